This is an optimization exercise on Yosys and OpenROAD, whose aim is small area, a short achievable clock period and few clock cycles per item, not a production implementation. RTL that was checked went through simulation tests only; none was proved equivalent to the original. Order is by start time. A run may have started before the one above it ended, and the first run may already hold edits. The series may have gaps, and a smaller design here may also do less where the tests do not look. Function not checked in runs 1 and 2: the RTL went through the layout flow alone. Power figures rest on the tool's default switching activity, not on a simulated workload.

==> design/flow/run.sh <==
#!/bin/bash
# synth_recipe.tcl (not shown) runs the flow's synth.tcl, then flattens the netlist and writes it again
# the make line also repeats each setting of config.mk as NAME=value (left out here)
make -C /OpenROAD-flow-scripts/flow DESIGN_CONFIG=/design/flow/config.mk WORK_HOME=/design/flow/orfs CLKGATE_MAP_FILE= SYNTH_SCRIPT=/design/flow/synth_recipe.tcl finish
==> design/flow/config.mk <==
export PLATFORM = sky130hd
export DESIGN_NAME = mesh_line
export DESIGN_NICKNAME = mesh_line
export VERILOG_FILES = /design/flow/design.v
export SDC_FILE = /design/flow/constraint.sdc
export NUM_CORES = 4
export LEC_CHECK = 0
export ABC_CLOCK_PERIOD_IN_PS = 1800
export CAP_MARGIN = 20
export CORE_MARGIN = 2
export CORE_UTILIZATION = 40
export PLACE_DENSITY = 0.6
export SETUP_SLACK_MARGIN = 2.4
export SLEW_MARGIN = 20
==> design/flow/constraint.sdc <==
create_clock -name core_clock -period 4.5 [get_ports {clock}]
set_input_delay 0.9000 -clock core_clock [delete_from_list [all_inputs] [get_ports {clock}]]
set_output_delay 0.9000 -clock core_clock [all_outputs]
set_load 0.01 [all_outputs]
==> design/flow/design.v <==
package mesh_pkg;
    localparam int WORD_WIDTH = 16;
    localparam int HOP_WIDTH = 4;
    typedef logic [WORD_WIDTH-1:0] word_t;
    typedef logic [HOP_WIDTH-1:0]  hop_t;
    typedef struct packed {
        word_t data;
        hop_t  hops;
    } flit_t;
    localparam logic [1:0] OP_PASS = 2'd0;
    localparam logic [1:0] OP_ADD  = 2'd1;
    localparam logic [1:0] OP_XOR  = 2'd2;
    typedef struct packed {
        logic [1:0] op;
        word_t      operand;
    } node_cfg_t;
endpackage
module mesh_pipe (
    input  logic        add,
    input  logic [15:0] m,
    input  logic [15:0] x,
    output logic [15:0] y
);
    logic [15:0] p;
    logic [15:0] g;
    assign p = x ^ m;
    assign g = x & m & {16{add}};
    assign y = p + {g[14:0], 1'b0};
endmodule
module mesh_hop (
    input  logic        clock,
    input  logic        rst,
    input  logic        add0,
    input  logic [15:0] m0,
    input  logic        add1,
    input  logic [15:0] m1,
    input  logic        add2,
    input  logic [15:0] m2,
    input  logic        add3,
    input  logic [15:0] m3,
    input  logic        in_valid,
    input  logic [15:0] in_data,
    output logic        in_credit,
    output logic        out_valid,
    output logic [15:0] out_data,
    input  logic        out_credit
);
    logic        in_v;
    logic [15:0] in_d;
    logic [15:0] w;
    logic [15:0] q [4];
    logic [3:0]  qv;
    logic [2:0]  sink_cnt;
    logic        pop;
    logic [15:0] a_in, b_in, c_in;
    logic        a_v, b_v, c_v;
    logic [15:0] a_d, b_d, c_d;
    logic        credit_q;
    always_ff @(posedge clock) begin
        in_d <= in_data;
        if (rst) begin
            in_v <= 1'b0;
        end else begin
            in_v <= in_valid;
        end
    end
    mesh_pipe u_op0 (.add(add0), .m(m0), .x(in_d), .y(w));
    assign pop = qv[0] && ((sink_cnt != 3'd0) || out_credit);
    always_ff @(posedge clock) begin
        if (rst) begin
            qv       <= '0;
            sink_cnt <= 3'd4;
            credit_q <= 1'b0;
        end else begin
            case ({in_v, pop})
                2'b10:   qv <= {qv[2:0], 1'b1};
                2'b01:   qv <= {1'b0, qv[3:1]};
                default: qv <= qv;
            endcase
            sink_cnt <= sink_cnt - 3'(pop) + 3'(out_credit);
            credit_q <= pop;
        end
    end
    always_ff @(posedge clock) begin
        for (int i = 0; i < 4; i++) begin
            if (pop) begin
                if (in_v && (i == 3 ? qv[3] : (qv[i] && !qv[i+1]))) begin
                    q[i] <= w;
                end else if (i < 3) begin
                    q[i] <= q[(i < 3) ? i + 1 : i];
                end
            end else if (in_v && !qv[i] && (i == 0 || qv[(i > 0) ? i - 1 : 0])) begin
                q[i] <= w;
            end
        end
    end
    mesh_pipe u_op1 (.add(add1), .m(m1), .x(q[0]), .y(a_in));
    mesh_pipe u_op2 (.add(add2), .m(m2), .x(a_d),  .y(b_in));
    mesh_pipe u_op3 (.add(add3), .m(m3), .x(b_d),  .y(c_in));
    always_ff @(posedge clock) begin
        a_d <= a_in;
        b_d <= b_in;
        c_d <= c_in;
        if (rst) begin
            a_v <= 1'b0;
            b_v <= 1'b0;
            c_v <= 1'b0;
        end else begin
            a_v <= pop;
            b_v <= a_v;
            c_v <= b_v;
        end
    end
    assign out_valid = c_v;
    assign out_data  = c_d;
    assign in_credit = credit_q;
endmodule
module mesh_node (
    input  logic        clock,
    input  logic        load,       
    input  logic        add_in,     
    input  logic [15:0] m_in,       
    output logic        add,
    output logic [15:0] m
);
    always_ff @(posedge clock) begin
        if (load) begin
            add <= add_in;
            m   <= m_in;
        end
    end
endmodule
module mesh_line #(
    parameter int NODE_COUNT = 4
) (
    input  logic                      clock,
    input  logic                      rst,
    input  logic                      fwd_in_valid,
    input  logic [15:0]               fwd_in_data,
    output logic                      fwd_in_credit,
    output logic                      fwd_out_valid,
    output logic [15:0]               fwd_out_data,
    output logic [3:0]                fwd_out_hops,
    input  logic                      fwd_out_credit,
    input  logic                      bwd_in_valid,
    input  logic [15:0]               bwd_in_data,
    output logic                      bwd_in_credit,
    output logic                      bwd_out_valid,
    output logic [15:0]               bwd_out_data,
    output logic [3:0]                bwd_out_hops,
    input  logic                      bwd_out_credit,
    input  logic [NODE_COUNT-1:0]     cfg_wren,
    input  logic [1:0]                cfg_op,
    input  logic [15:0]               cfg_operand
);
    logic        add_in;
    logic [15:0] m_in;
    logic        add0, add1, add2, add3;
    logic [15:0] m0, m1, m2, m3;
    assign add_in = !rst && (cfg_op == mesh_pkg::OP_ADD);
    assign m_in   = (!rst && (cfg_op != mesh_pkg::OP_PASS)) ? cfg_operand : 16'd0;
    mesh_node node0 (.clock(clock), .load(rst || cfg_wren[0]), .add_in(add_in), .m_in(m_in), .add(add0), .m(m0));
    mesh_node node1 (.clock(clock), .load(rst || cfg_wren[1]), .add_in(add_in), .m_in(m_in), .add(add1), .m(m1));
    mesh_node node2 (.clock(clock), .load(rst || cfg_wren[2]), .add_in(add_in), .m_in(m_in), .add(add2), .m(m2));
    mesh_node node3 (.clock(clock), .load(rst || cfg_wren[3]), .add_in(add_in), .m_in(m_in), .add(add3), .m(m3));
    mesh_hop fwd (
        .clock      (clock),
        .rst        (rst),
        .add0       (add0), .m0 (m0),
        .add1       (add1), .m1 (m1),
        .add2       (add2), .m2 (m2),
        .add3       (add3), .m3 (m3),
        .in_valid   (fwd_in_valid),
        .in_data    (fwd_in_data),
        .in_credit  (fwd_in_credit),
        .out_valid  (fwd_out_valid),
        .out_data   (fwd_out_data),
        .out_credit (fwd_out_credit)
    );
    mesh_hop bwd (
        .clock      (clock),
        .rst        (rst),
        .add0       (add3), .m0 (m3),
        .add1       (add2), .m1 (m2),
        .add2       (add1), .m2 (m1),
        .add3       (add0), .m3 (m0),
        .in_valid   (bwd_in_valid),
        .in_data    (bwd_in_data),
        .in_credit  (bwd_in_credit),
        .out_valid  (bwd_out_valid),
        .out_data   (bwd_out_data),
        .out_credit (bwd_out_credit)
    );
    assign fwd_out_hops = 4'(NODE_COUNT);
    assign bwd_out_hops = 4'(NODE_COUNT);
endmodule
==> qor.csv, run 1 <==
stage;metric;value;unit
setup_path;crit_path_start_kind;register;
route;dr.pass1.iters;5;
sta;rsz0062_at_grt;true;
synth;synth_top_cell_area_share;31.9;%
placed_design;io_buffers;95;
synth;yosys_register_bits;346;
power_and_ir_drop;p_leak;10.4;nW
global_routing;antenna_found_initial;1;
global_routing;grt_pass1_wl;71.4;mm
placed_design;dp_hpwl;32.0;mm
placed_design;placed_cells;2280;
synth;synthTopCellsByArea;edfxtp_1, dfxtp_1, ha_1;
clock_tree;clk_pin_slew_worst_paths;0.06;ns
sta;slew_headroom;40.4;%
global_routing;overflow;0;
synth;post_synth.cell_area_avg;11.4;um^2
power_and_ir_drop;max-vdd-ir-drop;0.287;mV
setup_path;timing.reg2reg.setup_slack;1.67;ns
route;drt_drc_violations_left;0;
sta;fin_tns_setup;0;ns
global_routing;grt_pass1_vias;12900;
clock_tree;clock_latency;0.56;ns
floorplan;initial_core_util;40.5;%
synth;synth_flop_cell;edfxtp_1;
synth;yosysWarnings;4;
sta;setup_viol;0;
sta;max_slew.worst_pin.slew;0.893;ns
sta;clock.fmax;353;MHz
setup_path;rr_startpoint;node2.m[0]$_DFFE_PP_;
route;drtIter0Drc;842;
clock_tree;cts_hold_buf;0;
synth;synth_edf_count;196;
synth;yosysUniqueCellTypes;69;
sta;slew_violations;0;
synth;synthTopCellsByCount;ha_1, edfxtp_1, dfxtp_1;
synth;async_reset_ff_share;0;%
clock_tree;clock_sinks;346;
floorplan;die_x;219;um
cells_and_area;fin_cells;2486;
route;avgViaCountPerCell;5.26;
setup_path;crit_start;node2.m[0]$_DFFE_PP_;
global_routing;track_usage;19.3;%
setup_path;r2r_end;bwd.a_d[15]$_DFF_P_;
power_and_ir_drop;p_per_area;533;nW/um^2
setup_path;reg2reg_depth;10;
setup_path;critPathCaptureType;register;
route;vias;13100;
setup_path;worst-path-max-fanout;3;
status;run_status;no timing/DRC/antenna violations;
clock_tree;ctsHtreeMaxLevel;2;
flow_run;cap_violations;0;
floorplan;fp-row-count;78;
floorplan;die_height;219;um
sta;layout_min_cycle_time;2.83;ns
cells_and_area;syn2layout_area_growth;35.9;%
synth;synthCells;1622;
clock_tree;numCtsBuffers;39;
route;postRouteAntennaNets;0;
floorplan;dieArea;47800;um^2
setup_path;endpoint;bwd.a_d[15]$_DFF_P_;
setup_path;required;4.99;ns
clock_tree;root_buffer;clkbuf_16;
cells_and_area;num-nets-final;2162;
sta;min_period_over_period;62.9;%
route;post_drt_wl_per_cell;18.9;um
synth;synth_area_leader_cell;edfxtp_1;
setup_path;cp.arrival;3.32;ns
cells_and_area;drive_above_1_share;31.2;%
setup_path;critPathKind;reg2reg;
synth;synth_area;18400;um^2
route;routed_wirelength;47.0;mm
synth;synth_most_common_cell;ha_1;
sta;hold_viol;0;
placed_design;place.gp.congestion;0.856;
floorplan;core-area;45500;um^2
floorplan;ioPinCount;104;
clock_tree;cts_max_path_buffers;3;
min_path;min_path_type;reg2reg;
synth;yosysSeqAreaShare;48.2;%
sta;skew;0.0163;ns
clock_tree;cts_tree;done;
global_routing;grt_max_degree;25;
## layout make-up
cell class / count / area [um^2]
diodes: 1 / 2.50
clock buffers: 55 / 1130
clock inverters: 17 / 150
fillers: 3806 / 20400
inverters: 41 / 171
multi-input cells: 1199 / 11800
flip-flops and latches: 346 / 8890
well taps: 600 / 751
repair buffers: 227 / 2180
## worst max-delay path, stage by stage, from the launching register on
cell and delay, ns:
edfxtp_1 0.42, ha_2 0.20, and2_4 0.16, ha_4 0.15
fa_2 0.35, a211o_1 0.30, a21oi_2 0.21, o21ai_2 0.10
o31a_1 0.29, or4_1 0.47, nand4_1 0.09
## through the flow
step / hold slack [ns] / utilization [%] / area, um^2 / total power, mW / setup WS, ns
after CTS: 0.457 / 53.0 / 24100 / 13.1 / 1.67
after detailed placement: 0.435 / 45.8 / 20800 / 9.32 / 1.16
final: 0.453 / 55.1 / 25100 / 13.4 / 1.67
after global placement: 0.439 / 45.8 / 20800 / 9.25 / 1.22
after floorplan: 0.414 / - / 19500 / 8.00 / 1.78
after global routing: 0.467 / 55.1 / 25100 / 14.2 / 1.60
## sequential cells by signal, indices dropped and copies added, names as in the netlist, 16 cells and up
signal,count
bwd.a_d,16
bwd.b_d,16
bwd.c_d,16
bwd.in_d,16
bwd.q,64
fwd.a_d,16
fwd.b_d,16
fwd.c_d,16
fwd.in_d,16
fwd.q,64
node0.m,16
node1.m,16
node2.m,16
node3.m,16
## power by group
| part | switching (mW) | total (mW) | internal [mW] |
|---|---|---|---|
| clock network | 1.31 | 3.18 | 1.87 |
| logic | 2.84 | 5.41 | 2.57 |
| registers | 0.410 | 4.77 | 4.36 |
## logic make-up after synthesis
| group | count (synthesis) | share of synthesized area [%] |
|---|---|---|
| AO/OA/AOI/OAI | 320 | 11.4 |
| XOR/XNOR | 103 | 4.89 |
| adder cells (fa/ha/maj) | 248 | 17.2 |
| buffers and inverters | 86 | 2.04 |
| flip-flops | 346 | 48.2 |
| multiplexers | 55 | 3.33 |
| other | 2 | 0.0407 |
| AND/OR/NAND/NOR | 462 | 12.9 |
## layout by cell type, fill, tap and decap left out, types with 56 or more instances in the layout
cell and instances:
a21oi_1 57, buf_6 57, edfxtp_1 196, ha_4 69, and2_1 102, ha_1 156
clkdlybuf4s50_1 56, dfxtp_1 148, buf_4 69, nor2_1 84, nand2_1 89
## per-layer routing
metal | track usage (%) | routed length [um] | vias to the layer above
li1 | - | - | 6353
met1 | 27.0 | 21800 | 6347
met2 | 30.9 | 21900 | 302
met3 | 2.74 | 2140 | 74
met4 | 5.72 | 1120 | 0
met5 | 0 | 0 | -
## how the worst min path moves through the flow
stage / start / cells past startpoint / end / slack, ns
4_1_cts: fwd.b_v$_SDFF_PP0_ / 1 / fwd.c_v$_SDFF_PP0_ / 0.46
3_5_place_dp: bwd.b_v$_SDFF_PP0_ / 1 / bwd.c_v$_SDFF_PP0_ / 0.44
6_report: fwd.b_v$_SDFF_PP0_ / 1 / fwd.c_v$_SDFF_PP0_ / 0.45
2_1_floorplan: bwd.b_v$_SDFF_PP0_ / 1 / bwd.c_v$_SDFF_PP0_ / 0.41
5_1_grt: fwd.b_v$_SDFF_PP0_ / 1 / fwd.c_v$_SDFF_PP0_ / 0.47
3_3_place_gp: fwd.b_v$_SDFF_PP0_ / 1 / fwd.c_v$_SDFF_PP0_ / 0.44
## repair_timing
action                     4_1_cts  5_1_grt
pin swaps                      118       90
setup endpoints to repair      462      185
cloned                           4        0
setup buffers                   90       39
resized for setup              278      130
==> inputs of run 2 (changes only) <==
--- a/design/flow/config.mk
+++ b/design/flow/config.mk
@@ -7,3 +7,2 @@
 export LEC_CHECK = 0
-export ABC_CLOCK_PERIOD_IN_PS = 1800
 export CAP_MARGIN = 20
@@ -12,3 +11,2 @@
 export PLACE_DENSITY = 0.6
-export SETUP_SLACK_MARGIN = 2.4
 export SLEW_MARGIN = 20
==> run 2 against run 1 <==
  * Clock skew increased by 0.0037 ns
  * Synthesized cell count unchanged
  * Combinational power decreased by 26%
  * Critical path type unchanged
  * Global-route usage decreased by 2.1 points
  * Cell count decreased by 5.1%
  * Flip-flop and latch count unchanged
==> qor.csv, run 2 <==
stage;metric;value;unit;change
status;run_status;no timing/DRC/antenna violations;;
setup_path;cp.arrival;3.59;ns;+0.27 ns
route;drt_drc_violations_left;0;;unchanged
sta;setup_viol;0;;unchanged
route;drtIter0Drc;784;;-6.9%
cells_and_area;antenna_cells;0;;-1
route;post_drt_wl_per_cell;17.3;um;-8.7%
synth;yosys_register_bits;346;;unchanged
clock_tree;numCtsBuffers;40;;+2.6%
cells_and_area;drive_above_1_share;7.85;%;-23 points
clock_tree;clock_sinks;346;;unchanged
placed_design;dp_hpwl;30.7;mm;-3.9%
clock_tree;post_cts_buffers;0;;-100%
global_routing;track_usage;17.2;%;-2.1 points
setup_path;critPathTopFamily;compound AO/OA/AOI/OAI gates;;
synth;async_reset_ff_share;0;%;unchanged
global_routing;antenna_found_initial;1;;unchanged
floorplan;die_height;219;um;unchanged
clock_tree;cts_hold_buf;0;;unchanged
floorplan;fp-row-count;78;;unchanged
synth;synthTopCellsByArea;edfxtp_1, dfxtp_1, ha_1;;
cells_and_area;syn2layout_area_growth;15.5;%;
sta;hold_slack;0.450;ns;-0.00241 ns
min_path;min_path_type;reg2reg;;
sta;layout_min_cycle_time;3.32;ns;+0.490 ns
global_routing;overflow;0;;unchanged
cells_and_area;mostFrequentLayoutCell;ha_1;;
synth;synth_top_cell_area_share;31.9;%;unchanged
clock_tree;cts_max_path_buffers;3;;unchanged
floorplan;ioPinCount;104;;unchanged
synth;synth_area;18400;um^2;unchanged
floorplan;die_x;219;um;unchanged
floorplan;core-area;45500;um^2;unchanged
setup_path;critPathKind;reg2reg;;
sta;clock.fmax;301;MHz;-15%
route;dr.pass1.iters;5;;unchanged
global_routing;grt_pass1_vias;11700;;-8.7%
clock_tree;cts_tree;done;;
global_routing;grt_max_degree;31;;+24%
route;postRouteAntennaNets;0;;unchanged
synth;synth_most_common_cell;ha_1;;
synth;post_synth.cell_area_avg;11.4;um^2;unchanged
cells_and_area;mostFrequentLayoutCells;ha_1, edfxtp_1, dfxtp_1;;
sta;fin_tns_setup;0;ns;unchanged
sta;hold_viol;0;;unchanged
placed_design;place.gp.congestion;0.834;;-2.7%
clock_tree;clock_latency;0.55;ns;about the same
setup_path;required;4.77;ns;-0.22 ns
sta;skew;0.0199;ns;+0.00365 ns
setup_path;crit_slowest_cell;edfxtp_1;;
cells_and_area;num-nets-final;2036;;-5.8%
power_and_ir_drop;p_per_area;563;nW/um^2;+5.5%
synth;synth_area_leader_cell;edfxtp_1;;
synth;yosysUniqueCellTypes;69;;unchanged
setup_path;path_buf_inv;0;;unchanged
clock_tree;root_buffer;clkbuf_16;;
power_and_ir_drop;max-vdd-ir-drop;0.264;mV;-8.0%
sta;slew_violations;0;;unchanged
power_and_ir_drop;p_leak;9.09;nW;-12%
floorplan;dieArea;47800;um^2;unchanged
cells_and_area;reg.largest.list;bwd.q x64, fwd.q x64;;
floorplan;initial_core_util;40.5;%;unchanged
synth;synth_edf_count;196;;unchanged
sta;max_slew.worst_pin.slew;1.02;ns;+0.122 ns
route;avgViaCountPerCell;5.18;;-1.6%
clock_tree;cts_resized;0;;-100%
setup_path;crit_chain;and2_1 > ha_1 > fa_1 > a211oi_1 > nor2_1 > o22a_2 > a221oi_4 > o211ai_1;;
setup_path;worst_path_largest_cell_delay;0.71;ns;+0.24 ns
route;routed_wirelength;40.7;mm;-13%
synth;yosysSeqAreaShare;48.2;%;unchanged
route;vias;12200;;-6.7%
sta;rsz0062_at_grt;false;;
setup_path;timing.reg2reg.setup_slack;1.18;ns;-0.49 ns
setup_path;crit_path_start_kind;register;;
synth;yosysWarnings;4;;unchanged
clock_tree;ctsHtreeMaxLevel;2;;unchanged
global_routing;grt_pass1_wl;63.5;mm;-11%
synth;synth_flop_cell;edfxtp_1;;
clock_tree;clk_pin_slew_worst_paths;0.06;ns;about the same
placed_design;io_buffers;95;;unchanged
setup_path;critPathCaptureType;register;;
sta;min_period_over_period;73.8;%;+11 points
synth;synthCells;1622;;unchanged
synth;synthTopCellsByCount;ha_1, edfxtp_1, dfxtp_1;;
sta;slew_headroom;32.3;%;-8.1 points
flow_run;cap_violations;0;;unchanged
setup_path;worst-path-max-fanout;30;;+27
==> run 2: cell count changes in the layout (fill, tap and decap cells not counted), moves of 18 or more <==
cell	previous run	this run
a21oi_1	57	99
a21oi_2	34	0
and2_1	102	134
and2_4	31	0
buf_4	69	8
buf_6	57	0
clkdlybuf4s50_1	56	95
dlygate4sd2_1	36	0
ha_1	156	238
ha_4	69	0
mux2_2	14	51
mux2_4	37	0
nor2_1	84	102
o21ai_0	35	61
==> run 2: worst paths after layout <==
kind | depth (start not counted) | from | to
worst min register to register | 1 | fwd.a_d[0]$_DFF_P_ | fwd.b_d[0]$_DFF_P_
worst max-delay path | 8 | node0.add$_DFFE_PP_ | fwd.q[3][15]$_DFFE_PP_
worst min-delay path | 1 | fwd.a_d[0]$_DFF_P_ | fwd.b_d[0]$_DFF_P_
worst max register to register | 8 | node0.add$_DFFE_PP_ | fwd.q[3][15]$_DFFE_PP_
==> run 2: layout make-up <==
cell class | count | area (um^2)
fillers | 4212 | 24200
inverters | 41 | 154
flip-flops and latches | 346 | 8890
repair buffers | 103 | 1010
well taps | 600 | 751
clock inverters | 14 | 146
clock buffers | 58 | 1140
multi-input cells | 1196 | 9200
==> run 2: logic make-up after synthesis <==
| logic type | after synthesis | synth area share [%] |
|---|---|---|
| other cells | 2 | 0.0407 |
| buf+inv | 86 | 2.04 |
| fa+ha+maj | 248 | 17.2 |
| simple gates | 462 | 12.9 |
| flops | 346 | 48.2 |
| xor+xnor | 103 | 4.89 |
| mux | 55 | 3.33 |
| compound gates | 320 | 11.4 |
==> run 2: metrics by stage <==
step	utilization, %	std cells	area, um^2	setup WS, ns	power (mW)
floorplan	-	1628	18500	1.56	7.58
global placement	44.0	2286	20000	1.13	8.79
detailed placement	44.0	2286	20000	1.05	8.88
CTS	46.8	2358	21300	1.16	12.1
global route	46.8	2358	21300	0.936	12.8
finish	46.8	2358	21300	1.18	12.0
==> run 2: where the power goes <==
part           switching (mW)  internal (mW)
combinational            2.18           1.85
sequential              0.384           4.36
clock                    1.29           1.93
total                    3.85           8.13
==> run 2: metal layers <==
layer  track usage [%]  vias up  routed length (um)
met5                 0        -                   0
met4              6.01        0                1140
met3              2.39       64                1640
met2              28.8      242               19500
met1              22.8     5802               18500
li1                  -     6096                   -
==> inputs of run 3 (changes only) <==
--- a/design/flow/design.v
+++ b/design/flow/design.v
@@ -23,7 +23,3 @@
 );
-    logic [15:0] p;
-    logic [15:0] g;
-    assign p = x ^ m;
-    assign g = x & m & {16{add}};
-    assign y = p + {g[14:0], 1'b0};
+    assign y = add ? x + m : x ^ m;
 endmodule
@@ -52,3 +48,3 @@
     logic [3:0]  qv;
-    logic [2:0]  sink_cnt;
+    logic [3:0]  sink_cnt;    
     logic        pop;
@@ -58,4 +54,5 @@
     logic        credit_q;
+    mesh_pipe u_op0 (.add(add0), .m(m0), .x(in_data), .y(w));
     always_ff @(posedge clock) begin
-        in_d <= in_data;
+        in_d <= w;
         if (rst) begin
@@ -66,4 +63,3 @@
     end
-    mesh_pipe u_op0 (.add(add0), .m(m0), .x(in_d), .y(w));
-    assign pop = qv[0] && ((sink_cnt != 3'd0) || out_credit);
+    assign pop = qv[0] && (sink_cnt[0] || out_credit);
     always_ff @(posedge clock) begin
@@ -71,3 +67,3 @@
             qv       <= '0;
-            sink_cnt <= 3'd4;
+            sink_cnt <= 4'b1111;
             credit_q <= 1'b0;
@@ -79,3 +75,7 @@
             endcase
-            sink_cnt <= sink_cnt - 3'(pop) + 3'(out_credit);
+            case ({out_credit, pop})
+                2'b10:   sink_cnt <= {sink_cnt[2:0], 1'b1};
+                2'b01:   sink_cnt <= {1'b0, sink_cnt[3:1]};
+                default: sink_cnt <= sink_cnt;
+            endcase
             credit_q <= pop;
@@ -87,3 +87,3 @@
                 if (in_v && (i == 3 ? qv[3] : (qv[i] && !qv[i+1]))) begin
-                    q[i] <= w;
+                    q[i] <= in_d;
                 end else if (i < 3) begin
@@ -92,3 +92,3 @@
             end else if (in_v && !qv[i] && (i == 0 || qv[(i > 0) ? i - 1 : 0])) begin
-                q[i] <= w;
+                q[i] <= in_d;
             end
==> run 3 against run 2 <==
  * Still clean
  * Via count shrank 7.0%
  * Wire length shrank 0.30%
  * Non-clock buffer count grew 2
  * Combinational power shrank about 10%
  * Maximum frequency grew 26%
  * Utilization grew 0.11 points
  * Sequential share of layout area grew 3.8 points
  * Sequential power shrank 2%
  * Cell count shrank 12%
  * Critical endpoint is now fwd.b_d[12]$_DFF_P_
==> qor.csv, run 3 <==
stage;metric;value;unit;change
global_routing;grt_pass1_wl;62.6;mm;-1.5%
route;vias;11400;;-7.0%
synth;synth-simple-area-share;9.30;%;-3.6 points
sta;max_slew.worst_pin.slew;1.02;ns;+0.00255 ns
power_and_ir_drop;p_per_area;586;nW/um^2;+4.1%
cells_and_area;mostFrequentLayoutCell;edfxtp_1;;
placed_design;place.gp.congestion;0.869;;+4.2%
sta;fin_tns_setup;0;ns;unchanged
floorplan;die_x;209;um;-4.3%
setup_path;reg2reg_depth;5;;-3
setup_path;crit_chain;o21ai_0 > nor3b_1 > a31o_2 > a211oi_1 > a311oi_1;;
clock_tree;clk_pin_slew_worst_paths;0.06;ns;about the same
route;postRouteAntennaNets;0;;unchanged
sta;layout_min_cycle_time;2.63;ns;-0.687 ns
global_routing;track_usage;18.4;%;+1.2 points
sta;min_period_over_period;58.5;%;-15 points
status;run_status;no timing/DRC/antenna violations;;
route;avgViaCountPerCell;5.44;;+5.2%
floorplan;initial_core_util;40.3;%;-0.20 points
synth;synth_most_common_cell;edfxtp_1;;
cells_and_area;reg.largest.list;bwd.q x64, fwd.q x64;;
cells_and_area;nFillCells;3758;;-11%
synth;synth_comb_area_leader;compound AO/OA/AOI/OAI gates;;
setup_path;timing.reg2reg.setup_slack;1.87;ns;+0.69 ns
sta;setup_viol;0;;unchanged
synth;post_synth.cell_area_avg;11.9;um^2;+4.6%
synth;synth_area_leader_cell;edfxtp_1;;
synth;yosysSeqAreaShare;53.0;%;+4.8 points
sta;skew;0.0197;ns;-0.000254 ns
route;post_drt_wl_per_cell;19.5;um;+13%
global_routing;antenna_found_initial;0;;-1
global_routing;overflow;0;;unchanged
synth;synth_flop_cell;edfxtp_1;;
clock_tree;clock_sinks;348;;+0.58%
min_path;hold_depth;1;;unchanged
setup_path;required;4.96;ns;+0.19 ns
synth;async_reset_ff_share;0;%;unchanged
sta;clock.fmax;380;MHz;+26%
synth;yosys.area_share.xor_xnor;5.93;%;+1.0 points
setup_path;crit_path_start_kind;register;;
clock_tree;cts_max_path_buffers;3;;unchanged
synth;synth_fa_ha_area_share;10.2;%;-7.1 points
floorplan;core-area;41800;um^2;-8.2%
setup_path;rr_startpoint;node2.add$_DFFE_PP_;;
setup_path;worst_path_largest_cell_delay;0.87;ns;+0.16 ns
synth;synthMuxAreaShare;7.70;%;+4.4 points
synth;synth_area;16800;um^2;-8.6%
synth;synth_edf_count;196;;unchanged
setup_path;r2r_end;fwd.b_d[12]$_DFF_P_;;
route;drt_drc_violations_left;0;;unchanged
min_path;min_to;fwd.c_v$_SDFF_PP0_;;
synth;synthTopCellsByArea;edfxtp_1, dfxtp_1, ha_1;;
synth;synth_compound_area_share;12.0;%;+0.59 points
clock_tree;clock_latency;0.55;ns;about the same
min_path;hp-start;fwd.b_v$_SDFF_PP0_;;
cells_and_area;antenna_cells;0;;unchanged
floorplan;ioPinCount;104;;unchanged
cells_and_area;mostFrequentLayoutCells;edfxtp_1, dfxtp_1, nand2_1, ha_1, mux2_2;;
cells_and_area;drive_above_1_share;13.4;%;+5.5 points
floorplan;dieArea;43800;um^2;-8.5%
global_routing;grt_max_degree;30;;-3.2%
synth;yosysUniqueCellTypes;68;;-1.4%
floorplan;die_height;209;um;-4.3%
setup_path;critPathTopFamily;simple AND/OR/NAND/NOR gates;;
power_and_ir_drop;p_leak;7.37;nW;-19%
placed_design;io_buffers;95;;unchanged
sta;slew_violations;0;;unchanged
placed_design;dp_hpwl;30.3;mm;-1.3%
cells_and_area;num-nets-final;1708;;-16%
clock_tree;cts_tree;done;;
global_routing;grt_pass1_vias;10900;;-7.1%
setup_path;critPathCaptureType;register;;
route;dr.pass1.iters;7;;+2
setup_path;crit_slowest_cell;nor3b_1;;
synth;synthTopCellsByCount;edfxtp_1, dfxtp_1, ha_1, nand2_1, mux2_2;;
setup_path;worst-path-max-fanout;22;;-27%
synth;synth_top_cell_area_share;35.0;%;+3.0 points
sta;hold_viol;0;;unchanged
min_path;min_path_type;reg2reg;;
setup_path;path_buf_inv;0;;unchanged
cells_and_area;fin_util;46.9;%;+0.11 points
setup_path;cp.arrival;3.09;ns;-0.50 ns
setup_path;critPathKind;reg2reg;;
cells_and_area;multi_input_area;7620;um^2;-17%
clock_tree;numCtsBuffers;40;;unchanged
synth;synthCells;1416;;-13%
synth;yosys_register_bits;348;;+0.58%
clock_tree;post_cts_buffers;0;;unchanged
clock_tree;root_buffer;clkbuf_16;;
flow_run;cap_violations;0;;unchanged
clock_tree;cts_hold_buf;0;;unchanged
cells_and_area;seqCellArea;8930;um^2;+0.45%
sta;rsz0062_at_grt;false;;
route;routed_wirelength;40.6;mm;-0.30%
synth;yosysWarnings;4;;unchanged
cells_and_area;syn2layout_area_growth;16.4;%;
route;drtIter0Drc;961;;+23%
sta;slew_headroom;32.0;%;-0.32 points
power_and_ir_drop;max-vdd-ir-drop;0.232;mV;-12%
floorplan;fp-row-count;75;;-3.8%
clock_tree;ctsHtreeMaxLevel;2;;unchanged
clock_tree;cts_resized;0;;unchanged
==> run 3: changes by cell type in the layout (fill, tap and decap cells not counted), sizes merged, moves of 11 or more <==
cell   delta
ha      -114
nand2    +21
mux2     +57
a21o     -38
inv      -27
and2    -106
nor2     -35
nor2b    -14
xor2     +17
a32oi    +11
==> run 3: worst reg2reg max path: cells and delay by family, from the launching register on <==
family | cells | cell delay, ns
simple gates | 1 | 0.87
flops | 1 | 0.86
compound gates | 4 | 0.82
==> run 3: worst max-delay path by stage <==
stage | from | to | cells past startpoint
after floorplan | fwd_in_data[0] | fwd.in_d[12]$_DFF_P_ | 7
after global placement | bwd_in_data[1] | bwd.in_d[11]$_DFF_P_ | 7
after detailed placement | bwd_out_credit | bwd.q[0][12]$_DFFE_PP_ | 5
after CTS | bwd_out_credit | bwd.q[0][2]$_DFFE_PP_ | 5
after global routing | node2.add$_DFFE_PP_ | fwd.b_d[12]$_DFF_P_ | 5
final | node2.add$_DFFE_PP_ | fwd.b_d[12]$_DFF_P_ | 5
==> run 3: cell type report <==
type	count	share of cell area, %
Sequential cell	348	45.6
Multi-Input combinational cell	1005	38.9
Clock buffer	50	5.56
Timing Repair Buffer	105	5.24
Tap cell	539	3.44
Clock inverter	22	1.02
Inverter	16	0.307
==> run 3: report_power, final <==
part	leakage (nW)	internal [mW]	total (mW)	switching [mW]
clock	0.621	1.89	3.20	1.31
combinational	3.55	1.62	3.62	1.99
sequential	3.20	4.27	4.66	0.397
total	7.37	7.78	11.5	3.70
==> run 3: cell families (layout without fill, tap and decap cells) <==
| kind of cell | count (synthesis) | count (layout) |
|---|---|---|
| buffers and inverters | 69 | 193 |
| multiplexers | 116 | 116 |
| adder cells (fa/ha/maj) | 132 | 132 |
| other | 2 | 8 |
| AND/OR/NAND/NOR | 331 | 331 |
| XOR/XNOR | 114 | 114 |
| AO/OA/AOI/OAI | 304 | 304 |
| flip-flops | 348 | 348 |
==> run 3: stage by stage <==
step | worst slack, ns | power, mW | hold slack, ns | instances | cell area [um^2]
after floorplan | 1.98 | 7.09 | 0.414 | 1422 | 16900
after global placement | 1.39 | 8.30 | 0.427 | 2013 | 18300
after detailed placement | 1.33 | 8.34 | 0.429 | 2013 | 18300
after CTS | 1.92 | 11.6 | 0.449 | 2085 | 19600
after global routing | 1.73 | 12.1 | 0.462 | 2085 | 19600
final | 1.87 | 11.5 | 0.444 | 2085 | 19600
==> run 3: layer usage <==
layer	vias up	global-route usage, %	part of all wire [%]
li1	5468	-	-
met1	5486	27.1	47
met2	342	27.9	44
met3	54	3.62	6.7
met4	0	4.51	1.9
met5	-	0	0
Testbench counts for the RTL of run 3, summed over its fixed seeds: cycles 3,704, words 6,144.
==> inputs of run 4 (changes only) <==
--- a/design/flow/config.mk
+++ b/design/flow/config.mk
@@ -9,4 +9,5 @@
 export CORE_MARGIN = 2
-export CORE_UTILIZATION = 40
-export PLACE_DENSITY = 0.6
+export CORE_UTILIZATION = 55
+export PLACE_DENSITY = 0.65
+export SETUP_SLACK_MARGIN = 2.2
 export SLEW_MARGIN = 20
==> run 4 against run 3 <==
  * Via count rose by 1.6%
  * Still clean on timing, DRC and antenna
  * Critical endpoint is now bwd.a_d[15]$_DFF_P_
  * Synthesized cell count did not move
  * Wire length barely moved
  * Highest routed layer unchanged
  * Global-route usage rose by 6.6 points
  * Critical path depth rose by 1
  * Maximum frequency rose by 13%
  * Cell area rose by 3.2%
  * Setup slack improved by 0.30 ns
  * Largest cell class unchanged
==> qor.csv, run 4 <==
stage;metric;value;unit;change
synth;synth_most_common_cell;edfxtp_1;;
sta;slew_violations;0;;unchanged
synth;synth_flop_cell;edfxtp_1;;
route;dr.pass1.iters;5;;-2
synth;post_synth.cell_area_avg;11.9;um^2;unchanged
global_routing;grt_pass1_wl;60.8;mm;-2.9%
cells_and_area;final_area;20200;um^2;+3.2%
power_and_ir_drop;p_seq_share;40.6;%;about the same
floorplan;initial_core_util;55.5;%;+15 points
power_and_ir_drop;p_leak;7.75;nW;+5.2%
synth;synth_top_cell_area_share;35.0;%;unchanged
clock_tree;cts_max_path_buffers;3;;unchanged
placed_design;dp_hpwl;29.3;mm;-3.3%
global_routing;overflow;0;;unchanged
route;postRouteAntennaNets;0;;unchanged
cells_and_area;reg.largest.list;bwd.q x64, fwd.q x64;;
setup_path;r2r_end;bwd.a_d[15]$_DFF_P_;;
sta;setup_viol;0;;unchanged
setup_path;required;4.89;ns;-0.07 ns
setup_path;crit_path_start_kind;register;;
sta;rsz0062_at_grt;true;;
synth;synthTopCellsByArea;edfxtp_1, dfxtp_1, ha_1;;
setup_path;cp.arrival;2.72;ns;-0.37 ns
synth;synthTopCellsByCount;edfxtp_1, dfxtp_1, ha_1, nand2_1, mux2_2;;
power_and_ir_drop;intPower;7.91;mW;+1.7%
floorplan;dieArea;32000;um^2;-27%
setup_path;timing.reg2reg.setup_slack;2.16;ns;+0.30 ns
cells_and_area;antenna_cells;0;;unchanged
synth;yosysUniqueCellTypes;68;;unchanged
clock_tree;ctsHtreeMaxLevel;2;;unchanged
global_routing;antenna_found_initial;0;;unchanged
setup_path;crit_slowest_cell;edfxtp_1;;
clock_tree;root_buffer;clkbuf_16;;
clock_tree;cts_hold_buf;0;;unchanged
status;run_status;no timing/DRC/antenna violations;;
setup_path;endpoint;bwd.a_d[15]$_DFF_P_;;
cells_and_area;fin_cells;1957;;-6.1%
floorplan;core-area;30300;um^2;-27%
power_and_ir_drop;clkPwrFrac;27.3;%;-0.6 points
cells_and_area;num-nets-final;1722;;+0.82%
sta;clock.fmax;428;MHz;+13%
placed_design;io_buffers;95;;unchanged
cells_and_area;fin_util;66.6;%;+20 points
power_and_ir_drop;p_comb_share;32.1;%;+0.6 points
synth;synthCells;1416;;unchanged
route;avgViaCountPerCell;5.89;;+8.2%
route;drt_drc_violations_left;0;;unchanged
cells_and_area;nFillCells;2294;;-39%
sta;layout_min_cycle_time;2.34;ns;-0.297 ns
clock_tree;numCtsBuffers;39;;-2.5%
floorplan;ioPinCount;104;;unchanged
sta;skew;0.0136;ns;-0.00613 ns
clock_tree;cts_tree;done;;
cells_and_area;mostFrequentLayoutCells;edfxtp_1, dfxtp_1, nand2_1;;
sta;max_slew.worst_pin.slew;0.747;ns;-0.271 ns
setup_path;critPathKind;reg2reg;;
route;post_drt_wl_per_cell;20.8;um;+6.6%
synth;synth_area;16800;um^2;unchanged
clock_tree;clk_pin_slew_worst_paths;0.06;ns;about the same
synth;synth_area_leader_cell;edfxtp_1;;
placed_design;placed_area;18200;um^2;-0.83%
sta;min_period_over_period;51.9;%;-6.6 points
power_and_ir_drop;p_sw_share;32.2;%;-0.074 points
synth;yosysSeqAreaShare;53.0;%;unchanged
placed_design;placed_cells;1866;;-7.3%
cells_and_area;mostFrequentLayoutCell;edfxtp_1;;
floorplan;die_x;179;um;-14%
setup_path;rr_startpoint;bwd.q[0][2]$_DFFE_PP_;;
setup_path;reg2reg_depth;6;;+1
floorplan;fp-row-count;64;;-15%
min_path;min_path_type;reg2reg;;
floorplan;die_height;179;um;-14%
sta;fin_tns_setup;0;ns;unchanged
route;drtIter0Drc;1048;;+9.1%
cells_and_area;drive_above_1_share;19.0;%;+5.6 points
setup_path;critPathCaptureType;register;;
synth;yosysWarnings;4;;unchanged
sta;hold_viol;0;;unchanged
synth;yosys_register_bits;348;;unchanged
setup_path;crit_chain;ha_1 > o21ai_1 > o32ai_2 > a31oi_1 > o41ai_2 > xnor2_1;;
clock_tree;clock_sinks;348;;unchanged
synth;synth_edf_count;196;;unchanged
global_routing;track_usage;25.1;%;+6.6 points
synth;async_reset_ff_share;0;%;unchanged
global_routing;grt_max_degree;30;;unchanged
sta;slew_headroom;50.1;%;+18 points
route;routed_wirelength;40.6;mm;about the same
setup_path;crit_start;bwd.q[0][2]$_DFFE_PP_;;
power_and_ir_drop;switchingPower;3.75;mW;+1.4%
global_routing;grt_pass1_vias;10900;;-0.15%
route;vias;11500;;+1.6%
placed_design;place.gp.congestion;0.909;;+4.6%
power_and_ir_drop;max-vdd-ir-drop;0.363;mV;+56%
setup_path;worst-path-max-fanout;3;;-86%
clock_tree;clock_latency;0.52;ns;-0.03 ns
power_and_ir_drop;p_per_area;577;nW/um^2;-1.6%
flow_run;cap_violations;0;;unchanged
cells_and_area;syn2layout_area_growth;20.1;%;
setup_path;worst_path_largest_cell_delay;0.47;ns;-0.40 ns
## run 4: cell counts after synthesis
Identical to the previous run, type by type.
## run 4: how the worst min path moves through the flow
stage                             startpoint  depth (start not counted)                 end  slack, ns
after floorplan           bwd.b_v$_SDFF_PP0_                          1  bwd.c_v$_SDFF_PP0_       0.41
after global placement    fwd.b_v$_SDFF_PP0_                          1  fwd.c_v$_SDFF_PP0_       0.42
after detailed placement  fwd.b_v$_SDFF_PP0_                          1  fwd.c_v$_SDFF_PP0_       0.43
after CTS                 fwd.b_v$_SDFF_PP0_                          1  fwd.c_v$_SDFF_PP0_       0.44
after global routing      fwd.b_v$_SDFF_PP0_                          1  fwd.c_v$_SDFF_PP0_       0.46
final                     fwd.b_v$_SDFF_PP0_                          1  fwd.c_v$_SDFF_PP0_       0.43
## run 4: final cells by class
type | count | area, um^2 | share of cell area [%]
Sequential cell | 348 | 8930 | 44.2
Multi-Input combinational cell | 1005 | 8250 | 40.8
Timing Repair Buffer | 120 | 1200 | 5.96
Clock buffer | 53 | 1050 | 5.19
Tap cell | 396 | 495 | 2.45
Clock inverter | 19 | 229 | 1.13
Inverter | 16 | 63.8 | 0.316
## run 4: kinds of logic (layout without fill, tap and decap cells)
| group | after synthesis | in the layout | share of synthesized area (%) |
|---|---|---|---|
| buffers and inverters | 69 | 208 | 1.89 |
| AND/OR/NAND/NOR | 331 | 331 | 9.30 |
| multiplexers | 116 | 116 | 7.70 |
| other | 2 | 8 | 0.0446 |
| XOR/XNOR | 114 | 114 | 5.93 |
| AO/OA/AOI/OAI | 304 | 304 | 12.0 |
| adder cells (fa/ha/maj) | 132 | 132 | 10.2 |
| flip-flops | 348 | 348 | 53.0 |
## run 4: power by group through the flow
stage | Clock [mW] | Combinational (mW) | Sequential [mW]
6_report | 3.19 | 3.74 | 4.74
5_1_grt | 3.38 | 4.12 | 4.80
4_1_cts | 3.24 | 3.60 | 4.74
3_5_place_dp | 0 | 3.48 | 4.79
3_3_place_gp | 0 | 3.44 | 4.79
2_1_floorplan | 0 | 2.48 | 4.63
## run 4: timing repair
action | CTS | global route
gates resized for setup | 43 | 88
setup buffers | 12 | 7
pin swaps | 16 | 22
endpoints found under the setup margin | 183 | 118
## run 4: metrics by stage
step,setup slack (ns),hold slack (ns),power [mW]
after floorplan,2.07,0.414,7.10
after global placement,1.45,0.422,8.23
after detailed placement,1.37,0.425,8.28
after CTS,2.16,0.439,11.6
after global routing,2.12,0.458,12.3
final,2.16,0.435,11.7
## run 4: critical path: cells and delay by family, from the launching register on
family | cells | cell delay [ns]
AO/OA/AOI/OAI | 4 | 1.19
flip-flops | 1 | 0.47
adder cells (fa/ha/maj) | 1 | 0.38
XOR/XNOR | 1 | 0.15
## run 4: routing by layer
| layer | part of all wire, % | routed length, um | vias to the layer above | GRT usage, % |
|---|---|---|---|---|
| met2 | 45 | 18300 | 330 | 38.6 |
| met3 | 6.1 | 2470 | 61 | 4.50 |
| met4 | 2.1 | 869 | 0 | 6.23 |
| met5 | 0 | 0 | - | 0 |
| met1 | 47 | 19000 | 5646 | 36.6 |
| li1 | - | - | 5493 | - |
==> inputs of run 5 (changes only) <==
--- a/design/flow/config.mk
+++ b/design/flow/config.mk
@@ -11,3 +11,3 @@
 export PLACE_DENSITY = 0.65
-export SETUP_SLACK_MARGIN = 2.2
+export SETUP_SLACK_MARGIN = 2.8
 export SLEW_MARGIN = 20
==> run 5 against run 4 <==
  * Still clean
  * Clock skew is 0.011 ns higher
  * Sequential share of layout area down 6.1 points
  * Die area did not move
  * Clock power about the same
  * Critical path type unchanged
  * Largest cell class is now multi-input combinational cells
==> qor.csv, run 5 <==
stage;metric;value;unit;change
setup_path;critPathKind;reg2reg;;
floorplan;core-area;30300;um^2;unchanged
setup_path;worst-path-max-fanout;3;;unchanged
clock_tree;ctsHtreeMaxLevel;2;;unchanged
route;avgViaCountPerCell;5.85;;-0.67%
route;vias;12300;;+6.4%
global_routing;grt_pass1_wl;68.9;mm;+13%
power_and_ir_drop;max-vdd-ir-drop;0.370;mV;+2.1%
clock_tree;clock_sinks;348;;unchanged
route;drt_drc_violations_left;0;;unchanged
synth;synth_area_leader_cell;edfxtp_1;;
global_routing;antenna_found_initial;0;;unchanged
clock_tree;cts_hold_buf;0;;unchanged
setup_path;endpoint;fwd.b_d[14]$_DFF_P_;;
cells_and_area;nFillCells;1864;;-19%
synth;yosysUniqueCellTypes;68;;unchanged
setup_path;cp.arrival;2.58;ns;-0.14 ns
synth;yosysWarnings;4;;unchanged
floorplan;initial_core_util;55.5;%;unchanged
placed_design;place.gp.congestion;0.862;;-5.1%
route;post_drt_wl_per_cell;21.9;um;+5.6%
setup_path;rr_startpoint;node2.m[0]$_DFFE_PP_;;
cells_and_area;mostFrequentLayoutCell;edfxtp_1;;
cells_and_area;drive_above_1_share;39.2;%;+20 points
sta;min_period_over_period;48.5;%;-3.4 points
power_and_ir_drop;power;13.0;mW;+12%
clock_tree;clock_latency;0.54;ns;+0.02 ns
clock_tree;cts_tree;done;;
status;run_status;no timing/DRC/antenna violations;;
synth;synth_flop_cell;edfxtp_1;;
synth;synthTopCellsByCount;edfxtp_1, dfxtp_1, ha_1, nand2_1, mux2_2;;
sta;rsz0062_at_grt;true;;
synth;yosysSeqAreaShare;53.0;%;unchanged
setup_path;crit_path_start_kind;register;;
sta;clock.fmax;458;MHz;+7.0%
route;postRouteAntennaNets;0;;unchanged
setup_path;crit_slowest_cell;edfxtp_1;;
floorplan;die_x;179;um;unchanged
sta;layout_min_cycle_time;2.18;ns;-0.152 ns
synth;synth_top_cell_area_share;35.0;%;unchanged
cells_and_area;reg.largest.list;bwd.q x64, fwd.q x64;;
floorplan;die_height;179;um;unchanged
cells_and_area;num-nets-final;1864;;+8.2%
clock_tree;root_buffer;clkbuf_16;;
route;drtIter0Drc;1085;;+3.5%
setup_path;critPathCaptureType;register;;
min_path;min_path_type;reg2reg;;
floorplan;dieArea;32000;um^2;unchanged
sta;setup_viol;0;;unchanged
setup_path;required;4.90;ns;about the same
sta;fin_tns_setup;0;ns;unchanged
power_and_ir_drop;p_per_area;554;nW/um^2;-4.0%
synth;synthTopCellsByArea;edfxtp_1, dfxtp_1, ha_1;;
placed_design;dp_hpwl;30.0;mm;+2.3%
sta;slew_headroom;44.3;%;-5.7 points
global_routing;track_usage;28.4;%;+3.3 points
synth;synthCells;1416;;unchanged
clock_tree;numCtsBuffers;39;;unchanged
synth;synth_most_common_cell;edfxtp_1;;
setup_path;crit_chain;ha_4 > fa_2 > a211oi_4 > nor3b_4 > buf_4 > a32oi_1 > nand2_1 > xor2_1;;
route;dr.pass1.iters;5;;unchanged
sta;slew_violations;0;;unchanged
power_and_ir_drop;p_leak;9.12;nW;+18%
flow_run;cap_violations;0;;unchanged
cells_and_area;fin_util;77.5;%;+11 points
cells_and_area;mostFrequentLayoutCells;edfxtp_1, dfxtp_1, buf_4;;
global_routing;grt_pass1_vias;12200;;+12%
clock_tree;clk_pin_slew_worst_paths;0.06;ns;about the same
floorplan;ioPinCount;104;;unchanged
setup_path;reg2reg_depth;8;;+2
cells_and_area;multi_input_area;10300;um^2;+25%
sta;skew;0.0245;ns;+0.0110 ns
cells_and_area;antenna_cells;0;;unchanged
synth;synth_edf_count;196;;unchanged
synth;yosys_register_bits;348;;unchanged
global_routing;grt_max_degree;18;;-40%
synth;async_reset_ff_share;0;%;unchanged
setup_path;worst_path_largest_cell_delay;0.44;ns;-0.03 ns
sta;max_slew.worst_pin.slew;0.835;ns;+0.0879 ns
synth;synth_area;16800;um^2;unchanged
setup_path;crit_start;node2.m[0]$_DFFE_PP_;;
global_routing;overflow;0;;unchanged
clock_tree;cts_max_path_buffers;3;;unchanged
cells_and_area;seqCellArea;8950;um^2;+0.27%
route;routed_wirelength;46.0;mm;+13%
sta;hold_viol;0;;unchanged
floorplan;fp-row-count;64;;unchanged
setup_path;timing.reg2reg.setup_slack;2.32;ns;+0.15 ns
cells_and_area;syn2layout_area_growth;39.6;%;
setup_path;r2r_end;fwd.b_d[14]$_DFF_P_;;
synth;post_synth.cell_area_avg;11.9;um^2;unchanged
placed_design;io_buffers;95;;unchanged
-- run 5: through the flow --
step	cells	area (um^2)	worst slack, ns	hold slack (ns)
floorplan	1422	18100	2.07	0.414
global route	2097	23500	2.24	0.461
detailed placement	1863	19200	1.42	0.432
finish	2097	23500	2.32	0.442
CTS	2056	22700	2.35	0.449
global placement	1863	19200	1.52	0.415
-- run 5: layout make-up --
type / count / area share, %
Clock buffer: 55 / 4.50
Sequential cell: 348 / 38.1
Timing Repair Buffer: 257 / 10.3
Inverter: 16 / 0.314
Clock inverter: 15 / 0.883
Multi-Input combinational cell: 1010 / 43.8
Tap cell: 396 / 2.11
-- run 5: layer usage --
layer / up-vias / wire (um) / global-route usage, %
met2: 365 / 21300 / 44.7
met3: 88 / 2740 / 5.05
met1: 6046 / 20700 / 40.1
met5: - / 0 / 0
met4: 0 / 1220 / 8.37
li1: 5773 / - / -
-- run 5: worst max-delay path: cells and delay by family, from the launching register on --
family | cells | cell delay (ns)
adder cells (fa/ha/maj) | 2 | 0.61
AO/OA/AOI/OAI | 2 | 0.49
flip-flops | 1 | 0.44
AND/OR/NAND/NOR | 2 | 0.20
buffers and inverters | 1 | 0.16
XOR/XNOR | 1 | 0.16
-- run 5: where the power goes --
part / internal [mW] / switching (mW) / total (mW)
clock: 1.88 / 1.30 / 3.18
combinational: 2.51 / 2.53 / 5.04
sequential: 4.28 / 0.520 / 4.80
total: 8.68 / 4.35 / 13.0
-- run 5: kinds of logic (layout without fill, tap and decap cells) --
| family | count (synthesis) | count (layout) | share of synthesized area (%) |
|---|---|---|---|
| DFF | 348 | 348 | 53.0 |
| and+or+nand+nor | 331 | 336 | 9.30 |
| adders and majority gates | 132 | 132 | 10.2 |
| muxes | 116 | 116 | 7.70 |
| AOI/OAI and AO/OA | 304 | 304 | 12.0 |
| xor gates and xnor gates | 114 | 114 | 5.93 |
| buffers and inverters | 69 | 343 | 1.89 |
| other | 2 | 8 | 0.0446 |
-- run 5: worst min-delay path by stage --
stage | start | end | slack (ns) | cells after the start
6_report | bwd.b_v$_SDFF_PP0_ | bwd.c_v$_SDFF_PP0_ | 0.44 | 1
5_1_grt | bwd.b_v$_SDFF_PP0_ | bwd.c_v$_SDFF_PP0_ | 0.46 | 1
4_1_cts | bwd.b_v$_SDFF_PP0_ | bwd.c_v$_SDFF_PP0_ | 0.45 | 1
3_5_place_dp | bwd.b_v$_SDFF_PP0_ | bwd.c_v$_SDFF_PP0_ | 0.43 | 1
3_3_place_gp | fwd.b_v$_SDFF_PP0_ | fwd.c_v$_SDFF_PP0_ | 0.41 | 1
2_1_floorplan | bwd.b_v$_SDFF_PP0_ | bwd.c_v$_SDFF_PP0_ | 0.41 | 1
-- run 5: what timing repair did --
action                     in CTS  in global routing
pin swaps                     136                 91
gates cloned                    8                  0
setup endpoints to repair     510                300
setup buffers                 115                 41
gates resized for setup       415                102
==> inputs of run 6 (changes only) <==
--- a/design/flow/config.mk
+++ b/design/flow/config.mk
@@ -9,5 +9,5 @@
 export CORE_MARGIN = 2
-export CORE_UTILIZATION = 55
-export PLACE_DENSITY = 0.65
-export SETUP_SLACK_MARGIN = 2.8
+export CORE_UTILIZATION = 70
+export PLACE_DENSITY = 0.8
+export SETUP_SLACK_MARGIN = 2.2
 export SLEW_MARGIN = 20
==> run 6 against run 5 <==
  * Still clean on timing, DRC and antenna
  * Total power decreased by 9.5%
  * Sequential share of layout area rose by 6.4 points
  * Global-route usage rose by 4.8 points
  * Flip-flop and latch count unchanged
  * Clock skew is 0.012 ns lower
  * Critical endpoint is now fwd.in_d[13]$_DFF_P_
  * Highest routed layer unchanged
==> qor.csv, run 6 <==
stage;metric;value;unit;change
cells_and_area;syn2layout_area_growth;19.2;%;
flow_run;cap_violations;0;;unchanged
sta;layout_min_cycle_time;2.31;ns;+0.127 ns
route;avgViaCountPerCell;6.52;;+11%
global_routing;grt_pass1_vias;11800;;-3.8%
route;drt_drc_violations_left;0;;unchanged
cells_and_area;reg.largest.list;bwd.q x64, fwd.q x64;;
setup_path;crit_slowest_cell;clkdlybuf4s50_1;;
floorplan;dieArea;25300;um^2;-21%
sta;max_slew.worst_pin.slew;0.800;ns;-0.0344 ns
clock_tree;clk_pin_slew_worst_paths;0.06;ns;about the same
synth;synth_area_leader_cell;edfxtp_1;;
clock_tree;numCtsBuffers;37;;-5.1%
setup_path;timing.reg2reg.setup_slack;2.25;ns;-0.07 ns
synth;synth_most_common_cell;edfxtp_1;;
power_and_ir_drop;power;11.8;mW;-9.5%
min_path;hold_depth;1;;unchanged
setup_path;worst-path-max-fanout;4;;+1
status;run_status;no timing/DRC/antenna violations;;
sta;min_period_over_period;51.3;%;+2.8 points
setup_path;reg2reg_depth;7;;-1
setup_path;worst_path_largest_cell_delay;0.45;ns;about the same
global_routing;grt_max_degree;31;;+13
global_routing;track_usage;33.2;%;+4.8 points
floorplan;ioPinCount;104;;unchanged
sta;rsz0062_at_grt;true;;
cells_and_area;num-nets-final;1724;;-7.5%
setup_path;crit_start;fwd_in_data[4];;
synth;async_reset_ff_share;0;%;unchanged
clock_tree;ctsHtreeMaxLevel;2;;unchanged
floorplan;initial_core_util;71.5;%;+16 points
route;dr.pass1.iters;6;;+1
synth;synth_edf_count;196;;unchanged
placed_design;io_buffers;95;;unchanged
floorplan;fp-row-count;56;;-13%
route;drtIter0Drc;1335;;+23%
power_and_ir_drop;p_leak;7.69;nW;-16%
global_routing;antenna_found_initial;1;;+1
setup_path;critPathCaptureType;register;;
route;vias;12300;;-0.065%
min_path;hp-start;bwd.a_d[0]$_DFF_P_;;
power_and_ir_drop;p_per_area;588;nW/um^2;+6.1%
setup_path;rr_startpoint;node2.m[0]$_DFFE_PP_;;
synth;yosysWarnings;4;;unchanged
global_routing;grt_pass1_wl;65.2;mm;-5.3%
placed_design;place.gp.congestion;0.957;;+11%
synth;synth_top_cell_area_share;35.0;%;unchanged
setup_path;critPathKind;in2reg;;
setup_path;critPathTopFamily;compound AO/OA/AOI/OAI gates;;
synth;synthCells;1416;;unchanged
synth;synth_flop_cell;edfxtp_1;;
clock_tree;cts_max_path_buffers;3;;unchanged
clock_tree;clock_sinks;348;;unchanged
setup_path;crit_path_start_kind;input port;;
floorplan;die_x;159;um;-11%
min_path;min_to;bwd.b_d[0]$_DFF_P_;;
cells_and_area;mostFrequentLayoutCell;edfxtp_1;;
sta;slew_violations;0;;unchanged
route;postRouteAntennaNets;0;;unchanged
clock_tree;root_buffer;clkbuf_16;;
global_routing;grt-busiest-layer;met2;;
setup_path;cp.arrival;2.74;ns;+0.16 ns
sta;clock.fmax;433;MHz;-5.5%
sta;hold_viol;0;;unchanged
cells_and_area;mostFrequentLayoutCells;edfxtp_1, dfxtp_1, nand2_1;;
route;post_drt_wl_per_cell;24.1;um;+9.7%
sta;slew_headroom;46.5;%;+2.2 points
clock_tree;clock_latency;0.53;ns;about the same
floorplan;die_height;159;um;-11%
synth;yosys_register_bits;348;;unchanged
sta;setup_viol;0;;unchanged
synth;yosysSeqAreaShare;53.0;%;unchanged
global_routing;grt_use_met3;8.86;%;+3.8 points
global_routing;overflow;0;;unchanged
power_and_ir_drop;max-vdd-ir-drop;0.534;mV;+44%
cells_and_area;drive_above_1_share;19.2;%;-20 points
min_path;min_path_type;reg2reg;;
clock_tree;cts_tree;done;;
synth;synthTopCellsByArea;edfxtp_1, dfxtp_1, ha_1;;
synth;synth_area;16800;um^2;unchanged
global_routing;use_met2;52.0;%;+7.2 points
synth;synthTopCellsByCount;edfxtp_1, dfxtp_1, ha_1, nand2_1, mux2_2;;
setup_path;crit_chain;clkdlybuf4s50_1 > ha_4 > nand2_1 > o32ai_4 > nand4_1 > nor2b_1 > o311ai_1;;
global_routing;grt_use_met1;45.3;%;+5.2 points
floorplan;core-area;23500;um^2;-22%
route;routed_wirelength;45.2;mm;-1.6%
sta;skew;0.0129;ns;-0.0117 ns
setup_path;path_buf_inv;1;;unchanged
placed_design;dp_hpwl;29.3;mm;-2.6%
synth;post_synth.cell_area_avg;11.9;um^2;unchanged
setup_path;r2r_end;bwd.a_d[12]$_DFF_P_;;
synth;yosysUniqueCellTypes;68;;unchanged
sta;fin_tns_setup;0;ns;unchanged
setup_path;required;4.93;ns;+0.03 ns
## run 6: cell counts after synthesis
No cell type changed its count.
## run 6: routing by layer
| layer | up-vias | wire length (um) |
|---|---|---|
| li1 | 5498 | - |
| met4 | 0 | 1370 |
| met3 | 109 | 4200 |
| met2 | 676 | 21300 |
| met1 | 5981 | 18400 |
| met5 | - | 0 |
## run 6: cell families (layout without fill, tap and decap cells)
group | after synthesis | count (layout) | synth area share, %
AO/OA/AOI/OAI | 304 | 304 | 12.0
adder cells (fa/ha/maj) | 132 | 132 | 10.2
other | 2 | 9 | 0.0446
multiplexers | 116 | 116 | 7.70
flip-flops | 348 | 348 | 53.0
AND/OR/NAND/NOR | 331 | 331 | 9.30
buffers and inverters | 69 | 208 | 1.89
XOR/XNOR | 114 | 114 | 5.93
## run 6: area by class of cell
type | count | area [um^2]
repair buffers | 124 | 1210
clock inverters | 21 | 244
clock buffers | 47 | 1010
well taps | 319 | 399
fillers | 1196 | 3470
inverters | 16 | 67.6
flip-flops and latches | 348 | 8930
diodes | 1 | 2.50
multi-input cells | 1005 | 8210
## run 6: worst max-delay path by stage
stage / cells after the start / end
3_5_place_dp: 5 / fwd.q[0][8]$_DFFE_PP_
2_1_floorplan: 7 / fwd.in_d[12]$_DFF_P_
5_1_grt: 7 / bwd.in_d[13]$_DFF_P_
4_1_cts: 7 / bwd.in_d[13]$_DFF_P_
6_report: 7 / fwd.in_d[13]$_DFF_P_
3_3_place_gp: 5 / bwd.q[0][4]$_DFFE_PP_
## run 6: worst reg2reg max path: stages, from the launching register on
cell and delay (ns):
edfxtp_1 0.43, ha_1 0.26, fa_1 0.42, nand3_1 0.16, a21oi_1 0.19, and3_1 0.25, a311oi_1 0.31, xnor2_1 0.16
## run 6: through the flow
stage | hold WS, ns | area [um^2] | setup WS, ns | utilization [%] | cells
2_1_floorplan | 0.414 | 16900 | 2.07 | - | 1422
3_3_place_gp | 0.419 | 18000 | 1.49 | 76.6 | 1787
3_5_place_dp | 0.429 | 18000 | 1.38 | 76.6 | 1787
4_1_cts | 0.445 | 19500 | 2.17 | 83.0 | 1865
5_1_grt | 0.475 | 20100 | 2.10 | 85.3 | 1880
6_report | 0.465 | 20100 | 2.19 | 85.3 | 1881
## run 6: timing repair
item                       in CTS  in global routing
setup buffers                  10                 15
pin swaps                      12                 19
hold buffers                    0                  0
setup endpoints to repair     168                163
gates resized for setup        39                 85
## run 6: power by group
group	total (mW)	internal, mW	switching (mW)
Combinational	3.85	1.73	2.12
Clock	3.15	1.85	1.30
Sequential	4.79	4.27	0.520
==> inputs of run 7 (changes only) <==
--- a/design/flow/config.mk
+++ b/design/flow/config.mk
@@ -9,4 +9,6 @@
 export CORE_MARGIN = 2
-export CORE_UTILIZATION = 70
-export PLACE_DENSITY = 0.8
+export CORE_UTILIZATION = 55
+export CTS_CLUSTER_DIAMETER = 100
+export CTS_CLUSTER_SIZE = 30
+export PLACE_DENSITY = 0.65
 export SETUP_SLACK_MARGIN = 2.2
==> run 7 against run 6 <==
  * Combinational power decreased by 5%
  * Area after synthesis unchanged
  * Die area increased by 27%
  * Register-to-register slack about the same
  * Hold slack got worse by 0.017 ns
  * Flip-flop and latch count unchanged
  * Cell area decreased by 4.0%
  * Global-route usage decreased by 8.8 points
  * Synthesized cell count unchanged
  * Critical path depth unchanged
  * Largest cell class unchanged
  * Highest routed layer unchanged
==> qor.csv, run 7 <==
stage;metric;value;unit;change
setup_path;crit_slowest_cell;clkdlybuf4s50_1;;
cells_and_area;mostFrequentLayoutCell;edfxtp_1;;
sta;fin_ws;2.21;ns;+0.0233 ns
sta;min_period_over_period;50.8;%;-0.52 points
sta;layout_min_cycle_time;2.29;ns;-0.0233 ns
floorplan;core-area;30300;um^2;+29%
sta;setup_viol;0;;unchanged
min_path;hp-start;fwd.b_v$_SDFF_PP0_;;
sta;slew_headroom;49.6;%;+3.1 points
synth;synthMuxAreaShare;7.70;%;unchanged
placed_design;dp_hpwl;29.3;mm;+0.33%
clock_tree;clock_latency;0.53;ns;about the same
placed_design;place.gp.congestion;0.909;;-5.0%
synth;synth_edf_count;196;;unchanged
setup_path;critPathKind;in2reg;;
power_and_ir_drop;p_sw_share;34.3;%;+0.81 points
synth;synth_area;16800;um^2;unchanged
min_path;min_to;fwd.c_v$_SDFF_PP0_;;
power_and_ir_drop;max-vdd-ir-drop;0.293;mV;-45%
power_and_ir_drop;power;10.1;mW;-14%
power_and_ir_drop;clkPwrFrac;17.1;%;-9.6 points
floorplan;initial_core_util;55.5;%;-16 points
setup_path;path_buf_inv;1;;unchanged
min_path;hold_depth;1;;unchanged
setup_path;cp.arrival;2.73;ns;about the same
setup_path;worst_path_largest_cell_delay;0.45;ns;about the same
route;drtIter0Drc;1027;;-23%
clock_tree;clk_pin_slew_worst_paths;0.11;ns;+0.05 ns
global_routing;antenna_found_initial;0;;-1
min_path;min_path_type;reg2reg;;
route;post_drt_wl_per_cell;20.7;um;-14%
synth;async_reset_ff_share;0;%;unchanged
clock_tree;ctsHtreeMaxLevel;1;;-1
power_and_ir_drop;p_comb_share;36.2;%;+3.6 points
clock_tree;cts_tree;done;;
setup_path;critPathCaptureType;register;;
global_routing;grt_pass1_wl;59.4;mm;-8.9%
synth;yosysWarnings;4;;unchanged
setup_path;crit_path_start_kind;input port;;
flow_run;cap_violations;0;;unchanged
sta;slew_violations;0;;unchanged
synth;synth_top_cell_area_share;35.0;%;unchanged
power_and_ir_drop;switchingPower;3.46;mW;-12%
synth;synth_fa_ha_area_share;10.2;%;unchanged
setup_path;critPathTopFamily;compound AO/OA/AOI/OAI gates;;
synth;yosysUniqueCellTypes;68;;unchanged
clock_tree;cts_max_path_buffers;3;;unchanged
route;dr.pass1.iters;5;;-1
setup_path;rr_startpoint;node2.m[0]$_DFFE_PP_;;
synth;synth_compound_area_share;12.0;%;unchanged
status;run_status;no timing/DRC/antenna violations;;
power_and_ir_drop;p_leak;7.33;nW;-4.6%
synth;post_synth.cell_area_avg;11.9;um^2;unchanged
setup_path;crit_chain;clkdlybuf4s50_1 > ha_4 > nand2_1 > o32ai_4 > a32oi_2 > o31ai_2 > xor2_1;;
route;vias;11300;;-8.1%
setup_path;cp.depth;7;;unchanged
clock_tree;clock_sinks;348;;unchanged
power_and_ir_drop;p_per_area;524;nW/um^2;-11%
synth;synthTopCellsByCount;edfxtp_1, dfxtp_1, ha_1, nand2_1, mux2_2;;
power_and_ir_drop;intPower;6.64;mW;-15%
global_routing;grt_max_degree;32;;+3.2%
synth;synth_flop_cell;edfxtp_1;;
synth;synth_most_common_cell;edfxtp_1;;
synth;synth_area_leader_cell;edfxtp_1;;
cells_and_area;mostFrequentLayoutCells;edfxtp_1, dfxtp_1, nand2_1;;
cells_and_area;fin_util;63.5;%;-22 points
setup_path;worst-path-max-fanout;6;;+2
cells_and_area;seqCellArea;8930;um^2;unchanged
cells_and_area;multi_input_area;8150;um^2;-0.76%
setup_path;r2r_end;fwd.b_d[12]$_DFF_P_;;
cells_and_area;drive_above_1_share;16.4;%;-2.8 points
power_and_ir_drop;p_seq_share;46.7;%;+6.1 points
route;avgViaCountPerCell;5.91;;-9.3%
setup_path;reg2reg_depth;7;;unchanged
synth;yosys.area_share.xor_xnor;5.93;%;unchanged
sta;max_slew.worst_pin.slew;0.754;ns;-0.0462 ns
cells_and_area;final_area;19300;um^2;-4.0%
global_routing;grt_pass1_vias;10500;;-11%
cells_and_area;reg.largest.list;bwd.q x64, fwd.q x64;;
synth;yosysSeqAreaShare;53.0;%;unchanged
clock_tree;numCtsBuffers;16;;-57%
sta;hold_viol;0;;unchanged
synth;synth_comb_area_leader;compound AO/OA/AOI/OAI gates;;
floorplan;die_x;179;um;+12%
placed_design;io_buffers;95;;unchanged
placed_design;placed_area;18200;um^2;+0.62%
sta;clock.fmax;437;MHz;+1.0%
setup_path;timing.reg2reg.setup_slack;2.24;ns;about the same
cells_and_area;syn2layout_area_growth;14.4;%;
floorplan;fp-row-count;64;;+14%
sta;fin_tns_setup;0;ns;unchanged
route;postRouteAntennaNets;0;;unchanged
global_routing;overflow;0;;unchanged
setup_path;required;4.94;ns;about the same
route;routed_wirelength;39.5;mm;-13%
sta;skew;0.0142;ns;+0.00131 ns
synth;synth-simple-area-share;9.30;%;unchanged
placed_design;pre_cts_ws;1.37;ns;-0.00815 ns
floorplan;dieArea;32000;um^2;+27%
sta;rsz0062_at_grt;true;;
clock_tree;root_buffer;clkbuf_16;;
route;drt_drc_violations_left;0;;unchanged
floorplan;die_height;179;um;+12%
floorplan;ioPinCount;104;;unchanged
global_routing;track_usage;24.4;%;-8.8 points
cells_and_area;antenna_cells;0;;-1
cells_and_area;nFillCells;2391;;+100%
synth;synthTopCellsByArea;edfxtp_1, dfxtp_1, ha_1;;
synth;yosys_register_bits;348;;unchanged
cells_and_area;num-nets-final;1694;;-1.7%
synth;synthCells;1416;;unchanged
## run 7: changes by cell type in the layout (fill, tap and decap cells not counted), sizes merged
| cell | previous run | this run |
|---|---|---|
| inv | 17 | 15 |
| bufinv | 4 | 0 |
| dlymetal6s2s | 17 | 23 |
| diode | 1 | 0 |
| clkdlybuf4s50 | 72 | 53 |
| clkinv | 12 | 5 |
| clkinvlp | 4 | 1 |
| clkbuf | 47 | 22 |
| dlygate4sd2 | 5 | 18 |
| buf | 29 | 20 |
## run 7: worst max-delay path by stage
stage                                     from               endpoint  slack, ns
after floorplan                 fwd_in_data[0]   fwd.in_d[12]$_DFF_P_       2.07
after detailed placement        bwd_out_credit  bwd.q[0][5]$_DFFE_PP_       1.37
after global routing      node1.m[0]$_DFFE_PP_    bwd.b_d[12]$_DFF_P_       2.14
final                           bwd_in_data[4]   bwd.in_d[13]$_DFF_P_       2.21
after global placement          bwd_out_credit  bwd.q[0][2]$_DFFE_PP_       1.45
after CTS                 node3.m[0]$_DFFE_PP_    fwd.c_d[14]$_DFF_P_       2.15
## run 7: what timing repair did
item	CTS	global route
gates resized for setup	53	74
setup buffers	8	6
endpoints found under the setup margin	169	119
hold buffers	0	0
pin swaps	14	16
## run 7: per-layer routing
layer | GRT usage (%) | up-vias | routed length, um
li1 | - | 5410 | -
met1 | 36.2 | 5528 | 18800
met2 | 37.6 | 289 | 17700
met3 | 3.90 | 47 | 2230
met4 | 5.62 | 0 | 799
met5 | 0 | - | 0
## run 7: kinds of logic after synthesis
family / Yosys count
xor+xnor: 114
mux: 116
buf+inv: 69
simple gates: 331
flops: 348
other cells: 2
fa+ha+maj: 132
compound gates: 304
## run 7: per-stage QoR
step | hold WS [ns] | std cells
detailed placement | 0.425 | 1866
global route | 0.472 | 1907
floorplan | 0.414 | 1422
global placement | 0.422 | 1866
finish | 0.447 | 1907
CTS | 0.454 | 1901
## run 7: power groups by stage
stage / clock network, mW / logic, mW / registers [mW]
2_1_floorplan: 0 / 2.48 / 4.63
3_3_place_gp: 0 / 3.44 / 4.79
3_5_place_dp: 0 / 3.48 / 4.79
4_1_cts: 1.78 / 3.54 / 4.72
5_1_grt: 1.89 / 4.04 / 4.78
6_report: 1.73 / 3.66 / 4.71
## run 7: area by class of cell
cell class	count	area share, %
Multi-Input combinational cell	1005	42.3
Sequential cell	348	46.3
Clock buffer	22	2.31
Clock inverter	5	0.286
Tap cell	396	2.57
Timing Repair Buffer	115	5.90
Inverter	16	0.325
==> inputs of run 8 (changes only) <==
--- a/design/flow/config.mk
+++ b/design/flow/config.mk
@@ -9,6 +9,6 @@
 export CORE_MARGIN = 2
-export CORE_UTILIZATION = 55
-export CTS_CLUSTER_DIAMETER = 100
-export CTS_CLUSTER_SIZE = 30
-export PLACE_DENSITY = 0.65
+export CORE_UTILIZATION = 70
+export CTS_CLUSTER_DIAMETER = 80
+export CTS_CLUSTER_SIZE = 24
+export PLACE_DENSITY = 0.8
 export SETUP_SLACK_MARGIN = 2.2
==> run 8 against run 7 <==
  * Clock power up 4%
  * Via count is 4.2% higher
  * Cell area is 0.74% lower
  * Register-to-register slack hardly changed
  * Critical path type unchanged
  * Synthesized cell count stayed put
  * Still clean
  * Global-route usage is 6.8 points higher
  * First-iteration DRC count is 17% higher
  * Combinational power barely moved
  * Wire length increased by 3.6%
  * Critical endpoint is now bwd.in_d[15]$_DFF_P_
  * Critical path depth unchanged
  * Setup slack got worse by 0.036 ns
  * Area after synthesis stayed put
==> qor.csv, run 8 <==
stage;metric;value;unit;change
setup_path;path_buf_inv;1;;unchanged
power_and_ir_drop;switchingPower;3.54;mW;+2.3%
sta;fin_tns_setup;0;ns;unchanged
floorplan;fp-row-count;56;;-13%
synth;synthTopCellsByArea;edfxtp_1, dfxtp_1, ha_1;;
route;vias;11800;;+4.2%
sta;clock.fmax;430;MHz;-1.6%
sta;min_period_over_period;51.6;%;+0.81 points
sta;slew_headroom;49.7;%;+0.084 points
placed_design;io_buffers;95;;unchanged
sta;hold_slack;0.454;ns;+0.00647 ns
synth;yosysSeqAreaShare;53.0;%;unchanged
clock_tree;clock_sinks;348;;unchanged
power_and_ir_drop;p_leak;7.38;nW;+0.66%
synth;synth_most_common_cell;edfxtp_1;;
power_and_ir_drop;intPower;6.69;mW;+0.81%
floorplan;die_x;159;um;-11%
sta;fin_ws;2.18;ns;-0.0364 ns
placed_design;placed_cells;1787;;-4.2%
route;post_drt_wl_per_cell;22.3;um;+7.7%
floorplan;core-area;23500;um^2;-22%
synth;synth_top_cell_area_share;35.0;%;unchanged
setup_path;worst-path-max-fanout;7;;+1
power_and_ir_drop;p_seq_share;46.4;%;-0.3 points
setup_path;critPathCaptureType;register;;
clock_tree;numCtsBuffers;18;;+2
clock_tree;root_buffer;clkbuf_16;;
setup_path;critPathTopFamily;compound AO/OA/AOI/OAI gates;;
synth;yosys_register_bits;348;;unchanged
sta;slew_violations;0;;unchanged
global_routing;track_usage;31.2;%;+6.8 points
synth;synth_area;16800;um^2;unchanged
synth;yosysWarnings;4;;unchanged
floorplan;dieArea;25300;um^2;-21%
cells_and_area;antenna_cells;0;;unchanged
global_routing;antenna_found_initial;1;;+1
cells_and_area;seqCellArea;8930;um^2;unchanged
route;drt_drc_violations_left;0;;unchanged
setup_path;cp.arrival;2.78;ns;+0.05 ns
cells_and_area;fin_cells;1835;;-3.8%
setup_path;crit_path_start_kind;input port;;
global_routing;grt_max_degree;31;;-3.1%
floorplan;ioPinCount;104;;unchanged
cells_and_area;nFillCells;1398;;-42%
clock_tree;clock_latency;0.56;ns;+0.03 ns
min_path;min_path_type;reg2reg;;
route;routed_wirelength;41.0;mm;+3.6%
synth;yosysUniqueCellTypes;68;;unchanged
synth;post_synth.cell_area_avg;11.9;um^2;unchanged
flow_run;cap_violations;0;;unchanged
setup_path;crit_slowest_cell;clkdlybuf4s50_1;;
synth;synth_area_leader_cell;edfxtp_1;;
cells_and_area;mostFrequentLayoutCells;edfxtp_1, dfxtp_1, nand2_1;;
power_and_ir_drop;p_sw_share;34.6;%;+0.33 points
placed_design;place.gp.congestion;0.957;;+5.3%
power_and_ir_drop;max-vdd-ir-drop;0.370;mV;+26%
setup_path;worst_path_largest_cell_delay;0.42;ns;-0.03 ns
setup_path;required;4.95;ns;about the same
cells_and_area;final_area;19100;um^2;-0.74%
placed_design;placed_area;18000;um^2;-0.61%
setup_path;crit_chain;clkdlybuf4s50_1 > ha_1 > a21oi_1 > o21ai_0 > a21oi_1 > o211ai_1 > xnor2_1;;
cells_and_area;fin_util;81.2;%;+18 points
floorplan;die_height;159;um;-11%
route;postRouteAntennaNets;0;;unchanged
route;avgViaCountPerCell;6.40;;+8.3%
placed_design;dp_hpwl;29.3;mm;-0.33%
setup_path;cpMostUsedCell;a21oi_1;;
sta;rsz0062_at_grt;true;;
cells_and_area;num-nets-final;1696;;+0.12%
global_routing;grt_pass1_vias;11200;;+6.3%
clock_tree;cts_max_path_buffers;3;;unchanged
synth;synthCells;1416;;unchanged
sta;setup_viol;0;;unchanged
power_and_ir_drop;p_per_area;535;nW/um^2;+2.1%
cells_and_area;reg.largest.list;bwd.q x64, fwd.q x64;;
floorplan;initial_core_util;71.5;%;+16 points
synth;synthTopCellsByCount;edfxtp_1, dfxtp_1, ha_1, nand2_1, mux2_2;;
power_and_ir_drop;p_comb_share;36.1;%;about the same
cells_and_area;syn2layout_area_growth;13.6;%;
global_routing;overflow;0;;unchanged
clock_tree;cts_tree;done;;
clock_tree;clk_pin_slew_worst_paths;0.10;ns;about the same
sta;max_slew.worst_pin.slew;0.753;ns;-0.00126 ns
route;drtIter0Drc;1198;;+17%
clock_tree;ctsHtreeMaxLevel;1;;unchanged
global_routing;grt_pass1_wl;61.9;mm;+4.2%
sta;skew;0.0427;ns;+0.0285 ns
cells_and_area;drive_above_1_share;15.6;%;-0.78 points
placed_design;pre_cts_ws;1.38;ns;+0.00815 ns
synth;async_reset_ff_share;0;%;unchanged
synth;synth_edf_count;196;;unchanged
power_and_ir_drop;clkPwrFrac;17.5;%;+0.4 points
setup_path;critPathKind;in2reg;;
sta;hold_viol;0;;unchanged
status;run_status;no timing/DRC/antenna violations;;
cells_and_area;multi_input_area;8030;um^2;-1.4%
cells_and_area;mostFrequentLayoutCell;edfxtp_1;;
sta;layout_min_cycle_time;2.32;ns;+0.0364 ns
power_and_ir_drop;power;10.2;mW;+1.3%
route;dr.pass1.iters;7;;+2
synth;synth_flop_cell;edfxtp_1;;
-- run 8: changes by cell type in the layout (fill, tap and decap cells not counted), moves of 5 or more --
| cell | before | now |
|---|---|---|
| clkbuf_1 | 5 | 10 |
| dlymetal6s2s_1 | 23 | 28 |
| ha_4 | 9 | 4 |
| clkdlybuf4s50_1 | 53 | 58 |
| dlygate4sd2_1 | 18 | 9 |
| ha_1 | 105 | 112 |
-- run 8: cell type report --
cell class              count  share of cell area (%)
flip-flops and latches    348                    46.7
multi-input cells        1005                    42.0
repair buffers            115                    6.10
clock buffers              28                    2.55
well taps                 319                    2.09
inverters                  16                   0.340
clock inverters             4                   0.249
-- run 8: logic make-up (layout without fill, tap and decap cells) --
kind of cell	count (synthesis)	in the layout	share of synthesized area, %
other	2	8	0.0446
AOI/OAI and AO/OA	304	304	12.0
DFF	348	348	53.0
adders and majority gates	132	132	10.2
and+or+nand+nor	331	331	9.30
buffers and inverters	69	163	1.89
xor gates and xnor gates	114	114	5.93
muxes	116	116	7.70
-- run 8: repair_timing --
action | 4_1_cts | 5_1_grt
hold buffers | 0 | 0
setup buffers | 10 | 6
pin swaps | 7 | 14
endpoints found under the setup margin | 171 | 173
resized for setup | 34 | 74
-- run 8: power groups by stage --
stage | combinational (mW) | clock [mW] | sequential (mW)
2_1_floorplan | 2.48 | 0 | 4.63
3_3_place_gp | 3.38 | 0 | 4.79
3_5_place_dp | 3.47 | 0 | 4.81
4_1_cts | 3.56 | 1.80 | 4.74
5_1_grt | 4.03 | 1.91 | 4.80
6_report | 3.69 | 1.80 | 4.75
-- run 8: layer usage --
layer	vias to the layer above	routed length (um)	part of all wire [%]	track usage, %
li1	5412	-	-	-
met1	5751	17800	43	46.3
met2	518	18800	46	48.6
met3	69	3220	7.9	4.61
met5	-	14	0.034	0
met4	2	1140	2.8	8.51
-- run 8: path summary, 6_finish.rpt --
kind / startpoint / to / slack, ns / cells after the start
worst max register to register: node0.m[0]$_DFFE_PP_ / bwd.c_d[12]$_DFF_P_ / 2.24 / 7
worst max-delay path: bwd_in_data[10] / bwd.in_d[15]$_DFF_P_ / 2.18 / 7
worst min register to register: bwd.b_v$_SDFF_PP0_ / bwd.c_v$_SDFF_PP0_ / 0.45 / 1
worst min-delay path: bwd.b_v$_SDFF_PP0_ / bwd.c_v$_SDFF_PP0_ / 0.45 / 1
-- run 8: worst register-to-register path, delay by kind of cell, from the launching register on --
family                     cells  cell delay, ns
DFF                            1            0.46
AOI/OAI and AO/OA              3            0.56
adders and majority gates      2            0.72
and+or+nand+nor                2            0.37
==> inputs of run 9 (changes only) <==
==> design/flow/flow/run.sh (new file) <==
#!/bin/bash
# The standard layout, with two changes to how it is made:
#  - the buffer that every input and output port gets is a plain buf_2
#    (the default pick is a slow delay cell);
#  - clock tree synthesis clusters more sinks per buffer and adds no dummy loads.
# Each tool's full output stays in orfs/logs; make's own output goes to standard.log.
set -euo pipefail
export BUFFER_PORTS_ARGS="-buffer_cell sky130_fd_sc_hd__buf_2"
export CTS_ARGS="-sink_clustering_enable -repair_clock_nets -sink_clustering_size 30 -sink_clustering_max_diameter 100 -dont_use_dummy_load"
bash standard.sh > standard.log 2>&1
==> design/flow/standard.sh (new file) <==
#!/bin/bash
# synth_recipe.tcl (not shown) runs the flow's synth.tcl, then flattens the netlist and writes it again
# the make line also repeats each setting of config.mk as NAME=value (left out here)
make -C /OpenROAD-flow-scripts/flow DESIGN_CONFIG=/design/flow/config.mk WORK_HOME=/design/flow/orfs CLKGATE_MAP_FILE= SYNTH_SCRIPT=/design/flow/synth_recipe.tcl "${@:-finish}"
--- a/design/flow/config.mk
+++ b/design/flow/config.mk
@@ -9,6 +9,6 @@
 export CORE_MARGIN = 2
-export CORE_UTILIZATION = 70
-export CTS_CLUSTER_DIAMETER = 80
-export CTS_CLUSTER_SIZE = 24
-export PLACE_DENSITY = 0.8
+export CORE_UTILIZATION = 55
+export CTS_CLUSTER_DIAMETER = 100
+export CTS_CLUSTER_SIZE = 30
+export PLACE_DENSITY = 0.65
 export SETUP_SLACK_MARGIN = 2.2
removed: design/flow/run.sh
==> run 9 against run 8 <==
  * Still clean on timing, DRC and antenna
  * Sequential share of layout area up 1.9 points
  * Utilization down 21 points
  * Setup slack better by 0.046 ns
  * Clock skew is 0.022 ns higher
  * Via count fell by 4.7%
  * Clock-buffer cell count decreased by 12
  * Cell count increased by 3.3%
  * Die area up 27%
  * Critical path type is now reg2reg
  * Largest cell class unchanged
  * Largest power group unchanged
==> qor.csv, run 9 <==
stage;metric;value;unit;change
setup_path;crit_chain;ha_1 > a211oi_2 > o32ai_2 > a41oi_1 > o22ai_1 > xor2_1;;
setup_path;critPathKind;reg2reg;;
sta;setup_viol;0;;unchanged
flow_run;cap_violations;0;;unchanged
cells_and_area;mostFrequentLayoutCell;edfxtp_1;;
sta;slew_headroom;32.7;%;-17 points
route;postRouteAntennaNets;0;;unchanged
global_routing;grt_use_met1;37.5;%;-8.7 points
min_path;hp-start;bwd.b_v$_SDFF_PP0_;;
floorplan;die_height;179;um;+12%
global_routing;grt_max_degree;31;;unchanged
setup_path;crit_slowest_cell;edfxtp_1;;
cells_and_area;fin_cells;1896;;+3.3%
route;dr.pass1.iters;5;;-2
clock_tree;root_buffer;clkbuf_16;;
floorplan;fp-row-count;64;;+14%
sta;fin_tns_setup;0;ns;unchanged
setup_path;crit_path_start_kind;register;;
power_and_ir_drop;max-vdd-ir-drop;0.325;mV;-12%
global_routing;grt_pass1_vias;10600;;-5.7%
power_and_ir_drop;p_leak;7.03;nW;-4.8%
sta;clock.fmax;439;MHz;+2.0%
sta;min_period_over_period;50.6;%;-1.0 points
setup_path;cp.arrival;2.66;ns;-0.12 ns
route;drt_drc_violations_left;0;;unchanged
synth;yosys_register_bits;348;;unchanged
global_routing;use_met2;38.4;%;-10 points
floorplan;core-area;30300;um^2;+29%
route;vias;11200;;-4.7%
route;drtIter0Drc;877;;-27%
synth;synthTopCellsByArea;edfxtp_1, dfxtp_1, ha_1;;
synth;synth_area;16800;um^2;unchanged
synth;synth_top_cell_area_share;35.0;%;unchanged
clock_tree;ctsHtreeMaxLevel;1;;unchanged
route;avgViaCountPerCell;5.91;;-7.7%
synth;post_synth.cell_area_avg;11.9;um^2;unchanged
sta;hold_slack;0.448;ns;-0.00576 ns
sta;layout_min_cycle_time;2.28;ns;-0.0457 ns
global_routing;antenna_found_initial;5;;+4
min_path;hold_depth;1;;unchanged
power_and_ir_drop;clkPwrFrac;16.1;%;-1.4 points
setup_path;reg2reg_depth;6;;-1
route;routed_wirelength;39.9;mm;-2.6%
synth;synth_area_leader_cell;edfxtp_1;;
global_routing;track_usage;24.9;%;-6.3 points
global_routing;grt_pass1_wl;60.5;mm;-2.3%
clock_tree;cts_max_path_buffers;3;;unchanged
clock_tree;clock_sinks;348;;unchanged
clock_tree;cts_tree;done;;
cells_and_area;num-nets-final;1691;;-0.29%
power_and_ir_drop;intPower;6.41;mW;-4.1%
setup_path;worst_path_largest_cell_delay;0.50;ns;+0.08 ns
route;post_drt_wl_per_cell;21.0;um;-5.8%
global_routing;grt-busiest-layer;met2;;
floorplan;dieArea;32000;um^2;+27%
floorplan;initial_core_util;55.5;%;-16 points
setup_path;timing.reg2reg.setup_slack;2.22;ns;-0.02 ns
placed_design;placed_cells;1863;;+4.3%
clock_tree;clock_latency;0.53;ns;-0.03 ns
placed_design;io_buffers;95;;unchanged
cells_and_area;syn2layout_area_growth;9.15;%;
power_and_ir_drop;p_seq_share;48.3;%;+1.9 points
placed_design;dp_hpwl;29.5;mm;+0.90%
synth;async_reset_ff_share;0;%;unchanged
floorplan;ioPinCount;104;;unchanged
global_routing;overflow;0;;unchanged
status;run_status;no timing/DRC/antenna violations;;
min_path;min_path_type;reg2reg;;
synth;yosysSeqAreaShare;53.0;%;unchanged
floorplan;die_x;179;um;+12%
setup_path;rr_startpoint;node1.m[1]$_DFFE_PP_;;
synth;yosysWarnings;4;;unchanged
power_and_ir_drop;p_comb_share;35.6;%;-0.5 points
global_routing;grt_use_met3;3.31;%;-1.3 points
sta;hold_viol;0;;unchanged
cells_and_area;nFillCells;2516;;+80%
power_and_ir_drop;switchingPower;3.38;mW;-4.6%
setup_path;r2r_end;bwd.b_d[11]$_DFF_P_;;
setup_path;critPathCaptureType;register;;
cells_and_area;mostFrequentLayoutCells;edfxtp_1, dfxtp_1, nand2_1;;
min_path;min_to;bwd.c_v$_SDFF_PP0_;;
sta;max_slew.worst_pin.slew;1.01;ns;+0.253 ns
cells_and_area;fin_util;60.6;%;-21 points
setup_path;required;4.88;ns;-0.07 ns
setup_path;worst-path-max-fanout;4;;-3
placed_design;place.gp.congestion;0.881;;-7.9%
synth;synthCells;1416;;unchanged
clock_tree;numCtsBuffers;16;;-2
synth;synth_most_common_cell;edfxtp_1;;
power_and_ir_drop;p_per_area;533;nW/um^2;-0.43%
sta;slew_violations;0;;unchanged
sta;skew;0.0648;ns;+0.0221 ns
synth;synthTopCellsByCount;edfxtp_1, dfxtp_1, ha_1, nand2_1, mux2_2;;
clock_tree;clk_pin_slew_worst_paths;0.11;ns;about the same
cells_and_area;drive_above_1_share;20.6;%;+5.0 points
sta;rsz0062_at_grt;true;;
synth;synth_edf_count;196;;unchanged
synth;synth_flop_cell;edfxtp_1;;
cells_and_area;reg.largest.list;bwd.q x64, fwd.q x64;;
power_and_ir_drop;p_sw_share;34.5;%;-0.12 points
synth;yosysUniqueCellTypes;68;;unchanged
==> run 9: cell counts after synthesis <==
No cell type changed its count.
==> run 9: what timing repair did <==
item                                    4_1_cts  5_1_grt
pin swaps                                     1        9
endpoints found under the setup margin       24       50
hold buffers                                  0        0
resized for setup                             7       33
setup buffers                                 4       10
==> run 9: final cells by class <==
type | count | area [um^2] | share of cell area (%)
Multi-Input combinational cell | 1005 | 7890 | 42.9
Timing Repair Buffer | 112 | 603 | 3.28
Inverter | 16 | 60.1 | 0.327
Tap cell | 396 | 495 | 2.70
Sequential cell | 348 | 8930 | 48.6
Clock buffer | 16 | 400 | 2.18
Antenna cell | 3 | 7.51 | 0.0408
==> run 9: how the worst max path moves through the flow <==
stage                         startpoint                    end  slack (ns)  depth (start not counted)
floorplan                 fwd_in_data[0]   fwd.in_d[12]$_DFF_P_        2.07                          7
global placement          fwd_out_credit  fwd.q[0][0]$_DFFE_PP_        1.79                          5
detailed placement        fwd_out_credit  fwd.q[0][4]$_DFFE_PP_        1.67                          5
CTS                 node3.m[0]$_DFFE_PP_    fwd.c_d[12]$_DFF_P_        2.20                          7
global route        node1.m[1]$_DFFE_PP_    bwd.b_d[13]$_DFF_P_        2.11                          6
finish              node1.m[1]$_DFFE_PP_    bwd.b_d[11]$_DFF_P_        2.22                          6
==> run 9: layer usage <==
metal / vias to the layer above / wire length, um / share of wire, %
met2: 291 / 17900 / 45
li1: 5400 / - / -
met1: 5458 / 19000 / 48
met5: - / 23 / 0.058
met3: 50 / 2130 / 5.3
met4: 4 / 864 / 2.2
==> run 9: through the flow <==
step | power (mW) | setup WS, ns | instance area, um^2
2_1_floorplan | 7.10 | 2.07 | 16900
3_3_place_gp | 8.05 | 1.79 | 17700
3_5_place_dp | 8.09 | 1.67 | 17700
4_1_cts | 9.71 | 2.20 | 18100
5_1_grt | 10.4 | 2.11 | 18400
6_report | 9.79 | 2.22 | 18400
==> run 9: cell families after synthesis <==
group,share of synthesized area [%]
mux,7.70
buf+inv,1.89
other cells,0.0446
xor+xnor,5.93
fa+ha+maj,10.2
simple gates,9.30
compound gates,12.0
flops,53.0
==> run 9: worst max-delay path: cells and delay by family, from the launching register on <==
| kind | cells | cell delay (ns) |
|---|---|---|
| AO/OA/AOI/OAI | 4 | 1.13 |
| XOR/XNOR | 1 | 0.16 |
| adder cells (fa/ha/maj) | 1 | 0.35 |
| flip-flops | 1 | 0.50 |
==> run 9: power by group through the flow <==
stage,Sequential [mW],Combinational [mW],Clock [mW]
2_1_floorplan,4.63,2.48,0
3_3_place_gp,4.80,3.25,0
3_5_place_dp,4.81,3.28,0
4_1_cts,4.74,3.35,1.63
5_1_grt,4.80,3.87,1.73
6_report,4.73,3.48,1.58
==> inputs of run 10 (changes only) <==
--- a/design/flow/config.mk
+++ b/design/flow/config.mk
@@ -10,6 +10,4 @@
 export CORE_UTILIZATION = 55
-export CTS_CLUSTER_DIAMETER = 100
-export CTS_CLUSTER_SIZE = 30
 export PLACE_DENSITY = 0.65
-export SETUP_SLACK_MARGIN = 2.2
+export SETUP_SLACK_MARGIN = 2.5
 export SLEW_MARGIN = 20
==> run 10 against run 9 <==
  * Cell area is 13% higher
  * Hold slack lost 0.00065 ns
  * Cell count grew 4.4%
  * Highest routed layer unchanged
  * Combinational power grew 28%
==> qor.csv, run 10 <==
stage;metric;value;unit;change
status;run_status;no timing/DRC/antenna violations;;
synth;yosysUniqueCellTypes;68;;unchanged
setup_path;worst-path-max-fanout;3;;-1
setup_path;cp.arrival;2.59;ns;-0.07 ns
cells_and_area;final_area;20800;um^2;+13%
floorplan;initial_core_util;55.5;%;unchanged
floorplan;core-area;30300;um^2;unchanged
synth;synthTopCellsByArea;edfxtp_1, dfxtp_1, ha_1;;
synth;synthTopCellsByCount;edfxtp_1, dfxtp_1, ha_1, nand2_1, mux2_2;;
synth;yosysSeqAreaShare;53.0;%;unchanged
clock_tree;cts_max_path_buffers;3;;unchanged
synth;synth_flop_cell;edfxtp_1;;
setup_path;critPathKind;reg2reg;;
sta;slew_headroom;41.2;%;+8.5 points
synth;yosysWarnings;4;;unchanged
synth;synth_most_common_cell;edfxtp_1;;
clock_tree;clk_pin_slew_worst_paths;0.11;ns;about the same
sta;hold_viol;0;;unchanged
sta;rsz0062_at_grt;true;;
cells_and_area;syn2layout_area_growth;23.3;%;
power_and_ir_drop;p_leak;7.98;nW;+14%
sta;hold_slack;0.447;ns;-0.000651 ns
route;postRouteAntennaNets;0;;unchanged
sta;slew_violations;0;;unchanged
sta;skew;0.0718;ns;+0.00695 ns
global_routing;grt_max_degree;31;;unchanged
route;dr.pass1.iters;5;;unchanged
synth;synth_area_leader_cell;edfxtp_1;;
clock_tree;ctsHtreeMaxLevel;1;;unchanged
setup_path;crit_path_start_kind;register;;
setup_path;critPathCaptureType;register;;
global_routing;overflow;0;;unchanged
global_routing;track_usage;25.4;%;+0.43 points
cells_and_area;fin_cells;1979;;+4.4%
placed_design;io_buffers;95;;unchanged
floorplan;die_x;179;um;unchanged
floorplan;ioPinCount;104;;unchanged
sta;setup_viol;0;;unchanged
route;routed_wirelength;41.9;mm;+5.1%
sta;fin_tns_setup;0;ns;unchanged
cells_and_area;drive_above_1_share;33.2;%;+13 points
cells_and_area;num-nets-final;1775;;+5.0%
global_routing;grt_pass1_wl;61.9;mm;+2.3%
global_routing;grt_pass1_vias;10800;;+2.7%
route;drtIter0Drc;950;;+8.3%
placed_design;placed_area;18300;um^2;+3.7%
placed_design;dp_hpwl;30.2;mm;+2.4%
cells_and_area;reg.largest.list;bwd.q x64, fwd.q x64;;
sta;layout_min_cycle_time;2.23;ns;-0.0485 ns
cells_and_area;nFillCells;2227;;-11%
placed_design;placed_cells;1864;;+0.054%
placed_design;pre_cts_ws;1.77;ns;+0.0951 ns
sta;min_period_over_period;49.5;%;-1.1 points
sta;fin_ws;2.27;ns;+0.0485 ns
route;post_drt_wl_per_cell;21.2;um;+0.69%
synth;post_synth.cell_area_avg;11.9;um^2;unchanged
synth;synth_edf_count;196;;unchanged
route;vias;11600;;+3.4%
floorplan;dieArea;32000;um^2;unchanged
min_path;min_path_type;reg2reg;;
floorplan;die_height;179;um;unchanged
cells_and_area;mostFrequentLayoutCell;edfxtp_1;;
setup_path;required;4.87;ns;about the same
synth;synth_area;16800;um^2;unchanged
clock_tree;cts_tree;done;;
power_and_ir_drop;max-vdd-ir-drop;0.316;mV;-2.9%
synth;async_reset_ff_share;0;%;unchanged
cells_and_area;mostFrequentLayoutCells;edfxtp_1, dfxtp_1, nand2_1;;
power_and_ir_drop;p_per_area;520;nW/um^2;-2.3%
clock_tree;clock_sinks;348;;unchanged
synth;synthCells;1416;;unchanged
synth;yosys_register_bits;348;;unchanged
global_routing;antenna_found_initial;3;;-2
synth;synth_top_cell_area_share;35.0;%;unchanged
placed_design;place.gp.congestion;0.869;;-1.4%
flow_run;cap_violations;0;;unchanged
clock_tree;numCtsBuffers;16;;unchanged
route;avgViaCountPerCell;5.85;;-0.94%
route;drt_drc_violations_left;0;;unchanged
clock_tree;root_buffer;clkbuf_16;;
sta;clock.fmax;449;MHz;+2.2%
floorplan;fp-row-count;64;;unchanged
sta;max_slew.worst_pin.slew;0.880;ns;-0.125 ns
clock_tree;clock_latency;0.54;ns;about the same
[run 10: cell types whose count changed in the layout (fill, tap and decap cells not counted), moves of 9 or more]
cell and delta:
buf_4 +62, mux2_4 +72, ha_1 -50, mux2_2 -72
ha_4 +44, a211oi_4 +10, buf_6 +22, o21ai_0 -9
a21oi_1 -12
[run 10: path summary, 6_finish.rpt]
check                       start                 end  slack [ns]  cells after the start
max reg2reg  node1.m[1]$_DFFE_PP_  bwd.b_d[8]$_DFF_P_        2.27                      8
max          node1.m[1]$_DFFE_PP_  bwd.b_d[8]$_DFF_P_        2.27                      8
min            fwd.b_v$_SDFF_PP0_  fwd.c_v$_SDFF_PP0_        0.45                      1
min reg2reg    fwd.b_v$_SDFF_PP0_  fwd.c_v$_SDFF_PP0_        0.45                      1
[run 10: critical path: stages, from the launching register on]
cell      delay, ns
edfxtp_1       0.43
buf_6          0.16
buf_6          0.11
fa_2           0.39
a21oi_4        0.19
o21ai_0        0.12
a21oi_1        0.26
nor4_1         0.08
a311o_1        0.33
[run 10: per-layer routing]
layer | vias to the layer above | wire [um] | global-route usage [%] | share of wire, %
met3 | 54 | 2230 | 3.39 | 5.3
met2 | 308 | 19000 | 39.4 | 45
met5 | - | 13 | 0.321 | 0.031
li1 | 5557 | - | - | -
met1 | 5663 | 19600 | 37.7 | 47
met4 | 2 | 1030 | 5.86 | 2.4
[run 10: through the flow]
stage | total power, mW | utilization, %
detailed placement | 8.36 | 60.4
global route | 11.4 | 68.4
finish | 10.8 | 68.4
CTS | 10.4 | 65.7
floorplan | 7.36 | -
global placement | 8.32 | 60.4
[run 10: final cells by class]
class,instances,area [um^2],share of cell area [%]
repair buffers,196,1320,6.34
well taps,396,495,2.39
flip-flops and latches,348,8930,43.0
clock buffers,16,400,1.93
diodes,2,5.00,0.0241
multi-input cells,1005,9550,46.0
inverters,16,70.1,0.337
[run 10: timing repair]
| action | CTS | global route |
|---|---|---|
| pin swaps | 74 | 70 |
| setup endpoints to repair | 78 | 98 |
| gates cloned | 0 | 0 |
| hold buffers | 0 | 0 |
| gates resized for setup | 122 | 95 |
| setup buffers | 59 | 38 |
[run 10: cell families after synthesis]
kind of cell | count (synthesis) | synth area share (%)
flip-flops | 348 | 53.0
other | 2 | 0.0446
AND/OR/NAND/NOR | 331 | 9.30
buffers and inverters | 69 | 1.89
AO/OA/AOI/OAI | 304 | 12.0
multiplexers | 116 | 7.70
XOR/XNOR | 114 | 5.93
adder cells (fa/ha/maj) | 132 | 10.2
[run 10: where the power goes]
part           internal [mW]  switching [mW]  total (mW)
clock network          0.644           0.934        1.58
logic                   2.11            2.36        4.47
registers               4.26           0.500        4.76
total                   7.01            3.79        10.8
==> inputs of run 11 (changes only) <==
--- a/design/flow/config.mk
+++ b/design/flow/config.mk
@@ -9,5 +9,5 @@
 export CORE_MARGIN = 2
-export CORE_UTILIZATION = 55
-export PLACE_DENSITY = 0.65
-export SETUP_SLACK_MARGIN = 2.5
+export CORE_UTILIZATION = 70
+export PLACE_DENSITY = 0.8
+export SETUP_SLACK_MARGIN = 2.2
 export SLEW_MARGIN = 20
==> run 11 against run 10 <==
  * Still clean
  * First-iteration DRC count is 24% higher
  * Maximum frequency down 3.3%
  * Area after synthesis unchanged
  * Via count decreased by 0.44%
  * Clock skew is 0.039 ns lower
  * Cell count fell by 8.2%
  * Global-route usage is 4.2 points higher
  * Setup slack got worse by 0.075 ns
  * Utilization grew 8.9 points
  * Sequential power is 0.8% lower
  * Critical endpoint is now fwd.c_d[14]$_DFF_P_
==> qor.csv, run 11 <==
stage;metric;value;unit;change
sta;slew_headroom;30.3;%;-11 points
cells_and_area;reg.largest.list;bwd.q x64, fwd.q x64;;
placed_design;placed_cells;1787;;-4.1%
global_routing;antenna_found_initial;3;;unchanged
setup_path;reg2reg_depth;7;;-1
setup_path;worst_path_largest_cell_delay;0.42;ns;about the same
floorplan;ioPinCount;104;;unchanged
synth;synth_most_common_cell;edfxtp_1;;
min_path;hold_depth;1;;unchanged
setup_path;path_buf_inv;0;;-2
cells_and_area;multi_input_area;7830;um^2;-18%
clock_tree;clock_sinks;348;;unchanged
setup_path;crit_path_start_kind;register;;
setup_path;crit_chain;ha_1 > fa_1 > a211oi_2 > o32ai_2 > a32oi_2 > o21ai_0 > xor2_1;;
setup_path;crit_slowest_cell;edfxtp_1;;
placed_design;io_buffers;95;;unchanged
placed_design;place.gp.congestion;0.948;;+9.1%
floorplan;initial_core_util;71.5;%;+16 points
setup_path;critPathKind;reg2reg;;
setup_path;crit_start;node3.m[0]$_DFFE_PP_;;
sta;max_slew.worst_pin.slew;1.04;ns;+0.162 ns
floorplan;dieArea;25300;um^2;-21%
route;dr.pass1.iters;7;;+2
synth;yosysSeqAreaShare;53.0;%;unchanged
sta;clock.fmax;434;MHz;-3.3%
setup_path;critPathCaptureType;register;;
floorplan;core-area;23500;um^2;-22%
synth;yosysWarnings;4;;unchanged
route;drt_drc_violations_left;0;;unchanged
power_and_ir_drop;power;9.67;mW;-10%
cells_and_area;mostFrequentLayoutCells;edfxtp_1, dfxtp_1, ha_1;;
placed_design;dp_hpwl;28.2;mm;-6.6%
setup_path;rr_startpoint;node3.m[0]$_DFFE_PP_;;
power_and_ir_drop;p_per_area;531;nW/um^2;+2.1%
synth;synth_top_cell_area_share;35.0;%;unchanged
global_routing;overflow;0;;unchanged
setup_path;cp.arrival;2.68;ns;+0.09 ns
route;vias;11500;;-0.44%
synth;synthCells;1416;;unchanged
sta;min_period_over_period;51.2;%;+1.7 points
synth;yosys_register_bits;348;;unchanged
synth;yosysUniqueCellTypes;68;;unchanged
min_path;min_to;fwd.c_v$_SDFF_PP0_;;
status;run_status;no timing/DRC/antenna violations;;
global_routing;track_usage;29.5;%;+4.2 points
cells_and_area;drive_above_1_share;20.2;%;-13 points
cells_and_area;nFillCells;1551;;-30%
sta;rsz0062_at_grt;true;;
synth;synth_area;16800;um^2;unchanged
clock_tree;clock_latency;0.51;ns;-0.03 ns
synth;post_synth.cell_area_avg;11.9;um^2;unchanged
flow_run;cap_violations;0;;unchanged
clock_tree;numCtsBuffers;15;;-1
route;postRouteAntennaNets;0;;unchanged
global_routing;grt_pass1_vias;10800;;-0.77%
synth;async_reset_ff_share;0;%;unchanged
power_and_ir_drop;max-vdd-ir-drop;0.404;mV;+28%
cells_and_area;num-nets-final;1690;;-4.8%
synth;synthTopCellsByArea;edfxtp_1, dfxtp_1, ha_1;;
setup_path;r2r_end;fwd.c_d[14]$_DFF_P_;;
min_path;hp-start;fwd.b_v$_SDFF_PP0_;;
clock_tree;cts_tree;done;;
synth;synth_flop_cell;edfxtp_1;;
cells_and_area;syn2layout_area_growth;8.08;%;
sta;fin_tns_setup;0;ns;unchanged
clock_tree;cts_max_path_buffers;3;;unchanged
synth;synth_edf_count;196;;unchanged
sta;layout_min_cycle_time;2.30;ns;+0.0751 ns
global_routing;grt_max_degree;31;;unchanged
setup_path;worst-path-max-fanout;3;;unchanged
setup_path;timing.reg2reg.setup_slack;2.20;ns;-0.08 ns
clock_tree;clk_pin_slew_worst_paths;0.10;ns;about the same
setup_path;required;4.88;ns;about the same
sta;slew_violations;0;;unchanged
cells_and_area;seqCellArea;8930;um^2;unchanged
power_and_ir_drop;p_leak;7.01;nW;-12%
global_routing;grt_pass1_wl;58.9;mm;-4.8%
route;drtIter0Drc;1179;;+24%
route;post_drt_wl_per_cell;21.0;um;-1.1%
clock_tree;ctsHtreeMaxLevel;1;;unchanged
setup_path;critPathTopFamily;compound AO/OA/AOI/OAI gates;;
sta;setup_viol;0;;unchanged
cells_and_area;fin_cells;1816;;-8.2%
sta;hold_viol;0;;unchanged
sta;skew;0.0331;ns;-0.0387 ns
floorplan;die_x;159;um;-11%
floorplan;die_height;159;um;-11%
route;routed_wirelength;38.0;mm;-9.3%
floorplan;fp-row-count;56;;-13%
synth;synth_area_leader_cell;edfxtp_1;;
clock_tree;root_buffer;clkbuf_16;;
min_path;min_path_type;reg2reg;;
cells_and_area;mostFrequentLayoutCell;edfxtp_1;;
synth;synthTopCellsByCount;edfxtp_1, dfxtp_1, ha_1, nand2_1, mux2_2;;
route;avgViaCountPerCell;6.35;;+8.5%
[run 11: final cells by class]
type	count	share of cell area (%)
Antenna cell	1	0.0137
Timing Repair Buffer	112	3.31
Tap cell	319	2.19
Sequential cell	348	49.1
Multi-Input combinational cell	1005	43.0
Clock buffer	15	2.06
Inverter	16	0.330
[run 11: report_power, final]
| group | switching (mW) | internal [mW] |
|---|---|---|
| registers | 0.463 | 4.26 |
| clock network | 0.892 | 0.605 |
| logic | 1.96 | 1.49 |
[run 11: per-stage QoR]
stage | hold WS [ns] | util (%) | worst slack [ns] | area (um^2)
final | 0.444 | 77.3 | 2.20 | 18200
after global routing | 0.461 | 77.3 | 2.12 | 18200
after CTS | 0.453 | 76.5 | 2.10 | 18000
after detailed placement | 0.429 | 74.6 | 1.70 | 17600
after global placement | 0.418 | 74.6 | 1.83 | 17600
after floorplan | 0.414 | - | 2.07 | 16900
[run 11: logic make-up after synthesis]
logic type	count (synthesis)	share of synthesized area (%)
buf+inv	69	1.89
simple gates	331	9.30
compound gates	304	12.0
flops	348	53.0
xor+xnor	114	5.93
mux	116	7.70
other cells	2	0.0446
fa+ha+maj	132	10.2
[run 11: timing repair]
action                                 4_1_cts  5_1_grt
setup buffers                                5        8
gates cloned                                 0        0
resized for setup                            5       24
endpoints found under the hold margin        0        0
setup endpoints to repair                   13       59
hold buffers                                 0        0
pin swaps                                    0        6
[run 11: worst max-delay path by stage]
stage | to | slack [ns] | cells after the start
global route | fwd.c_d[14]$_DFF_P_ | 2.12 | 7
finish | fwd.c_d[14]$_DFF_P_ | 2.20 | 7
detailed placement | bwd.q[0][5]$_DFFE_PP_ | 1.70 | 5
CTS | fwd.c_d[14]$_DFF_P_ | 2.10 | 7
floorplan | fwd.in_d[12]$_DFF_P_ | 2.07 | 7
global placement | bwd.q[0][3]$_DFFE_PP_ | 1.83 | 5
[run 11: metal layers]
metal	part of all wire (%)	global-route usage, %	up-vias
met5	0.071	0	-
met4	2.1	6.86	4
met3	7.4	4.06	59
met2	45	45.8	461
met1	46	44.7	5619
li1	-	-	5390
==> inputs of run 12 (changes only) <==
--- a/design/flow/design.v
+++ b/design/flow/design.v
@@ -46,4 +46,5 @@
     logic [15:0] w;
-    logic [15:0] q [4];
-    logic [3:0]  qv;
+    logic        move;
+    logic [15:0] q [3];
+    logic [2:0]  qv;
     logic [3:0]  sink_cnt;    
@@ -55,13 +56,12 @@
     mesh_pipe u_op0 (.add(add0), .m(m0), .x(in_data), .y(w));
+    assign pop  = qv[0] && (sink_cnt[0] || out_credit);
+    assign move = in_v && (!qv[2] || pop);
     always_ff @(posedge clock) begin
-        in_d <= w;
-        if (rst) begin
-            in_v <= 1'b0;
-        end else begin
-            in_v <= in_valid;
+        if (in_valid) begin
+            in_d <= w;
         end
     end
-    assign pop = qv[0] && (sink_cnt[0] || out_credit);
     always_ff @(posedge clock) begin
         if (rst) begin
+            in_v     <= 1'b0;
             qv       <= '0;
@@ -70,5 +70,6 @@
         end else begin
-            case ({in_v, pop})
-                2'b10:   qv <= {qv[2:0], 1'b1};
-                2'b01:   qv <= {1'b0, qv[3:1]};
+            in_v <= in_valid || (in_v && !move);
+            case ({move, pop})
+                2'b10:   qv <= {qv[1:0], 1'b1};
+                2'b01:   qv <= {1'b0, qv[2:1]};
                 default: qv <= qv;
@@ -84,10 +85,10 @@
     always_ff @(posedge clock) begin
-        for (int i = 0; i < 4; i++) begin
+        for (int i = 0; i < 3; i++) begin
             if (pop) begin
-                if (in_v && (i == 3 ? qv[3] : (qv[i] && !qv[i+1]))) begin
+                if (move && (i == 2 ? qv[2] : (qv[i] && !qv[(i < 2) ? i + 1 : i]))) begin
                     q[i] <= in_d;
-                end else if (i < 3) begin
-                    q[i] <= q[(i < 3) ? i + 1 : i];
+                end else if (i < 2) begin
+                    q[i] <= q[(i < 2) ? i + 1 : i];
                 end
-            end else if (in_v && !qv[i] && (i == 0 || qv[(i > 0) ? i - 1 : 0])) begin
+            end else if (move && !qv[i] && (i == 0 || qv[(i > 0) ? i - 1 : 0])) begin
                 q[i] <= in_d;
--- a/design/flow/config.mk
+++ b/design/flow/config.mk
@@ -9,4 +9,6 @@
 export CORE_MARGIN = 2
-export CORE_UTILIZATION = 70
-export PLACE_DENSITY = 0.8
+export CORE_UTILIZATION = 55
+export CTS_CLUSTER_DIAMETER = 100
+export CTS_CLUSTER_SIZE = 30
+export PLACE_DENSITY = 0.65
 export SETUP_SLACK_MARGIN = 2.2
==> run 12 against run 11 <==
  * Total power shrank 6.3%
  * Flip-flop and latch count shrank 34
  * Non-clock buffer count is the same
  * Maximum frequency grew 2.9%
  * Area after synthesis shrank 4.3%
  * Combinational power shrank 1%
  * Setup slack gained 0.065 ns
  * Clock skew grew 0.022 ns
  * Clock-buffer cell count is the same
  * Register-to-register slack gained 0.07 ns
  * Synthesized cell count shrank 3.5%
==> qor.csv, run 12 <==
stage;metric;value;unit;change
status;run_status;no timing/DRC/antenna violations;;
global_routing;grt_max_degree;43;;+39%
setup_path;r2r_end;fwd.c_d[12]$_DFF_P_;;
setup_path;endpoint;fwd.c_d[12]$_DFF_P_;;
placed_design;dp_hpwl;29.6;mm;+5.0%
setup_path;critPathCaptureType;register;;
clock_tree;clock_sinks;314;;-9.8%
setup_path;worst-path-max-fanout;3;;unchanged
sta;slew_headroom;32.7;%;+2.5 points
global_routing;antenna_found_initial;0;;-3
placed_design;pre_cts_ws;1.74;ns;+0.0342 ns
synth;yosysWarnings;4;;unchanged
sta;clock.fmax;447;MHz;+2.9%
route;vias;10800;;-6.0%
setup_path;path_buf_inv;0;;unchanged
route;postRouteAntennaNets;0;;unchanged
sta;fin_tns_setup;0;ns;unchanged
floorplan;die_x;175;um;+10%
global_routing;overflow;0;;unchanged
synth;async_reset_ff_share;0;%;unchanged
cells_and_area;drive_above_1_share;18.8;%;-1.4 points
synth;synth_flop_cell;edfxtp_1;;
setup_path;crit_path_start_kind;register;;
sta;hold_slack;0.446;ns;+0.00268 ns
sta;setup_viol;0;;unchanged
synth;synth_top_cell_area_share;36.5;%;+1.6 points
synth;yosysUniqueCellTypes;66;;-2.9%
clock_tree;cts_max_path_buffers;3;;unchanged
power_and_ir_drop;p_per_area;513;nW/um^2;-3.4%
sta;min_period_over_period;49.8;%;-1.5 points
clock_tree;numCtsBuffers;15;;unchanged
placed_design;place.gp.congestion;0.872;;-7.9%
sta;hold_viol;0;;unchanged
clock_tree;ctsHtreeMaxLevel;1;;unchanged
setup_path;cp.depth;7;;unchanged
floorplan;fp-row-count;62;;+11%
setup_path;crit_chain;ha_1 > fa_1 > a211oi_4 > o32ai_4 > a31oi_4 > o32ai_2 > xor2_1;;
synth;synthCells;1366;;-3.5%
floorplan;initial_core_util;56.0;%;-16 points
power_and_ir_drop;max-vdd-ir-drop;0.285;mV;-29%
setup_path;required;4.92;ns;+0.04 ns
synth;synth_edf_count;196;;unchanged
route;avgViaCountPerCell;5.93;;-6.7%
setup_path;critPathKind;reg2reg;;
setup_path;critPathTopFamily;compound AO/OA/AOI/OAI gates;;
synth;synth_most_common_cell;edfxtp_1;;
sta;rsz0062_at_grt;true;;
cells_and_area;mostFrequentLayoutCell;edfxtp_1;;
cells_and_area;fin_util;61.3;%;-16 points
sta;max_slew.worst_pin.slew;1.01;ns;-0.0371 ns
synth;yosys_register_bits;314;;-9.8%
setup_path;reg2reg_depth;7;;unchanged
min_path;min_path_type;reg2reg;;
flow_run;cap_violations;0;;unchanged
setup_path;timing.reg2reg.setup_slack;2.26;ns;+0.07 ns
cells_and_area;syn2layout_area_growth;9.57;%;
placed_design;placed_area;17100;um^2;-2.8%
clock_tree;root_buffer;clkbuf_16;;
route;routed_wirelength;38.9;mm;+2.3%
setup_path;worst_path_largest_cell_delay;0.47;ns;+0.05 ns
sta;slew_violations;0;;unchanged
cells_and_area;num-nets-final;1640;;-3.0%
power_and_ir_drop;power;9.06;mW;-6.3%
cells_and_area;antenna_cells;0;;-1
synth;synthTopCellsByCount;edfxtp_1, a21oi_1, nand2_1;;
synth;synth_area_leader_cell;edfxtp_1;;
synth;synth_area;16100;um^2;-4.3%
global_routing;grt_pass1_wl;59.4;mm;+0.83%
route;drtIter0Drc;1054;;-11%
setup_path;crit_start;node3.m[0]$_DFFE_PP_;;
global_routing;grt_pass1_vias;10300;;-4.5%
floorplan;ioPinCount;104;;unchanged
route;post_drt_wl_per_cell;21.3;um;+1.5%
clock_tree;clock_latency;0.52;ns;about the same
route;dr.pass1.iters;5;;-2
placed_design;placed_cells;1804;;+0.95%
sta;layout_min_cycle_time;2.24;ns;-0.0653 ns
cells_and_area;reg.largest.list;bwd.q x48, fwd.q x48;;
route;drt_drc_violations_left;0;;unchanged
floorplan;core-area;28800;um^2;+22%
setup_path;cp.arrival;2.65;ns;-0.03 ns
floorplan;dieArea;30700;um^2;+21%
setup_path;rr_startpoint;node3.m[0]$_DFFE_PP_;;
sta;skew;0.0550;ns;+0.0219 ns
synth;synthTopCellsByArea;edfxtp_1, dfxtp_1, ha_1;;
setup_path;crit_slowest_cell;fa_1;;
cells_and_area;mostFrequentLayoutCells;edfxtp_1, nand2_1, a21oi_1;;
clock_tree;clk_pin_slew_worst_paths;0.11;ns;about the same
global_routing;track_usage;25.2;%;-4.3 points
placed_design;io_buffers;95;;unchanged
power_and_ir_drop;p_leak;6.79;nW;-3.1%
cells_and_area;final_area;17700;um^2;-3.0%
sta;fin_ws;2.26;ns;+0.0653 ns
cells_and_area;fin_cells;1830;;+0.77%
clock_tree;cts_tree;done;;
synth;post_synth.cell_area_avg;11.8;um^2;-0.83%
floorplan;die_height;175;um;+10%
synth;yosysSeqAreaShare;51.2;%;-1.8 points
run 12: cell types whose count changed after synthesis, sizes merged, moves of 20 or more:
cell and change:
nand3 +23, a21oi +34, nor2 -35, o21ai -26
xor2 -21, mux2 -32, xnor2 +20, dfxtp -34
run 12: how the worst min path moves through the flow:
stage | from | end | depth (start not counted)
6_report | fwd.a_d[0]$_DFF_P_ | fwd.b_d[0]$_DFF_P_ | 1
5_1_grt | fwd.b_v$_SDFF_PP0_ | fwd.c_v$_SDFF_PP0_ | 1
2_1_floorplan | bwd.b_v$_SDFF_PP0_ | bwd.c_v$_SDFF_PP0_ | 1
4_1_cts | fwd.a_d[0]$_DFF_P_ | fwd.b_d[0]$_DFF_P_ | 1
3_5_place_dp | bwd.b_v$_SDFF_PP0_ | bwd.c_v$_SDFF_PP0_ | 1
3_3_place_gp | fwd.b_v$_SDFF_PP0_ | fwd.c_v$_SDFF_PP0_ | 1
run 12: power breakdown:
part / internal, mW / switching, mW / total (mW) / leakage, nW
combinational: 1.44 / 1.95 / 3.40 / 3.68
sequential: 3.84 / 0.373 / 4.21 / 2.93
clock: 0.603 / 0.850 / 1.45 / 0.185
run 12: metal layers:
metal,share of wire [%],track usage [%]
met1,50,40.7
met4,1.6,4.65
met5,0,0
met3,5.9,2.74
met2,42,36.8
run 12: area by class of cell:
cell class / instances / area [um^2]
multi-input cells: 995 / 7890
well taps: 384 / 480
inverters: 10 / 37.5
fillers: 2388 / 11100
repair buffers: 112 / 619
flip-flops and latches: 314 / 8250
clock buffers: 15 / 375
run 12: cells by family after synthesis:
kind of cell,share of synthesized area (%)
AOI/OAI and AO/OA,13.4
xor gates and xnor gates,6.14
adders and majority gates,10.6
buffers and inverters,1.95
DFF,51.2
muxes,5.69
other,0.0466
and+or+nand+nor,11.0
run 12: timing repair:
action | 4_1_cts | 5_1_grt
setup buffers | 2 | 9
hold buffers | 0 | 0
endpoints found under the setup margin | 10 | 21
gates resized for setup | 3 | 15
pin swaps | 0 | 2
Testbench counts for the RTL of run 12, summed over its fixed seeds: cycles 3,704, words 6,144.
==> inputs of run 13 (changes only) <==
--- a/design/flow/config.mk
+++ b/design/flow/config.mk
@@ -10,6 +10,4 @@
 export CORE_UTILIZATION = 55
-export CTS_CLUSTER_DIAMETER = 100
-export CTS_CLUSTER_SIZE = 30
 export PLACE_DENSITY = 0.65
-export SETUP_SLACK_MARGIN = 2.2
+export SETUP_SLACK_MARGIN = 1.9
 export SLEW_MARGIN = 20
==> run 13 against run 12 <==
  * Critical endpoint unchanged
  * Register-to-register slack got worse by 0.22 ns
  * Setup slack got worse by 0.22 ns
  * Clock-buffer cell count did not move
  * Largest power group unchanged
  * Maximum frequency down 9.1%
  * Synthesized cell count did not move
  * Wire length shrank 2.6%
  * Clock power about the same
==> qor.csv, run 13 <==
stage;metric;value;unit;change
route;wl_met1;18.4;mm;-5.6%
floorplan;die_height;175;um;unchanged
clock_tree;post_cts_buffers;0;;-2
sta;clock.fmax;406;MHz;-9.1%
floorplan;initial_core_util;56.0;%;unchanged
power_and_ir_drop;p_per_area;518;nW/um^2;+0.88%
route;dr.pass1.iters;7;;+2
sta;hold_slack;0.445;ns;-0.000834 ns
floorplan;ioPinCount;104;;unchanged
synth;synth_flop_cell;edfxtp_1;;
cells_and_area;mostFrequentLayoutCells;edfxtp_1, a21oi_1, nand2_1;;
synth;synth_area_leader_cell;edfxtp_1;;
sta;fin_ws;2.04;ns;-0.223 ns
global_routing;grt_pass1_vias;10500;;+1.7%
cells_and_area;reg.largest.list;bwd.q x48, fwd.q x48;;
sta;setup_viol;0;;unchanged
min_path;min_path_type;reg2reg;;
global_routing;antenna_found_initial;1;;+1
placed_design;place.gp.congestion;0.914;;+4.8%
clock_tree;cts_tree;done;;
clock_tree;root_buffer;clkbuf_16;;
setup_path;required;4.88;ns;-0.04 ns
power_and_ir_drop;p_comb_share;37.0;%;-0.5 points
power_and_ir_drop;clkPwrFrac;16.2;%;+0.2 points
synth;synth_edf_count;196;;unchanged
synth;yosysUniqueCellTypes;66;;unchanged
sta;layout_min_cycle_time;2.46;ns;+0.223 ns
clock_tree;numCtsBuffers;15;;unchanged
synth;synth_most_common_cell;edfxtp_1;;
cells_and_area;multi_input_area;7590;um^2;-3.9%
floorplan;die_x;175;um;unchanged
power_and_ir_drop;p_seq_share;46.8;%;+0.3 points
setup_path;cp.arrival;2.84;ns;+0.19 ns
power_and_ir_drop;intPower;5.83;mW;-0.91%
sta;slew_headroom;33.4;%;+0.67 points
sta;slew_violations;0;;unchanged
synth;synthTopCellsByArea;edfxtp_1, dfxtp_1, ha_1;;
sta;max_slew.worst_pin.slew;0.999;ns;-0.00631 ns
power_and_ir_drop;switchingPower;3.12;mW;-1.8%
route;post_drt_wl_per_cell;20.8;um;-2.3%
setup_path;critPathCaptureType;register;;
sta;fin_tns_setup;0;ns;unchanged
clock_tree;clk_pin_slew_worst_paths;0.11;ns;about the same
synth;synthCells;1366;;unchanged
cells_and_area;antenna_cells;0;;unchanged
status;run_status;no timing/DRC/antenna violations;;
cells_and_area;nFillCells;2424;;+1.5%
global_routing;grt_max_degree;43;;unchanged
clock_tree;cts_hold_buf;0;;unchanged
power_and_ir_drop;p_leak;6.74;nW;-0.71%
placed_design;dp_hpwl;29.3;mm;-1.2%
global_routing;grt_pass1_wl;59.2;mm;-0.28%
setup_path;critPathKind;reg2reg;;
clock_tree;cts_max_path_buffers;3;;unchanged
cells_and_area;mostFrequentLayoutCell;edfxtp_1;;
route;wl_met3;2.30;mm;+0.57%
floorplan;fp-row-count;62;;unchanged
synth;yosysSeqAreaShare;51.2;%;unchanged
power_and_ir_drop;p_sw_share;34.9;%;-0.19 points
route;routed_wirelength;37.9;mm;-2.6%
synth;post_synth.cell_area_avg;11.8;um^2;unchanged
synth;synth_top_cell_area_share;36.5;%;unchanged
synth;synthTopCellsByCount;edfxtp_1, a21oi_1, nand2_1;;
power_and_ir_drop;max-vdd-ir-drop;0.251;mV;-12%
cells_and_area;seqCellArea;8250;um^2;unchanged
power_and_ir_drop;power;8.95;mW;-1.2%
placed_design;io_buffers;95;;unchanged
route;drt_drc_violations_left;0;;unchanged
synth;synth_area;16100;um^2;unchanged
clock_tree;ctsHtreeMaxLevel;1;;unchanged
synth;yosys_register_bits;314;;unchanged
cells_and_area;num-nets-final;1634;;-0.37%
synth;yosysWarnings;4;;unchanged
global_routing;track_usage;24.9;%;-0.39 points
floorplan;core-area;28800;um^2;unchanged
placed_design;pre_cts_ws;1.76;ns;+0.0229 ns
route;postRouteAntennaNets;0;;unchanged
floorplan;dieArea;30700;um^2;unchanged
route;drtIter0Drc;1018;;-3.4%
route;avgViaCountPerCell;5.93;;about the same
flow_run;cap_violations;0;;unchanged
cells_and_area;fin_cells;1824;;-0.33%
placed_design;placed_area;16900;um^2;-0.98%
clock_tree;clock_sinks;314;;unchanged
clock_tree;clock_latency;0.52;ns;about the same
setup_path;crit_path_start_kind;register;;
setup_path;timing.reg2reg.setup_slack;2.04;ns;-0.22 ns
global_routing;overflow;0;;unchanged
route;top_layer_used;met4;;
placed_design;placed_cells;1809;;+0.28%
sta;hold_viol;0;;unchanged
setup_path;worst-path-max-fanout;3;;unchanged
cells_and_area;final_area;17300;um^2;-2.1%
cells_and_area;syn2layout_area_growth;7.30;%;
sta;rsz0062_at_grt;false;;
sta;skew;0.0528;ns;-0.00214 ns
sta;min_period_over_period;54.7;%;+5.0 points
route;wl_met2;16.5;mm;about the same
route;vias;10800;;-0.30%
cells_and_area;drive_above_1_share;15.6;%;-3.2 points
cells_and_area;fin_util;60.1;%;-1.3 points
synth;async_reset_ff_share;0;%;unchanged
==> run 13: cell counts after synthesis <==
Identical to the previous run, type by type.
==> run 13: cell type report <==
class	count	share of cell area, %
well taps	384	2.78
clock buffers	15	2.17
multi-input cells	995	43.9
flip-flops and latches	314	47.7
inverters	10	0.217
repair buffers	106	3.23
==> run 13: layer usage <==
| metal | vias to the layer above | global-route usage, % |
|---|---|---|
| li1 | 5240 | - |
| met1 | 5213 | 38.4 |
| met2 | 321 | 37.6 |
| met3 | 38 | 3.48 |
| met4 | 0 | 4.72 |
| met5 | - | 0 |
==> run 13: power by group through the flow <==
stage	Sequential (mW)	Combinational, mW	Clock [mW]
floorplan	4.17	2.41	0
global placement	4.25	3.26	0
detailed placement	4.26	3.28	0
CTS	4.20	3.30	1.49
global route	4.25	3.68	1.57
finish	4.19	3.32	1.45
==> run 13: path summary, 6_finish.rpt <==
check,to,depth (start not counted),startpoint
max,fwd.c_d[12]$_DFF_P_,7,node3.m[0]$_DFFE_PP_
min reg2reg,bwd.c_v$_SDFF_PP0_,1,bwd.b_v$_SDFF_PP0_
max reg2reg,fwd.c_d[12]$_DFF_P_,7,node3.m[0]$_DFFE_PP_
min,bwd.c_v$_SDFF_PP0_,1,bwd.b_v$_SDFF_PP0_
==> run 13: cell families (layout without fill, tap and decap cells) <==
family,count (synthesis),in the layout,synth area share (%)
buf+inv,63,131,1.95
other cells,2,8,0.0466
compound gates,313,313,13.4
mux,82,82,5.69
simple gates,347,347,11.0
flops,314,314,51.2
xor+xnor,113,113,6.14
fa+ha+maj,132,132,10.6
==> run 13: worst max-delay path, cell delays in order (launching register included) <==
cell and delay [ns]:
edfxtp_1 0.45, ha_1 0.29, fa_1 0.46, a211oi_2 0.38, o32ai_4 0.16, a31oi_2 0.31
o32ai_2 0.11, xor2_1 0.16
==> run 13: what timing repair did <==
| action | in CTS | in global routing |
|---|---|---|
| resized for setup | 0 | 1 |
| endpoints found under the setup margin | 0 | 1 |
| hold endpoints to repair | 0 | 0 |
==> inputs of run 14 (changes only) <==
--- a/design/flow/config.mk
+++ b/design/flow/config.mk
@@ -11,3 +11,3 @@
 export PLACE_DENSITY = 0.65
-export SETUP_SLACK_MARGIN = 1.9
+export SETUP_SLACK_MARGIN = 2.35
 export SLEW_MARGIN = 20
==> run 14 against run 13 <==
  * Sequential share of layout area shrank 3.1 points
  * Area after synthesis stayed put
  * Cell area up 7.1%
  * Combinational power increased by 12%
  * Register-to-register slack better by 0.32 ns
  * Wire length rose by 6.5%
  * Clock power barely moved
  * Critical path type unchanged
  * Largest cell class is now multi-input combinational cells
  * Largest power group unchanged
==> qor.csv, run 14 <==
stage;metric;value;unit;change
placed_design;dp_hpwl;30.2;mm;+3.2%
global_routing;grt_use_met1;41.4;%;+3.0 points
status;run_status;no timing/DRC/antenna violations;;
global_routing;antenna_found_initial;0;;-1
clock_tree;cts_tree;done;;
floorplan;fp-row-count;62;;unchanged
sta;slew_violations;0;;unchanged
clock_tree;clk_pin_slew_worst_paths;0.10;ns;about the same
setup_path;path_buf_inv;0;;unchanged
clock_tree;clock_latency;0.52;ns;about the same
global_routing;grt_max_degree;31;;-28%
floorplan;ioPinCount;104;;unchanged
synth;yosysSeqAreaShare;51.2;%;unchanged
synth;synth_area;16100;um^2;unchanged
floorplan;die_height;175;um;unchanged
sta;layout_min_cycle_time;2.14;ns;-0.319 ns
setup_path;cp.arrival;2.52;ns;-0.32 ns
global_routing;grt_use_met3;3.15;%;-0.33 points
synth;synthTopCellsByCount;edfxtp_1, a21oi_1, nand2_1;;
cells_and_area;antenna_cells;0;;unchanged
cells_and_area;final_area;18500;um^2;+7.1%
floorplan;initial_core_util;56.0;%;unchanged
synth;post_synth.cell_area_avg;11.8;um^2;unchanged
floorplan;core-area;28800;um^2;unchanged
setup_path;crit_path_start_kind;register;;
placed_design;pre_cts_ws;1.91;ns;+0.146 ns
global_routing;grt_pass1_vias;10300;;-1.3%
cells_and_area;reg.largest.list;bwd.q x48, fwd.q x48;;
power_and_ir_drop;max-vdd-ir-drop;0.359;mV;+43%
synth;yosys_register_bits;314;;unchanged
route;drt_drc_violations_left;0;;unchanged
synth;synth_most_common_cell;edfxtp_1;;
synth;async_reset_ff_share;0;%;unchanged
cells_and_area;mostFrequentLayoutCell;edfxtp_1;;
setup_path;critPathCaptureType;register;;
setup_path;crit_slowest_cell;edfxtp_1;;
synth;synth_top_cell_area_share;36.5;%;unchanged
cells_and_area;num-nets-final;1675;;+2.5%
floorplan;dieArea;30700;um^2;unchanged
floorplan;die_x;175;um;unchanged
setup_path;worst_path_largest_cell_delay;0.45;ns;about the same
route;postRouteAntennaNets;0;;unchanged
synth;synthCells;1366;;unchanged
placed_design;io_buffers;95;;unchanged
clock_tree;clock_sinks;314;;unchanged
global_routing;overflow;0;;unchanged
route;drtIter0Drc;1067;;+4.8%
setup_path;crit_chain;ha_4 > fa_2 > a211oi_4 > o32ai_4 > a31oi_4 > o32ai_2 > xor2_1;;
clock_tree;root_buffer;clkbuf_16;;
power_and_ir_drop;p_per_area;508;nW/um^2;-1.9%
sta;fin_tns_setup;0;ns;unchanged
global_routing;grt_pass1_wl;60.7;mm;+2.4%
cells_and_area;mostFrequentLayoutCells;edfxtp_1, nand2_1, dfxtp_1;;
synth;synth_area_leader_cell;edfxtp_1;;
clock_tree;ctsHtreeMaxLevel;1;;unchanged
global_routing;grt-busiest-layer;met1;;
sta;min_period_over_period;47.6;%;-7.1 points
setup_path;required;4.88;ns;about the same
setup_path;rr_startpoint;node3.m[0]$_DFFE_PP_;;
setup_path;worst-path-max-fanout;3;;unchanged
synth;synth_edf_count;196;;unchanged
placed_design;place.gp.congestion;0.911;;-0.38%
route;avgViaCountPerCell;5.97;;+0.74%
synth;synth_flop_cell;edfxtp_1;;
placed_design;placed_area;17300;um^2;+2.3%
route;dr.pass1.iters;6;;-1
setup_path;critPathTopFamily;compound AO/OA/AOI/OAI gates;;
setup_path;crit_start;node3.m[0]$_DFFE_PP_;;
global_routing;use_met2;37.5;%;-0.082 points
setup_path;critPathKind;reg2reg;;
sta;setup_viol;0;;unchanged
cells_and_area;drive_above_1_share;26.4;%;+11 points
power_and_ir_drop;p_leak;6.98;nW;+3.6%
global_routing;track_usage;25.8;%;+0.92 points
sta;slew_headroom;29.2;%;-4.2 points
sta;clock.fmax;467;MHz;+15%
min_path;min_path_type;reg2reg;;
sta;fin_ws;2.36;ns;+0.319 ns
synth;yosysWarnings;4;;unchanged
route;vias;11100;;+3.0%
sta;max_slew.worst_pin.slew;1.06;ns;+0.0589 ns
sta;rsz0062_at_grt;true;;
sta;skew;0.0459;ns;-0.00697 ns
sta;hold_viol;0;;unchanged
route;post_drt_wl_per_cell;21.7;um;+4.2%
flow_run;cap_violations;0;;unchanged
clock_tree;cts_max_path_buffers;3;;unchanged
route;routed_wirelength;40.4;mm;+6.5%
clock_tree;numCtsBuffers;15;;unchanged
min_path;hp-start;bwd.b_v$_SDFF_PP0_;;
synth;synthTopCellsByArea;edfxtp_1, dfxtp_1, ha_1;;
synth;yosysUniqueCellTypes;66;;unchanged
cells_and_area;syn2layout_area_growth;14.9;%;
run 14: what timing repair did:
| action | 4_1_cts | 5_1_grt |
|---|---|---|
| resized for setup | 20 | 79 |
| cloned | 0 | 0 |
| hold buffers | 0 | 0 |
| endpoints found under the setup margin | 26 | 55 |
| setup buffers | 16 | 28 |
| pin swaps | 6 | 39 |
run 14: where the power goes:
part | internal [mW] | leakage (nW) | switching, mW
clock network | 0.604 | 0.185 | 0.860
logic | 1.62 | 3.87 | 2.09
registers | 3.84 | 2.93 | 0.379
total | 6.06 | 6.98 | 3.33
run 14: cell families after synthesis:
family | synth area share, %
AO/OA/AOI/OAI | 13.4
multiplexers | 5.69
XOR/XNOR | 6.14
buffers and inverters | 1.95
flip-flops | 51.2
AND/OR/NAND/NOR | 11.0
adder cells (fa/ha/maj) | 10.6
other | 0.0466
run 14: metrics by stage:
stage / hold slack [ns] / std cells / power (mW) / util [%]
6_report: 0.463 / 1865 / 9.40 / 64.3
5_1_grt: 0.481 / 1865 / 9.95 / 64.3
4_1_cts: 0.462 / 1837 / 9.17 / 62.2
3_5_place_dp: 0.437 / 1806 / 7.63 / 60.1
3_3_place_gp: 0.441 / 1806 / 7.61 / 60.1
2_1_floorplan: 0.414 / 1372 / 6.65 / -
run 14: path summary, 6_finish.rpt:
kind / slack (ns) / cells past startpoint / endpoint
hold / removal: 0.46 / 1 / bwd.c_v$_SDFF_PP0_
setup reg to reg: 2.36 / 7 / fwd.c_d[12]$_DFF_P_
hold reg to reg: 0.46 / 1 / bwd.c_v$_SDFF_PP0_
setup / recovery: 2.36 / 7 / fwd.c_d[12]$_DFF_P_
run 14: metal layers:
layer  wire length [um]  vias to the layer above
li1                   -                     5313
met1              19700                     5391
met2              17400                      390
met3               2550                       43
met4                715                        0
met5                  0                        -
run 14: cell type report:
class,instances,area [um^2]
Sequential cell,314,8250
Multi-Input combinational cell,995,8490
Clock buffer,15,375
Tap cell,384,480
Fill cell,2314,10300
Inverter,10,37.5
Timing Repair Buffer,147,881
run 14: worst reg2reg max path, cell delays in order, from the launching register on:
cell and delay [ns]:
edfxtp_1 0.45, ha_4 0.21, fa_2 0.38, a211oi_4 0.32, o32ai_4 0.16, a31oi_4 0.22
o32ai_2 0.10, xor2_1 0.17
==> inputs of run 15 (changes only) <==
--- a/design/flow/config.mk
+++ b/design/flow/config.mk
@@ -10,4 +10,5 @@
 export CORE_UTILIZATION = 55
+export GPL_ROUTABILITY_DRIVEN = 0
 export PLACE_DENSITY = 0.65
-export SETUP_SLACK_MARGIN = 2.35
+export SETUP_SLACK_MARGIN = 2.2
 export SLEW_MARGIN = 20
==> run 15 against run 14 <==
  * Setup slack got worse by 0.081 ns
  * Clock-buffer cell count is the same
  * Non-clock buffer count fell by 36
  * Cell count down 1.9%
  * Sequential power barely moved
  * Synthesized cell count is the same
==> qor.csv, run 15 <==
stage;metric;value;unit;change
power_and_ir_drop;p_sw_share;35.0;%;-0.48 points
power_and_ir_drop;switchingPower;3.16;mW;-5.1%
global_routing;antenna_found_initial;0;;unchanged
floorplan;die_x;175;um;unchanged
synth;yosysUniqueCellTypes;66;;unchanged
clock_tree;clk_pin_slew_worst_paths;0.11;ns;about the same
sta;max_slew.worst_pin.slew;1.05;ns;-0.00556 ns
cells_and_area;mostFrequentLayoutCells;edfxtp_1, nand2_1, a21oi_1;;
sta;rsz0062_at_grt;true;;
setup_path;required;4.86;ns;-0.02 ns
route;dr.pass1.iters;5;;-1
route;vias;10800;;-2.7%
clock_tree;clock_sinks;314;;unchanged
placed_design;dp_hpwl;28.9;mm;-4.4%
flow_run;cap_violations;0;;unchanged
floorplan;initial_core_util;56.0;%;unchanged
global_routing;overflow;0;;unchanged
synth;synth_edf_count;196;;unchanged
global_routing;grt_max_degree;43;;+39%
clock_tree;cts_tree;done;;
sta;fin_ws;2.28;ns;-0.0809 ns
synth;yosys_register_bits;314;;unchanged
setup_path;r2r_end;bwd.c_d[12]$_DFF_P_;;
setup_path;reg2reg_depth;7;;unchanged
global_routing;grt_pass1_vias;9915;;-4.0%
clock_tree;clock_latency;0.52;ns;about the same
floorplan;ioPinCount;104;;unchanged
setup_path;critPathCaptureType;register;;
clock_tree;cts_hold_buf;0;;unchanged
sta;hold_viol;0;;unchanged
setup_path;crit_start;node0.m[0]$_DFFE_PP_;;
clock_tree;cts_max_path_buffers;3;;unchanged
route;routed_wirelength;37.8;mm;-6.5%
synth;synth_area;16100;um^2;unchanged
clock_tree;numCtsBuffers;15;;unchanged
synth;async_reset_ff_share;0;%;unchanged
sta;hold_slack;0.449;ns;-0.0140 ns
synth;post_synth.cell_area_avg;11.8;um^2;unchanged
setup_path;crit_path_start_kind;register;;
floorplan;die_height;175;um;unchanged
placed_design;io_buffers;95;;unchanged
power_and_ir_drop;clkPwrFrac;16.1;%;+0.5 points
synth;synthTopCellsByArea;edfxtp_1, dfxtp_1, ha_1;;
clock_tree;root_buffer;clkbuf_16;;
synth;synth_flop_cell;edfxtp_1;;
cells_and_area;fin_cells;1829;;-1.9%
setup_path;cp.arrival;2.58;ns;+0.06 ns
synth;synth_most_common_cell;edfxtp_1;;
route;avgViaCountPerCell;5.93;;-0.74%
setup_path;worst_path_largest_cell_delay;0.46;ns;about the same
sta;slew_violations;0;;unchanged
cells_and_area;mostFrequentLayoutCell;edfxtp_1;;
sta;skew;0.0603;ns;+0.0144 ns
sta;clock.fmax;450;MHz;-3.6%
power_and_ir_drop;intPower;5.88;mW;-3.1%
cells_and_area;drive_above_1_share;18.4;%;-8.0 points
synth;synthTopCellsByCount;edfxtp_1, a21oi_1, nand2_1;;
synth;yosysWarnings;4;;unchanged
placed_design;pre_cts_ws;1.82;ns;-0.0836 ns
floorplan;core-area;28800;um^2;unchanged
sta;fin_tns_setup;0;ns;unchanged
route;drt_drc_violations_left;0;;unchanged
placed_design;placed_cells;1804;;-0.11%
global_routing;track_usage;24.4;%;-1.4 points
sta;layout_min_cycle_time;2.22;ns;+0.0809 ns
power_and_ir_drop;power;9.04;mW;-3.8%
synth;synth_area_leader_cell;edfxtp_1;;
floorplan;dieArea;30700;um^2;unchanged
sta;setup_viol;0;;unchanged
cells_and_area;num-nets-final;1639;;-2.1%
synth;synth_top_cell_area_share;36.5;%;unchanged
sta;slew_headroom;29.6;%;+0.37 points
min_path;min_path_type;reg2reg;;
setup_path;rr_startpoint;node0.m[0]$_DFFE_PP_;;
synth;yosysSeqAreaShare;51.2;%;unchanged
power_and_ir_drop;p_seq_share;46.6;%;+1.8 points
setup_path;worst-path-max-fanout;3;;unchanged
global_routing;grt_pass1_wl;57.8;mm;-4.8%
setup_path;critPathKind;reg2reg;;
cells_and_area;syn2layout_area_growth;9.23;%;
power_and_ir_drop;max-vdd-ir-drop;0.250;mV;-30%
power_and_ir_drop;p_leak;6.78;nW;-2.9%
power_and_ir_drop;p_comb_share;37.3;%;-2.3 points
route;drtIter0Drc;967;;-9.4%
route;postRouteAntennaNets;0;;unchanged
setup_path;crit_chain;ha_1 > fa_1 > nand3_1 > a21oi_1 > a32oi_1 > o31ai_1 > xor2_1;;
status;run_status;no timing/DRC/antenna violations;;
synth;synthCells;1366;;unchanged
cells_and_area;antenna_cells;0;;unchanged
clock_tree;ctsHtreeMaxLevel;1;;unchanged
setup_path;endpoint;bwd.c_d[12]$_DFF_P_;;
floorplan;fp-row-count;62;;unchanged
cells_and_area;reg.largest.list;bwd.q x48, fwd.q x48;;
power_and_ir_drop;p_per_area;514;nW/um^2;+1.1%
sta;min_period_over_period;49.4;%;+1.8 points
setup_path;timing.reg2reg.setup_slack;2.28;ns;-0.08 ns
route;post_drt_wl_per_cell;20.7;um;-4.6%
setup_path;crit_slowest_cell;edfxtp_1;;
run 15: final cells by class:
cell class	instances	area [um^2]
clock buffer	15	375
fill	2374	11200
inverter	10	37.5
multi-input combinational	995	7840
sequential	314	8250
tap	384	480
timing repair buffer	111	614
run 15: kinds of logic (layout without fill, tap and decap cells):
kind of cell / after synthesis / after routing / synth area share [%]
buffers and inverters: 63 / 136 / 1.95
XOR/XNOR: 113 / 113 / 6.14
multiplexers: 82 / 82 / 5.69
other: 2 / 8 / 0.0466
flip-flops: 314 / 314 / 51.2
AND/OR/NAND/NOR: 347 / 347 / 11.0
AO/OA/AOI/OAI: 313 / 313 / 13.4
adder cells (fa/ha/maj): 132 / 132 / 10.6
run 15: timing repair:
item                       CTS  global route
cloned                       0             0
resized for setup            5             6
setup buffers                3             7
setup endpoints to repair    6            17
pin swaps                    1             2
run 15: critical path: cells and delay by family (launching register included):
kind            cells  cell delay [ns]
compound gates      3             0.54
xor+xnor            1             0.15
fa+ha+maj           2             0.73
flops               1             0.46
simple gates        1             0.17
run 15: worst min-delay path by stage:
stage / cells after the start / to / startpoint
4_1_cts: 1 / fwd.c_v$_SDFF_PP0_ / fwd.b_v$_SDFF_PP0_
3_3_place_gp: 1 / fwd.c_v$_SDFF_PP0_ / fwd.b_v$_SDFF_PP0_
2_1_floorplan: 1 / bwd.c_v$_SDFF_PP0_ / bwd.b_v$_SDFF_PP0_
3_5_place_dp: 1 / fwd.c_v$_SDFF_PP0_ / fwd.b_v$_SDFF_PP0_
6_report: 1 / fwd.c_v$_SDFF_PP0_ / fwd.b_v$_SDFF_PP0_
5_1_grt: 1 / fwd.c_v$_SDFF_PP0_ / fwd.b_v$_SDFF_PP0_
run 15: power groups by stage:
stage | combinational (mW) | sequential (mW) | clock (mW)
floorplan | 2.44 | 4.17 | 0
CTS | 3.32 | 4.23 | 1.49
detailed placement | 3.27 | 4.29 | 0
finish | 3.37 | 4.21 | 1.46
global placement | 3.24 | 4.29 | 0
global route | 3.73 | 4.27 | 1.60
run 15: stage by stage:
stage	cell area, um^2	util (%)
3_3_place_gp	17100	59.3
5_1_grt	17600	61.1
4_1_cts	17500	60.8
3_5_place_dp	17100	59.3
6_report	17600	61.1
2_1_floorplan	16400	-
run 15: layer usage:
| metal | wire length [um] | track usage [%] |
|---|---|---|
| met1 | 18700 | 39.4 |
| met3 | 2210 | 2.61 |
| met4 | 837 | 5.59 |
| met5 | 0 | 0 |
| met2 | 16000 | 35.1 |
==> inputs of run 16 (changes only) <==
--- a/design/flow/flow/run.sh
+++ b/design/flow/flow/run.sh
@@ -8,3 +8,3 @@
 export BUFFER_PORTS_ARGS="-buffer_cell sky130_fd_sc_hd__buf_2"
-export CTS_ARGS="-sink_clustering_enable -repair_clock_nets -sink_clustering_size 30 -sink_clustering_max_diameter 100 -dont_use_dummy_load"
+export CTS_ARGS="-sink_clustering_enable -repair_clock_nets -sink_clustering_size 20 -sink_clustering_max_diameter 60 -dont_use_dummy_load"
 bash standard.sh > standard.log 2>&1
--- a/design/flow/config.mk
+++ b/design/flow/config.mk
@@ -10,3 +10,2 @@
 export CORE_UTILIZATION = 55
-export GPL_ROUTABILITY_DRIVEN = 0
 export PLACE_DENSITY = 0.65
==> run 16 against run 15 <==
  * Still clean
  * Utilization increased by 1.3 points
  * Cell count up 0.82%
  * Die area unchanged
  * First-iteration DRC count is 11% higher
  * Maximum frequency about the same
  * Wire length grew 4.3%
  * Critical path type unchanged
  * Critical endpoint is now fwd.c_d[12]$_DFF_P_
  * Highest routed layer unchanged
==> qor.csv, run 16 <==
stage;metric;value;unit;change
synth;synthTopCellsByCount;edfxtp_1, a21oi_1, nand2_1;;
clock_tree;ctsHtreeMaxLevel;1;;unchanged
route;dr.pass1.iters;5;;unchanged
synth;yosysSeqAreaShare;51.2;%;unchanged
power_and_ir_drop;power;9.69;mW;+7.2%
flow_run;cap_violations;0;;unchanged
clock_tree;numCtsBuffers;28;;+13
clock_tree;cts_max_path_buffers;3;;unchanged
global_routing;grt_pass1_vias;10400;;+5.1%
cells_and_area;mostFrequentLayoutCells;edfxtp_1, nand2_1, a21oi_1;;
setup_path;crit_slowest_cell;edfxtp_1;;
synth;async_reset_ff_share;0;%;unchanged
setup_path;required;4.89;ns;+0.03 ns
min_path;hp-start;fwd.b_v$_SDFF_PP0_;;
power_and_ir_drop;p_per_area;539;nW/um^2;+5.0%
sta;layout_min_cycle_time;2.23;ns;+0.00134 ns
cells_and_area;final_area;18000;um^2;+2.1%
placed_design;pre_cts_ws;1.74;ns;-0.0849 ns
power_and_ir_drop;p_leak;6.94;nW;+2.5%
sta;clock.fmax;449;MHz;about the same
sta;skew;0.0698;ns;+0.00957 ns
cells_and_area;reg.largest.list;bwd.q x48, fwd.q x48;;
sta;slew_violations;0;;unchanged
route;post_drt_wl_per_cell;21.4;um;+3.5%
power_and_ir_drop;p_sw_share;34.2;%;-0.80 points
setup_path;critPathCaptureType;register;;
power_and_ir_drop;max-vdd-ir-drop;0.320;mV;+28%
sta;min_period_over_period;49.5;%;about the same
sta;setup_viol;0;;unchanged
route;drtIter0Drc;1072;;+11%
placed_design;placed_cells;1804;;unchanged
placed_design;place.gp.congestion;0.872;;
clock_tree;root_buffer;clkbuf_16;;
synth;synth_compound_area_share;13.4;%;unchanged
global_routing;antenna_found_initial;0;;unchanged
placed_design;placed_area;17100;um^2;unchanged
status;run_status;no timing/DRC/antenna violations;;
clock_tree;clock_sinks;314;;unchanged
floorplan;ioPinCount;104;;unchanged
placed_design;dp_hpwl;29.6;mm;+2.6%
cells_and_area;drive_above_1_share;19.8;%;+1.4 points
setup_path;critPathTopFamily;compound AO/OA/AOI/OAI gates;;
route;routed_wirelength;39.4;mm;+4.3%
setup_path;critPathKind;reg2reg;;
route;avgViaCountPerCell;5.94;;+0.24%
cells_and_area;fin_util;62.4;%;+1.3 points
setup_path;rr_startpoint;node3.m[0]$_DFFE_PP_;;
power_and_ir_drop;p_comb_share;35.2;%;-2.1 points
synth;synthTopCellsByArea;edfxtp_1, dfxtp_1, ha_1;;
setup_path;reg2reg_depth;7;;unchanged
cells_and_area;fin_cells;1844;;+0.82%
setup_path;worst-path-max-fanout;3;;unchanged
floorplan;initial_core_util;56.0;%;unchanged
setup_path;cp.arrival;2.61;ns;+0.03 ns
synth;synth_comb_area_leader;compound AO/OA/AOI/OAI gates;;
synth;yosysWarnings;4;;unchanged
setup_path;path_buf_inv;0;;unchanged
global_routing;overflow;0;;unchanged
power_and_ir_drop;clkPwrFrac;21.2;%;+5.1 points
setup_path;timing.reg2reg.setup_slack;2.27;ns;about the same
synth;synthMuxAreaShare;5.68;%;unchanged
setup_path;cp.depth;7;;unchanged
floorplan;fp-row-count;62;;unchanged
floorplan;dieArea;30700;um^2;unchanged
sta;rsz0062_at_grt;true;;
synth;synth_flop_cell;edfxtp_1;;
clock_tree;cts_tree;done;;
synth;synthCells;1366;;unchanged
placed_design;io_buffers;95;;unchanged
sta;hold_viol;0;;unchanged
global_routing;grt_pass1_wl;60.1;mm;+4.0%
min_path;hold_depth;1;;unchanged
power_and_ir_drop;p_seq_share;43.5;%;-3.1 points
route;postRouteAntennaNets;0;;unchanged
sta;max_slew.worst_pin.slew;0.968;ns;-0.0843 ns
floorplan;die_height;175;um;unchanged
setup_path;worst_path_largest_cell_delay;0.41;ns;-0.05 ns
synth;synth_top_cell_area_share;36.5;%;unchanged
route;drt_drc_violations_left;0;;unchanged
synth;synth-simple-area-share;11.0;%;unchanged
min_path;min_path_type;reg2reg;;
synth;synth_area_leader_cell;edfxtp_1;;
cells_and_area;mostFrequentLayoutCell;edfxtp_1;;
setup_path;crit_start;node3.m[0]$_DFFE_PP_;;
floorplan;core-area;28800;um^2;unchanged
cells_and_area;num-nets-final;1654;;+0.92%
power_and_ir_drop;switchingPower;3.31;mW;+4.8%
synth;synth_fa_ha_area_share;10.6;%;unchanged
synth;yosys_register_bits;314;;unchanged
synth;post_synth.cell_area_avg;11.8;um^2;unchanged
floorplan;die_x;175;um;unchanged
synth;yosysUniqueCellTypes;66;;unchanged
setup_path;crit_path_start_kind;register;;
clock_tree;cts_hold_buf;0;;unchanged
cells_and_area;antenna_cells;0;;unchanged
synth;synth_most_common_cell;edfxtp_1;;
setup_path;crit_chain;ha_1 > fa_2 > a211oi_4 > o32ai_4 > a31oi_4 > o32ai_2 > xor2_1;;
synth;yosys.area_share.xor_xnor;6.14;%;unchanged
route;vias;11000;;+1.1%
power_and_ir_drop;intPower;6.38;mW;+8.5%
clock_tree;clk_pin_slew_worst_paths;0.08;ns;-0.03 ns
sta;slew_headroom;35.2;%;+5.6 points
synth;synth_area;16100;um^2;unchanged
sta;fin_tns_setup;0;ns;unchanged
synth;synth_edf_count;196;;unchanged
clock_tree;clock_latency;0.57;ns;+0.05 ns
cells_and_area;syn2layout_area_growth;11.5;%;
sta;hold_slack;0.445;ns;-0.00385 ns
global_routing;track_usage;25.5;%;+1.1 points
sta;fin_ws;2.27;ns;-0.00134 ns
global_routing;grt_max_degree;43;;unchanged
-- run 16: changes by cell type in the layout (fill, tap and decap cells not counted), sizes merged --
cell    before  now
clkbuf      16   28
buf        110  113
-- run 16: power by group through the flow --
stage	combinational (mW)	clock [mW]	sequential [mW]
6_report	3.41	2.06	4.22
5_1_grt	3.76	2.20	4.28
4_1_cts	3.35	2.10	4.23
3_5_place_dp	3.29	0	4.29
3_3_place_gp	3.27	0	4.29
2_1_floorplan	2.44	0	4.17
-- run 16: worst reg2reg max path, delay by kind of cell (launching register included) --
| kind | cells | cell delay (ns) |
|---|---|---|
| AOI/OAI and AO/OA | 4 | 0.81 |
| adders and majority gates | 2 | 0.66 |
| DFF | 1 | 0.41 |
| xor gates and xnor gates | 1 | 0.17 |
-- run 16: layout make-up --
type,instances,area (um^2)
Fill cell,2375,10800
Sequential cell,314,8250
Multi-Input combinational cell,995,7890
Clock buffer,28,701
Timing Repair Buffer,113,614
Tap cell,384,480
Inverter,10,37.5
-- run 16: worst paths after layout --
check                                            to
worst max-delay path            fwd.c_d[12]$_DFF_P_
worst min-delay path             fwd.c_v$_SDFF_PP0_
worst max register to register  fwd.c_d[12]$_DFF_P_
worst min register to register   fwd.c_v$_SDFF_PP0_
-- run 16: repair_timing --
| action | in CTS | in global routing |
|---|---|---|
| resized for setup | 8 | 13 |
| setup buffers | 2 | 10 |
| pin swaps | 1 | 2 |
| endpoints found under the setup margin | 15 | 20 |
-- run 16: kinds of logic after synthesis --
| kind of cell | after synthesis |
|---|---|
| AOI/OAI and AO/OA | 313 |
| and+or+nand+nor | 347 |
| adders and majority gates | 132 |
| other | 2 |
| xor gates and xnor gates | 113 |
| buffers and inverters | 63 |
| DFF | 314 |
| muxes | 82 |
-- run 16: layer usage --
| metal | part of all wire [%] | wire, um | global-route usage [%] |
|---|---|---|---|
| met1 | 50 | 19600 | 41.0 |
| met2 | 42 | 16600 | 36.8 |
| met3 | 6.0 | 2360 | 2.96 |
| met4 | 2.2 | 851 | 5.80 |
| met5 | 0 | 0 | 0 |
==> inputs of run 17 (changes only) <==
--- a/design/flow/design.v
+++ b/design/flow/design.v
@@ -161,3 +161,3 @@
     assign add_in = !rst && (cfg_op == mesh_pkg::OP_ADD);
-    assign m_in   = (!rst && (cfg_op != mesh_pkg::OP_PASS)) ? cfg_operand : 16'd0;
+    assign m_in   = (!rst && (cfg_op == mesh_pkg::OP_ADD || cfg_op == mesh_pkg::OP_XOR)) ? cfg_operand : 16'd0;
     mesh_node node0 (.clock(clock), .load(rst || cfg_wren[0]), .add_in(add_in), .m_in(m_in), .add(add0), .m(m0));
--- a/design/flow/flow/run.sh
+++ b/design/flow/flow/run.sh
@@ -8,3 +8,3 @@
 export BUFFER_PORTS_ARGS="-buffer_cell sky130_fd_sc_hd__buf_2"
-export CTS_ARGS="-sink_clustering_enable -repair_clock_nets -sink_clustering_size 20 -sink_clustering_max_diameter 60 -dont_use_dummy_load"
+export CTS_ARGS="-sink_clustering_enable -repair_clock_nets -sink_clustering_size 30 -sink_clustering_max_diameter 100 -dont_use_dummy_load"
 bash standard.sh > standard.log 2>&1
--- a/design/flow/config.mk
+++ b/design/flow/config.mk
@@ -10,2 +10,4 @@
 export CORE_UTILIZATION = 55
+export CTS_CLUSTER_DIAMETER = 100
+export CTS_CLUSTER_SIZE = 30
 export PLACE_DENSITY = 0.65
==> run 17 against run 16 <==
  * Still clean
  * Combinational power down 4%
  * Hold slack better by 0.0071 ns
  * Global-route usage down 1.8 points
  * Synthesized cell count down 5.9%
  * Wire length down 11%
  * Maximum frequency down 3.2%
  * Register-to-register slack worse by 0.07 ns
  * Clock power down 32%
  * Non-clock buffer count up 1
  * Clock skew down 0.051 ns
  * Critical endpoint is now bwd.in_d[12]$_DFFE_PP_
  * Highest routed layer unchanged
==> qor.csv, run 17 <==
stage;metric;value;unit;change
synth;synth_area_leader_cell;edfxtp_1;;
setup_path;crit_slowest_cell;edfxtp_1;;
power_and_ir_drop;p_leak;6.76;nW;-2.6%
synth;yosysSeqAreaShare;53.2;%;+2.0 points
sta;min_period_over_period;51.1;%;+1.6 points
setup_path;critPathCaptureType;register;;
cells_and_area;nFillCells;2272;;-4.3%
route;drt_drc_violations_left;0;;unchanged
setup_path;r2r_end;bwd.in_d[12]$_DFFE_PP_;;
sta;hold_viol;0;;unchanged
synth;synth_compound_area_share;12.8;%;-0.61 points
sta;skew;0.0188;ns;-0.0511 ns
setup_path;critPathKind;reg2reg;;
placed_design;placed_area;16500;um^2;-3.2%
synth;synth_most_common_cell;edfxtp_1;;
cells_and_area;syn2layout_area_growth;11.9;%;
clock_tree;root_buffer;clkbuf_16;;
cells_and_area;final_area;17300;um^2;-3.5%
synth;synth_comb_area_leader;compound AO/OA/AOI/OAI gates;;
clock_tree;clk_pin_slew_worst_paths;0.11;ns;+0.03 ns
cells_and_area;drive_above_1_share;21.9;%;+2.1 points
placed_design;io_buffers;95;;unchanged
floorplan;die_x;172;um;-1.9%
route;drtIter0Drc;938;;-13%
global_routing;track_usage;23.8;%;-1.8 points
route;avgViaCountPerCell;5.88;;-1.1%
synth;yosys_register_bits;314;;unchanged
synth;synth_top_cell_area_share;38.0;%;+1.4 points
sta;setup_viol;0;;unchanged
synth;post_synth.cell_area_avg;12.1;um^2;+2.3%
status;run_status;no timing/DRC/antenna violations;;
sta;hold_slack;0.452;ns;+0.00711 ns
synth;yosys.area_share.xor_xnor;6.72;%;+0.58 points
power_and_ir_drop;p_per_area;509;nW/um^2;-5.6%
sta;fin_tns_setup;0;ns;unchanged
clock_tree;cts_tree;done;;
synth;synth_area;15500;um^2;-3.8%
setup_path;crit_path_start_kind;register;;
sta;slew_violations;0;;unchanged
sta;clock.fmax;435;MHz;-3.2%
flow_run;cap_violations;0;;unchanged
setup_path;crit_start;node3.m[0]$_DFFE_PP_;;
route;post_drt_wl_per_cell;20.0;um;-6.6%
clock_tree;clock_sinks;314;;unchanged
cells_and_area;reg.largest.list;bwd.q x48, fwd.q x48;;
synth;async_reset_ff_share;0;%;unchanged
clock_tree;ctsHtreeMaxLevel;1;;unchanged
power_and_ir_drop;max-vdd-ir-drop;0.372;mV;+17%
clock_tree;clock_latency;0.50;ns;-0.07 ns
setup_path;reg2reg_depth;9;;+2
floorplan;ioPinCount;104;;unchanged
cells_and_area;num-nets-final;1579;;-4.5%
sta;rsz0062_at_grt;true;;
cells_and_area;mostFrequentLayoutCells;edfxtp_1, dfxtp_1, ha_1;;
global_routing;grt_pass1_vias;9805;;-5.9%
clock_tree;cts_hold_buf;0;;unchanged
synth;yosysWarnings;4;;unchanged
setup_path;cp.arrival;2.55;ns;-0.06 ns
floorplan;die_height;172;um;-1.9%
floorplan;fp-row-count;61;;-1.6%
synth;synthTopCellsByArea;edfxtp_1, dfxtp_1, ha_1;;
route;routed_wirelength;35.2;mm;-11%
setup_path;worst_path_largest_cell_delay;0.43;ns;+0.02 ns
synth;yosysUniqueCellTypes;62;;-6.1%
setup_path;endpoint;bwd.in_d[12]$_DFFE_PP_;;
synth;synth-simple-area-share;8.44;%;-2.5 points
setup_path;timing.reg2reg.setup_slack;2.20;ns;-0.07 ns
synth;synthCells;1285;;-5.9%
floorplan;initial_core_util;55.8;%;-0.19 points
route;postRouteAntennaNets;0;;unchanged
min_path;min_path_type;reg2reg;;
synth;synth_fa_ha_area_share;11.1;%;+0.50 points
route;dr.pass1.iters;5;;unchanged
placed_design;place.gp.congestion;0.896;;+2.6%
setup_path;required;4.75;ns;-0.14 ns
synth;synth_flop_cell;edfxtp_1;;
setup_path;crit_chain;buf_6 > ha_4 > fa_2 > a211oi_4 > nor3_2 > and4_1 > o21ai_2 > o21ai_1 > xor2_1;;
global_routing;grt_max_degree;31;;-28%
global_routing;grt_pass1_wl;54.2;mm;-9.7%
clock_tree;cts_max_path_buffers;3;;unchanged
route;vias;10400;;-5.5%
power_and_ir_drop;power;8.83;mW;-8.9%
cells_and_area;mostFrequentLayoutCell;edfxtp_1;;
synth;synthTopCellsByCount;edfxtp_1, ha_1, dfxtp_1;;
sta;layout_min_cycle_time;2.30;ns;+0.0735 ns
placed_design;dp_hpwl;26.6;mm;-10%
setup_path;rr_startpoint;node3.m[0]$_DFFE_PP_;;
synth;synthMuxAreaShare;5.91;%;+0.22 points
clock_tree;numCtsBuffers;14;;-50%
sta;slew_headroom;32.4;%;-2.8 points
setup_path;worst-path-max-fanout;3;;unchanged
sta;max_slew.worst_pin.slew;1.01;ns;+0.0454 ns
global_routing;overflow;0;;unchanged
global_routing;antenna_found_initial;0;;unchanged
floorplan;core-area;27800;um^2;-3.5%
synth;synth_edf_count;196;;unchanged
floorplan;dieArea;29500;um^2;-3.7%
cells_and_area;antenna_cells;0;;unchanged
[run 17: critical path: cells and delay by family, from the launching register on]
family / cells / cell delay (ns)
buffers and inverters: 1 / 0.14
XOR/XNOR: 1 / 0.14
adder cells (fa/ha/maj): 2 / 0.51
AO/OA/AOI/OAI: 3 / 0.50
flip-flops: 1 / 0.43
AND/OR/NAND/NOR: 2 / 0.33
[run 17: cell families after synthesis]
logic type / after synthesis
DFF: 314
AOI/OAI and AO/OA: 303
and+or+nand+nor: 272
adders and majority gates: 133
xor gates and xnor gates: 119
muxes: 82
buffers and inverters: 60
other: 2
[run 17: layout make-up]
type	instances	area [um^2]	share of cell area [%]
flip-flops and latches	314	8250	47.6
repair buffers	114	642	3.70
clock buffers	14	350	2.02
inverters	25	93.8	0.541
multi-input cells	917	7540	43.5
well taps	378	473	2.73
[run 17: what timing repair did]
action,in CTS,in global routing
endpoints found under the setup margin,38,36
setup buffers,6,10
pin swaps,12,18
endpoints found under the hold margin,0,0
gates resized for setup,18,46
[run 17: worst min-delay path by stage]
| stage | from | end | depth (start not counted) |
|---|---|---|---|
| after global routing | fwd.b_v$_SDFF_PP0_ | fwd.c_v$_SDFF_PP0_ | 1 |
| final | fwd.b_v$_SDFF_PP0_ | fwd.c_v$_SDFF_PP0_ | 1 |
| after detailed placement | bwd.b_v$_SDFF_PP0_ | bwd.c_v$_SDFF_PP0_ | 1 |
| after floorplan | bwd.b_v$_SDFF_PP0_ | bwd.c_v$_SDFF_PP0_ | 1 |
| after CTS | fwd.b_v$_SDFF_PP0_ | fwd.c_v$_SDFF_PP0_ | 1 |
| after global placement | fwd.b_v$_SDFF_PP0_ | fwd.c_v$_SDFF_PP0_ | 1 |
[run 17: stage by stage]
| step | cells | setup slack [ns] | util, % |
|---|---|---|---|
| after floorplan | 1291 | 1.91 | - |
| after global placement | 1731 | 1.65 | 59.5 |
| after detailed placement | 1731 | 1.62 | 59.5 |
| after CTS | 1751 | 2.08 | 61.3 |
| after global routing | 1762 | 2.11 | 62.4 |
| final | 1762 | 2.20 | 62.4 |
[run 17: report_power, final]
part           leakage (nW)  switching [mW]  internal, mW
Combinational          3.66            1.86          1.41
Sequential             2.93           0.323          3.83
Clock                 0.173           0.835         0.566
Total                  6.76            3.02          5.81
[run 17: per-layer routing]
layer	up-vias	share of wire [%]	global-route usage [%]
li1	4955	-	-
met1	5070	49	37.0
met2	290	45	36.5
met3	41	5.1	2.61
met4	0	1.5	3.91
met5	-	0	0
Testbench counts for the RTL of run 17, summed over its fixed seeds: cycles 3,704, words 6,144.
==> inputs of run 18 (changes only) <==
--- a/design/flow/config.mk
+++ b/design/flow/config.mk
@@ -10,6 +10,5 @@
 export CORE_UTILIZATION = 55
-export CTS_CLUSTER_DIAMETER = 100
-export CTS_CLUSTER_SIZE = 30
 export PLACE_DENSITY = 0.65
-export SETUP_SLACK_MARGIN = 2.2
+export SETUP_SLACK_MARGIN = 2.3
 export SLEW_MARGIN = 20
+export TNS_END_PERCENT = 5
==> run 18 against run 17 <==
  * Global-route usage increased by 0.093 points
  * Register-to-register slack got worse by 0.07 ns
  * Utilization decreased by 1.0 points
  * Area after synthesis unchanged
  * Clock skew increased by 0.014 ns
  * Sequential power about the same
  * Still clean
  * First-iteration DRC count decreased by 5.8%
  * Die area unchanged
  * Setup slack got worse by 0.066 ns
  * Total power decreased by 1.2%
  * Non-clock buffer count unchanged
==> qor.csv, run 18 <==
stage;metric;value;unit;change
sta;fin_tns_setup;0;ns;unchanged
sta;min_period_over_period;52.5;%;+1.5 points
power_and_ir_drop;max-vdd-ir-drop;0.308;mV;-17%
global_routing;overflow;0;;unchanged
route;vias;10300;;-0.60%
min_path;min_path_type;reg2reg;;
sta;layout_min_cycle_time;2.36;ns;+0.0658 ns
synth;synth_area;15500;um^2;unchanged
route;drtIter0Drc;884;;-5.8%
cells_and_area;syn2layout_area_growth;10.0;%;
setup_path;cp.arrival;2.62;ns;+0.07 ns
clock_tree;root_buffer;clkbuf_16;;
synth;post_synth.cell_area_avg;12.1;um^2;unchanged
floorplan;die_height;172;um;unchanged
global_routing;grt_use_met3;2.77;%;+0.16 points
synth;synth_area_leader_cell;edfxtp_1;;
cells_and_area;reg.largest.list;bwd.q x48, fwd.q x48;;
clock_tree;cts_hold_buf;0;;unchanged
global_routing;grt_max_degree;31;;unchanged
flow_run;cap_violations;0;;unchanged
floorplan;die_x;172;um;unchanged
sta;hold_viol;0;;unchanged
clock_tree;cts_max_path_buffers;3;;unchanged
global_routing;grt_use_met1;36.6;%;-0.38 points
synth;synth_flop_cell;edfxtp_1;;
floorplan;core-area;27800;um^2;unchanged
clock_tree;clock_sinks;314;;unchanged
floorplan;fp-row-count;61;;unchanged
floorplan;initial_core_util;55.8;%;unchanged
setup_path;endpoint;bwd.in_d[12]$_DFFE_PP_;;
route;drt_drc_violations_left;0;;unchanged
route;avgViaCountPerCell;5.84;;-0.60%
setup_path;critPathKind;reg2reg;;
setup_path;timing.reg2reg.setup_slack;2.14;ns;-0.07 ns
setup_path;r2r_end;bwd.in_d[12]$_DFFE_PP_;;
global_routing;grt_pass1_vias;9672;;-1.4%
sta;setup_viol;0;;unchanged
cells_and_area;num-nets-final;1579;;unchanged
synth;synth_top_cell_area_share;38.0;%;unchanged
global_routing;antenna_found_initial;0;;unchanged
clock_tree;numCtsBuffers;14;;unchanged
sta;slew_headroom;35.1;%;+2.7 points
setup_path;rr_startpoint;node3.m[0]$_DFFE_PP_;;
route;dr.pass1.iters;5;;unchanged
clock_tree;cts_tree;done;;
placed_design;io_buffers;95;;unchanged
clock_tree;ctsHtreeMaxLevel;1;;unchanged
cells_and_area;nFillCells;2306;;+1.5%
placed_design;place.gp.congestion;0.870;;-2.9%
route;postRouteAntennaNets;0;;unchanged
synth;synthCells;1285;;unchanged
synth;synth_most_common_cell;edfxtp_1;;
synth;synthTopCellsByCount;edfxtp_1, ha_1, dfxtp_1;;
setup_path;reg2reg_depth;9;;unchanged
global_routing;use_met2;37.6;%;+1.1 points
floorplan;ioPinCount;104;;unchanged
clock_tree;clk_pin_slew_worst_paths;0.12;ns;about the same
synth;yosysWarnings;4;;unchanged
synth;synth_edf_count;196;;unchanged
sta;rsz0062_at_grt;true;;
cells_and_area;mostFrequentLayoutCell;edfxtp_1;;
clock_tree;clock_latency;0.50;ns;about the same
power_and_ir_drop;p_leak;6.72;nW;-0.54%
setup_path;crit_start;node3.m[0]$_DFFE_PP_;;
power_and_ir_drop;power;8.72;mW;-1.2%
cells_and_area;multi_input_area;7270;um^2;-3.6%
synth;yosysSeqAreaShare;53.2;%;unchanged
setup_path;required;4.76;ns;about the same
global_routing;track_usage;23.9;%;+0.093 points
sta;clock.fmax;423;MHz;-2.8%
route;post_drt_wl_per_cell;19.7;um;-1.1%
global_routing;grt_pass1_wl;54.1;mm;-0.27%
sta;max_slew.worst_pin.slew;0.973;ns;-0.0399 ns
setup_path;critPathCaptureType;register;;
setup_path;worst-path-max-fanout;3;;unchanged
power_and_ir_drop;p_per_area;511;nW/um^2;+0.49%
route;routed_wirelength;34.8;mm;-1.1%
floorplan;dieArea;29500;um^2;unchanged
cells_and_area;mostFrequentLayoutCells;edfxtp_1, ha_1, dfxtp_1;;
setup_path;crit_path_start_kind;register;;
synth;synthTopCellsByArea;edfxtp_1, dfxtp_1, ha_1;;
cells_and_area;antenna_cells;0;;unchanged
synth;yosysUniqueCellTypes;62;;unchanged
synth;async_reset_ff_share;0;%;unchanged
sta;slew_violations;0;;unchanged
placed_design;dp_hpwl;26.3;mm;-1.0%
sta;skew;0.0327;ns;+0.0139 ns
cells_and_area;drive_above_1_share;19.7;%;-2.2 points
synth;yosys_register_bits;314;;unchanged
status;run_status;no timing/DRC/antenna violations;;
cells_and_area;seqCellArea;8250;um^2;unchanged
global_routing;grt-busiest-layer;met2;;
==> run 18: cell types whose count changed in the layout (fill, tap and decap cells not counted), moves of 3 or more <==
cell,previous run,this run
a21oi_1,71,76
a21oi_4,5,2
buf_4,15,18
ha_1,112,120
ha_4,9,3
nor2_1,63,66
nor2_2,6,2
o21ai_1,11,16
o21ai_2,10,6
==> run 18: logic make-up after synthesis <==
| group | Yosys count | share of synthesized area (%) |
|---|---|---|
| xor+xnor | 119 | 6.72 |
| fa+ha+maj | 133 | 11.1 |
| mux | 82 | 5.91 |
| compound gates | 303 | 12.8 |
| buf+inv | 60 | 1.78 |
| flops | 314 | 53.2 |
| simple gates | 272 | 8.44 |
| other cells | 2 | 0.0485 |
==> run 18: power breakdown <==
part	internal (mW)	switching, mW	total, mW
sequential	3.83	0.326	4.15
combinational	1.37	1.79	3.16
clock	0.566	0.836	1.40
total	5.77	2.95	8.72
==> run 18: through the flow <==
| step | util [%] | hold slack, ns | instance area [um^2] | cells | setup slack (ns) |
|---|---|---|---|---|---|
| 2_1_floorplan | - | 0.414 | 15600 | 1291 | 1.91 |
| 3_3_place_gp | 59.1 | 0.423 | 16400 | 1736 | 1.65 |
| 3_5_place_dp | 59.1 | 0.437 | 16400 | 1736 | 1.65 |
| 4_1_cts | 60.8 | 0.458 | 16900 | 1756 | 2.11 |
| 5_1_grt | 61.4 | 0.471 | 17100 | 1762 | 2.04 |
| 6_report | 61.4 | 0.457 | 17100 | 1762 | 2.14 |
==> run 18: how the worst min path moves through the flow <==
stage / endpoint / slack [ns] / start / depth (start not counted)
floorplan: bwd.c_v$_SDFF_PP0_ / 0.41 / bwd.b_v$_SDFF_PP0_ / 1
global placement: bwd.c_v$_SDFF_PP0_ / 0.42 / bwd.b_v$_SDFF_PP0_ / 1
detailed placement: fwd.c_v$_SDFF_PP0_ / 0.44 / fwd.b_v$_SDFF_PP0_ / 1
CTS: bwd.c_v$_SDFF_PP0_ / 0.46 / bwd.b_v$_SDFF_PP0_ / 1
global route: bwd.c_v$_SDFF_PP0_ / 0.47 / bwd.b_v$_SDFF_PP0_ / 1
finish: bwd.c_v$_SDFF_PP0_ / 0.46 / bwd.b_v$_SDFF_PP0_ / 1
==> run 18: final cells by class <==
cell class | instances | share of cell area (%)
multi-input cells | 917 | 42.6
inverters | 25 | 0.550
clock buffers | 14 | 2.05
well taps | 378 | 2.77
flip-flops and latches | 314 | 48.4
repair buffers | 114 | 3.65
==> run 18: layer usage <==
metal	up-vias	wire length (um)	part of all wire, %
met5	-	0	0
met4	0	358	1.0
met3	22	2110	6.1
met2	307	15800	45
met1	5006	16600	48
li1	4959	-	-
==> run 18: repair_timing <==
item,CTS,global route
gates resized for setup,13,30
setup endpoints to repair,79,152
setup buffers,6,6
pin swaps,5,11
==> run 18: worst max-delay path: stages, from the launching register on <==
cell and delay [ns]:
edfxtp_1 0.42, buf_4 0.16, ha_4 0.16, fa_2 0.41
a211oi_4 0.28, nor3_2 0.08, and4_1 0.22, o21ai_2 0.14
o21ai_1 0.10, xor2_1 0.14
==> inputs of run 19 (changes only) <==
--- a/design/flow/config.mk
+++ b/design/flow/config.mk
@@ -11,3 +11,3 @@
 export PLACE_DENSITY = 0.65
-export SETUP_SLACK_MARGIN = 2.3
+export SETUP_SLACK_MARGIN = 2.45
 export SLEW_MARGIN = 20
==> run 19 against run 18 <==
  * Sequential power about the same
  * Utilization grew 1.6 points
  * Highest routed layer unchanged
  * Largest cell class unchanged
  * Register-to-register slack improved by 0.05 ns
==> qor.csv, run 19 <==
stage;metric;value;unit;change
setup_path;crit_chain;buf_6 > fa_2 > a21o_1 > a21oi_4 > nor2_2 > o31ai_4 > o22ai_1 > xor2_1;;
global_routing;grt_use_met3;3.96;%;+1.2 points
global_routing;grt_pass1_vias;10000;;+3.6%
clock_tree;cts_tree;done;;
sta;rsz0062_at_grt;true;;
cells_and_area;syn2layout_area_growth;13.0;%;
global_routing;overflow;0;;unchanged
setup_path;cp.depth;8;;-1
global_routing;grt_use_met1;36.2;%;-0.37 points
synth;synthCells;1285;;unchanged
floorplan;dieArea;29500;um^2;unchanged
route;routed_wirelength;35.7;mm;+2.7%
floorplan;die_x;172;um;unchanged
clock_tree;clk_pin_slew_worst_paths;0.11;ns;about the same
cells_and_area;drive_above_1_share;23.4;%;+3.8 points
sta;layout_min_cycle_time;2.31;ns;-0.0537 ns
clock_tree;root_buffer;clkbuf_16;;
global_routing;grt_pass1_wl;55.3;mm;+2.2%
floorplan;ioPinCount;104;;unchanged
cells_and_area;reg.largest.list;bwd.q x48, fwd.q x48;;
setup_path;crit_path_start_kind;register;;
power_and_ir_drop;p_leak;6.79;nW;+1.0%
synth;yosys_register_bits;314;;unchanged
synth;synth_flop_cell;edfxtp_1;;
floorplan;fp-row-count;61;;unchanged
cells_and_area;mostFrequentLayoutCells;edfxtp_1, dfxtp_1, ha_1;;
synth;yosysWarnings;4;;unchanged
cells_and_area;nFillCells;2289;;-0.74%
global_routing;grt_max_degree;31;;unchanged
placed_design;place.gp.congestion;0.889;;+2.3%
setup_path;critPathCaptureType;register;;
global_routing;grt-busiest-layer;met2;;
floorplan;core-area;27800;um^2;unchanged
sta;fin_tns_setup;0;ns;unchanged
min_path;min_path_type;reg2reg;;
status;run_status;no timing/DRC/antenna violations;;
cells_and_area;antenna_cells;0;;unchanged
route;dr.pass1.iters;7;;+2
clock_tree;cts_max_path_buffers;3;;unchanged
setup_path;reg2reg_depth;8;;-1
power_and_ir_drop;p_per_area;511;nW/um^2;-0.15%
synth;synth_most_common_cell;edfxtp_1;;
synth;async_reset_ff_share;0;%;unchanged
clock_tree;cts_hold_buf;0;;unchanged
min_path;hold_depth;1;;unchanged
synth;synthTopCellsByArea;edfxtp_1, dfxtp_1, ha_1;;
clock_tree;clock_sinks;314;;unchanged
power_and_ir_drop;max-vdd-ir-drop;0.328;mV;+6.5%
cells_and_area;num-nets-final;1586;;+0.44%
route;post_drt_wl_per_cell;20.2;um;+2.3%
route;avgViaCountPerCell;5.82;;-0.33%
setup_path;worst_path_largest_cell_delay;0.54;ns;+0.12 ns
setup_path;worst-path-max-fanout;4;;+1
synth;yosysUniqueCellTypes;62;;unchanged
global_routing;antenna_found_initial;0;;unchanged
clock_tree;clock_latency;0.50;ns;about the same
sta;slew_headroom;34.5;%;-0.62 points
synth;synthTopCellsByCount;edfxtp_1, ha_1, dfxtp_1;;
sta;hold_viol;0;;unchanged
global_routing;use_met2;37.9;%;+0.23 points
sta;max_slew.worst_pin.slew;0.982;ns;+0.00923 ns
global_routing;track_usage;24.3;%;+0.43 points
synth;synth_area;15500;um^2;unchanged
sta;setup_viol;0;;unchanged
floorplan;die_height;172;um;unchanged
sta;min_period_over_period;51.4;%;-1.2 points
synth;synth_area_leader_cell;edfxtp_1;;
sta;slew_violations;0;;unchanged
cells_and_area;mostFrequentLayoutCell;edfxtp_1;;
sta;hold_slack;0.436;ns;-0.0214 ns
setup_path;path_buf_inv;1;;unchanged
setup_path;required;4.86;ns;+0.10 ns
synth;post_synth.cell_area_avg;12.1;um^2;unchanged
setup_path;critPathKind;reg2reg;;
flow_run;cap_violations;0;;unchanged
route;drtIter0Drc;877;;-0.79%
floorplan;initial_core_util;55.8;%;unchanged
route;drt_drc_violations_left;0;;unchanged
sta;clock.fmax;433;MHz;+2.3%
placed_design;dp_hpwl;26.6;mm;+1.2%
setup_path;cp.arrival;2.67;ns;+0.05 ns
setup_path;critPathTopFamily;compound AO/OA/AOI/OAI gates;;
synth;yosysSeqAreaShare;53.2;%;unchanged
route;postRouteAntennaNets;0;;unchanged
route;vias;10300;;+0.068%
clock_tree;ctsHtreeMaxLevel;1;;unchanged
sta;skew;0.0344;ns;+0.00173 ns
synth;synth_top_cell_area_share;38.0;%;unchanged
placed_design;io_buffers;95;;unchanged
synth;synth_edf_count;196;;unchanged
setup_path;crit_slowest_cell;edfxtp_1;;
clock_tree;numCtsBuffers;14;;unchanged
[run 19: timing repair]
| item | CTS | global route |
|---|---|---|
| pin swaps | 21 | 17 |
| gates cloned | 0 | 0 |
| gates resized for setup | 52 | 55 |
| endpoints found under the hold margin | 0 | 0 |
| setup endpoints to repair | 169 | 192 |
| setup buffers | 12 | 8 |
[run 19: power by group]
part           switching [mW]  internal (mW)  leakage, nW  total, mW
Combinational            1.88           1.49         3.69       3.37
Clock                   0.831          0.566        0.173       1.40
Sequential              0.346           3.83         2.93       4.17
Total                    3.06           5.88         6.79       8.94
[run 19: per-layer routing]
| metal | vias to the layer above | routed length [um] |
|---|---|---|
| met5 | - | 0 |
| met1 | 4979 | 16700 |
| met3 | 42 | 2420 |
| met4 | 0 | 607 |
| met2 | 315 | 16000 |
| li1 | 4965 | - |
[run 19: per-stage QoR]
step | cells | worst slack, ns | cell area [um^2] | util, % | total power, mW
floorplan | 1291 | 1.91 | 15600 | - | 6.36
global placement | 1735 | 1.65 | 16400 | 59.1 | 7.22
detailed placement | 1735 | 1.61 | 16400 | 59.1 | 7.25
CTS | 1761 | 2.17 | 17200 | 61.8 | 8.81
global route | 1769 | 2.08 | 17500 | 63.0 | 9.53
finish | 1769 | 2.19 | 17500 | 63.0 | 8.94
[run 19: worst paths after layout]
check | endpoint | slack [ns] | start
worst max-delay path | bwd.c_d[14]$_DFF_P_ | 2.19 | node0.m[1]$_DFFE_PP_
worst min-delay path | bwd.c_v$_SDFF_PP0_ | 0.44 | bwd.b_v$_SDFF_PP0_
worst max register to register | bwd.c_d[14]$_DFF_P_ | 2.19 | node0.m[1]$_DFFE_PP_
worst min register to register | bwd.c_v$_SDFF_PP0_ | 0.44 | bwd.b_v$_SDFF_PP0_
[run 19: worst register-to-register path, stage by stage (launching register included)]
cell	delay [ns]
edfxtp_1	0.54
buf_6	0.18
fa_2	0.35
a21o_1	0.22
a21oi_4	0.22
nor2_2	0.09
o31ai_4	0.28
o22ai_1	0.13
xor2_1	0.16
[run 19: area by class of cell]
type                       instances  area [um^2]  share of cell area (%)
tap                              378          473                    2.70
sequential                       314         8250                    47.1
clock buffer                      14          350                    2.00
inverter                          25         93.8                   0.536
timing repair buffer             121          682                    3.89
multi-input combinational        917         7660                    43.8
[run 19: cells by family after synthesis]
kind of cell	count (synthesis)	share of synthesized area, %
flip-flops	314	53.2
other	2	0.0485
buffers and inverters	60	1.78
multiplexers	82	5.91
AO/OA/AOI/OAI	303	12.8
AND/OR/NAND/NOR	272	8.44
XOR/XNOR	119	6.72
adder cells (fa/ha/maj)	133	11.1

-- what the ideal ports hide --
In the flow no input, the clock included, has a driving cell. The finished layouts below were timed again as built, in two steps. Step 1: set_driving_cell puts a clkbuf_16 on clock and a buf_2 on each other input, an assumption about the parent block. Step 2 moves the port delays by t, midway between the first and last clock arrival at a register: inputs arrive t later, outputs are due t later. That takes back most of the time a late clock gives input paths. Three values: ideal, step 1, step 2; two values: the first two.
| run | t, ns | setup slack, ns | cell pins on the clock port's net |
|---|---|---|---|
| run 1 | 0.599 | 1.670 / 1.670 / 1.670 | 1 |
| run 2 | 0.599 | 1.180 / 1.180 / 1.013 | 1 |
| run 3 | 0.597 | 1.867 / 1.867 / 1.311 | 1 |
| run 4 | 0.571 | 2.164 / 2.164 / 1.651 | 1 |
| run 5 | 0.581 | 2.316 / 2.316 / 1.810 | 1 |
| run 6 | 0.576 | 2.189 / 2.169 / 1.644 | 1 |
| run 7 | 0.571 | 2.213 / 2.241 / 1.670 | 1 |
| run 8 | 0.584 | 2.176 / 2.185 / 1.617 | 1 |
| run 9 | 0.549 | 2.222 / 2.222 / 1.830 | 1 |
| run 10 | 0.551 | 2.270 / 2.270 / 1.870 | 1 |
| run 11 | 0.544 | 2.195 / 2.195 / 1.839 | 1 |
| run 12 | 0.549 | 2.261 / 2.261 / 1.863 | 1 |
| run 13 | 0.542 | 2.038 / 2.038 / 1.783 | 1 |
| run 14 | 0.548 | 2.357 / 2.357 / 1.900 | 1 |
| run 15 | 0.543 | 2.276 / 2.276 / 1.859 | 1 |
| run 16 | 0.597 | 2.275 / 2.275 / 1.853 | 1 |
| run 17 | 0.540 | 2.201 / 2.201 / 1.730 | 1 |
| run 18 | 0.532 | 2.135 / 2.135 / 1.652 | 1 |
| run 19 | 0.537 | 2.189 / 2.189 / 1.710 | 1 |
After both steps every run listed still meets setup and hold. For run 8, which loses most, drivers alone change the setup slack by +0.009 ns; drivers and shift together by -0.559 ns.
